From an optimization exercise on the open Yosys and OpenROAD flow, aimed at small area, a short achievable clock period and few clock cycles per item; shortcuts taken in it are not production practice. Where RTL was checked, it was by simulation tests only, not by an equivalence proof against the original. The runs stand in the order in which they began. Some may have run side by side, so a run need not build on the results above it, and the first need not be the original design. The series may have gaps, and a smaller design here may also do less where the tests do not look. Only the layout flow was run in runs 1 to 6, 11 to 14, 16, 21 and 28; the RTL was not checked for function there.

--- flow/run.sh ---
#!/bin/bash
# synth_recipe.tcl (not shown) runs the flow's synth.tcl, then flattens the netlist and writes it again
# the make line also repeats each setting of config.mk as NAME=value (left out here)
make -C /OpenROAD-flow-scripts/flow DESIGN_CONFIG=/design/flow/config.mk WORK_HOME=/design/flow/orfs CLKGATE_MAP_FILE= SYNTH_SCRIPT=/design/flow/synth_recipe.tcl finish
--- flow/config.mk ---
export PLATFORM = sky130hd
export DESIGN_NAME = fifo_hexdump_top
export DESIGN_NICKNAME = fifo_hexdump_top
export VERILOG_FILES = /design/flow/design.v
export SDC_FILE = /design/flow/constraint.sdc
export NUM_CORES = 8
export LEC_CHECK = 0
export ABC_CLOCK_PERIOD_IN_PS = 5000
export CAP_MARGIN = 40
export CORE_MARGIN = 2
export CORE_UTILIZATION = 55
export CTS_CLUSTER_DIAMETER = 60
export CTS_CLUSTER_SIZE = 30
export PLACE_DENSITY = 0.62
export SLEW_MARGIN = 60
--- flow/constraint.sdc ---
create_clock -name core_clock -period 25.0 [get_ports {MCLK}]
set_input_delay 5.0000 -clock core_clock [delete_from_list [all_inputs] [get_ports {MCLK}]]
set_output_delay 5.0000 -clock core_clock [all_outputs]
set_load 0.01 [all_outputs]
--- flow/design.v ---
`default_nettype none
package fifo_hexdump_pkg;
    localparam int BUF_BIT_AW  = 13;                   
    localparam int BUF_BYTE_AW = 10;                   
    localparam logic [7:0] CHAR_CR    = 8'h0D;
    localparam logic [7:0] CHAR_LF    = 8'h0A;
    localparam logic [7:0] CHAR_SPACE = 8'h20;
    localparam logic [3:0] P_IDLE  = 4'd0;             
    localparam logic [3:0] P_TITLE = 4'd1;             
    localparam logic [3:0] P_HI    = 4'd2;             
    localparam logic [3:0] P_LO    = 4'd3;             
    localparam logic [3:0] P_SP    = 4'd4;             
    localparam logic [3:0] P_CR    = 4'd5;             
    localparam logic [3:0] P_LF    = 4'd6;
    localparam logic [3:0] P_CR2   = 4'd7;             
    localparam logic [3:0] P_LF2   = 4'd8;
    localparam logic [3:0] P_DONE  = 4'd9;             
endpackage
`default_nettype wire
`timescale 1ns/1ns
`default_nettype none
module sipo_buffer #(
    parameter int NBYTES = 480
) (
    input  wire                                        MCLK,
    input  wire                                        buf_wr_en_n,
    input  wire  [fifo_hexdump_pkg::BUF_BIT_AW-1:0]    buf_wr_addr,
    input  wire                                        buf_wr_bit,
    input  wire  [fifo_hexdump_pkg::BUF_BYTE_AW-1:0]   rd_addr,
    output logic [7:0]                                 rd_data
);
    localparam int AW = fifo_hexdump_pkg::BUF_BYTE_AW;
    logic [AW-1:0] na;
    assign na = !buf_wr_en_n ? buf_wr_addr[fifo_hexdump_pkg::BUF_BIT_AW-1:3] : rd_addr;
    logic [7:0] p0, p1, p2;      
    logic [7:0] wsel;            
    logic       w_d;
    always_ff @(posedge MCLK) begin
        for (int i = 0; i < 8; i++) begin
            p0[i]   <= (na[2:0] == 3'(i));
            p1[i]   <= (na[5:3] == 3'(i));
            p2[i]   <= (na[9:6] == 4'(i));
            wsel[i] <= !buf_wr_en_n && (buf_wr_addr[2:0] == 3'(7 - i));
        end
        w_d <= buf_wr_bit;
    end
    logic [NBYTES-1:0] rsel;
    for (genvar r = 0; r < NBYTES; r++) begin : g_sel
        assign rsel[r] = p0[r % 8] & p1[(r / 8) % 8] & p2[r / 64];
    end
    logic [8*NBYTES-1:0] store;
    always_comb begin
        rd_data = '0;
        for (int r = 0; r < NBYTES; r++)
            rd_data = rd_data | (store[8*r +: 8] & {8{rsel[r]}});
    end
    logic [7:0] wbyte;
    for (genvar c = 0; c < 8; c++) begin : g_merge
        assign wbyte[c] = wsel[c] ? w_d : rd_data[c];
    end
    for (genvar r = 0; r < NBYTES; r++) begin : g_row
        always_ff @(posedge MCLK) begin
            if (rsel[r]) store[8*r +: 8] <= wbyte;
        end
    end
endmodule
`default_nettype wire
`timescale 1ns/1ns
`default_nettype none
module text_rom (
    input  wire        boot,
    input  wire  [4:0] idx,
    output logic [7:0] ch
);
    localparam logic [32*8-1:0] BOOT_TITLE = {"BUBBLE MEMORY BOOT LOADER DUMP", 8'h0D, 8'h0A};
    localparam logic [12*8-1:0] USER_TITLE = "USER PAGE 0x";
    always_comb begin
        if (boot) ch = BOOT_TITLE[8*(31 - idx) +: 8];
        else if (idx < 5'd12) ch = USER_TITLE[8*(11 - idx) +: 8];
        else ch = fifo_hexdump_pkg::CHAR_SPACE;
    end
endmodule
`default_nettype wire
`timescale 1ns/1ns
`default_nettype none
module fifo_writer (
    input  wire        MCLK,
    input  wire        rst,
    input  wire        go,           
    input  wire  [7:0] ch,           
    input  wire        txe_n,
    output logic       adv,          
    output logic [7:0] fifo_data,
    output logic       wr_n
);
    logic lo2;
    assign adv = !wr_n && !lo2;
    always_ff @(posedge MCLK) begin
        if (rst) begin
            wr_n <= 1'b1;
            lo2  <= 1'b0;
        end else if (!wr_n) begin
            wr_n <= lo2;
            lo2  <= !lo2;
        end else if (go && !txe_n) begin
            wr_n <= 1'b0;
        end
    end
    always_ff @(posedge MCLK) begin
        if (wr_n) fifo_data <= ch;
    end
endmodule
`default_nettype wire
`timescale 1ns/1ns
`default_nettype none
module message_sequencer #(
    parameter int BOOT_LINES     = 30,
    parameter int USER_LINES     = 8,
    parameter int BYTES_PER_LINE = 16
) (
    input  wire                                        MCLK,
    input  wire                                        rst,
    input  wire                                        send_boot_n,
    input  wire                                        send_user_n,
    input  wire                                        fifo_en_n,
    input  wire  [11:0]                                rel_page,
    output logic [fifo_hexdump_pkg::BUF_BYTE_AW-1:0]   rd_addr,
    input  wire  [7:0]                                 rd_data,
    input  wire                                        adv,
    output logic                                       go,
    output logic [7:0]                                 ch
);
    localparam int AW         = fifo_hexdump_pkg::BUF_BYTE_AW;
    localparam int BOOT_BYTES = BOOT_LINES * BYTES_PER_LINE;
    localparam int USER_BYTES = USER_LINES * BYTES_PER_LINE;
    localparam int BPL_W      = $clog2(BYTES_PER_LINE);
    logic [3:0]    pos;
    logic          boot;
    logic [4:0]    ti;
    logic [AW-1:0] b;
    logic [7:0]    cur_byte;
    logic [11:0]   page_q;
    assign rd_addr = b;
    always_ff @(posedge MCLK) begin
        cur_byte <= rd_data;
        page_q   <= rel_page;
    end
    logic req, rel;
    assign rel = send_boot_n && send_user_n;
    assign req = !rel && !fifo_en_n;
    logic last_title, line_end, dump_end;
    assign last_title = boot ? (ti == 5'd31) : (ti == 5'd16);
    assign line_end   = (b[BPL_W-1:0] == '0);            
    assign dump_end   = (b == (boot ? AW'(BOOT_BYTES) : AW'(USER_BYTES)));
    always_ff @(posedge MCLK) begin
        if (rst || rel) begin
            pos <= fifo_hexdump_pkg::P_IDLE;
        end else if (pos == fifo_hexdump_pkg::P_IDLE) begin
            if (req) begin
                pos  <= fifo_hexdump_pkg::P_TITLE;
                boot <= !send_boot_n;
                ti   <= '0;
                b    <= '0;
            end
        end else if (adv) begin
            case (pos)
                fifo_hexdump_pkg::P_TITLE: begin
                    ti <= ti + 5'd1;
                    if (last_title) pos <= fifo_hexdump_pkg::P_HI;
                end
                fifo_hexdump_pkg::P_HI: pos <= fifo_hexdump_pkg::P_LO;
                fifo_hexdump_pkg::P_LO: begin
                    b   <= b + AW'(1);                       
                    pos <= fifo_hexdump_pkg::P_SP;
                end
                fifo_hexdump_pkg::P_SP: pos <= line_end ? fifo_hexdump_pkg::P_CR : fifo_hexdump_pkg::P_HI;
                fifo_hexdump_pkg::P_CR:  pos <= fifo_hexdump_pkg::P_LF;
                fifo_hexdump_pkg::P_LF:  pos <= dump_end ? fifo_hexdump_pkg::P_CR2 : fifo_hexdump_pkg::P_HI;
                fifo_hexdump_pkg::P_CR2: pos <= fifo_hexdump_pkg::P_LF2;
                default:                 pos <= fifo_hexdump_pkg::P_DONE;
            endcase
        end
    end
    assign go = (pos != fifo_hexdump_pkg::P_IDLE) && (pos != fifo_hexdump_pkg::P_DONE);
    function automatic logic [7:0] hexc(input logic [3:0] n);
        hexc = (n < 4'd10) ? (8'h30 + {4'h0, n}) : (8'h37 + {4'h0, n});
    endfunction
    logic [7:0] title_ch;
    text_rom u_text_rom (
        .boot (boot),
        .idx  (ti),
        .ch   (title_ch)
    );
    logic [7:0] user_tail;
    always_comb begin
        case (ti)
            5'd12:   user_tail = hexc(page_q[11:8]);
            5'd13:   user_tail = hexc(page_q[7:4]);
            5'd14:   user_tail = hexc(page_q[3:0]);
            5'd15:   user_tail = fifo_hexdump_pkg::CHAR_CR;
            default: user_tail = fifo_hexdump_pkg::CHAR_LF;
        endcase
    end
    always_comb begin
        case (pos)
            fifo_hexdump_pkg::P_TITLE: ch = (boot || ti < 5'd12) ? title_ch : user_tail;
            fifo_hexdump_pkg::P_HI:    ch = hexc(cur_byte[7:4]);
            fifo_hexdump_pkg::P_LO:    ch = hexc(cur_byte[3:0]);
            fifo_hexdump_pkg::P_SP:    ch = fifo_hexdump_pkg::CHAR_SPACE;
            fifo_hexdump_pkg::P_CR,
            fifo_hexdump_pkg::P_CR2:   ch = fifo_hexdump_pkg::CHAR_CR;
            default:                   ch = fifo_hexdump_pkg::CHAR_LF;
        endcase
    end
endmodule
`default_nettype wire
`timescale 1ns/1ns
`default_nettype none
module fifo_hexdump_top #(
    parameter int BOOT_LINES     = 30,
    parameter int USER_LINES     = 8,
    parameter int BYTES_PER_LINE = 16
) (
    input  wire                                  MCLK,
    input  wire                                  rst,
    input  wire                                  buf_wr_en_n,
    input  wire  [fifo_hexdump_pkg::BUF_BIT_AW-1:0] buf_wr_addr,
    input  wire                                  buf_wr_bit,
    input  wire                                  send_boot_n,
    input  wire                                  send_user_n,
    input  wire  [11:0]                          rel_page,
    input  wire                                  fifo_en_n,
    input  wire                                  txe_n,
    output logic [7:0]                           fifo_data,
    output logic                                 wr_n
);
    localparam int MAX_LINES = (BOOT_LINES > USER_LINES) ? BOOT_LINES : USER_LINES;
    logic [fifo_hexdump_pkg::BUF_BYTE_AW-1:0] rd_addr;
    logic [7:0]                               rd_data;
    logic                                     go;
    logic                                     adv;
    logic [7:0]                               ch;
    sipo_buffer #(
        .NBYTES (MAX_LINES * BYTES_PER_LINE)
    ) u_sipo_buffer (
        .MCLK        (MCLK),
        .buf_wr_en_n (buf_wr_en_n),
        .buf_wr_addr (buf_wr_addr),
        .buf_wr_bit  (buf_wr_bit),
        .rd_addr     (rd_addr),
        .rd_data     (rd_data)
    );
    message_sequencer #(
        .BOOT_LINES     (BOOT_LINES),
        .USER_LINES     (USER_LINES),
        .BYTES_PER_LINE (BYTES_PER_LINE)
    ) u_message_sequencer (
        .MCLK        (MCLK),
        .rst         (rst),
        .send_boot_n (send_boot_n),
        .send_user_n (send_user_n),
        .fifo_en_n   (fifo_en_n),
        .rel_page    (rel_page),
        .rd_addr     (rd_addr),
        .rd_data     (rd_data),
        .adv         (adv),
        .go          (go),
        .ch          (ch)
    );
    fifo_writer u_fifo_writer (
        .MCLK      (MCLK),
        .rst       (rst),
        .go        (go),
        .ch        (ch),
        .txe_n     (txe_n),
        .adv       (adv),
        .fifo_data (fifo_data),
        .wr_n      (wr_n)
    );
endmodule
`default_nettype wire
==> flow_metrics.env, run 1 <==
export IMPL_gp_congestion=0.991
export IMPL_yosysWarnings=4
export IMPL_startpoint_type="register"
export IMPL_first_pass_iters=9
export IMPL_cts_root_buf="clkbuf_16"
export IMPL_synth_top_cell_area_share=0.786
export IMPL_num_rows=190
export IMPL_busiest_layer="met2"
export IMPL_io_pin_count=42
export IMPL_drt_wl_total_mm=576
export IMPL_worst_path_largest_cell_delay_ps=800
export IMPL_h_tree_depth=4
export IMPL_die_w_um=522
export IMPL_insertion_delay_ps=1000
export IMPL_ant_nets=0
export IMPL_slew_violations=0
export IMPL_first_global_vias=87300
export IMPL_regToRegSetupSlack_ps=17550
export IMPL_cp_num_buf_inv=11
export IMPL_dp_slack_ps=18010
export IMPL_critical_path_reg2reg_endpoint="u_sipo_buffer.store[1826]"
export IMPL_synthDistinctLibCells=73
export IMPL_maxCapViolations=0
export IMPL_fin_ws_ps=17550
export IMPL_crit_fanout=65
export IMPL_antenna_found_initial=41
export IMPL_cp_common_cell="buf_16"
export IMPL_start_util=0.552
export IMPL_synth_seq_cells=3922
export IMPL_cp_slowest_cell="or4_1"
export IMPL_fmax_mhz=134
export IMPL_drc=0
export IMPL_synth_area_top_cells="edfxtp_1 79%, a22oi_1 5.6%, nand4_1 2.9%"
export IMPL_cts_max_path_buffers=4
export IMPL_route_vias_total=97600
export IMPL_fin_tns_setup_ps=0
export IMPL_ctsHoldBuffers=0
export IMPL_async_reset_ff_frac=0
export IMPL_path_cells="buf_4 > buf_12 > buf_16 > buf_4 > nand2_1 > a2bb2oi_2 > nand4_1 > or4_1 > nor4_4 > buf_4 > nand4_1 > mux2_8 > buf_16 > buf_16 > buf_8 > buf_16 > buf_8 > buf_12"
export IMPL_rsz0062_at_grt="no"
export IMPL_cts_tree="built"
export IMPL_cp_num_cells=18
export IMPL_met1_usage=0.555
export IMPL_critPathRequiredTime_ps=25670
export IMPL_seq_area_frac_synth=0.794
export IMPL_synth_edf_count=3863
export IMPL_dp_hpwl_mm=367
export IMPL_synth_flop_cell="edfxtp_1"
export IMPL_path_class="reg -> reg"
export IMPL_finClkSkew_ps=66.7
export IMPL_post_route_util=0.620
export IMPL_status="finished clean"
export IMPL_cts_sinks=3922
export IMPL_hold_viol_final=0
export IMPL_critPathTopFamily="buffers and inverters"
export IMPL_grt_overflow=0
export IMPL_layout_drive_gt1_share=0.143
export IMPL_numPortBuffers=40
export IMPL_grt_max_degree=101
export IMPL_hp_class="reg -> reg"
export IMPL_yosysTopAreaCell="edfxtp_1"
export IMPL_syn_cell_area_um2=148000
export IMPL_fin_nets=8915
export IMPL_tightestPinTransition_ps=697
export IMPL_hold_end="u_fifo_writer.lo2"
export IMPL_clk_pin_slew_ps=90
export IMPL_synth_cells=8698
export IMPL_holdWs_ps=542
export IMPL_worstReg2RegStart="u_sipo_buffer.p1[5]"
export IMPL_core_um2=267000
export IMPL_grt_pass1_wl_mm=769
export IMPL_setup_viol=0
export IMPL_cts_made_buffers=234
export IMPL_relSlewSlack=0.536
export IMPL_synth_area_per_cell_um2=17.0
export IMPL_grt_util_met3=0.152
export IMPL_cts_setup_buffers=0
export IMPL_grt_usage=0.416
export IMPL_critPathCaptureType="register"
export IMPL_die_area_um2=273000
export IMPL_hold_depth=2
export IMPL_met2_usage=0.584
export IMPL_fp_dieH_um=522
export IMPL_first_iter_violations=20200
export IMPL_worstPathArrival_ps=8120
export IMPL_area_growth_synth_to_final_pct=12.3
export IMPL_min_from="u_fifo_writer.lo2"
export IMPL_ctsResizeCount=0
export IMPL_ff2ff_path_depth=18
export IMPL_fin_crit_sh=0.298
export IMPL_syn_num_nets=8749
export IMPL_period_minus_slack_ps=7450
export IMPL_vias_per_cell=7.72
export IMPL_wire_per_inst_um=45.5
==> cell type report <==
cell class	count	area (um^2)
multi-input cells	3904	28000
inverters	33	124
diodes	29	72.6
repair buffers	769	7460
well taps	3552	4440
clock inverters	190	2430
flip-flops and latches	3922	117000
fillers	19000	102000
clock buffers	247	5990
==> cells in the mapped netlist (5+ instances only) <==
library cell / count
edfxtp_1: 3863
a22oi_1: 1096
clkbuf_1: 764
nand4_1: 689
and3_1: 487
a22o_1: 302
a221oi_1: 182
nand2_1: 182
nor2_1: 105
nand3_1: 90
nor4_1: 80
buf_1: 68
and4_1: 67
o22ai_1: 60
dfxtp_1: 59
nor3_1: 59
a21oi_1: 54
or4_1: 53
a2bb2oi_1: 50
o2bb2ai_1: 43
a222oi_1: 35
inv_1: 31
o21ai_0: 28
a32oi_1: 22
o211ai_1: 19
ha_1: 18
xnor2_1: 17
a31oi_1: 13
a211oi_1: 10
a32o_1: 10
mux2_2: 9
o22a_1: 8
a221o_1: 7
nand2b_1: 7
nor2b_1: 7
o2111ai_1: 7
nor3b_1: 6
a211o_1: 5
and2_1: 5
o21a_1: 5
o32ai_1: 5
xor2_1: 5
==> metrics by stage <==
stage / instances / instance area [um^2]
finish: 12600 / 166000
global route: 12600 / 166000
CTS: 12600 / 165000
detailed placement: 12100 / 156000
global placement: 12000 / 154000
floorplan: 8698 / 148000
==> worst reg2reg max path, delay by kind of cell, from the launching register on <==
| family | cells | cell delay (ps) |
|---|---|---|
| flops | 1 | 500 |
| simple gates | 5 | 2380 |
| buf+inv | 11 | 3230 |
| mux | 1 | 610 |
| compound gates | 1 | 380 |
==> cell families (layout without fill, tap and decap cells) <==
family / after synthesis / in the layout / share of synthesized area
other cells: 1 / 30 / 0.0000254
compound gates: 1988 / 1988 / 0.105
buf+inv: 872 / 1239 / 0.0224
flops: 3922 / 3922 / 0.794
xor+xnor: 22 / 22 / 0.00130
fa+ha+maj: 18 / 18 / 0.00153
simple gates: 1862 / 1862 / 0.0748
mux: 13 / 13 / 0.000958
==> placed cells by master (no fill, tap or decap), drive strengths merged, types with 43 or more instances in the layout <==
cell and count:
a21oi 54, a221oi 182, a22o 302, a22oi 1096, a2bb2oi 50, and3 488, and4 67, buf 715
clkbuf 254, clkinv 86, dfxtp 59, edfxtp 3863, inv 115, nand2 182, nand3 90, nand4 689
nor2 105, nor3 59, nor4 80, o22ai 60, o2bb2ai 43, or4 54
==> how the worst max path moves through the flow <==
stage / start / to / slack, ps
floorplan: u_sipo_buffer.p0[7] / u_sipo_buffer.store[1005] / 5310
global placement: u_sipo_buffer.p0[4] / u_sipo_buffer.store[2444] / 16410
detailed placement: send_boot_n / u_message_sequencer.b[1] / 18010
CTS: u_fifo_writer.wr_n / wr_n / 17710
global route: u_fifo_writer.wr_n / wr_n / 17660
finish: u_sipo_buffer.p1[5] / u_sipo_buffer.store[1826] / 17550
==> state kept, by name, summed over array words and instances, names as in the netlist <==
signal and cells:
u_sipo_buffer.p0 8, u_fifo_writer.lo2 1, u_sipo_buffer.w_d 1, u_fifo_writer.fifo_data 7, u_sipo_buffer.store 3840, u_message_sequencer.ti 5
u_message_sequencer.boot 1, u_fifo_writer.wr_n 1, u_sipo_buffer.p2 8, u_sipo_buffer.p1 8, u_message_sequencer.cur_byte 8, u_sipo_buffer.wsel 8
u_message_sequencer.page_q 12, u_message_sequencer.b 10, u_message_sequencer.pos 4
==> per-layer routing <==
metal,up-vias,share of wire
met1,49700,0.34
met5,-,0.00098
met4,40,0.078
met2,9395,0.42
li1,36700,-
met3,1795,0.16
Power of run 1 is not shown: the default activity estimate is doubtful for this run.
==> inputs of run 2 (changes only) <==
--- a/flow/design.v
+++ b/flow/design.v
@@ -32,27 +32,39 @@
     localparam int AW = fifo_hexdump_pkg::BUF_BYTE_AW;
     logic [AW-1:0] na;
     assign na = !buf_wr_en_n ? buf_wr_addr[fifo_hexdump_pkg::BUF_BIT_AW-1:3] : rd_addr;
-    logic [7:0] p0, p1, p2;      
-    logic [7:0] wsel;            
+    logic [7:0] p0_n, p1_n, p2_n;    
+    logic [7:0] wsel;                
     logic       w_d;
     always_ff @(posedge MCLK) begin
         for (int i = 0; i < 8; i++) begin
-            p0[i]   <= (na[2:0] == 3'(i));
-            p1[i]   <= (na[5:3] == 3'(i));
-            p2[i]   <= (na[9:6] == 4'(i));
+            p0_n[i] <= (na[2:0] != 3'(i));
+            p1_n[i] <= (na[5:3] != 3'(i));
+            p2_n[i] <= (na[9:6] != 4'(i));
             wsel[i] <= !buf_wr_en_n && (buf_wr_addr[2:0] == 3'(7 - i));
         end
         w_d <= buf_wr_bit;
     end
     logic [NBYTES-1:0] rsel;
     for (genvar r = 0; r < NBYTES; r++) begin : g_sel
-        assign rsel[r] = p0[r % 8] & p1[(r / 8) % 8] & p2[r / 64];
+        assign rsel[r] = !(p0_n[r % 8] | p1_n[(r / 8) % 8] | p2_n[r / 64]);
     end
     logic [8*NBYTES-1:0] store;
+    localparam int NG = (NBYTES + 2) / 3;
+    logic [3*NG-1:0]   gsel;
+    logic [24*NG-1:0]  gdat;
+    logic [8*NG-1:0]   gy_n;
+    assign gsel = (3*NG)'(rsel);
+    assign gdat = (24*NG)'(store);
+    for (genvar g = 0; g < NG; g++) begin : g_rd
+        rd_group u_rd (
+            .sel (gsel[3*g +: 3]),
+            .d   (gdat[24*g +: 24]),
+            .y_n (gy_n[8*g +: 8])
+        );
+    end
     always_comb begin
         rd_data = '0;
-        for (int r = 0; r < NBYTES; r++)
-            rd_data = rd_data | (store[8*r +: 8] & {8{rsel[r]}});
+        for (int g = 0; g < NG; g++) rd_data = rd_data | ~gy_n[8*g +: 8];
     end
     logic [7:0] wbyte;
     for (genvar c = 0; c < 8; c++) begin : g_merge
@@ -63,6 +75,13 @@
             if (rsel[r]) store[8*r +: 8] <= wbyte;
         end
     end
+endmodule
+module rd_group (
+    input  wire  [2:0]  sel,
+    input  wire  [23:0] d,
+    output logic [7:0]  y_n
+);
+    assign y_n = ~((d[7:0] & {8{sel[0]}}) | (d[15:8] & {8{sel[1]}}) | (d[23:16] & {8{sel[2]}}));
 endmodule
 `default_nettype wire
 `timescale 1ns/1ns
@@ -107,8 +126,9 @@
         end
     end
     always_ff @(posedge MCLK) begin
-        if (wr_n) fifo_data <= ch;
-    end
+        if (wr_n) fifo_data[6:0] <= ch[6:0];
+    end
+    assign fifo_data[7] = 1'b0;      
 endmodule
 `default_nettype wire
 `timescale 1ns/1ns
--- a/flow/config.mk
+++ b/flow/config.mk
@@ -13,3 +13,5 @@
 export CTS_CLUSTER_SIZE = 30
 export PLACE_DENSITY = 0.62
 export SLEW_MARGIN = 60
+export SYNTH_HIERARCHICAL = 1
+export SYNTH_MINIMUM_KEEP_SIZE = 0
==> flow_metrics.env, run 2 <==
export IMPL_status="finished clean"
export IMPL_post_route_util=0.619
export IMPL_startpoint_type="register"
export IMPL_synth_area_per_cell_um2=19.8
export IMPL_period_minus_slack_ps=7120
export IMPL_route_vias_total=78000
export IMPL_cts_setup_buffers=0
export IMPL_tightestPinTransition_ps=674
export IMPL_antenna_found_initial=18
export IMPL_cts_made_buffers=199
export IMPL_drc=0
export IMPL_path_cells="clkdlybuf4s50_1"
export IMPL_reg_top3="u_sipo_buffer.store: 3840 flops, u_message_sequencer.page_q: 12 flops, u_message_sequencer.b: 10 flops"
export IMPL_rsz0062_at_grt="no"
export IMPL_largest_register_ffs=3840
export IMPL_area_growth_synth_to_final_pct=12.2
export IMPL_dp_slack_ps=18160
export IMPL_hold_depth=2
export IMPL_critPathRequiredTime_ps=20000
export IMPL_worstReg2RegStart="u_sipo_buffer.p2_n[5]"
export IMPL_num_rows=185
export IMPL_cts_tree="built"
export IMPL_cts_root_buf="clkbuf_16"
export IMPL_grt_overflow=0
export IMPL_cp_num_buf_inv=1
export IMPL_die_w_um=508
export IMPL_yosysWarnings=11
export IMPL_critical_path_reg2reg_endpoint="u_sipo_buffer.store[47]"
export IMPL_fp_dieH_um=508
export IMPL_drt_wl_total_mm=372
export IMPL_gp_congestion=0.901
export IMPL_critPathTopFamily="buffers and inverters"
export IMPL_synth_cells=7050
export IMPL_numPortBuffers=40
export IMPL_first_global_vias=71300
export IMPL_cp_num_cells=1
export IMPL_first_pass_iters=13
export IMPL_ff2ff_path_depth=14
export IMPL_first_iter_violations=17200
export IMPL_start_util=0.552
export IMPL_crit_fanout=11
export IMPL_setup_viol=0
export IMPL_fin_tns_setup_ps=0
export IMPL_relSlewSlack=0.551
export IMPL_core_um2=253000
export IMPL_ctsHoldBuffers=0
export IMPL_vias_per_cell=6.99
export IMPL_wire_per_inst_um=33.4
export IMPL_fmax_mhz=140
export IMPL_place_inst=10800
export IMPL_finClkSkew_ps=83.9
export IMPL_regToRegSetupSlack_ps=19020
export IMPL_min_from="u_fifo_writer.lo2"
export IMPL_maxCapViolations=0
export IMPL_fin_ws_ps=17880
export IMPL_h_tree_depth=4
export IMPL_ant_nets=0
export IMPL_ctsResizeCount=0
export IMPL_cp_slowest_cell="clkdlybuf4s50_1"
export IMPL_io_pin_count=42
export IMPL_fillers=17700
export IMPL_die_area_um2=258000
export IMPL_cts_sinks=3922
export IMPL_top_register="u_sipo_buffer.store"
export IMPL_hp_class="reg -> reg"
export IMPL_path_class="reg -> out"
export IMPL_instances_no_fill=11200
export IMPL_hold_end="u_fifo_writer.lo2"
export IMPL_syn_num_nets=7103
export IMPL_dp_hpwl_mm=241
export IMPL_syn_cell_area_um2=140000
export IMPL_layout_drive_gt1_share=0.165
export IMPL_worstPathArrival_ps=2120
export IMPL_grt_pass1_wl_mm=526
export IMPL_grt_max_degree=98
export IMPL_hold_viol_final=0
export IMPL_grt_usage=0.283
export IMPL_final_common_cell="edfxtp_1"
export IMPL_clk_pin_slew_ps=100
export IMPL_fin_crit_sh=0.285
export IMPL_cts_max_path_buffers=3
export IMPL_insertion_delay_ps=940
export IMPL_worst_path_largest_cell_delay_ps=630
export IMPL_slew_violations=0
export IMPL_layout_common_cells="3863 x edfxtp_1, 1281 x a222oi_1, 548 x buf_4"
export IMPL_fin_nets=7669
export IMPL_critPathCaptureType="output pin"
-- run 2: area by class of cell --
type / instances / area, um^2 / area share
clock inverters: 165 / 2400 / 0.0153
repair buffers: 838 / 7020 / 0.0447
clock buffers: 200 / 4990 / 0.0318
well taps: 3366 / 4210 / 0.0268
inverters: 31 / 116 / 0.000741
diodes: 11 / 27.5 / 0.000175
flip-flops and latches: 3922 / 117000 / 0.747
multi-input cells: 2624 / 21000 / 0.134
-- run 2: worst max path at each step --
stage	slack, ps	endpoint	startpoint
final	17880	wr_n	u_fifo_writer.wr_n
after global routing	17760	wr_n	u_fifo_writer.wr_n
after CTS	17770	wr_n	u_fifo_writer.wr_n
after detailed placement	18160	u_message_sequencer.b[1]	send_boot_n
after global placement	17760	u_sipo_buffer.p1_n[0]	buf_wr_en_n
after floorplan	18270	u_message_sequencer.b[0]	fifo_en_n
-- run 2: worst register-to-register path, stage by stage, from the launching register on --
cell and delay [ps]:
dfxtp_4 690, buf_6 470, nor2_2 280, buf_4 250, a222oi_1 420, nand4_1 330
nor4_4 510, buf_4 210, nand4_1 370, or3_4 490, mux2_8 430, buf_8 240
buf_12 230, buf_6 300, buf_6 390
-- run 2: metrics by stage --
stage,hold slack (ps),cell area [um^2]
after floorplan,431,140000
after global placement,447,147000
after detailed placement,460,149000
after CTS,473,156000
after global routing,491,157000
final,470,157000
-- run 2: per-layer routing --
layer | vias to the layer above | global-route usage | routed length, um
met5 | - | 0.00148 | 103
met4 | 10 | 0.0781 | 11000
met3 | 458 | 0.0525 | 42700
met2 | 4713 | 0.407 | 164000
met1 | 40500 | 0.445 | 154000
li1 | 32400 | - | -
Power of run 2 is not shown: the default activity estimate is doubtful for this run.
==> inputs of run 3 (changes only) <==
==> flow/flow/run.sh (new file) <==
#!/bin/bash
# The standard ORFS flow (standard.sh, unchanged synthesis), with the
# timing repair after CTS and after global routing asked to keep a setup
# margin, so that it works on the paths that set the achieved period.
set -euo pipefail
bash standard.sh SETUP_SLACK_MARGIN=18.4 finish > run_standard.log 2>&1
==> flow/standard.sh (new file) <==
#!/bin/bash
# synth_recipe.tcl (not shown) runs the flow's synth.tcl, then flattens the netlist and writes it again
# the make line also repeats each setting of config.mk as NAME=value (left out here)
make -C /OpenROAD-flow-scripts/flow DESIGN_CONFIG=/design/flow/config.mk WORK_HOME=/design/flow/orfs CLKGATE_MAP_FILE= SYNTH_SCRIPT=/design/flow/synth_recipe.tcl "${@:-finish}"
removed: flow/run.sh
==> flow_metrics.env, run 3 <==
export IMPL_drt_wl_total_mm=365
export IMPL_regToRegSetupSlack_ps=18600
export IMPL_layout_common_cells="3863 x edfxtp_1, 1281 x a222oi_1, 527 x buf_4"
export IMPL_hold_viol_final=0
export IMPL_startpoint_type="register"
export IMPL_worst_path_largest_cell_delay_ps=350
export IMPL_antenna_found_initial=25
export IMPL_tightestPinTransition_ps=652
export IMPL_synth_cells=7050
export IMPL_yosysWarnings=11
export IMPL_syn_cell_area_um2=140000
export IMPL_layout_drive_gt1_share=0.162
export IMPL_first_iter_violations=16500
export IMPL_dr_wl_met3_mm=38.7
export IMPL_io_pin_count=42
export IMPL_die_w_um=508
export IMPL_final_common_cell="edfxtp_1"
export IMPL_fin_crit_sh=0.261
export IMPL_clk_pin_slew_ps=80
export IMPL_ff2ff_path_depth=14
export IMPL_cts_made_buffers=210
export IMPL_setup_viol=0
export IMPL_synth_area_per_cell_um2=19.8
export IMPL_grt_max_degree=106
export IMPL_critPathRequiredTime_ps=20000
export IMPL_min_from="u_fifo_writer.lo2"
export IMPL_cts_sinks=3922
export IMPL_gp_congestion=0.893
export IMPL_path_cells="dlygate4sd2_1"
export IMPL_drc=0
export IMPL_wire_per_inst_um=32.9
export IMPL_slew_violations=0
export IMPL_h_tree_depth=4
export IMPL_top_register="u_sipo_buffer.store"
export IMPL_grt_pass1_wl_mm=518
export IMPL_rsz0062_at_grt="no"
export IMPL_core_um2=253000
export IMPL_cp_num_buf_inv=1
export IMPL_relSlewSlack=0.561
export IMPL_die_area_um2=258000
export IMPL_critPathCaptureType="output pin"
export IMPL_vias_per_cell=6.95
export IMPL_status="finished clean"
export IMPL_fmax_mhz=153
export IMPL_fin_nets=7580
export IMPL_path_class="reg -> out"
export IMPL_ctsHoldBuffers=0
export IMPL_largest_register_ffs=3840
export IMPL_dp_hpwl_mm=232
export IMPL_route_vias_total=77000
export IMPL_grt_overflow=0
export IMPL_route_met2_wl_mm=163
export IMPL_critPathTopFamily="flip-flops"
export IMPL_start_util=0.552
export IMPL_first_global_vias=70800
export IMPL_grt_usage=0.277
export IMPL_cts_max_path_buffers=3
export IMPL_crit_start="u_fifo_writer.wr_n"
export IMPL_cp_slowest_cell="dfxtp_4"
export IMPL_hp_class="reg -> reg"
export IMPL_period_minus_slack_ps=6530
export IMPL_worstReg2RegStart="u_sipo_buffer.p0_n[0]"
export IMPL_num_rows=185
export IMPL_routed_top_layer="met5"
export IMPL_reg_top3="u_sipo_buffer.store: 3840 flops, u_message_sequencer.page_q: 12 flops, u_message_sequencer.b: 10 flops"
export IMPL_cts_root_buf="clkbuf_16"
export IMPL_area_growth_synth_to_final_pct=12.3
export IMPL_hold_end="u_fifo_writer.lo2"
export IMPL_numPortBuffers=40
export IMPL_insertion_delay_ps=940
export IMPL_fin_tns_setup_ps=0
export IMPL_hold_depth=2
export IMPL_fp_dieH_um=508
export IMPL_first_pass_iters=11
export IMPL_crit_fanout=2
export IMPL_syn_num_nets=7103
export IMPL_cts_tree="built"
export IMPL_critical_path_reg2reg_endpoint="u_sipo_buffer.store[1982]"
export IMPL_finClkSkew_ps=98.6
export IMPL_fillers=17600
export IMPL_ant_nets=0
export IMPL_wl_met1_mm=152
export IMPL_worstPathArrival_ps=1530
export IMPL_maxCapViolations=0
[run 3: how the worst max path moves through the flow]
stage                                end  slack, ps  depth (start not counted)
2_1_floorplan  u_sipo_buffer.store[1004]      18480                          9
3_3_place_gp    u_message_sequencer.b[0]      17790                          4
4_1_cts                     fifo_data[3]      18410                          1
3_5_place_dp    u_message_sequencer.b[1]      18070                          5
5_1_grt                     fifo_data[2]      18410                          1
6_report                            wr_n      18470                          1
[run 3: through the flow]
| step | utilization | std cells | hold slack (ps) | setup WS (ps) | area, um^2 |
|---|---|---|---|---|---|
| floorplan | - | 7050 | 431 | 18480 | 140000 |
| global placement | 0.579 | 10500 | 455 | 17790 | 147000 |
| detailed placement | 0.586 | 10600 | 492 | 18070 | 148000 |
| CTS | 0.617 | 11000 | 504 | 18410 | 156000 |
| global route | 0.619 | 11100 | 524 | 18410 | 157000 |
| finish | 0.619 | 11100 | 494 | 18470 | 157000 |
[run 3: layout make-up]
class | count | area [um^2] | share of cell area
Inverter | 31 | 116 | 0.000741
Clock inverter | 178 | 2520 | 0.0161
Sequential cell | 3922 | 117000 | 0.747
Multi-Input combinational cell | 2624 | 21200 | 0.135
Clock buffer | 218 | 5330 | 0.0339
Tap cell | 3366 | 4210 | 0.0268
Antenna cell | 8 | 20.0 | 0.000128
Timing Repair Buffer | 738 | 6400 | 0.0407
[run 3: metal layers]
metal,up-vias,global-route usage
li1,32200,-
met1,40000,0.430
met2,4294,0.403
met3,466,0.0531
met4,30,0.0831
met5,-,0.00315
[run 3: what timing repair did]
action	4_1_cts	5_1_grt
resized for setup	17	0
setup buffers	1	0
endpoints found under the setup margin	8	0
Power of run 3 is not shown: the default activity estimate is doubtful for this run.
==> inputs of run 4 (changes only) <==
==> flow/flow/run.sh (replaced) <==
#!/bin/bash
# The standard ORFS flow (standard.sh, unchanged synthesis), with the
# timing repair after CTS and after global routing asked to keep a setup
# margin, so that it works on the paths that set the achieved period.
set -euo pipefail
bash standard.sh SETUP_SLACK_MARGIN=19.0 finish > run_standard.log 2>&1
==> flow_metrics.env, run 4 <==
export IMPL_route_vias_total=77700
export IMPL_synth_area_per_cell_um2=19.8
export IMPL_gp_congestion=0.897
export IMPL_fin_nets=7660
export IMPL_die_w_um=508
export IMPL_numPortBuffers=40
export IMPL_ctsHoldBuffers=0
export IMPL_rsz0062_at_grt="yes"
export IMPL_core_um2=253000
export IMPL_cts_tree="built"
export IMPL_period_minus_slack_ps=6410
export IMPL_first_iter_violations=17300
export IMPL_grt_pass1_wl_mm=524
export IMPL_start_util=0.552
export IMPL_insertion_delay_ps=920
export IMPL_crit_start="u_fifo_writer.fifo_data[6]"
export IMPL_yosysWarnings=11
export IMPL_min_from="u_fifo_writer.lo2"
export IMPL_setup_viol=0
export IMPL_critPathCaptureType="output pin"
export IMPL_fin_crit_sh=0.256
export IMPL_hold_viol_final=0
export IMPL_first_pass_iters=14
export IMPL_relSlewSlack=0.547
export IMPL_h_tree_depth=4
export IMPL_drc=0
export IMPL_tightestPinTransition_ps=680
export IMPL_crit_fanout=1
export IMPL_first_global_vias=71300
export IMPL_syn_cell_area_um2=140000
export IMPL_clk_pin_slew_ps=80
export IMPL_cts_max_path_buffers=3
export IMPL_vias_per_cell=6.96
export IMPL_path_cells="buf_2"
export IMPL_cp_num_buf_inv=1
export IMPL_critPathTopFamily="flip-flops"
export IMPL_slew_violations=0
export IMPL_wire_per_inst_um=33.2
export IMPL_synth_cells=7050
export IMPL_fmax_mhz=156
export IMPL_finClkSkew_ps=57.3
export IMPL_die_area_um2=258000
export IMPL_largest_register_ffs=3840
export IMPL_holdWs_ps=467
export IMPL_regToRegSetupSlack_ps=19080
export IMPL_grt_max_degree=111
export IMPL_cts_made_buffers=207
export IMPL_layout_drive_gt1_share=0.169
export IMPL_antenna_found_initial=16
export IMPL_drt_wl_total_mm=371
export IMPL_fillers=17600
export IMPL_syn_num_nets=7103
export IMPL_io_pin_count=42
export IMPL_hp_class="reg -> reg"
export IMPL_top_register="u_sipo_buffer.store"
export IMPL_worstReg2RegStart="u_sipo_buffer.p2_n[1]"
export IMPL_reg_top3="u_sipo_buffer.store: 3840 flops, u_message_sequencer.page_q: 12 flops, u_message_sequencer.b: 10 flops"
export IMPL_path_class="reg -> out"
export IMPL_area_growth_synth_to_final_pct=12.6
export IMPL_status="finished clean"
export IMPL_fin_tns_setup_ps=0
export IMPL_dp_hpwl_mm=234
export IMPL_grt_usage=0.281
export IMPL_maxCapViolations=0
export IMPL_cp_slowest_cell="edfxtp_1"
export IMPL_grt_overflow=0
export IMPL_num_rows=185
export IMPL_cts_root_buf="clkbuf_16"
export IMPL_layout_common_cells="3863 x edfxtp_1, 1281 x a222oi_1, 573 x buf_4"
export IMPL_critPathRequiredTime_ps=20000
export IMPL_final_common_cell="edfxtp_1"
export IMPL_fp_dieH_um=508
export IMPL_worst_path_largest_cell_delay_ps=370
export IMPL_cts_sinks=3922
export IMPL_startpoint_type="register"
export IMPL_worstPathArrival_ps=1410
export IMPL_ant_nets=0
## run 4: metrics by stage
step | setup WS, ps | util | instances | instance area, um^2
after global routing | 18520 | 0.621 | 11200 | 157000
after floorplan | 19000 | - | 7050 | 140000
final | 18590 | 0.621 | 11200 | 157000
after detailed placement | 18270 | 0.586 | 10700 | 149000
after global placement | 17720 | 0.579 | 10500 | 147000
after CTS | 18520 | 0.618 | 11100 | 157000
## run 4: cell type report
cell class	instances	area (um^2)	share of cell area
Inverter	31	116	0.000739
Clock buffer	218	5310	0.0337
Antenna cell	13	32.5	0.000207
Tap cell	3366	4210	0.0267
Sequential cell	3922	117000	0.745
Clock inverter	168	2370	0.0150
Multi-Input combinational cell	2624	21200	0.134
Timing Repair Buffer	821	7030	0.0446
## run 4: timing repair
action	4_1_cts	5_1_grt
pin swaps	11	24
gates resized for setup	63	26
setup buffers	22	30
gates cloned	1	1
endpoints found under the setup margin	326	136
## run 4: per-layer routing
metal,share of wire,vias up,track usage
met1,0.41,40300,0.433
met4,0.028,12,0.0802
met5,0.00020,-,0
met2,0.45,4591,0.409
li1,-,32400,-
met3,0.11,470,0.0598
## run 4: worst paths after layout
path                                                   to  cells after the start
worst min-delay path                    u_fifo_writer.lo2                      2
worst min register to register          u_fifo_writer.lo2                      2
worst max register to register  u_sipo_buffer.store[1550]                     13
worst max-delay path                         fifo_data[6]                      1
## run 4: tightest hold or removal path, stage by stage (launching register included)
cell	delay, ps
dfxtp_1	320
nand2_1	50
a21oi_1	60
Power of run 4 is not shown: the default activity estimate is doubtful for this run.
==> inputs of run 5 (changes only) <==
--- a/flow/config.mk
+++ b/flow/config.mk
@@ -6,12 +6,12 @@
 export NUM_CORES = 8
 export LEC_CHECK = 0
 export ABC_CLOCK_PERIOD_IN_PS = 5000
-export CAP_MARGIN = 40
+export CAP_MARGIN = 20
 export CORE_MARGIN = 2
 export CORE_UTILIZATION = 55
 export CTS_CLUSTER_DIAMETER = 60
 export CTS_CLUSTER_SIZE = 30
 export PLACE_DENSITY = 0.62
-export SLEW_MARGIN = 60
+export SLEW_MARGIN = 20
 export SYNTH_HIERARCHICAL = 1
 export SYNTH_MINIMUM_KEEP_SIZE = 0
==> flow_metrics.env, run 5 <==
export IMPL_fillers=17700
export IMPL_critPathTopFamily="flip-flops"
export IMPL_cp_num_buf_inv=1
export IMPL_crit_fanout=1
export IMPL_cp_slowest_cell="edfxtp_1"
export IMPL_numPortBuffers=40
export IMPL_dp_slack_ps=18030
export IMPL_insertion_delay_ps=960
export IMPL_setup_viol=0
export IMPL_path_class="reg -> out"
export IMPL_tightestPinTransition_ps=1320
export IMPL_die_area_um2=258000
export IMPL_die_w_um=508
export IMPL_path_cells="buf_2"
export IMPL_layout_common_cells="3863 x edfxtp_1, 1281 x a222oi_1, 530 x buf_4"
export IMPL_clk_pin_slew_ps=90
export IMPL_start_util=0.552
export IMPL_relSlewSlack=0.118
export IMPL_wire_per_inst_um=33.6
export IMPL_ant_nets=0
export IMPL_first_global_vias=70500
export IMPL_num_rows=185
export IMPL_cts_max_path_buffers=3
export IMPL_gp_congestion=0.897
export IMPL_area_growth_synth_to_final_pct=11.2
export IMPL_hp_class="reg -> reg"
export IMPL_fin_ws_ps=18570
export IMPL_layout_drive_gt1_share=0.155
export IMPL_synth_cells=7050
export IMPL_worst_path_largest_cell_delay_ps=370
export IMPL_cts_made_buffers=210
export IMPL_dp_hpwl_mm=228
export IMPL_maxCapViolations=0
export IMPL_syn_cell_area_um2=140000
export IMPL_top_register="u_sipo_buffer.store"
export IMPL_rsz0062_at_grt="yes"
export IMPL_largest_register_ffs=3840
export IMPL_route_vias_total=76400
export IMPL_grt_pass1_wl_mm=520
export IMPL_fin_crit_sh=0.257
export IMPL_drc=0
export IMPL_fmax_mhz=155
export IMPL_final_common_cell="edfxtp_1"
export IMPL_instances_no_fill=11000
export IMPL_place_inst=10500
export IMPL_first_pass_iters=11
export IMPL_worstPathArrival_ps=1430
export IMPL_first_iter_violations=16300
export IMPL_grt_usage=0.280
export IMPL_fp_dieH_um=508
export IMPL_vias_per_cell=6.97
export IMPL_cts_sinks=3922
export IMPL_grt_overflow=0
export IMPL_slew_violations=0
export IMPL_fin_tns_setup_ps=0
export IMPL_finClkSkew_ps=94.6
export IMPL_synth_area_per_cell_um2=19.8
export IMPL_period_minus_slack_ps=6430
export IMPL_fin_nets=7456
export IMPL_reg_top3="u_sipo_buffer.store: 3840 flops, u_message_sequencer.page_q: 12 flops, u_message_sequencer.b: 10 flops"
export IMPL_h_tree_depth=4
export IMPL_hold_viol_final=0
export IMPL_critPathRequiredTime_ps=20000
export IMPL_critPathCaptureType="output pin"
export IMPL_cts_root_buf="clkbuf_16"
export IMPL_cts_tree="built"
export IMPL_startpoint_type="register"
export IMPL_yosysWarnings=11
export IMPL_status="finished clean"
export IMPL_syn_num_nets=7103
export IMPL_io_pin_count=42
export IMPL_antenna_found_initial=13
export IMPL_drt_wl_total_mm=368
export IMPL_core_um2=253000
export IMPL_grt_max_degree=218
run 5: cell count changes in the layout (fill, tap and decap cells not counted), moves of 10 or more:
| cell | previous run | this run |
|---|---|---|
| buf_1 | 61 | 0 |
| buf_12 | 30 | 12 |
| buf_16 | 22 | 2 |
| buf_2 | 52 | 13 |
| buf_4 | 573 | 530 |
| buf_8 | 18 | 5 |
| diode_2 | 13 | 3 |
| dlymetal6s2s_1 | 12 | 0 |
| inv_8 | 36 | 26 |
| nor2_1 | 464 | 475 |
run 5: final cells by class:
type	instances	area, um^2	share of cell area
clock buffer	214	5270	0.0339
multi-input combinational	2626	21100	0.136
tap	3366	4210	0.0271
sequential	3922	117000	0.754
antenna	3	7.51	0.0000483
clock inverter	183	2670	0.0172
inverter	31	116	0.000748
timing repair buffer	612	4960	0.0319
run 5: metal layers:
layer | part of all wire | global-route usage
met1 | 0.41 | 0.429
met2 | 0.44 | 0.406
met3 | 0.12 | 0.0592
met4 | 0.033 | 0.0877
met5 | 0.000073 | 0
run 5: stage by stage:
stage | util | area [um^2] | hold slack [ps]
floorplan | - | 140000 | 431
global placement | 0.579 | 147000 | 445
detailed placement | 0.579 | 147000 | 462
CTS | 0.613 | 155000 | 476
global route | 0.614 | 156000 | 515
finish | 0.614 | 156000 | 468
run 5: path summary, 6_finish.rpt:
check	startpoint	end	slack (ps)	depth (start not counted)
min	u_fifo_writer.lo2	u_fifo_writer.lo2	470	2
max reg2reg	u_sipo_buffer.p2_n[1]	u_sipo_buffer.store[605]	18940	11
min reg2reg	u_fifo_writer.lo2	u_fifo_writer.lo2	470	2
max	u_fifo_writer.fifo_data[6]	fifo_data[6]	18570	1
run 5: what timing repair did:
item / CTS / global route
hold buffers: 0 / 0
gates cloned: 2 / 2
setup buffers: 9 / 6
endpoints found under the setup margin: 2531 / 933
pin swaps: 18 / 19
gates resized for setup: 130 / 34
Power of run 5 is not shown: the default activity estimate is doubtful for this run.
==> inputs of run 6 (changes only) <==
--- a/flow/design.v
+++ b/flow/design.v
@@ -106,6 +106,7 @@
     input  wire        MCLK,
     input  wire        rst,
     input  wire        go,           
+    input  wire        rel,          
     input  wire  [7:0] ch,           
     input  wire        txe_n,
     output logic       adv,          
@@ -121,12 +122,12 @@
         end else if (!wr_n) begin
             wr_n <= lo2;
             lo2  <= !lo2;
-        end else if (go && !txe_n) begin
+        end else if (go && !rel && !txe_n) begin
             wr_n <= 1'b0;
         end
     end
     always_ff @(posedge MCLK) begin
-        if (wr_n) fifo_data[6:0] <= ch[6:0];
+        fifo_data[6:0] <= ch[6:0];
     end
     assign fifo_data[7] = 1'b0;      
 endmodule
@@ -291,6 +292,7 @@
         .MCLK      (MCLK),
         .rst       (rst),
         .go        (go),
+        .rel       (send_boot_n && send_user_n),
         .ch        (ch),
         .txe_n     (txe_n),
         .adv       (adv),
==> flow_metrics.env, run 6 <==
export IMPL_hold_viol_final=0
export IMPL_first_pass_iters=12
export IMPL_cts_made_buffers=197
export IMPL_busiest_layer="met1"
export IMPL_fmax_mhz=158
export IMPL_fin_crit_sh=0.254
export IMPL_synth_cells=7045
export IMPL_die_area_um2=258000
export IMPL_grt_util_met3=0.0568
export IMPL_drt_wl_total_mm=370
export IMPL_grt_overflow=0
export IMPL_period_minus_slack_ps=6350
export IMPL_hold_end="u_fifo_writer.lo2"
export IMPL_ff2ff_path_depth=12
export IMPL_wire_per_inst_um=33.9
export IMPL_setup_viol=0
export IMPL_fin_area_um2=155000
export IMPL_core_um2=253000
export IMPL_vias_per_cell=7.05
export IMPL_first_global_vias=70000
export IMPL_holdWs_ps=556
export IMPL_met1_usage=0.437
export IMPL_min_from="u_fifo_writer.lo2"
export IMPL_startpoint_type="register"
export IMPL_critical_path_reg2reg_endpoint="u_sipo_buffer.store[3342]"
export IMPL_numPortBuffers=40
export IMPL_syn_cell_area_um2=140000
export IMPL_grt_usage=0.280
export IMPL_critPathRequiredTime_ps=20000
export IMPL_ant_nets=0
export IMPL_layout_drive_gt1_share=0.150
export IMPL_worstPathArrival_ps=1350
export IMPL_cp_slowest_cell="dfxtp_2"
export IMPL_slew_violations=0
export IMPL_critPathCaptureType="output pin"
export IMPL_status="finished clean"
export IMPL_antenna_found_initial=21
export IMPL_ctsHoldBuffers=0
export IMPL_final_common_cell="edfxtp_1"
export IMPL_cts_root_buf="clkbuf_16"
export IMPL_hp_class="reg -> reg"
export IMPL_gp_congestion=0.907
export IMPL_syn_num_nets=7098
export IMPL_postPlaceCellArea_um2=147000
export IMPL_regToRegSetupSlack_ps=18870
export IMPL_met2_usage=0.397
export IMPL_crit_fanout=2
export IMPL_worst_path_largest_cell_delay_ps=330
export IMPL_drc=0
export IMPL_fin_tns_setup_ps=0
export IMPL_yosysWarnings=11
export IMPL_worstReg2RegStart="u_sipo_buffer.p0_n[4]"
export IMPL_rsz0062_at_grt="yes"
export IMPL_cp_num_buf_inv=1
export IMPL_dp_slack_ps=17630
export IMPL_cts_max_path_buffers=3
export IMPL_reg_top3="u_sipo_buffer.store: 3840 flops, u_message_sequencer.page_q: 12 flops, u_message_sequencer.b: 10 flops"
export IMPL_grt_pass1_wl_mm=519
export IMPL_fp_dieH_um=508
export IMPL_h_tree_depth=4
export IMPL_die_w_um=508
export IMPL_path_cells="buf_6"
export IMPL_hold_depth=2
export IMPL_io_pin_count=42
export IMPL_cts_tree="built"
export IMPL_maxCapViolations=0
export IMPL_finClkSkew_ps=65.7
export IMPL_route_vias_total=77000
export IMPL_clk_pin_slew_ps=100
export IMPL_synth_area_per_cell_um2=19.8
export IMPL_layout_common_cells="3856 x edfxtp_1, 1281 x a222oi_1, 543 x buf_4"
export IMPL_dp_hpwl_mm=232
export IMPL_first_iter_violations=16600
export IMPL_largest_register_ffs=3840
export IMPL_top_register="u_sipo_buffer.store"
export IMPL_critPathTopFamily="flip-flops"
export IMPL_cts_sinks=3922
export IMPL_path_class="reg -> out"
export IMPL_grt_max_degree=234
export IMPL_crit_start="u_fifo_writer.wr_n"
export IMPL_fin_nets=7452
export IMPL_tightestPinTransition_ps=1420
export IMPL_fin_ws_ps=18650
export IMPL_start_util=0.551
export IMPL_relSlewSlack=0.0533
export IMPL_area_growth_synth_to_final_pct=10.7
export IMPL_num_rows=185
export IMPL_insertion_delay_ps=910
## run 6: timing repair
action                     4_1_cts  5_1_grt
resized for setup              124       29
pin swaps                       23       28
setup buffers                    2       13
cloned                           2        3
setup endpoints to repair     2857      849
## run 6: worst max path at each step
stage                                          end  cells past startpoint
after detailed placement   u_sipo_buffer.store[79]                     12
final                                         wr_n                      1
after global routing                  fifo_data[0]                      1
after CTS                                     wr_n                      1
after global placement       u_sipo_buffer.p1_n[0]                      4
after floorplan           u_message_sequencer.b[0]                      4
## run 6: cell type report
class	instances	area (um^2)
antenna	8	20.0
inverter	32	120
timing repair buffer	622	4990
sequential	3922	117000
multi-input combinational	2624	21000
clock inverter	149	2090
clock buffer	207	5060
tap	3366	4210
fill	17700	98800
## run 6: per-layer routing
metal,vias to the layer above,wire length (um),part of all wire
met1,40100,153000,0.41
met2,4594,162000,0.44
met4,22,12700,0.034
li1,31900,-,-
met5,-,155,0.00042
met3,468,42800,0.12
## run 6: metrics by stage
stage,instances,utilization
after floorplan,7045,-
after global placement,10500,0.579
after detailed placement,10500,0.579
after CTS,10900,0.609
after global routing,10900,0.610
final,10900,0.610
Power of run 6 is not shown: the default activity estimate is doubtful for this run.
==> inputs of run 7 (changes only) <==
--- a/flow/design.v
+++ b/flow/design.v
@@ -44,16 +44,29 @@
         end
         w_d <= buf_wr_bit;
     end
+    localparam int NB = (NBYTES + 7) / 8;
+    logic [NB-1:0] blk_n;
+    for (genvar j = 0; j < NB; j++) begin : g_blk
+        assign blk_n[j] = p1_n[j % 8] | p2_n[j / 8];
+    end
     logic [NBYTES-1:0] rsel;
     for (genvar r = 0; r < NBYTES; r++) begin : g_sel
-        assign rsel[r] = !(p0_n[r % 8] | p1_n[(r / 8) % 8] | p2_n[r / 64]);
+        assign rsel[r] = !(p0_n[r % 8] | blk_n[r / 8]);
     end
+    logic [NBYTES-1:0] rdsel;
+    row_decode #(
+        .NBYTES (NBYTES)
+    ) u_rd_dec (
+        .p0_n  (p0_n),
+        .blk_n (blk_n),
+        .sel   (rdsel)
+    );
     logic [8*NBYTES-1:0] store;
     localparam int NG = (NBYTES + 2) / 3;
     logic [3*NG-1:0]   gsel;
     logic [24*NG-1:0]  gdat;
     logic [8*NG-1:0]   gy_n;
-    assign gsel = (3*NG)'(rsel);
+    assign gsel = (3*NG)'(rdsel);
     assign gdat = (24*NG)'(store);
     for (genvar g = 0; g < NG; g++) begin : g_rd
         rd_group u_rd (
@@ -76,6 +89,17 @@
         end
     end
 endmodule
+module row_decode #(
+    parameter int NBYTES = 480
+) (
+    input  wire  [7:0]                  p0_n,
+    input  wire  [(NBYTES + 7) / 8 - 1:0] blk_n,
+    output logic [NBYTES-1:0]           sel
+);
+    for (genvar r = 0; r < NBYTES; r++) begin : g_sel
+        assign sel[r] = !(p0_n[r % 8] | blk_n[r / 8]);
+    end
+endmodule
 module rd_group (
     input  wire  [2:0]  sel,
     input  wire  [23:0] d,
==> flow_metrics.env, run 7 <==
export IMPL_cts_sinks=3922
export IMPL_h_tree_depth=4
export IMPL_die_area_um2=263000
export IMPL_cp_num_buf_inv=1
export IMPL_fin_nets=7462
export IMPL_synth_area_per_cell_um2=18.7
export IMPL_relSlewSlack=0.215
export IMPL_gp_congestion=0.870
export IMPL_core_um2=257000
export IMPL_ctsHoldBuffers=0
export IMPL_cts_root_buf="clkbuf_16"
export IMPL_num_rows=186
export IMPL_critPathTopFamily="flip-flops"
export IMPL_reg_top3="u_sipo_buffer.store: 3840 flops, u_message_sequencer.page_q: 12 flops, u_message_sequencer.b: 10 flops"
export IMPL_insertion_delay_ps=950
export IMPL_start_util=0.554
export IMPL_hp_class="reg -> reg"
export IMPL_wire_per_inst_um=32.2
export IMPL_io_pin_count=42
export IMPL_critPathCaptureType="output pin"
export IMPL_largest_register_ffs=3840
export IMPL_fillers=18200
export IMPL_status="finished clean"
export IMPL_path_class="reg -> out"
export IMPL_vias_per_cell=7.01
export IMPL_tightestPinTransition_ps=1170
export IMPL_period_minus_slack_ps=6350
export IMPL_cts_made_buffers=214
export IMPL_antenna_found_initial=14
export IMPL_yosysWarnings=11
export IMPL_fin_tns_setup_ps=0
export IMPL_final_common_cell="edfxtp_1"
export IMPL_fp_dieH_um=513
export IMPL_worst_path_largest_cell_delay_ps=340
export IMPL_first_iter_violations=14100
export IMPL_layout_drive_gt1_share=0.0859
export IMPL_clk_pin_slew_ps=100
export IMPL_fin_crit_sh=0.254
export IMPL_maxCapViolations=0
export IMPL_numPortBuffers=40
export IMPL_setup_viol=0
export IMPL_drt_wl_total_mm=353
export IMPL_cts_max_path_buffers=4
export IMPL_slew_violations=0
export IMPL_route_vias_total=76900
export IMPL_syn_cell_area_um2=142000
export IMPL_finClkSkew_ps=91.8
export IMPL_syn_num_nets=7685
export IMPL_layout_common_cells="3856 x edfxtp_1, 1281 x a222oi_1, 1001 x nor2_1"
export IMPL_grt_pass1_wl_mm=508
export IMPL_ant_nets=0
export IMPL_critPathRequiredTime_ps=20000
export IMPL_grt_max_degree=220
export IMPL_startpoint_type="register"
export IMPL_first_pass_iters=15
export IMPL_hold_viol_final=0
export IMPL_first_global_vias=73100
export IMPL_die_w_um=513
export IMPL_dp_hpwl_mm=213
export IMPL_fmax_mhz=157
export IMPL_crit_fanout=1
export IMPL_path_cells="buf_6"
export IMPL_area_growth_synth_to_final_pct=7.84
export IMPL_worstPathArrival_ps=1350
export IMPL_cp_slowest_cell="dfxtp_2"
export IMPL_cts_tree="built"
export IMPL_grt_usage=0.261
export IMPL_grt_overflow=0
export IMPL_top_register="u_sipo_buffer.store"
export IMPL_rsz0062_at_grt="yes"
export IMPL_synth_cells=7632
export IMPL_drc=0
## run 7: path summary, 6_finish.rpt
check	from	end	slack, ps	cells after the start
worst max-delay path	u_fifo_writer.fifo_data[1]	fifo_data[1]	18650	1
worst min register to register	u_fifo_writer.lo2	u_fifo_writer.lo2	570	2
worst min-delay path	u_fifo_writer.lo2	u_fifo_writer.lo2	570	2
worst max register to register	u_sipo_buffer.p1_n[1]	u_sipo_buffer.store[3623]	19050	11
## run 7: per-layer routing
metal	GRT usage	routed length, um
met2	0.423	171000
met5	0	49
met4	0.0770	11700
met3	0.0328	31000
met1	0.375	139000
## run 7: layout make-up
cell class / count / area, um^2 / area share
sequential: 3922 / 117000 / 0.763
tap: 3384 / 4230 / 0.0276
clock buffer: 221 / 5420 / 0.0353
multi-input combinational: 3100 / 22700 / 0.148
inverter: 36 / 140 / 0.000913
timing repair buffer: 135 / 1520 / 0.00991
antenna: 3 / 7.51 / 0.0000489
clock inverter: 167 / 2320 / 0.0151
## run 7: stage by stage
step	area [um^2]	util	setup WS, ps	hold WS (ps)	cells
after detailed placement	145000	0.563	17830	550	10600
final	154000	0.597	18650	569	11000
after global placement	145000	0.563	17680	494	10600
after floorplan	142000	-	18840	480	7632
after CTS	153000	0.596	18590	574	11000
after global routing	154000	0.597	18600	591	11000
## run 7: timing repair
action,4_1_cts,5_1_grt
cloned,1,1
setup buffers,11,5
endpoints found under the setup margin,2813,747
resized for setup,114,26
pin swaps,7,7
Testbench counts for the RTL of run 7, summed over its fixed seeds: cycles 57,032, chars 18,976.
Power of run 7 is not shown: the default activity estimate is doubtful for this run.
==> inputs of run 8 (changes only) <==
--- a/flow/config.mk
+++ b/flow/config.mk
@@ -9,8 +9,8 @@
 export CAP_MARGIN = 20
 export CORE_MARGIN = 2
 export CORE_UTILIZATION = 55
-export CTS_CLUSTER_DIAMETER = 60
-export CTS_CLUSTER_SIZE = 30
+export CTS_CLUSTER_DIAMETER = 80
+export CTS_CLUSTER_SIZE = 28
 export PLACE_DENSITY = 0.62
 export SLEW_MARGIN = 20
 export SYNTH_HIERARCHICAL = 1
==> flow_metrics.env, run 8 <==
export IMPL_status="finished clean"
export IMPL_final_common_cell="edfxtp_1"
export IMPL_die_area_um2=263000
export IMPL_crit_start="u_fifo_writer.wr_n"
export IMPL_critPathRequiredTime_ps=20000
export IMPL_first_pass_iters=11
export IMPL_numPortBuffers=40
export IMPL_grt_overflow=0
export IMPL_cp_slowest_cell="dfxtp_2"
export IMPL_largest_register_ffs=3840
export IMPL_first_iter_violations=14100
export IMPL_cp_num_buf_inv=1
export IMPL_critPathCaptureType="output pin"
export IMPL_postPlaceCellArea_um2=145000
export IMPL_reg_top3="u_sipo_buffer.store: 3840 flops, u_message_sequencer.page_q: 12 flops, u_message_sequencer.b: 10 flops"
export IMPL_dp_hpwl_mm=213
export IMPL_antenna_found_initial=12
export IMPL_cts_tree="built"
export IMPL_drt_wl_total_mm=352
export IMPL_layout_common_cells="3856 x edfxtp_1, 1281 x a222oi_1, 1001 x nor2_1"
export IMPL_area_growth_synth_to_final_pct=6.03
export IMPL_grt_usage=0.260
export IMPL_cts_sinks=3922
export IMPL_yosysWarnings=11
export IMPL_grt_pass1_wl_mm=505
export IMPL_grt_max_degree=220
export IMPL_insertion_delay_ps=870
export IMPL_relSlewSlack=0.214
export IMPL_gp_congestion=0.870
export IMPL_start_util=0.554
export IMPL_die_w_um=513
export IMPL_crit_fanout=2
export IMPL_tightestPinTransition_ps=1180
export IMPL_fin_tns_setup_ps=0
export IMPL_startpoint_type="register"
export IMPL_worst_path_largest_cell_delay_ps=340
export IMPL_critPathTopFamily="flip-flops"
export IMPL_synth_cells=7632
export IMPL_io_pin_count=42
export IMPL_top_register="u_sipo_buffer.store"
export IMPL_worstReg2RegStart="u_sipo_buffer.p0_n[6]"
export IMPL_fp_dieH_um=513
export IMPL_maxCapViolations=0
export IMPL_fmax_mhz=159
export IMPL_ctsHoldBuffers=0
export IMPL_fillers=18400
export IMPL_hold_viol_final=0
export IMPL_route_vias_total=76600
export IMPL_syn_num_nets=7685
export IMPL_min_from="u_fifo_writer.lo2"
export IMPL_path_class="reg -> out"
export IMPL_ant_nets=0
export IMPL_holdWs_ps=573
export IMPL_first_global_vias=72800
export IMPL_clk_pin_slew_ps=100
export IMPL_fin_crit_sh=0.252
export IMPL_h_tree_depth=4
export IMPL_slew_violations=0
export IMPL_hp_class="reg -> reg"
export IMPL_finClkSkew_ps=39.7
export IMPL_cts_root_buf="clkbuf_16"
export IMPL_core_um2=257000
export IMPL_cts_max_path_buffers=3
export IMPL_synth_area_per_cell_um2=18.7
export IMPL_layout_drive_gt1_share=0.0673
export IMPL_place_inst=10600
export IMPL_setup_viol=0
export IMPL_syn_cell_area_um2=142000
export IMPL_rsz0062_at_grt="yes"
export IMPL_wire_per_inst_um=32.5
export IMPL_fin_area_um2=151000
export IMPL_period_minus_slack_ps=6300
export IMPL_fin_nets=7414
export IMPL_instances_no_fill=10800
export IMPL_vias_per_cell=7.06
export IMPL_worstPathArrival_ps=1300
export IMPL_drc=0
export IMPL_path_cells="buf_6"
export IMPL_num_rows=186
export IMPL_cts_made_buffers=169
-- run 8: changes by cell type in the layout (fill, tap and decap cells not counted), moves of 5 or more --
cell and change:
clkinv_8 -21, inv_12 -13, inv_8 -22, clkbuf_1 +27, clkbuf_16 -46, inv_6 -15, clkinv_1 -8, clkinv_4 -6
bufinv_16 -5, inv_16 -13
-- run 8: layout make-up --
cell class	count	area, um^2	area share
Inverter	36	140	0.000928
Timing Repair Buffer	131	1480	0.00983
Antenna cell	5	12.5	0.0000829
Sequential cell	3922	117000	0.776
Clock inverter	59	796	0.00527
Multi-Input combinational cell	3101	22700	0.151
Tap cell	3384	4230	0.0280
Clock buffer	205	4420	0.0292
-- run 8: layer usage --
layer / routed length, um / share of wire / GRT usage
met1: 139000 / 0.39 / 0.374
met2: 172000 / 0.49 / 0.424
met3: 30200 / 0.086 / 0.0310
met4: 10200 / 0.029 / 0.0710
met5: 38 / 0.00011 / 0
-- run 8: worst paths after layout --
path                                     to  slack (ps)  cells after the start
hold reg to reg           u_fifo_writer.lo2         570                      2
setup reg to reg  u_sipo_buffer.store[2879]       19000                     10
hold / removal            u_fifo_writer.lo2         570                      2
setup / recovery                       wr_n       18700                      1
-- run 8: stage by stage --
stage	setup slack, ps	utilization
after global placement	17680	0.563
after detailed placement	17830	0.563
after floorplan	18840	-
after global routing	18630	0.587
final	18700	0.587
after CTS	18630	0.586
-- run 8: timing repair --
action | in CTS | in global routing
pin swaps | 7 | 7
resized for setup | 112 | 20
setup endpoints to repair | 2792 | 761
cloned | 1 | 2
setup buffers | 11 | 1
hold endpoints to repair | 0 | 0
-- run 8: worst register-to-register path: stages (launching register included) --
cell      delay (ps)
dfxtp_4          630
buf_16           380
nor2_1           440
a222oi_1         560
nand4_1          300
nor4_4           660
nand4_1          480
or3_4            510
mux2_8           510
buf_6            380
buf_12           430
Power of run 8 is not shown: the default activity estimate is doubtful for this run.
==> inputs of run 9 (changes only) <==
--- a/flow/config.mk
+++ b/flow/config.mk
@@ -8,10 +8,10 @@
 export ABC_CLOCK_PERIOD_IN_PS = 5000
 export CAP_MARGIN = 20
 export CORE_MARGIN = 2
-export CORE_UTILIZATION = 55
-export CTS_CLUSTER_DIAMETER = 80
-export CTS_CLUSTER_SIZE = 28
-export PLACE_DENSITY = 0.62
+export CORE_UTILIZATION = 70
+export CTS_CLUSTER_DIAMETER = 60
+export CTS_CLUSTER_SIZE = 30
+export PLACE_DENSITY = 0.78
 export SLEW_MARGIN = 20
 export SYNTH_HIERARCHICAL = 1
 export SYNTH_MINIMUM_KEEP_SIZE = 0
==> flow_metrics.env, run 9 <==
export IMPL_status="finished clean"
export IMPL_path_class="reg -> out"
export IMPL_cts_made_buffers=185
export IMPL_grt_overflow=0
export IMPL_fin_nets=7441
export IMPL_reg_top3="u_sipo_buffer.store: 3840 flops, u_message_sequencer.page_q: 12 flops, u_message_sequencer.b: 10 flops"
export IMPL_hold_end="u_fifo_writer.lo2"
export IMPL_postPlaceCellArea_um2=144000
export IMPL_min_from="u_fifo_writer.lo2"
export IMPL_worstReg2RegStart="u_sipo_buffer.p0_n[3]"
export IMPL_drt_wl_total_mm=345
export IMPL_die_w_um=455
export IMPL_hold_viol_final=0
export IMPL_final_common_cell="edfxtp_1"
export IMPL_num_rows=165
export IMPL_layout_common_cells="3856 x edfxtp_1, 1281 x a222oi_1, 1001 x nor2_1"
export IMPL_hp_class="reg -> reg"
export IMPL_route_vias_total=79900
export IMPL_yosysWarnings=11
export IMPL_cp_slowest_cell="dfxtp_2"
export IMPL_rsz0062_at_grt="yes"
export IMPL_area_growth_synth_to_final_pct=6.38
export IMPL_slew_violations=0
export IMPL_grt_usage=0.326
export IMPL_cts_root_buf="clkbuf_16"
export IMPL_insertion_delay_ps=890
export IMPL_first_pass_iters=15
export IMPL_tightestPinTransition_ps=1160
export IMPL_ff2ff_path_depth=11
export IMPL_cp_num_cells=1
export IMPL_gp_congestion=0.926
export IMPL_drc=0
export IMPL_worst_path_largest_cell_delay_ps=340
export IMPL_cts_sinks=3922
export IMPL_worstPathArrival_ps=1320
export IMPL_crit_fanout=1
export IMPL_place_inst=9831
export IMPL_grt_max_degree=249
export IMPL_synth_cells=7632
export IMPL_relSlewSlack=0.229
export IMPL_critPathRequiredTime_ps=20000
export IMPL_instances_no_fill=10200
export IMPL_syn_cell_area_um2=142000
export IMPL_fp_dieH_um=455
export IMPL_period_minus_slack_ps=6320
export IMPL_wire_per_inst_um=33.8
export IMPL_first_iter_violations=19100
export IMPL_cts_tree="built"
export IMPL_top_register="u_sipo_buffer.store"
export IMPL_maxCapViolations=0
export IMPL_layout_drive_gt1_share=0.0780
export IMPL_h_tree_depth=4
export IMPL_io_pin_count=42
export IMPL_path_cells="buf_6"
export IMPL_antenna_found_initial=9
export IMPL_ctsHoldBuffers=0
export IMPL_fmax_mhz=158
export IMPL_dp_hpwl_mm=202
export IMPL_startpoint_type="register"
export IMPL_core_um2=202000
export IMPL_cp_num_buf_inv=1
export IMPL_start_util=0.704
export IMPL_cts_max_path_buffers=3
export IMPL_fin_crit_sh=0.253
export IMPL_largest_register_ffs=3840
export IMPL_ant_nets=0
export IMPL_critical_path_reg2reg_endpoint="u_sipo_buffer.store[1705]"
export IMPL_fin_area_um2=151000
export IMPL_critPathCaptureType="output pin"
export IMPL_first_global_vias=74400
export IMPL_numPortBuffers=40
export IMPL_regToRegSetupSlack_ps=19010
export IMPL_finClkSkew_ps=52.9
export IMPL_fin_tns_setup_ps=0
export IMPL_die_area_um2=207000
export IMPL_vias_per_cell=7.82
export IMPL_setup_viol=0
export IMPL_clk_pin_slew_ps=100
export IMPL_hold_depth=2
export IMPL_synth_area_per_cell_um2=18.7
export IMPL_syn_num_nets=7685
export IMPL_critPathTopFamily="flip-flops"
export IMPL_grt_pass1_wl_mm=496
[run 9: worst max-delay path by stage]
stage,from,to,slack [ps]
after floorplan,send_boot_n,u_message_sequencer.b[0],18840
after global placement,u_sipo_buffer.p0_n[3],u_sipo_buffer.store[1060],17690
after detailed placement,u_sipo_buffer.p0_n[0],u_sipo_buffer.store[1468],17780
after CTS,u_fifo_writer.fifo_data[5],fifo_data[5],18620
after global routing,u_fifo_writer.fifo_data[5],fifo_data[5],18630
final,u_fifo_writer.fifo_data[5],fifo_data[5],18680
[run 9: area by class of cell]
type                       count  area [um^2]
timing repair buffer         143         1760
clock buffer                 209         4890
tap                         2672         3340
fill                       10700        50700
antenna                       12         30.0
multi-input combinational   3100        22600
clock inverter               124         1570
inverter                      36          140
sequential                  3922       117000
[run 9: stage by stage]
stage               hold slack, ps  setup WS, ps  utilization
floorplan                      480         18840            -
global placement               496         17690        0.712
detailed placement             526         17780        0.712
CTS                            547         18620        0.747
global route                   589         18630        0.749
finish                         543         18680        0.749
[run 9: repair_timing]
action | in CTS | in global routing
pin swaps | 3 | 4
gates resized for setup | 96 | 26
gates cloned | 1 | 3
hold endpoints to repair | 0 | 0
endpoints found under the setup margin | 2878 | 1163
setup buffers | 10 | 20
[run 9: per-layer routing]
layer / GRT usage / share of wire
met1: 0.475 / 0.35
met2: 0.502 / 0.47
met3: 0.0616 / 0.14
met4: 0.123 / 0.040
met5: 0 / 0.00013
Power of run 9 is not shown: the default activity estimate is doubtful for this run.
==> inputs of run 10 (changes only) <==
--- a/flow/config.mk
+++ b/flow/config.mk
@@ -9,8 +9,8 @@
 export CAP_MARGIN = 20
 export CORE_MARGIN = 2
 export CORE_UTILIZATION = 70
-export CTS_CLUSTER_DIAMETER = 60
-export CTS_CLUSTER_SIZE = 30
+export CTS_CLUSTER_DIAMETER = 80
+export CTS_CLUSTER_SIZE = 28
 export PLACE_DENSITY = 0.78
 export SLEW_MARGIN = 20
 export SYNTH_HIERARCHICAL = 1
==> flow_metrics.env, run 10 <==
export IMPL_cts_max_path_buffers=3
export IMPL_layout_common_cells="3856 x edfxtp_1, 1281 x a222oi_1, 1001 x nor2_1"
export IMPL_cp_slowest_cell="dfxtp_2"
export IMPL_hold_viol_final=0
export IMPL_die_area_um2=207000
export IMPL_grt_pass1_wl_mm=492
export IMPL_relSlewSlack=0.253
export IMPL_period_minus_slack_ps=6310
export IMPL_fin_nets=7405
export IMPL_critPathCaptureType="output pin"
export IMPL_worst_path_largest_cell_delay_ps=340
export IMPL_fin_ws_ps=18690
export IMPL_startpoint_type="register"
export IMPL_path_cells="buf_6"
export IMPL_yosysWarnings=11
export IMPL_num_rows=165
export IMPL_final_common_cell="edfxtp_1"
export IMPL_fin_crit_sh=0.253
export IMPL_top_register="u_sipo_buffer.store"
export IMPL_instances_no_fill=10100
export IMPL_dp_hpwl_mm=202
export IMPL_io_pin_count=42
export IMPL_h_tree_depth=4
export IMPL_tightestPinTransition_ps=1120
export IMPL_die_w_um=455
export IMPL_critPathRequiredTime_ps=20000
export IMPL_worstPathArrival_ps=1310
export IMPL_antenna_found_initial=10
export IMPL_layout_drive_gt1_share=0.0609
export IMPL_insertion_delay_ps=880
export IMPL_route_vias_total=79300
export IMPL_critPathTopFamily="flip-flops"
export IMPL_multi_input_area_um2=22600
export IMPL_seqCellArea_um2=117000
export IMPL_dr_wl_met3_mm=46.9
export IMPL_syn_cell_area_um2=142000
export IMPL_largest_register_ffs=3840
export IMPL_first_iter_violations=18400
export IMPL_holdWs_ps=553
export IMPL_cts_root_buf="clkbuf_16"
export IMPL_synth_cells=7632
export IMPL_crit_fanout=2
export IMPL_start_util=0.704
export IMPL_cts_made_buffers=161
export IMPL_drc=0
export IMPL_setup_viol=0
export IMPL_grt_max_degree=241
export IMPL_hp_class="reg -> reg"
export IMPL_synth_area_per_cell_um2=18.7
export IMPL_numPortBuffers=40
export IMPL_reg_top3="u_sipo_buffer.store: 3840 flops, u_message_sequencer.page_q: 12 flops, u_message_sequencer.b: 10 flops"
export IMPL_rsz0062_at_grt="yes"
export IMPL_area_growth_synth_to_final_pct=5.00
export IMPL_grt_usage=0.324
export IMPL_fp_dieH_um=455
export IMPL_syn_num_nets=7685
export IMPL_drt_wl_total_mm=342
export IMPL_ant_nets=0
export IMPL_route_met2_wl_mm=160
export IMPL_fin_tns_setup_ps=0
export IMPL_cts_sinks=3922
export IMPL_first_global_vias=73900
export IMPL_slew_violations=0
export IMPL_dp_slack_ps=17780
export IMPL_cp_num_buf_inv=1
export IMPL_core_um2=202000
export IMPL_fillers=11000
export IMPL_first_pass_iters=17
export IMPL_finClkSkew_ps=58.0
export IMPL_wire_per_inst_um=33.8
export IMPL_clk_pin_slew_ps=100
export IMPL_grt_overflow=0
export IMPL_maxCapViolations=0
export IMPL_routed_top_layer="met5"
export IMPL_status="finished clean"
export IMPL_wl_met1_mm=120
export IMPL_fmax_mhz=158
export IMPL_place_inst=9831
export IMPL_vias_per_cell=7.85
export IMPL_path_class="reg -> out"
export IMPL_cts_tree="built"
export IMPL_gp_congestion=0.926
export IMPL_ctsHoldBuffers=0
==> run 10: final timing paths <==
check	slack, ps	endpoint	from	cells past startpoint
worst max-delay path	18690	wr_n	u_fifo_writer.wr_n	1
worst min-delay path	550	u_fifo_writer.lo2	u_fifo_writer.lo2	2
worst max register to register	18960	u_sipo_buffer.store[3718]	u_sipo_buffer.p0_n[0]	11
worst min register to register	550	u_fifo_writer.lo2	u_fifo_writer.lo2	2
==> run 10: layout make-up <==
cell class                      instances  share of cell area
Timing Repair Buffer                  130              0.0108
Antenna cell                            6            0.000100
Sequential cell                      3922               0.784
Tap cell                             2672              0.0224
Multi-Input combinational cell       3101               0.151
Inverter                               36            0.000937
Clock inverter                         22             0.00193
Clock buffer                          209              0.0287
==> run 10: metal layers <==
layer	global-route usage	up-vias
met5	0	-
met4	0.125	10
li1	-	32200
met1	0.472	39400
met3	0.0606	746
met2	0.499	6936
==> run 10: timing repair <==
action / CTS / global route
gates cloned: 2 / 2
endpoints found under the setup margin: 2878 / 1109
pin swaps: 3 / 6
setup buffers: 9 / 11
gates resized for setup: 95 / 32
==> run 10: per-stage QoR <==
step,cell area [um^2],util
floorplan,142000,-
global placement,144000,0.712
detailed placement,144000,0.712
CTS,149000,0.737
global route,149000,0.740
finish,149000,0.740
Power of run 10 is not shown: the default activity estimate is doubtful for this run.
==> inputs of run 11 (changes only) <==
--- a/flow/design.v
+++ b/flow/design.v
@@ -226,7 +226,7 @@
             endcase
         end
     end
-    assign go = (pos != fifo_hexdump_pkg::P_IDLE) && (pos != fifo_hexdump_pkg::P_DONE);
+    assign go = (pos == fifo_hexdump_pkg::P_IDLE) ? req : (pos != fifo_hexdump_pkg::P_DONE);
     function automatic logic [7:0] hexc(input logic [3:0] n);
         hexc = (n < 4'd10) ? (8'h30 + {4'h0, n}) : (8'h37 + {4'h0, n});
     endfunction
@@ -248,6 +248,7 @@
     end
     always_comb begin
         case (pos)
+            fifo_hexdump_pkg::P_IDLE:  ch = send_boot_n ? "U" : "B";         
             fifo_hexdump_pkg::P_TITLE: ch = (boot || ti < 5'd12) ? title_ch : user_tail;
             fifo_hexdump_pkg::P_HI:    ch = hexc(cur_byte[7:4]);
             fifo_hexdump_pkg::P_LO:    ch = hexc(cur_byte[3:0]);
==> flow_metrics.env, run 11 <==
export IMPL_status="finished clean"
export IMPL_cts_tree="built"
export IMPL_top_register="u_sipo_buffer.store"
export IMPL_syn_num_nets=7692
export IMPL_rsz0062_at_grt="yes"
export IMPL_io_pin_count=42
export IMPL_route_vias_total=78900
export IMPL_final_common_cell="edfxtp_1"
export IMPL_start_util=0.704
export IMPL_cp_slowest_cell="dfxtp_2"
export IMPL_wire_per_inst_um=33.5
export IMPL_hold_viol_final=0
export IMPL_fmax_mhz=159
export IMPL_drc=0
export IMPL_cts_made_buffers=161
export IMPL_relSlewSlack=0.0978
export IMPL_fin_crit_sh=0.252
export IMPL_syn_cell_area_um2=142000
export IMPL_startpoint_type="register"
export IMPL_ctsHoldBuffers=0
export IMPL_layout_drive_gt1_share=0.0607
export IMPL_cts_root_buf="clkbuf_16"
export IMPL_first_pass_iters=14
export IMPL_critPathRequiredTime_ps=20000
export IMPL_grt_usage=0.321
export IMPL_reg_top3="u_sipo_buffer.store: 3840 flops, u_message_sequencer.page_q: 12 flops, u_message_sequencer.b: 10 flops"
export IMPL_path_class="reg -> out"
export IMPL_core_um2=202000
export IMPL_critPathCaptureType="output pin"
export IMPL_setup_viol=0
export IMPL_critPathTopFamily="flip-flops"
export IMPL_cts_max_path_buffers=3
export IMPL_antenna_found_initial=15
export IMPL_grt_pass1_wl_mm=490
export IMPL_first_iter_violations=18300
export IMPL_path_cells="buf_6"
export IMPL_die_area_um2=207000
export IMPL_drt_wl_total_mm=339
export IMPL_die_w_um=455
export IMPL_period_minus_slack_ps=6300
export IMPL_worst_path_largest_cell_delay_ps=330
export IMPL_synth_cells=7639
export IMPL_tightestPinTransition_ps=1350
export IMPL_numPortBuffers=40
export IMPL_dp_hpwl_mm=201
export IMPL_synth_area_per_cell_um2=18.6
export IMPL_finClkSkew_ps=67.6
export IMPL_cts_sinks=3922
export IMPL_yosysWarnings=11
export IMPL_insertion_delay_ps=880
export IMPL_layout_common_cells="3856 x edfxtp_1, 1280 x a222oi_1, 1003 x nor2_1"
export IMPL_grt_max_degree=253
export IMPL_area_growth_synth_to_final_pct=5.07
export IMPL_clk_pin_slew_ps=100
export IMPL_maxCapViolations=0
export IMPL_cp_num_buf_inv=1
export IMPL_grt_overflow=0
export IMPL_slew_violations=0
export IMPL_crit_fanout=1
export IMPL_fp_dieH_um=455
export IMPL_gp_congestion=0.901
export IMPL_first_global_vias=74000
export IMPL_h_tree_depth=4
export IMPL_num_rows=165
export IMPL_fin_nets=7407
export IMPL_worstPathArrival_ps=1300
export IMPL_vias_per_cell=7.81
export IMPL_hp_class="reg -> reg"
export IMPL_largest_register_ffs=3840
export IMPL_ant_nets=0
export IMPL_fin_tns_setup_ps=0
## run 11: through the flow
step / std cells / setup WS, ps / hold slack (ps) / cell area, um^2 / utilization
2_1_floorplan: 7639 / 18820 / 480 / 142000 / -
3_3_place_gp: 9832 / 17800 / 521 / 144000 / 0.711
3_5_place_dp: 9835 / 17660 / 536 / 144000 / 0.712
4_1_cts: 10100 / 18650 / 563 / 149000 / 0.737
5_1_grt: 10100 / 18650 / 625 / 150000 / 0.740
6_report: 10100 / 18700 / 545 / 150000 / 0.740
## run 11: area by class of cell
class                           count  area [um^2]
Clock inverter                     25          412
Fill cell                       10900        52600
Clock buffer                      212         4230
Tap cell                         2672         3340
Sequential cell                  3922       117000
Inverter                           36          135
Antenna cell                        5         12.5
Timing Repair Buffer              124         1530
Multi-Input combinational cell   3109        22700
## run 11: repair_timing
item / in CTS / in global routing
gates cloned: 5 / 7
pin swaps: 4 / 2
resized for setup: 109 / 35
setup buffers: 7 / 6
endpoints found under the setup margin: 3345 / 1104
## run 11: layer usage
metal / GRT usage / wire [um]
met1: 0.463 / 119000
met2: 0.494 / 160000
met3: 0.0581 / 44100
met4: 0.137 / 15900
met5: 0 / 112
## run 11: worst paths after layout
path                            cells after the start  slack, ps                       start                         to
worst max-delay path                                1      18700  u_fifo_writer.fifo_data[1]               fifo_data[1]
worst min-delay path                                2        550           u_fifo_writer.lo2          u_fifo_writer.lo2
worst max register to register                     10      18880       u_sipo_buffer.p1_n[0]  u_sipo_buffer.store[2640]
worst min register to register                      2        550           u_fifo_writer.lo2          u_fifo_writer.lo2
Power of run 11 is not shown: the default activity estimate is doubtful for this run.
==> inputs of run 12 (changes only) <==
--- a/flow/design.v
+++ b/flow/design.v
@@ -53,31 +53,37 @@
     for (genvar r = 0; r < NBYTES; r++) begin : g_sel
         assign rsel[r] = !(p0_n[r % 8] | blk_n[r / 8]);
     end
-    logic [NBYTES-1:0] rdsel;
-    row_decode #(
-        .NBYTES (NBYTES)
-    ) u_rd_dec (
-        .p0_n  (p0_n),
-        .blk_n (blk_n),
-        .sel   (rdsel)
-    );
     logic [8*NBYTES-1:0] store;
-    localparam int NG = (NBYTES + 2) / 3;
-    logic [3*NG-1:0]   gsel;
-    logic [24*NG-1:0]  gdat;
-    logic [8*NG-1:0]   gy_n;
-    assign gsel = (3*NG)'(rdsel);
-    assign gdat = (24*NG)'(store);
-    for (genvar g = 0; g < NG; g++) begin : g_rd
-        rd_group u_rd (
-            .sel (gsel[3*g +: 3]),
-            .d   (gdat[24*g +: 24]),
-            .y_n (gy_n[8*g +: 8])
-        );
+    localparam int NG = (NB + 2) / 3;
+    logic [3*NG-1:0] gblk;
+    always_comb begin
+        gblk = '0;
+        for (int j = 0; j < NB; j++) gblk[j] = !blk_n[j];
+    end
+    logic [7:0] lane [8];
+    for (genvar i = 0; i < 8; i++) begin : g_lane
+        logic [24*NG-1:0] gdat;
+        logic [8*NG-1:0]  gy_n;
+        always_comb begin
+            gdat = '0;
+            for (int j = 0; j < NB; j++)
+                if (8*j + i < NBYTES) gdat[8*j +: 8] = store[8*(8*j + i) +: 8];
+        end
+        for (genvar g = 0; g < NG; g++) begin : g_rd
+            rd_group u_rd (
+                .sel (gblk[3*g +: 3]),
+                .d   (gdat[24*g +: 24]),
+                .y_n (gy_n[8*g +: 8])
+            );
+        end
+        always_comb begin
+            lane[i] = '0;
+            for (int g = 0; g < NG; g++) lane[i] = lane[i] | ~gy_n[8*g +: 8];
+        end
     end
     always_comb begin
         rd_data = '0;
-        for (int g = 0; g < NG; g++) rd_data = rd_data | ~gy_n[8*g +: 8];
+        for (int i = 0; i < 8; i++) rd_data = rd_data | (lane[i] & {8{!p0_n[i]}});
     end
     logic [7:0] wbyte;
     for (genvar c = 0; c < 8; c++) begin : g_merge
@@ -89,17 +95,6 @@
         end
     end
 endmodule
-module row_decode #(
-    parameter int NBYTES = 480
-) (
-    input  wire  [7:0]                  p0_n,
-    input  wire  [(NBYTES + 7) / 8 - 1:0] blk_n,
-    output logic [NBYTES-1:0]           sel
-);
-    for (genvar r = 0; r < NBYTES; r++) begin : g_sel
-        assign sel[r] = !(p0_n[r % 8] | blk_n[r / 8]);
-    end
-endmodule
 module rd_group (
     input  wire  [2:0]  sel,
     input  wire  [23:0] d,
==> flow_metrics.env, run 12 <==
export IMPL_layout_common_cells="3856 x edfxtp_1, 1280 x a222oi_1, 602 x nor2_1"
export IMPL_grt_overflow=0
export IMPL_layout_drive_gt1_share=0.0776
export IMPL_place_inst=9597
export IMPL_tightestPinTransition_ps=1330
export IMPL_fin_crit_sh=0.254
export IMPL_io_pin_count=42
export IMPL_worst_path_largest_cell_delay_ps=370
export IMPL_status="finished clean"
export IMPL_route_vias_total=79100
export IMPL_grt_max_degree=268
export IMPL_cts_root_buf="clkbuf_16"
export IMPL_critPathRequiredTime_ps=20000
export IMPL_insertion_delay_ps=900
export IMPL_final_common_cell="edfxtp_1"
export IMPL_cts_max_path_buffers=3
export IMPL_cp_num_buf_inv=1
export IMPL_cp_slowest_cell="dfxtp_4"
export IMPL_cts_made_buffers=159
export IMPL_first_global_vias=74400
export IMPL_numPortBuffers=40
export IMPL_maxCapViolations=0
export IMPL_ctsHoldBuffers=0
export IMPL_syn_cell_area_um2=140000
export IMPL_startpoint_type="register"
export IMPL_cts_tree="built"
export IMPL_path_cells="buf_6"
export IMPL_fin_tns_setup_ps=0
export IMPL_instances_no_fill=9829
export IMPL_synth_cells=7227
export IMPL_fp_dieH_um=452
export IMPL_rsz0062_at_grt="yes"
export IMPL_clk_pin_slew_ps=90
export IMPL_grt_pass1_wl_mm=535
export IMPL_finClkSkew_ps=42.4
export IMPL_critPathTopFamily="flip-flops"
export IMPL_first_iter_violations=20400
export IMPL_antenna_found_initial=9
export IMPL_synth_area_per_cell_um2=19.4
export IMPL_yosysWarnings=12
export IMPL_top_register="u_sipo_buffer.store"
export IMPL_crit_fanout=3
export IMPL_num_rows=164
export IMPL_period_minus_slack_ps=6340
export IMPL_relSlewSlack=0.112
export IMPL_hold_viol_final=0
export IMPL_die_area_um2=204000
export IMPL_setup_viol=0
export IMPL_fillers=10900
export IMPL_grt_usage=0.369
export IMPL_drt_wl_total_mm=381
export IMPL_dp_hpwl_mm=234
export IMPL_core_um2=199000
export IMPL_h_tree_depth=4
export IMPL_fin_nets=7175
export IMPL_slew_violations=0
export IMPL_die_w_um=452
export IMPL_hp_class="reg -> reg"
export IMPL_vias_per_cell=8.05
export IMPL_worstPathArrival_ps=1340
export IMPL_syn_num_nets=7280
export IMPL_largest_register_ffs=3840
export IMPL_wire_per_inst_um=38.8
export IMPL_drc=0
export IMPL_start_util=0.703
export IMPL_reg_top3="u_sipo_buffer.store: 3840 flops, u_message_sequencer.page_q: 12 flops, u_message_sequencer.b: 10 flops"
export IMPL_gp_congestion=0.987
export IMPL_ant_nets=0
export IMPL_first_pass_iters=14
export IMPL_cts_sinks=3922
export IMPL_path_class="reg -> out"
export IMPL_critPathCaptureType="output pin"
export IMPL_area_growth_synth_to_final_pct=5.63
export IMPL_fmax_mhz=158
-- run 12: cell count changes in the layout (fill, tap and decap cells not counted), sizes merged, moves of 16 or more --
cell / delta
a21oi: +64
nor4: -72
nand4: -16
nor3: +64
inv: +43
clkinvlp: +28
clkbuf: -19
nor2: -391
buf: +66
-- run 12: timing repair --
item	4_1_cts	5_1_grt
cloned	4	7
pin swaps	2	8
resized for setup	79	25
setup buffers	2	3
endpoints found under the setup margin	2088	1413
-- run 12: path summary, 6_finish.rpt --
| path | startpoint | endpoint | slack, ps | cells past startpoint |
|---|---|---|---|---|
| max | u_fifo_writer.wr_n | wr_n | 18660 | 1 |
| min | u_fifo_writer.lo2 | u_fifo_writer.lo2 | 550 | 2 |
| max reg2reg | u_sipo_buffer.p1_n[4] | u_sipo_buffer.store[215] | 18800 | 11 |
| min reg2reg | u_fifo_writer.lo2 | u_fifo_writer.lo2 | 550 | 2 |
-- run 12: per-layer routing --
metal | vias to the layer above | share of wire | global-route usage
li1 | 31200 | - | -
met1 | 39100 | 0.32 | 0.503
met2 | 7767 | 0.45 | 0.544
met3 | 1029 | 0.16 | 0.0932
met4 | 10 | 0.076 | 0.229
met5 | - | 0.00018 | 0
-- run 12: metrics by stage --
step                      hold slack (ps)  setup WS, ps   util  area, um^2
final                                 546         18660  0.743      148000
after CTS                             541         18610  0.742      148000
after detailed placement              517         17690  0.718      143000
after global placement                502         17770  0.718      143000
after floorplan                       480         17320      -      141000
after global routing                  591         18620  0.743      148000
-- run 12: cell type report --
class / instances / area [um^2] / area share
clock buffers: 195 / 4240 / 0.0286
clock inverters: 12 / 169 / 0.00114
well taps: 2656 / 3320 / 0.0224
repair inverters: 10 / 50.0 / 0.000338
flip-flops and latches: 3922 / 117000 / 0.791
diodes: 5 / 12.5 / 0.0000844
inverters: 102 / 459 / 0.00310
multi-input cells: 2741 / 21000 / 0.142
repair buffers: 186 / 1740 / 0.0117
-- run 12: worst register-to-register path: stages, from the launching register on --
cell and delay (ps):
dfxtp_2 650, or2_4 380, clkinvlp_4 540, buf_4 460
a222oi_1 560, nand4_1 430, nor3_2 650, a21oi_1 180
nor4_2 540, a41oi_4 540, buf_12 370, buf_16 330
Power of run 12 is not shown: the default activity estimate is doubtful for this run.
==> inputs of run 13 (changes only) <==
--- a/flow/design.v
+++ b/flow/design.v
@@ -53,37 +53,31 @@
     for (genvar r = 0; r < NBYTES; r++) begin : g_sel
         assign rsel[r] = !(p0_n[r % 8] | blk_n[r / 8]);
     end
+    logic [NBYTES-1:0] rdsel;
+    row_decode #(
+        .NBYTES (NBYTES)
+    ) u_rd_dec (
+        .p0_n  (p0_n),
+        .blk_n (blk_n),
+        .sel   (rdsel)
+    );
     logic [8*NBYTES-1:0] store;
-    localparam int NG = (NB + 2) / 3;
-    logic [3*NG-1:0] gblk;
-    always_comb begin
-        gblk = '0;
-        for (int j = 0; j < NB; j++) gblk[j] = !blk_n[j];
-    end
-    logic [7:0] lane [8];
-    for (genvar i = 0; i < 8; i++) begin : g_lane
-        logic [24*NG-1:0] gdat;
-        logic [8*NG-1:0]  gy_n;
-        always_comb begin
-            gdat = '0;
-            for (int j = 0; j < NB; j++)
-                if (8*j + i < NBYTES) gdat[8*j +: 8] = store[8*(8*j + i) +: 8];
-        end
-        for (genvar g = 0; g < NG; g++) begin : g_rd
-            rd_group u_rd (
-                .sel (gblk[3*g +: 3]),
-                .d   (gdat[24*g +: 24]),
-                .y_n (gy_n[8*g +: 8])
-            );
-        end
-        always_comb begin
-            lane[i] = '0;
-            for (int g = 0; g < NG; g++) lane[i] = lane[i] | ~gy_n[8*g +: 8];
-        end
+    localparam int NG = (NBYTES + 2) / 3;
+    logic [3*NG-1:0]   gsel;
+    logic [24*NG-1:0]  gdat;
+    logic [8*NG-1:0]   gy_n;
+    assign gsel = (3*NG)'(rdsel);
+    assign gdat = (24*NG)'(store);
+    for (genvar g = 0; g < NG; g++) begin : g_rd
+        rd_group u_rd (
+            .sel (gsel[3*g +: 3]),
+            .d   (gdat[24*g +: 24]),
+            .y_n (gy_n[8*g +: 8])
+        );
     end
     always_comb begin
         rd_data = '0;
-        for (int i = 0; i < 8; i++) rd_data = rd_data | (lane[i] & {8{!p0_n[i]}});
+        for (int g = 0; g < NG; g++) rd_data = rd_data | ~gy_n[8*g +: 8];
     end
     logic [7:0] wbyte;
     for (genvar c = 0; c < 8; c++) begin : g_merge
@@ -95,6 +89,17 @@
         end
     end
 endmodule
+module row_decode #(
+    parameter int NBYTES = 480
+) (
+    input  wire  [7:0]                  p0_n,
+    input  wire  [(NBYTES + 7) / 8 - 1:0] blk_n,
+    output logic [NBYTES-1:0]           sel
+);
+    for (genvar r = 0; r < NBYTES; r++) begin : g_sel
+        assign sel[r] = !(p0_n[r % 8] | blk_n[r / 8]);
+    end
+endmodule
 module rd_group (
     input  wire  [2:0]  sel,
     input  wire  [23:0] d,
==> flow/flow/run.sh (replaced) <==
#!/bin/bash
# The standard ORFS flow (standard.sh, unchanged synthesis), with the
# timing repair after CTS and after global routing asked to keep a setup
# margin, so that it works on the paths that set the achieved period.
set -euo pipefail
bash standard.sh SETUP_SLACK_MARGIN=18.75 finish > run_standard.log 2>&1
==> flow_metrics.env, run 13 <==
export IMPL_path_class="reg -> reg"
export IMPL_cts_tree="built"
export IMPL_drt_wl_total_mm=336
export IMPL_reg_top3="u_sipo_buffer.store: 3840 flops, u_message_sequencer.page_q: 12 flops, u_message_sequencer.b: 10 flops"
export IMPL_yosysWarnings=11
export IMPL_worstPathArrival_ps=6840
export IMPL_syn_num_nets=7692
export IMPL_drc=0
export IMPL_fp_dieH_um=455
export IMPL_grt_overflow=0
export IMPL_critPathRequiredTime_ps=25470
export IMPL_startpoint_type="register"
export IMPL_die_area_um2=207000
export IMPL_cp_slowest_cell="nor4_1"
export IMPL_antenna_found_initial=6
export IMPL_numPortBuffers=40
export IMPL_cts_sinks=3922
export IMPL_tightestPinTransition_ps=1160
export IMPL_vias_per_cell=7.82
export IMPL_synth_cells=7639
export IMPL_fin_tns_setup_ps=0
export IMPL_period_minus_slack_ps=6360
export IMPL_area_growth_synth_to_final_pct=4.65
export IMPL_route_vias_total=78900
export IMPL_min_from="u_fifo_writer.lo2"
export IMPL_ant_nets=0
export IMPL_fin_crit_sh=0.254
export IMPL_grt_max_degree=214
export IMPL_worstReg2RegStart="u_sipo_buffer.p0_n[6]"
export IMPL_insertion_delay_ps=880
export IMPL_synth_area_per_cell_um2=18.6
export IMPL_largest_register_ffs=3840
export IMPL_h_tree_depth=4
export IMPL_worst_path_largest_cell_delay_ps=960
export IMPL_num_rows=165
export IMPL_syn_cell_area_um2=142000
export IMPL_cp_num_buf_inv=3
export IMPL_gp_congestion=0.926
export IMPL_hp_class="reg -> reg"
export IMPL_rsz0062_at_grt="yes"
export IMPL_first_iter_violations=17700
export IMPL_relSlewSlack=0.227
export IMPL_crit_start="u_sipo_buffer.p0_n[6]"
export IMPL_cts_made_buffers=161
export IMPL_fin_nets=7405
export IMPL_path_cells="buf_8 > nor2_1 > a222oi_1 > nand4_1 > nor4_1 > nand4_1 > or3_4 > mux2_8 > buf_4 > buf_4"
export IMPL_first_pass_iters=17
export IMPL_wire_per_inst_um=33.3
export IMPL_slew_violations=0
export IMPL_cts_root_buf="clkbuf_16"
export IMPL_clk_pin_slew_ps=100
export IMPL_io_pin_count=42
export IMPL_cts_max_path_buffers=3
export IMPL_critPathTopFamily="simple AND/OR/NAND/NOR gates"
export IMPL_layout_drive_gt1_share=0.0572
export IMPL_core_um2=202000
export IMPL_critPathCaptureType="register"
export IMPL_maxCapViolations=0
export IMPL_layout_common_cells="3856 x edfxtp_1, 1280 x a222oi_1, 1003 x nor2_1"
export IMPL_setup_viol=0
export IMPL_ctsHoldBuffers=0
export IMPL_fmax_mhz=157
export IMPL_start_util=0.704
export IMPL_grt_usage=0.319
export IMPL_hold_viol_final=0
export IMPL_top_register="u_sipo_buffer.store"
export IMPL_finClkSkew_ps=44.5
export IMPL_dp_hpwl_mm=201
export IMPL_status="finished clean"
export IMPL_final_common_cell="edfxtp_1"
export IMPL_first_global_vias=73700
export IMPL_crit_fanout=111
export IMPL_grt_pass1_wl_mm=487
export IMPL_die_w_um=455
[run 13: cell type report]
type	count	area, um^2
Clock buffer	206	4340
Multi-Input combinational cell	3103	22400
Timing Repair Buffer	128	1350
Fill cell	11000	53200
Tap cell	2672	3340
Clock inverter	14	205
Sequential cell	3922	117000
Antenna cell	11	27.5
Inverter	36	135
[run 13: worst paths after layout]
| check | slack (ps) | depth (start not counted) | end |
|---|---|---|---|
| worst max-delay path | 18640 | 10 | u_sipo_buffer.store[3548] |
| worst min-delay path | 520 | 2 | u_fifo_writer.lo2 |
| worst max register to register | 18640 | 10 | u_sipo_buffer.store[3548] |
| worst min register to register | 520 | 2 | u_fifo_writer.lo2 |
[run 13: metal layers]
metal / part of all wire / vias up / routed length, um / global-route usage
li1: - / 32200 / - / -
met4: 0.047 / 2 / 15800 / 0.135
met2: 0.47 / 6443 / 158000 / 0.491
met3: 0.13 / 775 / 42500 / 0.0547
met5: 0.000033 / - / 11 / 0
met1: 0.36 / 39400 / 120000 / 0.463
[run 13: tightest hold or removal path: cells and delay by family (launching register included)]
family | cells | cell delay, ps
simple gates | 1 | 70
flops | 1 | 350
xor+xnor | 1 | 70
[run 13: metrics by stage]
stage               worst slack (ps)  utilization  std cells  hold slack, ps  cell area, um^2
floorplan                      18770            -       7639             480           142000
global placement               17850        0.712       9845             512           144000
detailed placement             17780        0.712       9845             510           144000
CTS                            18630        0.736      10100             531           149000
global route                   18640        0.737      10100             573           149000
finish                         18640        0.737      10100             525           149000
[run 13: repair_timing]
| item | in CTS | in global routing |
|---|---|---|
| setup endpoints to repair | 1943 | 1018 |
| pin swaps | 2 | 5 |
| resized for setup | 75 | 27 |
| setup buffers | 5 | 11 |
Power of run 13 is not shown: the default activity estimate is doubtful for this run.
==> inputs of run 14 (changes only) <==
--- a/flow/design.v
+++ b/flow/design.v
@@ -53,31 +53,37 @@
     for (genvar r = 0; r < NBYTES; r++) begin : g_sel
         assign rsel[r] = !(p0_n[r % 8] | blk_n[r / 8]);
     end
-    logic [NBYTES-1:0] rdsel;
-    row_decode #(
-        .NBYTES (NBYTES)
-    ) u_rd_dec (
-        .p0_n  (p0_n),
-        .blk_n (blk_n),
-        .sel   (rdsel)
-    );
     logic [8*NBYTES-1:0] store;
-    localparam int NG = (NBYTES + 2) / 3;
-    logic [3*NG-1:0]   gsel;
-    logic [24*NG-1:0]  gdat;
-    logic [8*NG-1:0]   gy_n;
-    assign gsel = (3*NG)'(rdsel);
-    assign gdat = (24*NG)'(store);
-    for (genvar g = 0; g < NG; g++) begin : g_rd
-        rd_group u_rd (
-            .sel (gsel[3*g +: 3]),
-            .d   (gdat[24*g +: 24]),
-            .y_n (gy_n[8*g +: 8])
-        );
+    localparam int NG = (NB + 2) / 3;
+    logic [3*NG-1:0] gblk;
+    always_comb begin
+        gblk = '0;
+        for (int j = 0; j < NB; j++) gblk[j] = !blk_n[j];
+    end
+    logic [7:0] lane [8];
+    for (genvar i = 0; i < 8; i++) begin : g_lane
+        logic [24*NG-1:0] gdat;
+        logic [8*NG-1:0]  gy_n;
+        always_comb begin
+            gdat = '0;
+            for (int j = 0; j < NB; j++)
+                if (8*j + i < NBYTES) gdat[8*j +: 8] = store[8*(8*j + i) +: 8];
+        end
+        for (genvar g = 0; g < NG; g++) begin : g_rd
+            rd_group u_rd (
+                .sel (gblk[3*g +: 3]),
+                .d   (gdat[24*g +: 24]),
+                .y_n (gy_n[8*g +: 8])
+            );
+        end
+        always_comb begin
+            lane[i] = '0;
+            for (int g = 0; g < NG; g++) lane[i] = lane[i] | ~gy_n[8*g +: 8];
+        end
     end
     always_comb begin
         rd_data = '0;
-        for (int g = 0; g < NG; g++) rd_data = rd_data | ~gy_n[8*g +: 8];
+        for (int i = 0; i < 8; i++) rd_data = rd_data | (lane[i] & {8{!p0_n[i]}});
     end
     logic [7:0] wbyte;
     for (genvar c = 0; c < 8; c++) begin : g_merge
@@ -89,17 +95,6 @@
         end
     end
 endmodule
-module row_decode #(
-    parameter int NBYTES = 480
-) (
-    input  wire  [7:0]                  p0_n,
-    input  wire  [(NBYTES + 7) / 8 - 1:0] blk_n,
-    output logic [NBYTES-1:0]           sel
-);
-    for (genvar r = 0; r < NBYTES; r++) begin : g_sel
-        assign sel[r] = !(p0_n[r % 8] | blk_n[r / 8]);
-    end
-endmodule
 module rd_group (
     input  wire  [2:0]  sel,
     input  wire  [23:0] d,
==> flow/flow/run.sh (replaced) <==
#!/bin/bash
# The standard ORFS flow (standard.sh, unchanged synthesis), with the
# timing repair after CTS and after global routing asked to keep a setup
# margin, so that it works on the paths that set the achieved period.
set -euo pipefail
bash standard.sh SETUP_SLACK_MARGIN=19.3 finish > run_standard.log 2>&1
==> flow_metrics.env, run 14 <==
export IMPL_worst_path_largest_cell_delay_ps=340
export IMPL_first_iter_violations=20800
export IMPL_cts_max_path_buffers=3
export IMPL_layout_drive_gt1_share=0.0826
export IMPL_worstPathArrival_ps=1330
export IMPL_first_global_vias=74000
export IMPL_core_um2=199000
export IMPL_h_tree_depth=4
export IMPL_gp_congestion=0.945
export IMPL_layout_common_cells="3856 x edfxtp_1, 1280 x a222oi_1, 599 x nor2_1"
export IMPL_grt_overflow=0
export IMPL_vias_per_cell=8.01
export IMPL_largest_register_ffs=3840
export IMPL_critPathCaptureType="output pin"
export IMPL_critPathTopFamily="flip-flops"
export IMPL_fmax_mhz=158
export IMPL_route_vias_total=78900
export IMPL_num_rows=164
export IMPL_period_minus_slack_ps=6330
export IMPL_fin_area_um2=149000
export IMPL_fin_nets=7179
export IMPL_die_area_um2=204000
export IMPL_fin_ws_ps=18670
export IMPL_clk_pin_slew_ps=100
export IMPL_maxCapViolations=0
export IMPL_syn_cell_area_um2=140000
export IMPL_area_growth_synth_to_final_pct=5.96
export IMPL_cts_tree="built"
export IMPL_first_pass_iters=12
export IMPL_tightestPinTransition_ps=1300
export IMPL_crit_start="u_fifo_writer.fifo_data[0]"
export IMPL_drt_wl_total_mm=374
export IMPL_postPlaceCellArea_um2=143000
export IMPL_yosysWarnings=12
export IMPL_grt_max_degree=262
export IMPL_critPathRequiredTime_ps=20000
export IMPL_finClkSkew_ps=44.6
export IMPL_fin_tns_setup_ps=0
export IMPL_syn_num_nets=7280
export IMPL_cts_sinks=3922
export IMPL_top_register="u_sipo_buffer.store"
export IMPL_synth_cells=7227
export IMPL_wire_per_inst_um=38.0
export IMPL_dp_slack_ps=17970
export IMPL_ant_nets=0
export IMPL_hold_depth=2
export IMPL_cts_made_buffers=161
export IMPL_path_cells="buf_6"
export IMPL_ff2ff_path_depth=12
export IMPL_cp_num_buf_inv=1
export IMPL_cp_slowest_cell="dfxtp_2"
export IMPL_drc=0
export IMPL_final_common_cell="edfxtp_1"
export IMPL_setup_viol=0
export IMPL_io_pin_count=42
export IMPL_dp_hpwl_mm=225
export IMPL_path_class="reg -> out"
export IMPL_critical_path_reg2reg_endpoint="u_sipo_buffer.store[45]"
export IMPL_fp_dieH_um=452
export IMPL_startpoint_type="register"
export IMPL_status="finished clean"
export IMPL_die_w_um=452
export IMPL_setup_worst_path_end="fifo_data[0]"
export IMPL_synth_area_per_cell_um2=19.4
export IMPL_slew_violations=0
export IMPL_cp_num_cells=1
export IMPL_relSlewSlack=0.135
export IMPL_crit_fanout=1
export IMPL_reg_top3="u_sipo_buffer.store: 3840 flops, u_message_sequencer.page_q: 12 flops, u_message_sequencer.b: 10 flops"
export IMPL_insertion_delay_ps=890
export IMPL_regToRegSetupSlack_ps=19100
export IMPL_hp_class="reg -> reg"
export IMPL_worstReg2RegStart="u_sipo_buffer.p1_n[7]"
export IMPL_numPortBuffers=40
export IMPL_grt_usage=0.363
export IMPL_antenna_found_initial=7
export IMPL_rsz0062_at_grt="yes"
export IMPL_start_util=0.703
export IMPL_cts_root_buf="clkbuf_16"
export IMPL_hold_viol_final=0
export IMPL_ctsHoldBuffers=0
export IMPL_grt_pass1_wl_mm=527
export IMPL_fin_crit_sh=0.253
## run 14: per-stage QoR
stage / utilization / hold WS (ps) / instances
6_report: 0.745 / 532 / 9842
5_1_grt: 0.745 / 645 / 9840
4_1_cts: 0.743 / 539 / 9812
3_5_place_dp: 0.718 / 514 / 9575
3_3_place_gp: 0.718 / 512 / 9575
2_1_floorplan: - / 480 / 7227
## run 14: cell type report
class | instances | area (um^2)
diodes | 3 | 7.51
clock buffers | 194 | 4280
clock inverters | 26 | 275
fillers | 10800 | 50800
inverters | 102 | 470
multi-input cells | 2740 | 21300
flip-flops and latches | 3922 | 117000
well taps | 2656 | 3320
repair buffers | 189 | 1820
repair inverters | 10 | 57.6
## run 14: worst min-delay path by stage
stage                            startpoint           endpoint  slack, ps
final                     u_fifo_writer.lo2  u_fifo_writer.lo2        530
after global routing      u_fifo_writer.lo2  u_fifo_writer.lo2        640
after CTS                 u_fifo_writer.lo2  u_fifo_writer.lo2        540
after detailed placement  u_fifo_writer.lo2  u_fifo_writer.lo2        510
after global placement    u_fifo_writer.lo2  u_fifo_writer.lo2        510
after floorplan           u_fifo_writer.lo2  u_fifo_writer.lo2        480
## run 14: per-layer routing
layer / GRT usage / part of all wire / vias up
met5: 0 / 0.000083 / -
met4: 0.219 / 0.075 / 4
met3: 0.0840 / 0.15 / 1006
met2: 0.543 / 0.46 / 7566
met1: 0.495 / 0.32 / 39000
li1: - / - / 31300
## run 14: timing repair
item | CTS | global route
pin swaps | 9 | 20
resized for setup | 115 | 40
setup buffers | 9 | 18
setup endpoints to repair | 3072 | 2258
cloned | 8 | 6
hold endpoints to repair | 0 | 0
Power of run 14 is not shown: the default activity estimate is doubtful for this run.
==> inputs of run 15 (changes only) <==
--- a/flow/design.v
+++ b/flow/design.v
@@ -178,13 +178,7 @@
     logic          boot;
     logic [4:0]    ti;
     logic [AW-1:0] b;
-    logic [7:0]    cur_byte;
-    logic [11:0]   page_q;
     assign rd_addr = b;
-    always_ff @(posedge MCLK) begin
-        cur_byte <= rd_data;
-        page_q   <= rel_page;
-    end
     logic req, rel;
     assign rel = send_boot_n && send_user_n;
     assign req = !rel && !fifo_en_n;
@@ -234,9 +228,9 @@
     logic [7:0] user_tail;
     always_comb begin
         case (ti)
-            5'd12:   user_tail = hexc(page_q[11:8]);
-            5'd13:   user_tail = hexc(page_q[7:4]);
-            5'd14:   user_tail = hexc(page_q[3:0]);
+            5'd12:   user_tail = hexc(rel_page[11:8]);
+            5'd13:   user_tail = hexc(rel_page[7:4]);
+            5'd14:   user_tail = hexc(rel_page[3:0]);
             5'd15:   user_tail = fifo_hexdump_pkg::CHAR_CR;
             default: user_tail = fifo_hexdump_pkg::CHAR_LF;
         endcase
@@ -245,8 +239,8 @@
         case (pos)
             fifo_hexdump_pkg::P_IDLE:  ch = send_boot_n ? "U" : "B";         
             fifo_hexdump_pkg::P_TITLE: ch = (boot || ti < 5'd12) ? title_ch : user_tail;
-            fifo_hexdump_pkg::P_HI:    ch = hexc(cur_byte[7:4]);
-            fifo_hexdump_pkg::P_LO:    ch = hexc(cur_byte[3:0]);
+            fifo_hexdump_pkg::P_HI:    ch = hexc(rd_data[7:4]);
+            fifo_hexdump_pkg::P_LO:    ch = hexc(rd_data[3:0]);
             fifo_hexdump_pkg::P_SP:    ch = fifo_hexdump_pkg::CHAR_SPACE;
             fifo_hexdump_pkg::P_CR,
             fifo_hexdump_pkg::P_CR2:   ch = fifo_hexdump_pkg::CHAR_CR;
==> flow/flow/run.sh (replaced) <==
#!/bin/bash
# The standard ORFS flow (standard.sh, unchanged synthesis), with the
# timing repair after CTS and after global routing asked to keep a setup
# margin, so that it works on the paths that set the achieved period.
set -euo pipefail
bash standard.sh SETUP_SLACK_MARGIN=19.0 finish > run_standard.log 2>&1
==> flow_metrics.env, run 15 <==
export IMPL_cts_sinks=3902
export IMPL_rsz0062_at_grt="yes"
export IMPL_synth_area_per_cell_um2=19.4
export IMPL_hold_viol_final=0
export IMPL_fin_nets=7126
export IMPL_reg_top3="u_sipo_buffer.store: 3840 flops, u_message_sequencer.b: 10 flops"
export IMPL_insertion_delay_ps=910
export IMPL_layout_drive_gt1_share=0.0769
export IMPL_tightestPinTransition_ps=1300
export IMPL_worstPathArrival_ps=1340
export IMPL_first_pass_iters=14
export IMPL_grt_overflow=0
export IMPL_hp_class="reg -> reg"
export IMPL_area_growth_synth_to_final_pct=5.52
export IMPL_fmax_mhz=158
export IMPL_syn_num_nets=7258
export IMPL_num_rows=164
export IMPL_cts_root_buf="clkbuf_16"
export IMPL_final_common_cell="edfxtp_1"
export IMPL_grt_usage=0.355
export IMPL_worst_path_largest_cell_delay_ps=360
export IMPL_period_minus_slack_ps=6340
export IMPL_top_register="u_sipo_buffer.store"
export IMPL_post_route_util=0.741
export IMPL_yosysWarnings=12
export IMPL_gp_congestion=0.947
export IMPL_fp_dieH_um=451
export IMPL_crit_fanout=1
export IMPL_first_global_vias=73200
export IMPL_wire_per_inst_um=37.5
export IMPL_die_w_um=451
export IMPL_cp_slowest_cell="dfxtp_4"
export IMPL_numPortBuffers=40
export IMPL_critPathCaptureType="output pin"
export IMPL_h_tree_depth=4
export IMPL_syn_cell_area_um2=140000
export IMPL_slew_violations=0
export IMPL_ctsHoldBuffers=0
export IMPL_largest_register_ffs=3840
export IMPL_route_vias_total=77500
export IMPL_layout_common_cells="3856 x edfxtp_1, 1280 x a222oi_1, 603 x nor2_1"
export IMPL_io_pin_count=42
export IMPL_core_um2=199000
export IMPL_setup_viol=0
export IMPL_drt_wl_total_mm=366
export IMPL_grt_pass1_wl_mm=515
export IMPL_cts_tree="built"
export IMPL_synth_cells=7205
export IMPL_critPathRequiredTime_ps=20000
export IMPL_fin_crit_sh=0.253
export IMPL_start_util=0.702
export IMPL_cts_made_buffers=161
export IMPL_status="finished clean"
export IMPL_cts_max_path_buffers=3
export IMPL_antenna_found_initial=14
export IMPL_dp_hpwl_mm=222
export IMPL_clk_pin_slew_ps=90
export IMPL_place_inst=9543
export IMPL_fin_tns_setup_ps=0
export IMPL_first_iter_violations=18400
export IMPL_die_area_um2=203000
export IMPL_multi_input_area_um2=21000
export IMPL_vias_per_cell=7.93
export IMPL_critPathTopFamily="flip-flops"
export IMPL_ant_nets=0
export IMPL_finClkSkew_ps=52.6
export IMPL_cp_num_buf_inv=1
export IMPL_path_class="reg -> out"
export IMPL_startpoint_type="register"
export IMPL_path_cells="buf_6"
export IMPL_maxCapViolations=0
export IMPL_fillers=10800
export IMPL_seqCellArea_um2=117000
export IMPL_instances_no_fill=9773
export IMPL_relSlewSlack=0.130
export IMPL_drc=0
export IMPL_grt_max_degree=261
==> run 15: path summary, 6_finish.rpt <==
| path | startpoint | to | slack [ps] | cells after the start |
|---|---|---|---|---|
| worst max-delay path | u_fifo_writer.fifo_data[6] | fifo_data[6] | 18660 | 1 |
| worst min register to register | u_fifo_writer.lo2 | u_fifo_writer.lo2 | 530 | 2 |
| worst max register to register | u_sipo_buffer.p1_n[1] | u_fifo_writer.fifo_data[4] | 18810 | 16 |
| worst min-delay path | u_fifo_writer.lo2 | u_fifo_writer.lo2 | 530 | 2 |
==> run 15: per-stage QoR <==
step           area [um^2]  setup WS [ps]  hold WS, ps
2_1_floorplan       140000          17320          480
3_3_place_gp        143000          17830          500
3_5_place_dp        143000          17820          501
4_1_cts             147000          18620          526
5_1_grt             148000          18630          585
6_report            148000          18660          525
==> run 15: cell type report <==
type / count / area share
clock inverter: 25 / 0.00204
multi-input combinational: 2741 / 0.143
clock buffer: 175 / 0.0282
sequential: 3902 / 0.791
antenna: 7 / 0.000119
inverter: 99 / 0.00304
timing repair buffer: 158 / 0.0101
timing repair inverter: 10 / 0.000373
tap: 2656 / 0.0225
==> run 15: tightest hold or removal path: cells and delay by family, from the launching register on <==
family           cells  cell delay, ps
XOR/XNOR             1              70
flip-flops           1             350
AND/OR/NAND/NOR      1              70
==> run 15: what timing repair did <==
action,in CTS,in global routing
endpoints found under the setup margin,1753,1280
hold endpoints to repair,0,0
setup buffers,1,8
gates resized for setup,70,40
pin swaps,0,6
cloned,7,4
==> run 15: per-layer routing <==
layer | share of wire | vias up | global-route usage
met3 | 0.14 | 894 | 0.0830
li1 | - | 31100 | -
met2 | 0.47 | 6841 | 0.539
met5 | 0.000052 | - | 0
met1 | 0.32 | 38700 | 0.478
met4 | 0.070 | 4 | 0.210
Testbench counts for the RTL of run 15, summed over its fixed seeds: cycles 57,008, chars 18,976.
Power of run 15 is not shown: the default activity estimate is doubtful for this run.
==> inputs of run 16 (changes only) <==
--- a/flow/design.v
+++ b/flow/design.v
@@ -32,23 +32,21 @@
     localparam int AW = fifo_hexdump_pkg::BUF_BYTE_AW;
     logic [AW-1:0] na;
     assign na = !buf_wr_en_n ? buf_wr_addr[fifo_hexdump_pkg::BUF_BIT_AW-1:3] : rd_addr;
-    logic [7:0] p0_n, p1_n, p2_n;    
-    logic [7:0] wsel;                
-    logic       w_d;
+    localparam int NB = (NBYTES + 7) / 8;
+    logic [7:0]    p0_n;
+    logic [NB-1:0] blk;
+    logic [7:0]    wsel;             
+    logic          w_d;
     always_ff @(posedge MCLK) begin
         for (int i = 0; i < 8; i++) begin
             p0_n[i] <= (na[2:0] != 3'(i));
-            p1_n[i] <= (na[5:3] != 3'(i));
-            p2_n[i] <= (na[9:6] != 4'(i));
             wsel[i] <= !buf_wr_en_n && (buf_wr_addr[2:0] == 3'(7 - i));
         end
+        for (int j = 0; j < NB; j++) blk[j] <= (na[AW-1:3] == (AW-3)'(j));
         w_d <= buf_wr_bit;
     end
-    localparam int NB = (NBYTES + 7) / 8;
     logic [NB-1:0] blk_n;
-    for (genvar j = 0; j < NB; j++) begin : g_blk
-        assign blk_n[j] = p1_n[j % 8] | p2_n[j / 8];
-    end
+    assign blk_n = ~blk;
     logic [NBYTES-1:0] rsel;
     for (genvar r = 0; r < NBYTES; r++) begin : g_sel
         assign rsel[r] = !(p0_n[r % 8] | blk_n[r / 8]);
@@ -58,7 +56,7 @@
     logic [3*NG-1:0] gblk;
     always_comb begin
         gblk = '0;
-        for (int j = 0; j < NB; j++) gblk[j] = !blk_n[j];
+        for (int j = 0; j < NB; j++) gblk[j] = blk[j];
     end
     logic [7:0] lane [8];
     for (genvar i = 0; i < 8; i++) begin : g_lane
==> flow_metrics.env, run 16 <==
export IMPL_hold_viol_final=0
export IMPL_drc=0
export IMPL_route_met2_wl_mm=161
export IMPL_dr_wl_met3_mm=44.5
export IMPL_layout_common_cells="3856 x edfxtp_1, 1280 x a222oi_1, 491 x nor2b_1"
export IMPL_fp_dieH_um=454
export IMPL_grt_overflow=0
export IMPL_cts_made_buffers=161
export IMPL_num_rows=164
export IMPL_syn_cell_area_um2=141000
export IMPL_grt_usage=0.327
export IMPL_holdWs_ps=529
export IMPL_grt_pass1_wl_mm=492
export IMPL_largest_register_ffs=3840
export IMPL_hold_depth=2
export IMPL_first_iter_violations=17600
export IMPL_core_um2=200000
export IMPL_vias_per_cell=7.82
export IMPL_gp_congestion=0.906
export IMPL_layout_drive_gt1_share=0.0654
export IMPL_syn_num_nets=7200
export IMPL_fin_crit_sh=0.252
export IMPL_area_growth_synth_to_final_pct=5.68
export IMPL_first_pass_iters=14
export IMPL_ff2ff_path_depth=10
export IMPL_cts_sinks=3946
export IMPL_worst_path_largest_cell_delay_ps=340
export IMPL_clk_pin_slew_ps=100
export IMPL_setup_viol=0
export IMPL_io_pin_count=42
export IMPL_critPathRequiredTime_ps=20000
export IMPL_fillers=11000
export IMPL_dp_hpwl_mm=203
export IMPL_path_cells="buf_6"
export IMPL_tightestPinTransition_ps=1180
export IMPL_yosysWarnings=12
export IMPL_rsz0062_at_grt="yes"
export IMPL_maxCapViolations=0
export IMPL_critPathCaptureType="output pin"
export IMPL_wl_met1_mm=121
export IMPL_drt_wl_total_mm=339
export IMPL_period_minus_slack_ps=6310
export IMPL_hp_class="reg -> reg"
export IMPL_cts_max_path_buffers=3
export IMPL_wire_per_inst_um=34.5
export IMPL_cp_num_cells=1
export IMPL_fmax_mhz=158
export IMPL_numPortBuffers=40
export IMPL_route_vias_total=76700
export IMPL_finClkSkew_ps=42.9
export IMPL_status="finished clean"
export IMPL_cts_tree="built"
export IMPL_final_common_cell="edfxtp_1"
export IMPL_slew_violations=0
export IMPL_critPathTopFamily="flip-flops"
export IMPL_routed_top_layer="met5"
export IMPL_relSlewSlack=0.208
export IMPL_cts_root_buf="clkbuf_16"
export IMPL_cp_num_buf_inv=1
export IMPL_fin_nets=7146
export IMPL_die_w_um=454
export IMPL_start_util=0.706
export IMPL_path_class="reg -> out"
export IMPL_ctsHoldBuffers=0
export IMPL_startpoint_type="register"
export IMPL_reg_top3="u_sipo_buffer.store: 3840 flops, u_sipo_buffer.blk: 60 flops, u_message_sequencer.b: 10 flops"
export IMPL_h_tree_depth=4
export IMPL_synth_area_per_cell_um2=19.8
export IMPL_seqCellArea_um2=118000
export IMPL_top_register="u_sipo_buffer.store"
export IMPL_insertion_delay_ps=880
export IMPL_ant_nets=0
export IMPL_crit_fanout=1
export IMPL_worstPathArrival_ps=1310
export IMPL_multi_input_area_um2=22000
export IMPL_die_area_um2=206000
export IMPL_antenna_found_initial=13
export IMPL_first_global_vias=72000
export IMPL_grt_max_degree=226
export IMPL_synth_cells=7147
export IMPL_fin_tns_setup_ps=0
export IMPL_cp_slowest_cell="dfxtp_2"
run 16: worst paths after layout:
path / from / end / slack, ps
max reg2reg: u_sipo_buffer.blk[37] / u_sipo_buffer.store[1624] / 19060
max: u_fifo_writer.fifo_data[1] / fifo_data[1] / 18690
min: u_fifo_writer.lo2 / u_fifo_writer.lo2 / 530
min reg2reg: u_fifo_writer.lo2 / u_fifo_writer.lo2 / 530
run 16: through the flow:
step / util / cells / worst slack, ps / instance area (um^2)
4_1_cts: 0.746 / 9797 / 18640 / 149000
2_1_floorplan: - / 7147 / 17910 / 142000
3_5_place_dp: 0.723 / 9580 / 17690 / 145000
5_1_grt: 0.746 / 9803 / 18650 / 149000
3_3_place_gp: 0.723 / 9579 / 17730 / 145000
6_report: 0.746 / 9807 / 18690 / 149000
run 16: worst register-to-register path, cell delays in order, from the launching register on:
cell and delay (ps):
dfxtp_2 500, buf_4 320, buf_4 330, a222oi_1 520
nand4_1 210, nor3_1 850, a21oi_1 350, nor4_2 730
a41oi_4 530, buf_12 460, buf_6 690
run 16: what timing repair did:
action / CTS / global route
endpoints found under the setup margin: 433 / 345
resized for setup: 55 / 10
gates cloned: 1 / 0
setup buffers: 1 / 2
pin swaps: 2 / 1
hold endpoints to repair: 0 / 0
run 16: area by class of cell:
cell class	count	area share
Sequential cell	3946	0.788
Multi-Input combinational cell	2749	0.147
Clock buffer	201	0.0287
Tap cell	2656	0.0222
Timing Repair Buffer	189	0.0117
Inverter	46	0.00116
Clock inverter	14	0.00104
Antenna cell	6	0.000100
run 16: metal layers:
layer | global-route usage | vias up
li1 | - | 31300
met5 | 0 | -
met3 | 0.0615 | 566
met1 | 0.485 | 38900
met4 | 0.107 | 12
met2 | 0.504 | 5984
Power of run 16 is not shown: the default activity estimate is doubtful for this run.
==> inputs of run 17 (changes only) <==
--- a/flow/design.v
+++ b/flow/design.v
@@ -32,21 +32,23 @@
     localparam int AW = fifo_hexdump_pkg::BUF_BYTE_AW;
     logic [AW-1:0] na;
     assign na = !buf_wr_en_n ? buf_wr_addr[fifo_hexdump_pkg::BUF_BIT_AW-1:3] : rd_addr;
-    localparam int NB = (NBYTES + 7) / 8;
-    logic [7:0]    p0_n;
-    logic [NB-1:0] blk;
-    logic [7:0]    wsel;             
-    logic          w_d;
+    logic [7:0] p0_n, p1_n, p2_n;    
+    logic [7:0] wsel;                
+    logic       w_d;
     always_ff @(posedge MCLK) begin
         for (int i = 0; i < 8; i++) begin
             p0_n[i] <= (na[2:0] != 3'(i));
+            p1_n[i] <= (na[5:3] != 3'(i));
+            p2_n[i] <= (na[9:6] != 4'(i));
             wsel[i] <= !buf_wr_en_n && (buf_wr_addr[2:0] == 3'(7 - i));
         end
-        for (int j = 0; j < NB; j++) blk[j] <= (na[AW-1:3] == (AW-3)'(j));
         w_d <= buf_wr_bit;
     end
+    localparam int NB = (NBYTES + 7) / 8;
     logic [NB-1:0] blk_n;
-    assign blk_n = ~blk;
+    for (genvar j = 0; j < NB; j++) begin : g_blk
+        assign blk_n[j] = p1_n[j % 8] | p2_n[j / 8];
+    end
     logic [NBYTES-1:0] rsel;
     for (genvar r = 0; r < NBYTES; r++) begin : g_sel
         assign rsel[r] = !(p0_n[r % 8] | blk_n[r / 8]);
@@ -56,7 +58,7 @@
     logic [3*NG-1:0] gblk;
     always_comb begin
         gblk = '0;
-        for (int j = 0; j < NB; j++) gblk[j] = blk[j];
+        for (int j = 0; j < NB; j++) gblk[j] = !blk_n[j];
     end
     logic [7:0] lane [8];
     for (genvar i = 0; i < 8; i++) begin : g_lane
--- a/flow/config.mk
+++ b/flow/config.mk
@@ -8,10 +8,10 @@
 export ABC_CLOCK_PERIOD_IN_PS = 5000
 export CAP_MARGIN = 20
 export CORE_MARGIN = 2
-export CORE_UTILIZATION = 70
+export CORE_UTILIZATION = 62
 export CTS_CLUSTER_DIAMETER = 80
 export CTS_CLUSTER_SIZE = 28
-export PLACE_DENSITY = 0.78
+export PLACE_DENSITY = 0.7
 export SLEW_MARGIN = 20
 export SYNTH_HIERARCHICAL = 1
 export SYNTH_MINIMUM_KEEP_SIZE = 0
==> flow_metrics.env, run 17 <==
export IMPL_grt_max_degree=270
export IMPL_fillers=14500
export IMPL_cp_num_cells=1
export IMPL_layout_common_cells="3856 x edfxtp_1, 1280 x a222oi_1, 597 x nor2_1"
export IMPL_wire_per_inst_um=37.6
export IMPL_worstPathArrival_ps=1350
export IMPL_drt_wl_total_mm=381
export IMPL_gp_congestion=0.938
export IMPL_cts_sinks=3902
export IMPL_clk_pin_slew_ps=100
export IMPL_tightestPinTransition_ps=1280
export IMPL_relSlewSlack=0.147
export IMPL_critPathTopFamily="flip-flops"
export IMPL_worstReg2RegStart="u_sipo_buffer.p2_n[3]"
export IMPL_antenna_found_initial=11
export IMPL_ant_nets=0
export IMPL_status="finished clean"
export IMPL_critPathRequiredTime_ps=20000
export IMPL_setup_worst_path_end="wr_n"
export IMPL_dp_hpwl_mm=233
export IMPL_setup_viol=0
export IMPL_crit_start="u_fifo_writer.wr_n"
export IMPL_vias_per_cell=7.63
export IMPL_cp_num_buf_inv=1
export IMPL_drc=0
export IMPL_yosysWarnings=12
export IMPL_largest_register_ffs=3840
export IMPL_worst_path_largest_cell_delay_ps=360
export IMPL_rsz0062_at_grt="yes"
export IMPL_grt_overflow=0
export IMPL_route_vias_total=77300
export IMPL_fp_dieH_um=479
export IMPL_cp_slowest_cell="dfxtp_4"
export IMPL_cts_root_buf="clkbuf_16"
export IMPL_hold_viol_final=0
export IMPL_cts_made_buffers=162
export IMPL_num_rows=174
export IMPL_fin_crit_sh=0.254
export IMPL_io_pin_count=42
export IMPL_startpoint_type="register"
export IMPL_area_growth_synth_to_final_pct=6.05
export IMPL_final_common_cell="edfxtp_1"
export IMPL_first_iter_violations=17600
export IMPL_path_cells="buf_6"
export IMPL_grt_pass1_wl_mm=534
export IMPL_layout_drive_gt1_share=0.0807
export IMPL_start_util=0.623
export IMPL_finClkSkew_ps=47.9
export IMPL_fmax_mhz=157
export IMPL_grt_usage=0.327
export IMPL_reg_top3="u_sipo_buffer.store: 3840 flops, u_message_sequencer.b: 10 flops"
export IMPL_top_register="u_sipo_buffer.store"
export IMPL_synth_cells=7205
export IMPL_maxCapViolations=0
export IMPL_critPathCaptureType="output pin"
export IMPL_first_global_vias=72900
export IMPL_seqCellArea_um2=117000
export IMPL_ff2ff_path_depth=11
export IMPL_multi_input_area_um2=21200
export IMPL_first_pass_iters=12
export IMPL_ctsHoldBuffers=0
export IMPL_critical_path_reg2reg_endpoint="u_sipo_buffer.store[2208]"
export IMPL_cts_max_path_buffers=3
export IMPL_syn_num_nets=7258
export IMPL_h_tree_depth=4
export IMPL_slew_violations=0
export IMPL_numPortBuffers=40
export IMPL_die_w_um=479
export IMPL_cts_tree="built"
export IMPL_path_class="reg -> out"
export IMPL_fin_tns_setup_ps=0
export IMPL_die_area_um2=229000
export IMPL_fin_nets=7146
export IMPL_crit_fanout=2
export IMPL_period_minus_slack_ps=6350
export IMPL_synth_area_per_cell_um2=19.4
export IMPL_hp_class="reg -> reg"
export IMPL_syn_cell_area_um2=140000
export IMPL_regToRegSetupSlack_ps=18860
export IMPL_insertion_delay_ps=880
export IMPL_core_um2=224000
==> run 17: what timing repair did <==
item                                    4_1_cts  5_1_grt
resized for setup                            80       33
pin swaps                                     4       12
setup buffers                                 1        9
endpoints found under the setup margin     2031     1581
cloned                                        6        4
==> run 17: cell type report <==
class | count | share of cell area
flip-flops and latches | 3902 | 0.787
multi-input cells | 2743 | 0.143
clock buffers | 184 | 0.0282
well taps | 2992 | 0.0252
repair buffers | 177 | 0.0111
inverters | 99 | 0.00301
clock inverters | 22 | 0.00246
repair inverters | 8 | 0.000270
diodes | 5 | 0.0000843
==> run 17: routing by layer <==
layer	wire length (um)	up-vias	global-route usage	share of wire
li1	-	31200	-	-
met2	175000	5946	0.492	0.46
met4	24000	2	0.174	0.063
met3	50900	768	0.0799	0.13
met5	13	-	0	0.000034
met1	131000	39400	0.448	0.34
==> run 17: worst min-delay path by stage <==
| stage | start | to | cells after the start |
|---|---|---|---|
| after floorplan | u_fifo_writer.lo2 | u_fifo_writer.lo2 | 2 |
| after global placement | u_fifo_writer.lo2 | u_fifo_writer.lo2 | 2 |
| after detailed placement | u_fifo_writer.lo2 | u_fifo_writer.lo2 | 2 |
| after CTS | u_fifo_writer.lo2 | u_fifo_writer.lo2 | 2 |
| after global routing | u_fifo_writer.lo2 | u_fifo_writer.lo2 | 2 |
| final | u_fifo_writer.lo2 | u_fifo_writer.lo2 | 2 |
==> run 17: per-stage QoR <==
stage	hold slack [ps]	setup slack (ps)	area, um^2	instances	utilization
floorplan	480	17320	140000	7205	-
global placement	495	17740	143000	9893	0.638
detailed placement	504	17710	143000	9896	0.638
CTS	533	18610	148000	10100	0.659
global route	569	18620	148000	10100	0.661
finish	539	18650	148000	10100	0.661
Testbench counts for the RTL of run 17, summed over its fixed seeds: cycles 57,008, chars 18,976.
Power of run 17 is not shown: the default activity estimate is doubtful for this run.
==> inputs of run 18 (changes only) <==
--- a/flow/config.mk
+++ b/flow/config.mk
@@ -8,10 +8,10 @@
 export ABC_CLOCK_PERIOD_IN_PS = 5000
 export CAP_MARGIN = 20
 export CORE_MARGIN = 2
-export CORE_UTILIZATION = 62
-export CTS_CLUSTER_DIAMETER = 80
-export CTS_CLUSTER_SIZE = 28
-export PLACE_DENSITY = 0.7
+export CORE_UTILIZATION = 70
+export CTS_CLUSTER_DIAMETER = 120
+export CTS_CLUSTER_SIZE = 26
+export PLACE_DENSITY = 0.78
 export SLEW_MARGIN = 20
 export SYNTH_HIERARCHICAL = 1
 export SYNTH_MINIMUM_KEEP_SIZE = 0
==> flow_metrics.env, run 18 <==
export IMPL_status="finished clean"
export IMPL_fp_dieH_um=451
export IMPL_grt_overflow=0
export IMPL_tightestPinTransition_ps=1270
export IMPL_fin_nets=7133
export IMPL_grt_pass1_wl_mm=515
export IMPL_area_growth_synth_to_final_pct=5.58
export IMPL_finClkSkew_ps=47.4
export IMPL_grt_max_degree=261
export IMPL_numPortBuffers=40
export IMPL_top_register="u_sipo_buffer.store"
export IMPL_critPathCaptureType="output pin"
export IMPL_fin_tns_setup_ps=0
export IMPL_cp_slowest_cell="dfxtp_4"
export IMPL_crit_fanout=1
export IMPL_core_um2=199000
export IMPL_num_rows=164
export IMPL_start_util=0.702
export IMPL_grt_usage=0.354
export IMPL_layout_drive_gt1_share=0.0761
export IMPL_drc=0
export IMPL_drt_wl_total_mm=365
export IMPL_first_iter_violations=19300
export IMPL_synth_area_per_cell_um2=19.4
export IMPL_dp_hpwl_mm=222
export IMPL_route_vias_total=77700
export IMPL_period_minus_slack_ps=6340
export IMPL_syn_cell_area_um2=140000
export IMPL_path_class="reg -> out"
export IMPL_maxCapViolations=0
export IMPL_path_cells="buf_6"
export IMPL_die_w_um=451
export IMPL_setup_viol=0
export IMPL_relSlewSlack=0.149
export IMPL_first_pass_iters=17
export IMPL_die_area_um2=203000
export IMPL_io_pin_count=42
export IMPL_vias_per_cell=7.94
export IMPL_startpoint_type="register"
export IMPL_first_global_vias=73200
export IMPL_worst_path_largest_cell_delay_ps=370
export IMPL_slew_violations=0
export IMPL_critPathTopFamily="flip-flops"
export IMPL_cts_max_path_buffers=3
export IMPL_reg_top3="u_sipo_buffer.store: 3840 flops, u_message_sequencer.b: 10 flops"
export IMPL_multi_input_area_um2=21000
export IMPL_layout_common_cells="3856 x edfxtp_1, 1280 x a222oi_1, 605 x nor2_1"
export IMPL_cts_root_buf="clkbuf_16"
export IMPL_fmax_mhz=158
export IMPL_cts_sinks=3902
export IMPL_h_tree_depth=4
export IMPL_cts_tree="built"
export IMPL_synth_cells=7205
export IMPL_clk_pin_slew_ps=100
export IMPL_cp_num_buf_inv=1
export IMPL_worstPathArrival_ps=1340
export IMPL_rsz0062_at_grt="yes"
export IMPL_insertion_delay_ps=880
export IMPL_gp_congestion=0.947
export IMPL_fin_crit_sh=0.254
export IMPL_hold_viol_final=0
export IMPL_critPathRequiredTime_ps=20000
export IMPL_wire_per_inst_um=37.3
export IMPL_seqCellArea_um2=117000
export IMPL_hp_class="reg -> reg"
export IMPL_largest_register_ffs=3840
export IMPL_final_common_cell="edfxtp_1"
export IMPL_cts_made_buffers=168
export IMPL_fillers=10800
export IMPL_yosysWarnings=12
export IMPL_ant_nets=0
export IMPL_antenna_found_initial=11
export IMPL_syn_num_nets=7258
run 18: cell count changes in the layout (fill, tap and decap cells not counted), sizes merged:
cell,previous run,this run
buf,144,125
bufinv,5,0
clkinv,3,5
clkinvlp,29,31
diode,5,10
inv,92,82
a41oi,11,9
clkbuf,185,192
clkdlybuf4s15,1,0
run 18: worst reg2reg max path, cell delays in order, from the launching register on:
cell      delay [ps]
dfxtp_2          610
or2_2            460
inv_2            430
buf_4            430
a222oi_1         490
nand4_1          360
nor3_1          1100
a21oi_1          220
nor4_2           540
a41oi_4          210
buf_4            400
buf_12           470
run 18: timing repair:
item	in CTS	in global routing
endpoints found under the hold margin	0	0
resized for setup	69	34
cloned	6	5
hold buffers	0	0
setup buffers	1	8
setup endpoints to repair	1753	1274
pin swaps	0	6
run 18: worst paths after layout:
kind / start / to / slack (ps) / depth (start not counted)
max: u_fifo_writer.fifo_data[6] / fifo_data[6] / 18660 / 1
min: u_fifo_writer.lo2 / u_fifo_writer.lo2 / 530 / 2
max reg2reg: u_sipo_buffer.p1_n[2] / u_sipo_buffer.store[3581] / 18720 / 11
min reg2reg: u_fifo_writer.lo2 / u_fifo_writer.lo2 / 530 / 2
run 18: metal layers:
layer,vias up,part of all wire,global-route usage
li1,31100,-,-
met3,853,0.15,0.0837
met4,2,0.069,0.211
met1,38700,0.32,0.476
met2,6929,0.46,0.537
met5,-,0.000036,0
run 18: cell type report:
class / instances / share of cell area
Multi-Input combinational cell: 2741 / 0.142
Timing Repair Buffer: 157 / 0.00990
Sequential cell: 3902 / 0.791
Timing Repair inverter: 11 / 0.000390
Antenna cell: 10 / 0.000169
Tap cell: 2656 / 0.0225
Clock buffer: 191 / 0.0302
Inverter: 99 / 0.00304
Clock inverter: 8 / 0.000822
run 18: metrics by stage:
stage / hold slack [ps] / setup WS (ps) / instances / instance area (um^2) / util
finish: 527 / 18660 / 9775 / 148000 / 0.741
global route: 589 / 18630 / 9771 / 148000 / 0.741
CTS: 529 / 18620 / 9749 / 147000 / 0.740
detailed placement: 501 / 17820 / 9543 / 143000 / 0.716
global placement: 500 / 17830 / 9543 / 143000 / 0.716
floorplan: 480 / 17320 / 7205 / 140000 / -
Power of run 18 is not shown: the default activity estimate is doubtful for this run.
==> inputs of run 19 (changes only) <==
--- a/flow/design.v
+++ b/flow/design.v
@@ -89,12 +89,31 @@
     for (genvar c = 0; c < 8; c++) begin : g_merge
         assign wbyte[c] = wsel[c] ? w_d : rd_data[c];
     end
+    logic [NBYTES-1:0] hold;
+    row_hold #(
+        .NBYTES (NBYTES)
+    ) u_hold (
+        .p0    (~p0_n),
+        .blk   (gblk[NB-1:0]),
+        .hold  (hold)
+    );
     for (genvar r = 0; r < NBYTES; r++) begin : g_row
         always_ff @(posedge MCLK) begin
-            if (rsel[r]) store[8*r +: 8] <= wbyte;
+            store[8*r +: 8] <= (wbyte & {8{rsel[r]}}) | (store[8*r +: 8] & {8{hold[r]}});
         end
     end
 endmodule
+module row_hold #(
+    parameter int NBYTES = 480
+) (
+    input  wire  [7:0]                    p0,
+    input  wire  [(NBYTES + 7) / 8 - 1:0] blk,
+    output logic [NBYTES-1:0]             hold
+);
+    for (genvar r = 0; r < NBYTES; r++) begin : g_hold
+        assign hold[r] = !(p0[r % 8] & blk[r / 8]);
+    end
+endmodule
 module rd_group (
     input  wire  [2:0]  sel,
     input  wire  [23:0] d,
--- a/flow/config.mk
+++ b/flow/config.mk
@@ -9,8 +9,8 @@
 export CAP_MARGIN = 20
 export CORE_MARGIN = 2
 export CORE_UTILIZATION = 70
-export CTS_CLUSTER_DIAMETER = 120
-export CTS_CLUSTER_SIZE = 26
+export CTS_CLUSTER_DIAMETER = 80
+export CTS_CLUSTER_SIZE = 28
 export PLACE_DENSITY = 0.78
 export SLEW_MARGIN = 20
 export SYNTH_HIERARCHICAL = 1
==> flow_metrics.env, run 19 <==
export IMPL_status="finished clean"
export IMPL_ant_nets=0
export IMPL_insertion_delay_ps=890
export IMPL_core_um2=202000
export IMPL_first_global_vias=113000
export IMPL_yosysWarnings=12
export IMPL_syn_num_nets=16300
export IMPL_critPathRequiredTime_ps=20000
export IMPL_cts_tree="built"
export IMPL_worst_path_largest_cell_delay_ps=340
export IMPL_path_cells="buf_6"
export IMPL_cts_root_buf="clkbuf_16"
export IMPL_crit_fanout=2
export IMPL_ctsHoldBuffers=0
export IMPL_area_growth_synth_to_final_pct=2.59
export IMPL_cts_sinks=3902
export IMPL_period_minus_slack_ps=6320
export IMPL_path_class="reg -> out"
export IMPL_io_pin_count=42
export IMPL_cp_num_buf_inv=1
export IMPL_maxCapViolations=0
export IMPL_startpoint_type="register"
export IMPL_slew_violations=0
export IMPL_synth_cells=16300
export IMPL_grt_pass1_wl_mm=695
export IMPL_layout_drive_gt1_share=0.0403
export IMPL_die_w_um=455
export IMPL_route_vias_total=127000
export IMPL_relSlewSlack=0.169
export IMPL_rsz0062_at_grt="yes"
export IMPL_numPortBuffers=40
export IMPL_fin_nets=15300
export IMPL_largest_register_ffs=3840
export IMPL_grt_usage=0.430
export IMPL_die_area_um2=207000
export IMPL_fp_dieH_um=455
export IMPL_gp_congestion=0.998
export IMPL_multi_input_area_um2=56900
export IMPL_clk_pin_slew_ps=100
export IMPL_cp_slowest_cell="dfxtp_2"
export IMPL_first_iter_violations=27600
export IMPL_setup_viol=0
export IMPL_hp_class="reg -> reg"
export IMPL_drc=0
export IMPL_fin_crit_sh=0.253
export IMPL_final_common_cell="nand2_1"
export IMPL_num_rows=165
export IMPL_wire_per_inst_um=26.1
export IMPL_hold_viol_final=0
export IMPL_vias_per_cell=7.05
export IMPL_layout_common_cells="4864 x nand2_1, 3867 x dfxtp_1, 2265 x o21ai_0"
export IMPL_cts_max_path_buffers=3
export IMPL_first_pass_iters=15
export IMPL_synth_area_per_cell_um2=8.75
export IMPL_start_util=0.704
export IMPL_grt_overflow=0
export IMPL_grt_max_degree=226
export IMPL_fillers=15400
export IMPL_dp_hpwl_mm=293
export IMPL_fmax_mhz=158
export IMPL_antenna_found_initial=26
export IMPL_tightestPinTransition_ps=1250
export IMPL_critPathCaptureType="output pin"
export IMPL_drt_wl_total_mm=470
export IMPL_worstPathArrival_ps=1320
export IMPL_reg_top3="u_sipo_buffer.store: 3840 flops, u_message_sequencer.b: 10 flops"
export IMPL_syn_cell_area_um2=142000
export IMPL_cts_made_buffers=160
export IMPL_critPathTopFamily="flip-flops"
export IMPL_fin_tns_setup_ps=0
export IMPL_top_register="u_sipo_buffer.store"
export IMPL_seqCellArea_um2=78300
export IMPL_h_tree_depth=4
export IMPL_finClkSkew_ps=47.6
run 19: repair_timing:
item,CTS,global route
setup endpoints to repair,3465,1330
endpoints found under the hold margin,0,0
pin swaps,27,17
setup buffers,19,17
gates resized for setup,154,23
gates cloned,20,5
run 19: layout make-up:
cell class | instances | share of cell area
Sequential cell | 3902 | 0.536
Multi-Input combinational cell | 10900 | 0.390
Clock buffer | 179 | 0.0298
Tap cell | 2672 | 0.0229
Timing Repair Buffer | 255 | 0.0189
Clock inverter | 17 | 0.00152
Inverter | 50 | 0.00142
Antenna cell | 15 | 0.000257
run 19: final timing paths:
check / start / to / slack (ps) / depth (start not counted)
max reg2reg: u_sipo_buffer.p2_n[6] / u_sipo_buffer.store[2030] / 18790 / 14
min reg2reg: u_sipo_buffer.store[3050] / u_sipo_buffer.store[3050] / 460 / 2
max: u_fifo_writer.wr_n / wr_n / 18680 / 1
min: u_sipo_buffer.store[3050] / u_sipo_buffer.store[3050] / 460 / 2
run 19: stage by stage:
step | instance area [um^2] | utilization | worst slack [ps] | std cells | hold WS [ps]
after floorplan | 143000 | - | 19000 | 16300 | 428
after global routing | 146000 | 0.722 | 18640 | 18000 | 476
final | 146000 | 0.722 | 18680 | 18000 | 462
after CTS | 146000 | 0.720 | 18650 | 18000 | 465
after detailed placement | 140000 | 0.693 | 15730 | 17700 | 444
after global placement | 140000 | 0.692 | 15860 | 17700 | 437
run 19: routing by layer:
metal  share of wire  wire length, um  vias to the layer above  track usage
li1                -                -                    56200            -
met1            0.37           176000                    59800        0.583
met2            0.43           201000                     9660        0.636
met3            0.14            66500                     1424        0.111
met4           0.057            27000                       10        0.219
met5         0.00017               80                        -            0
Testbench counts for the RTL of run 19, summed over its fixed seeds: cycles 57,008, chars 18,976.
Power of run 19 is not shown: the default activity estimate is doubtful for this run.
==> inputs of run 20 (changes only) <==
--- a/flow/config.mk
+++ b/flow/config.mk
@@ -8,10 +8,10 @@
 export ABC_CLOCK_PERIOD_IN_PS = 5000
 export CAP_MARGIN = 20
 export CORE_MARGIN = 2
-export CORE_UTILIZATION = 70
+export CORE_UTILIZATION = 60
 export CTS_CLUSTER_DIAMETER = 80
 export CTS_CLUSTER_SIZE = 28
-export PLACE_DENSITY = 0.78
+export PLACE_DENSITY = 0.68
 export SLEW_MARGIN = 20
 export SYNTH_HIERARCHICAL = 1
 export SYNTH_MINIMUM_KEEP_SIZE = 0
==> flow_metrics.env, run 20 <==
export IMPL_fin_nets=15300
export IMPL_numPortBuffers=40
export IMPL_finClkSkew_ps=40.9
export IMPL_regToRegSetupSlack_ps=18890
export IMPL_setup_viol=0
export IMPL_insertion_delay_ps=880
export IMPL_area_growth_synth_to_final_pct=2.93
export IMPL_cts_made_buffers=165
export IMPL_hold_viol_final=0
export IMPL_synth_area_per_cell_um2=8.75
export IMPL_startpoint_type="register"
export IMPL_ctsHoldBuffers=0
export IMPL_drc=0
export IMPL_critPathCaptureType="output pin"
export IMPL_relSlewSlack=0.126
export IMPL_maxCapViolations=0
export IMPL_dp_slack_ps=16770
export IMPL_die_w_um=491
export IMPL_worst_path_largest_cell_delay_ps=340
export IMPL_reg_top3="u_sipo_buffer.store: 3840 flops, u_message_sequencer.b: 10 flops"
export IMPL_fillers=20300
export IMPL_rsz0062_at_grt="yes"
export IMPL_period_minus_slack_ps=6330
export IMPL_cp_num_buf_inv=1
export IMPL_gp_congestion=0.933
export IMPL_synth_cells=16300
export IMPL_wire_per_inst_um=25.4
export IMPL_grt_usage=0.369
export IMPL_fin_tns_setup_ps=0
export IMPL_cts_sinks=3902
export IMPL_grt_pass1_wl_mm=702
export IMPL_path_cells="buf_6"
export IMPL_io_pin_count=42
export IMPL_setup_worst_path_end="wr_n"
export IMPL_die_area_um2=241000
export IMPL_critical_path_reg2reg_endpoint="u_sipo_buffer.store[1814]"
export IMPL_crit_start="u_fifo_writer.wr_n"
export IMPL_final_common_cell="nand2_1"
export IMPL_layout_common_cells="4864 x nand2_1, 3864 x dfxtp_1, 2264 x o21ai_0"
export IMPL_top_register="u_sipo_buffer.store"
export IMPL_status="finished clean"
export IMPL_ant_nets=0
export IMPL_largest_register_ffs=3840
export IMPL_cts_root_buf="clkbuf_16"
export IMPL_num_rows=178
export IMPL_start_util=0.605
export IMPL_first_pass_iters=13
export IMPL_tightestPinTransition_ps=1310
export IMPL_cts_max_path_buffers=3
export IMPL_worstReg2RegStart="u_sipo_buffer.p2_n[4]"
export IMPL_worstPathArrival_ps=1330
export IMPL_slew_violations=0
export IMPL_clk_pin_slew_ps=110
export IMPL_fmax_mhz=158
export IMPL_route_vias_total=124000
export IMPL_h_tree_depth=4
export IMPL_grt_max_degree=208
export IMPL_layout_drive_gt1_share=0.0405
export IMPL_antenna_found_initial=16
export IMPL_fin_crit_sh=0.253
export IMPL_syn_cell_area_um2=142000
export IMPL_syn_num_nets=16300
export IMPL_vias_per_cell=6.73
export IMPL_yosysWarnings=12
export IMPL_hp_class="reg -> reg"
export IMPL_cp_slowest_cell="dfxtp_2"
export IMPL_critPathRequiredTime_ps=20000
export IMPL_crit_fanout=2
export IMPL_core_um2=236000
export IMPL_dp_hpwl_mm=297
export IMPL_fp_dieH_um=491
export IMPL_path_class="reg -> out"
export IMPL_first_global_vias=112000
export IMPL_grt_overflow=0
export IMPL_first_iter_violations=23400
export IMPL_ff2ff_path_depth=12
export IMPL_cts_tree="built"
export IMPL_fin_ws_ps=18670
export IMPL_drt_wl_total_mm=469
export IMPL_critPathTopFamily="flip-flops"
export IMPL_cp_num_cells=1
-- run 20: repair_timing --
item / CTS / global route
endpoints found under the setup margin: 3447 / 1372
pin swaps: 18 / 12
setup buffers: 7 / 6
cloned: 14 / 3
gates resized for setup: 156 / 29
-- run 20: final cells by class --
type	instances	area, um^2	share of cell area
repair buffers	224	2310	0.0158
diodes	10	25.0	0.000171
flip-flops and latches	3902	78300	0.534
clock buffers	188	4400	0.0300
well taps	3150	3940	0.0269
multi-input cells	10900	56900	0.388
inverters	50	208	0.00142
clock inverters	47	529	0.00361
-- run 20: worst min path at each step --
stage                                    from                   endpoint  slack [ps]  cells after the start
global route        u_sipo_buffer.store[3371]  u_sipo_buffer.store[3371]         480                      2
floorplan            u_sipo_buffer.store[100]   u_sipo_buffer.store[100]         430                      2
finish              u_sipo_buffer.store[2875]  u_sipo_buffer.store[2875]         460                      2
global placement    u_sipo_buffer.store[1409]  u_sipo_buffer.store[1409]         440                      2
detailed placement  u_sipo_buffer.store[1836]  u_sipo_buffer.store[1836]         440                      2
CTS                 u_sipo_buffer.store[3733]  u_sipo_buffer.store[3733]         460                      2
-- run 20: through the flow --
step | hold WS, ps | area (um^2) | util | std cells
after floorplan | 428 | 143000 | - | 16300
after detailed placement | 444 | 141000 | 0.597 | 18200
after global routing | 478 | 147000 | 0.622 | 18500
after CTS | 464 | 146000 | 0.621 | 18500
final | 462 | 147000 | 0.622 | 18500
after global placement | 436 | 141000 | 0.597 | 18200
-- run 20: per-layer routing --
metal / routed length [um] / share of wire / track usage / up-vias
li1: - / - / - / 56200
met1: 190000 / 0.41 / 0.528 / 59800
met2: 204000 / 0.43 / 0.554 / 7546
met3: 55600 / 0.12 / 0.0650 / 863
met4: 19400 / 0.041 / 0.142 / 10
met5: 60 / 0.00013 / 0 / -
Power of run 20 is not shown: the default activity estimate is doubtful for this run.
==> inputs of run 21 (changes only) <==
--- a/flow/design.v
+++ b/flow/design.v
@@ -49,10 +49,6 @@
     for (genvar j = 0; j < NB; j++) begin : g_blk
         assign blk_n[j] = p1_n[j % 8] | p2_n[j / 8];
     end
-    logic [NBYTES-1:0] rsel;
-    for (genvar r = 0; r < NBYTES; r++) begin : g_sel
-        assign rsel[r] = !(p0_n[r % 8] | blk_n[r / 8]);
-    end
     logic [8*NBYTES-1:0] store;
     localparam int NG = (NB + 2) / 3;
     logic [3*NG-1:0] gblk;
@@ -90,30 +86,62 @@
         assign wbyte[c] = wsel[c] ? w_d : rd_data[c];
     end
     logic [NBYTES-1:0] hold;
-    row_hold #(
-        .NBYTES (NBYTES)
-    ) u_hold (
-        .p0    (~p0_n),
-        .blk   (gblk[NB-1:0]),
-        .hold  (hold)
-    );
+    for (genvar r = 0; r < NBYTES; r++) begin : g_hold
+        assign hold[r] = !(!p0_n[r % 8] & gblk[r / 8]);
+    end
+    logic [7:0]          wbyte_n;
+    logic [8*NBYTES-1:0] store_d;
+    assign wbyte_n = ~wbyte;
     for (genvar r = 0; r < NBYTES; r++) begin : g_row
+        row_next u_next (
+            .q      (store[8*r +: 8]),
+            .sel_n  (hold[r]),
+            .hold   (hold[r]),
+            .w_n    (wbyte_n),
+            .d      (store_d[8*r +: 8])
+        );
         always_ff @(posedge MCLK) begin
-            store[8*r +: 8] <= (wbyte & {8{rsel[r]}}) | (store[8*r +: 8] & {8{hold[r]}});
+            store[8*r +: 8] <= store_d[8*r +: 8];
         end
     end
 endmodule
-module row_hold #(
-    parameter int NBYTES = 480
-) (
-    input  wire  [7:0]                    p0,
-    input  wire  [(NBYTES + 7) / 8 - 1:0] blk,
-    output logic [NBYTES-1:0]             hold
+module row_next (
+    input  wire  [7:0] q,
+    input  wire        sel_n,
+    input  wire        hold,
+    input  wire  [7:0] w_n,
+    output logic [7:0] d
 );
-    for (genvar r = 0; r < NBYTES; r++) begin : g_hold
-        assign hold[r] = !(p0[r % 8] & blk[r / 8]);
+    logic [7:0] kept_n;
+    for (genvar c = 0; c < 8; c++) begin : g_bit
+        nand2_cell u_keep (
+            .a (q[c]),
+            .b (hold),
+            .y (kept_n[c])
+        );
+        oai21_cell u_next (
+            .a1 (w_n[c]),
+            .a2 (sel_n),
+            .b1 (kept_n[c]),
+            .y  (d[c])
+        );
     end
 endmodule
+module nand2_cell (
+    input  wire  a,
+    input  wire  b,
+    output logic y
+);
+    assign y = !(a && b);
+endmodule
+module oai21_cell (
+    input  wire  a1,
+    input  wire  a2,
+    input  wire  b1,
+    output logic y
+);
+    assign y = !((a1 || a2) && b1);
+endmodule
 module rd_group (
     input  wire  [2:0]  sel,
     input  wire  [23:0] d,
==> flow_metrics.env, run 21 <==
export IMPL_critical_path_reg2reg_endpoint="u_sipo_buffer.store[3063]"
export IMPL_cp_num_buf_inv=1
export IMPL_tightestPinTransition_ps=1220
export IMPL_drc=0
export IMPL_insertion_delay_ps=890
export IMPL_clk_pin_slew_ps=110
export IMPL_hp_class="reg -> reg"
export IMPL_vias_per_cell=6.82
export IMPL_ff2ff_path_depth=13
export IMPL_top_register="u_sipo_buffer.store"
export IMPL_maxCapViolations=0
export IMPL_cts_max_path_buffers=3
export IMPL_path_cells="buf_6"
export IMPL_grt_usage=0.395
export IMPL_first_iter_violations=23200
export IMPL_period_minus_slack_ps=6410
export IMPL_core_um2=225000
export IMPL_rsz0062_at_grt="yes"
export IMPL_area_growth_synth_to_final_pct=7.50
export IMPL_grt_max_degree=205
export IMPL_fmax_mhz=156
export IMPL_cts_tree="built"
export IMPL_critPathRequiredTime_ps=20000
export IMPL_fillers=18700
export IMPL_cts_made_buffers=163
export IMPL_layout_drive_gt1_share=0.0441
export IMPL_syn_num_nets=14900
export IMPL_largest_register_ffs=3840
export IMPL_fp_dieH_um=480
export IMPL_hold_end="u_sipo_buffer.store[1097]"
export IMPL_status="finished clean"
export IMPL_setup_viol=0
export IMPL_io_pin_count=42
export IMPL_cts_sinks=3902
export IMPL_critPathCaptureType="output pin"
export IMPL_yosysWarnings=12
export IMPL_grt_overflow=0
export IMPL_finClkSkew_ps=38.9
export IMPL_slew_violations=0
export IMPL_min_from="u_sipo_buffer.store[1097]"
export IMPL_worst_path_largest_cell_delay_ps=420
export IMPL_path_class="reg -> out"
export IMPL_post_route_util=0.650
export IMPL_die_area_um2=231000
export IMPL_worstPathArrival_ps=1410
export IMPL_numPortBuffers=40
export IMPL_ctsHoldBuffers=0
export IMPL_synth_area_per_cell_um2=9.15
export IMPL_num_rows=174
export IMPL_hold_depth=2
export IMPL_layout_common_cells="3885 x nand2_1, 3854 x dfxtp_1, 3848 x o21ai_1"
export IMPL_ant_nets=0
export IMPL_h_tree_depth=4
export IMPL_critPathTopFamily="flip-flops"
export IMPL_gp_congestion=0.891
export IMPL_relSlewSlack=0.189
export IMPL_antenna_found_initial=29
export IMPL_dp_hpwl_mm=286
export IMPL_cp_num_cells=1
export IMPL_start_util=0.605
export IMPL_regToRegSetupSlack_ps=18870
export IMPL_seqCellArea_um2=78400
export IMPL_reg_top3="u_sipo_buffer.store: 3840 flops, u_message_sequencer.b: 10 flops"
export IMPL_startpoint_type="register"
export IMPL_synth_cells=14900
export IMPL_fin_crit_sh=0.257
export IMPL_grt_pass1_wl_mm=703
export IMPL_hold_viol_final=0
export IMPL_fin_tns_setup_ps=0
export IMPL_syn_cell_area_um2=136000
export IMPL_first_pass_iters=13
export IMPL_first_global_vias=112000
export IMPL_die_w_um=480
export IMPL_cp_slowest_cell="dfxtp_4"
export IMPL_crit_fanout=1
export IMPL_multi_input_area_um2=56400
export IMPL_drt_wl_total_mm=479
export IMPL_final_common_cell="nand2_1"
export IMPL_worstReg2RegStart="u_sipo_buffer.p2_n[0]"
export IMPL_route_vias_total=122000
export IMPL_wire_per_inst_um=26.8
export IMPL_cts_root_buf="clkbuf_16"
export IMPL_fin_nets=14900
## run 21: how the worst max path moves through the flow
stage,start,end,slack (ps)
6_report,u_fifo_writer.fifo_data[0],fifo_data[0],18590
5_1_grt,u_fifo_writer.fifo_data[2],fifo_data[2],18560
4_1_cts,u_fifo_writer.fifo_data[2],fifo_data[2],18550
3_5_place_dp,u_sipo_buffer.p1_n[7],u_sipo_buffer.store[2835],16820
3_3_place_gp,u_sipo_buffer.p1_n[7],u_sipo_buffer.store[2347],16950
2_1_floorplan,rel_page[8],u_fifo_writer.fifo_data[1],18890
## run 21: layout make-up
cell class,count,share of cell area
sequential,3902,0.536
tap,2992,0.0256
antenna,22,0.000376
clock buffer,191,0.0305
inverter,37,0.000949
multi-input combinational,10400,0.386
timing repair buffer,271,0.0192
clock inverter,25,0.00212
## run 21: metal layers
layer | up-vias | wire length, um | GRT usage
li1 | 55200 | - | -
met1 | 57700 | 183000 | 0.512
met2 | 7699 | 213000 | 0.613
met3 | 1215 | 55700 | 0.0854
met4 | 14 | 27000 | 0.222
met5 | - | 87 | 0
## run 21: per-stage QoR
stage / cells / hold WS (ps) / setup slack, ps / cell area (um^2)
2_1_floorplan: 14900 / 434 / 18890 / 136000
3_3_place_gp: 17600 / 442 / 16950 / 140000
3_5_place_dp: 17600 / 449 / 16820 / 140000
4_1_cts: 17800 / 464 / 18550 / 146000
5_1_grt: 17900 / 477 / 18560 / 146000
6_report: 17900 / 463 / 18590 / 146000
## run 21: what timing repair did
item / 4_1_cts / 5_1_grt
resized for setup: 158 / 60
hold endpoints to repair: 0 / 0
setup buffers: 19 / 10
pin swaps: 23 / 15
endpoints found under the setup margin: 3523 / 1967
cloned: 21 / 0
Power of run 21 is not shown: the default activity estimate is doubtful for this run.
==> inputs of run 22 (changes only) <==
--- a/flow/design.v
+++ b/flow/design.v
@@ -86,9 +86,13 @@
         assign wbyte[c] = wsel[c] ? w_d : rd_data[c];
     end
     logic [NBYTES-1:0] hold;
-    for (genvar r = 0; r < NBYTES; r++) begin : g_hold
-        assign hold[r] = !(!p0_n[r % 8] & gblk[r / 8]);
-    end
+    row_hold #(
+        .NBYTES (NBYTES)
+    ) u_hold (
+        .p0   (~p0_n),
+        .blk  (gblk[NB-1:0]),
+        .hold (hold)
+    );
     logic [7:0]          wbyte_n;
     logic [8*NBYTES-1:0] store_d;
     assign wbyte_n = ~wbyte;
@@ -105,6 +109,17 @@
         end
     end
 endmodule
+module row_hold #(
+    parameter int NBYTES = 480
+) (
+    input  wire  [7:0]                    p0,
+    input  wire  [(NBYTES + 7) / 8 - 1:0] blk,
+    output logic [NBYTES-1:0]             hold
+);
+    for (genvar r = 0; r < NBYTES; r++) begin : g_hold
+        assign hold[r] = !(p0[r % 8] & blk[r / 8]);
+    end
+endmodule
 module row_next (
     input  wire  [7:0] q,
     input  wire        sel_n,
==> flow/flow/run.sh (replaced) <==
#!/bin/bash
# The standard ORFS flow (standard.sh, unchanged synthesis), with
# the timing repair after CTS and after global routing asked to keep a setup
# margin, so that it works on the paths that set the achieved period, and
# with all pins on one edge of the die.
set -euo pipefail
here=$(pwd)
bash standard.sh SETUP_SLACK_MARGIN=19.0 IO_CONSTRAINTS="$here/flow/io.tcl" finish > run_standard.log 2>&1
==> flow/flow/io.tcl (new file) <==
# Keep every signal pin on the top edge, so that the control logic, the
# output registers and their port buffers all sit close together.
set_io_pin_constraint -region top:* -pin_names [get_object_name [concat [all_inputs] [all_outputs]]]
==> flow_metrics.env, run 22 <==
export IMPL_syn_cell_area_um2=135000
export IMPL_synth_area_per_cell_um2=9.12
export IMPL_firstError="Error: floorplan.tcl, 162 invalid command name \"get_object_name\""
export IMPL_stop_stage="floorplan (2_1_floorplan)"
export IMPL_start_util=0.603
export IMPL_fp_dieH_um=479
export IMPL_num_rows=174
export IMPL_synth_cells=14800
export IMPL_syn_num_nets=14900
export IMPL_yosysWarnings=12
export IMPL_status="aborted with a tool error"
export IMPL_die_w_um=479
Testbench counts for the RTL of run 22, summed over its fixed seeds: cycles 57,008, chars 18,976.
==> inputs of run 23 (changes only) <==
==> flow/flow/io.tcl (replaced) <==
# Keep every signal pin on the top edge, so that the control logic, the
# output registers and their port buffers all sit close together.
set my_pins {}
foreach p [concat [all_inputs] [all_outputs]] { lappend my_pins [get_full_name $p] }
set_io_pin_constraint -region top:* -pin_names $my_pins
==> flow_metrics.env, run 23 <==
export IMPL_status="finished clean"
export IMPL_fin_area_um2=145000
export IMPL_area_growth_synth_to_final_pct=6.94
export IMPL_cts_max_path_buffers=3
export IMPL_crit_fanout=2
export IMPL_insertion_delay_ps=900
export IMPL_worst_path_largest_cell_delay_ps=370
export IMPL_startpoint_type="register"
export IMPL_setup_viol=0
export IMPL_layout_drive_gt1_share=0.0415
export IMPL_numPortBuffers=40
export IMPL_h_tree_depth=4
export IMPL_cp_num_buf_inv=1
export IMPL_dr_wl_met3_mm=46.8
export IMPL_first_global_vias=108000
export IMPL_cts_made_buffers=163
export IMPL_num_rows=174
export IMPL_synth_area_per_cell_um2=9.12
export IMPL_die_area_um2=230000
export IMPL_cts_root_buf="clkbuf_16"
export IMPL_fin_crit_sh=0.254
export IMPL_period_minus_slack_ps=6350
export IMPL_post_route_util=0.645
export IMPL_fp_dieH_um=479
export IMPL_first_iter_violations=22400
export IMPL_slew_violations=0
export IMPL_critPathTopFamily="flip-flops"
export IMPL_cp_slowest_cell="dfxtp_4"
export IMPL_drt_wl_total_mm=447
export IMPL_path_cells="buf_6"
export IMPL_fmax_mhz=157
export IMPL_finClkSkew_ps=42.2
export IMPL_critPathRequiredTime_ps=20000
export IMPL_reg_top3="u_sipo_buffer.store: 3840 flops, u_message_sequencer.b: 10 flops"
export IMPL_ctsHoldBuffers=0
export IMPL_postPlaceCellArea_um2=139000
export IMPL_gp_congestion=0.930
export IMPL_routed_top_layer="met5"
export IMPL_grt_pass1_wl_mm=661
export IMPL_fin_nets=14800
export IMPL_fin_tns_setup_ps=0
export IMPL_largest_register_ffs=3840
export IMPL_yosysWarnings=12
export IMPL_vias_per_cell=6.64
export IMPL_maxCapViolations=0
export IMPL_hold_viol_final=0
export IMPL_synth_cells=14800
export IMPL_hp_class="reg -> reg"
export IMPL_drc=0
export IMPL_layout_common_cells="4360 x nand2_1, 3868 x dfxtp_1, 3847 x o21ai_1"
export IMPL_top_register="u_sipo_buffer.store"
export IMPL_critPathCaptureType="output pin"
export IMPL_ant_nets=0
export IMPL_syn_cell_area_um2=135000
export IMPL_antenna_found_initial=24
export IMPL_path_class="reg -> out"
export IMPL_core_um2=225000
export IMPL_die_w_um=479
export IMPL_tightestPinTransition_ps=1350
export IMPL_cts_tree="built"
export IMPL_first_pass_iters=11
export IMPL_wire_per_inst_um=25.0
export IMPL_worstPathArrival_ps=1350
export IMPL_io_pin_count=42
export IMPL_syn_num_nets=14900
export IMPL_grt_max_degree=185
export IMPL_route_vias_total=118000
export IMPL_dp_hpwl_mm=273
export IMPL_grt_overflow=0
export IMPL_rsz0062_at_grt="yes"
export IMPL_clk_pin_slew_ps=90
export IMPL_route_met2_wl_mm=199
export IMPL_cts_sinks=3902
export IMPL_start_util=0.603
export IMPL_final_common_cell="nand2_1"
export IMPL_grt_usage=0.367
export IMPL_relSlewSlack=0.103
export IMPL_wl_met1_mm=181
-- run 23: metal layers --
metal | global-route usage | vias to the layer above
met3 | 0.0641 | 860
met5 | 0 | -
met2 | 0.572 | 6639
met4 | 0.162 | 20
li1 | - | 54700
met1 | 0.500 | 56200
-- run 23: area by class of cell --
| cell class | instances | area, um^2 |
|---|---|---|
| Multi-Input combinational cell | 10400 | 55100 |
| Inverter | 48 | 200 |
| Tap cell | 2992 | 3740 |
| Antenna cell | 7 | 17.5 |
| Clock buffer | 182 | 4220 |
| Clock inverter | 40 | 553 |
| Sequential cell | 3902 | 78300 |
| Timing Repair Buffer | 250 | 2770 |
| Fill cell | 19000 | 79800 |
-- run 23: what timing repair did --
item | in CTS | in global routing
gates resized for setup | 112 | 40
gates cloned | 14 | 5
pin swaps | 12 | 11
endpoints found under the setup margin | 3393 | 1039
setup buffers | 10 | 8
hold endpoints to repair | 0 | 0
-- run 23: path summary, 6_finish.rpt --
kind,slack [ps],from,depth (start not counted),to
hold reg to reg,460,u_sipo_buffer.store[3616],2,u_sipo_buffer.store[3616]
hold / removal,460,u_sipo_buffer.store[3616],2,u_sipo_buffer.store[3616]
setup reg to reg,18850,u_sipo_buffer.p2_n[0],12,u_sipo_buffer.store[3454]
setup / recovery,18650,u_fifo_writer.wr_n,1,wr_n
-- run 23: stage by stage --
stage / hold slack, ps / setup slack, ps / instances
floorplan: 434 / 18770 / 14800
CTS: 464 / 18590 / 17800
global placement: 443 / 16210 / 17600
global route: 475 / 18610 / 17800
detailed placement: 450 / 16950 / 17600
finish: 462 / 18650 / 17800
Power of run 23 is not shown: the default activity estimate is doubtful for this run.
==> inputs of run 24 (changes only) <==
==> flow/flow/run.sh (replaced) <==
#!/bin/bash
# The standard ORFS flow (standard.sh, unchanged synthesis), with the
# timing repair after CTS and after global routing asked to keep a setup
# margin, so that it works on the paths that set the achieved period.
set -euo pipefail
bash standard.sh SETUP_SLACK_MARGIN=19.0 finish > run_standard.log 2>&1
removed: flow/flow/io.tcl
==> flow_metrics.env, run 24 <==
export IMPL_post_route_util=0.642
export IMPL_core_um2=225000
export IMPL_instances_no_fill=17800
export IMPL_status="finished clean"
export IMPL_ant_nets=0
export IMPL_startpoint_type="register"
export IMPL_tightestPinTransition_ps=1270
export IMPL_relSlewSlack=0.156
export IMPL_cts_tree="built"
export IMPL_critPathRequiredTime_ps=20000
export IMPL_yosysWarnings=12
export IMPL_cts_max_path_buffers=3
export IMPL_grt_usage=0.360
export IMPL_reg_top3="u_sipo_buffer.store: 3840 flops, u_message_sequencer.b: 10 flops"
export IMPL_numPortBuffers=40
export IMPL_fin_nets=14800
export IMPL_cp_num_buf_inv=1
export IMPL_ctsHoldBuffers=0
export IMPL_io_pin_count=42
export IMPL_multi_input_area_um2=55100
export IMPL_grt_max_degree=203
export IMPL_antenna_found_initial=14
export IMPL_gp_congestion=0.928
export IMPL_hp_class="reg -> reg"
export IMPL_grt_pass1_wl_mm=651
export IMPL_insertion_delay_ps=870
export IMPL_crit_fanout=3
export IMPL_syn_num_nets=14900
export IMPL_critPathCaptureType="output pin"
export IMPL_rsz0062_at_grt="yes"
export IMPL_finClkSkew_ps=38.6
export IMPL_first_pass_iters=13
export IMPL_die_area_um2=230000
export IMPL_largest_register_ffs=3840
export IMPL_place_inst=17600
export IMPL_maxCapViolations=0
export IMPL_clk_pin_slew_ps=100
export IMPL_start_util=0.603
export IMPL_cts_made_buffers=162
export IMPL_period_minus_slack_ps=6310
export IMPL_fmax_mhz=159
export IMPL_fin_area_um2=144000
export IMPL_setup_viol=0
export IMPL_vias_per_cell=6.63
export IMPL_postPlaceCellArea_um2=139000
export IMPL_path_cells="buf_6"
export IMPL_path_class="reg -> out"
export IMPL_first_iter_violations=21800
export IMPL_synth_cells=14800
export IMPL_cp_slowest_cell="dfxtp_2"
export IMPL_first_global_vias=107000
export IMPL_cts_sinks=3902
export IMPL_drc=0
export IMPL_synth_area_per_cell_um2=9.12
export IMPL_die_w_um=479
export IMPL_dp_hpwl_mm=267
export IMPL_layout_common_cells="4360 x nand2_1, 3866 x dfxtp_1, 3847 x o21ai_1"
export IMPL_hold_viol_final=0
export IMPL_drt_wl_total_mm=436
export IMPL_cts_root_buf="clkbuf_16"
export IMPL_grt_overflow=0
export IMPL_final_common_cell="nand2_1"
export IMPL_worst_path_largest_cell_delay_ps=360
export IMPL_layout_drive_gt1_share=0.0396
export IMPL_syn_cell_area_um2=135000
export IMPL_slew_violations=0
export IMPL_wire_per_inst_um=24.5
export IMPL_seqCellArea_um2=78300
export IMPL_fillers=18900
export IMPL_fin_tns_setup_ps=0
export IMPL_fp_dieH_um=479
export IMPL_num_rows=174
export IMPL_top_register="u_sipo_buffer.store"
export IMPL_h_tree_depth=4
export IMPL_critPathTopFamily="flip-flops"
export IMPL_worstPathArrival_ps=1310
export IMPL_route_vias_total=118000
export IMPL_area_growth_synth_to_final_pct=6.46
export IMPL_fin_crit_sh=0.252
[run 24: worst paths after layout]
path	slack, ps	end	startpoint	depth (start not counted)
hold reg to reg	460	u_sipo_buffer.store[572]	u_sipo_buffer.store[572]	2
hold / removal	460	u_sipo_buffer.store[572]	u_sipo_buffer.store[572]	2
setup reg to reg	18870	u_sipo_buffer.store[2962]	u_sipo_buffer.p1_n[3]	12
setup / recovery	18690	wr_n	u_fifo_writer.wr_n	1
[run 24: repair_timing]
action                                  in CTS  in global routing
resized for setup                          115                 34
setup buffers                                7                  4
endpoints found under the setup margin    3072               1031
pin swaps                                   11                  4
cloned                                      14                  2
[run 24: through the flow]
step,worst slack (ps),hold WS (ps)
floorplan,18770,434
global placement,17170,443
detailed placement,17030,449
CTS,18620,464
global route,18640,475
finish,18690,463
[run 24: layout make-up]
cell class	instances	share of cell area
flip-flops and latches	3902	0.543
multi-input cells	10400	0.382
diodes	2	0.0000347
inverters	48	0.00139
repair buffers	225	0.0155
clock buffers	183	0.0294
clock inverters	32	0.00265
well taps	2992	0.0260
[run 24: layer usage]
metal,track usage,up-vias,wire (um)
met2,0.545,6437,190000
met3,0.0730,825,47300
met4,0.141,10,18000
met5,0,-,74
met1,0.504,56200,181000
li1,-,54700,-
Power of run 24 is not shown: the default activity estimate is doubtful for this run.
==> inputs of run 25 (changes only) <==
==> flow/flow/run.sh (replaced) <==
#!/bin/bash
# The standard ORFS flow (standard.sh, unchanged synthesis), with the
# timing repair after CTS and after global routing asked to keep a setup
# margin, so that it works on the paths that set the achieved period.
set -euo pipefail
bash standard.sh SETUP_SLACK_MARGIN=19.2 finish > run_standard.log 2>&1
==> flow_metrics.env, run 25 <==
export IMPL_cts_made_buffers=164
export IMPL_num_rows=174
export IMPL_wire_per_inst_um=25.2
export IMPL_antenna_found_initial=11
export IMPL_cts_root_buf="clkbuf_16"
export IMPL_numPortBuffers=40
export IMPL_grt_usage=0.370
export IMPL_top_register="u_sipo_buffer.store"
export IMPL_first_iter_violations=22600
export IMPL_fmax_mhz=158
export IMPL_core_um2=225000
export IMPL_layout_common_cells="4359 x nand2_1, 3863 x dfxtp_1, 3849 x o21ai_1"
export IMPL_largest_register_ffs=3840
export IMPL_critPathRequiredTime_ps=20000
export IMPL_status="finished clean"
export IMPL_final_common_cell="nand2_1"
export IMPL_cts_tree="built"
export IMPL_ant_nets=0
export IMPL_dp_hpwl_mm=275
export IMPL_critPathTopFamily="flip-flops"
export IMPL_insertion_delay_ps=880
export IMPL_yosysWarnings=12
export IMPL_period_minus_slack_ps=6340
export IMPL_rsz0062_at_grt="yes"
export IMPL_cts_max_path_buffers=3
export IMPL_first_global_vias=106000
export IMPL_setup_viol=0
export IMPL_worstPathArrival_ps=1340
export IMPL_clk_pin_slew_ps=100
export IMPL_fin_crit_sh=0.254
export IMPL_hold_viol_final=0
export IMPL_finClkSkew_ps=33.2
export IMPL_syn_cell_area_um2=135000
export IMPL_met2_usage=0.561
export IMPL_die_w_um=479
export IMPL_slew_violations=0
export IMPL_gp_congestion=0.955
export IMPL_crit_fanout=2
export IMPL_start_util=0.603
export IMPL_fin_nets=14800
export IMPL_path_class="reg -> out"
export IMPL_vias_per_cell=6.66
export IMPL_grt_pass1_wl_mm=663
export IMPL_fin_tns_setup_ps=0
export IMPL_die_area_um2=230000
export IMPL_worst_path_largest_cell_delay_ps=370
export IMPL_met1_usage=0.519
export IMPL_worstReg2RegStart="u_sipo_buffer.p1_n[5]"
export IMPL_path_cells="buf_6"
export IMPL_drt_wl_total_mm=449
export IMPL_startpoint_type="register"
export IMPL_maxCapViolations=0
export IMPL_drc=0
export IMPL_crit_start="u_fifo_writer.wr_n"
export IMPL_reg_top3="u_sipo_buffer.store: 3840 flops, u_message_sequencer.b: 10 flops"
export IMPL_relSlewSlack=0.0945
export IMPL_busiest_layer="met2"
export IMPL_h_tree_depth=4
export IMPL_synth_area_per_cell_um2=9.12
export IMPL_grt_overflow=0
export IMPL_area_growth_synth_to_final_pct=7.09
export IMPL_layout_drive_gt1_share=0.0435
export IMPL_hp_class="reg -> reg"
export IMPL_critPathCaptureType="output pin"
export IMPL_first_pass_iters=11
export IMPL_ctsHoldBuffers=0
export IMPL_fillers=18800
export IMPL_cp_num_buf_inv=1
export IMPL_grt_util_met3=0.0637
export IMPL_io_pin_count=42
export IMPL_fp_dieH_um=479
export IMPL_cp_slowest_cell="dfxtp_2"
export IMPL_route_vias_total=119000
export IMPL_syn_num_nets=14900
export IMPL_synth_cells=14800
export IMPL_tightestPinTransition_ps=1360
export IMPL_grt_max_degree=181
export IMPL_cts_sinks=3902
export IMPL_min_from="u_sipo_buffer.store[3445]"
==> run 25: layer usage <==
metal,wire length (um),part of all wire,up-vias
met5,40,0.000089,-
met2,196000,0.44,6700
met3,47500,0.11,879
met1,184000,0.41,56500
li1,-,-,54800
met4,21300,0.047,6
==> run 25: final cells by class <==
| type | instances | area, um^2 | area share |
|---|---|---|---|
| Clock inverter | 31 | 389 | 0.00268 |
| Inverter | 48 | 215 | 0.00148 |
| Sequential cell | 3902 | 78300 | 0.540 |
| Multi-Input combinational cell | 10400 | 55300 | 0.381 |
| Tap cell | 2992 | 3740 | 0.0258 |
| Antenna cell | 7 | 17.5 | 0.000121 |
| Clock buffer | 188 | 4480 | 0.0309 |
| Timing Repair Buffer | 237 | 2640 | 0.0182 |
==> run 25: final timing paths <==
check	endpoint	slack, ps	depth (start not counted)
max	wr_n	18660	1
min	u_sipo_buffer.store[3445]	460	2
max reg2reg	u_sipo_buffer.store[1944]	19030	13
min reg2reg	u_sipo_buffer.store[3445]	460	2
==> run 25: metrics by stage <==
| stage | hold WS [ps] | setup slack, ps | util | instances | area [um^2] |
|---|---|---|---|---|---|
| after floorplan | 434 | 18770 | - | 14800 | 136000 |
| after global placement | 443 | 16760 | 0.619 | 17600 | 139000 |
| after detailed placement | 449 | 16700 | 0.619 | 17600 | 139000 |
| after CTS | 463 | 18630 | 0.644 | 17800 | 145000 |
| after global routing | 476 | 18600 | 0.646 | 17800 | 145000 |
| final | 462 | 18660 | 0.646 | 17800 | 145000 |
==> run 25: repair_timing <==
item	4_1_cts	5_1_grt
endpoints found under the setup margin	3329	1520
cloned	20	3
setup buffers	16	7
gates resized for setup	179	37
pin swaps	19	14
hold endpoints to repair	0	0
==> run 25: tightest hold or removal path: stages, from the launching register on <==
cell,delay [ps]
dfxtp_1,320
nand2_1,50
o21ai_1,50
Power of run 25 is not shown: the default activity estimate is doubtful for this run.
==> inputs of run 26 (changes only) <==
--- a/flow/design.v
+++ b/flow/design.v
@@ -32,12 +32,13 @@
     localparam int AW = fifo_hexdump_pkg::BUF_BYTE_AW;
     logic [AW-1:0] na;
     assign na = !buf_wr_en_n ? buf_wr_addr[fifo_hexdump_pkg::BUF_BIT_AW-1:3] : rd_addr;
-    logic [7:0] p0_n, p1_n, p2_n;    
+    logic [7:0] p0;                  
+    logic [7:0] p1_n, p2_n;          
     logic [7:0] wsel;                
     logic       w_d;
     always_ff @(posedge MCLK) begin
         for (int i = 0; i < 8; i++) begin
-            p0_n[i] <= (na[2:0] != 3'(i));
+            p0[i]   <= (na[2:0] == 3'(i));
             p1_n[i] <= (na[5:3] != 3'(i));
             p2_n[i] <= (na[9:6] != 4'(i));
             wsel[i] <= !buf_wr_en_n && (buf_wr_addr[2:0] == 3'(7 - i));
@@ -79,7 +80,7 @@
     end
     always_comb begin
         rd_data = '0;
-        for (int i = 0; i < 8; i++) rd_data = rd_data | (lane[i] & {8{!p0_n[i]}});
+        for (int i = 0; i < 8; i++) rd_data = rd_data | (lane[i] & {8{p0[i]}});
     end
     logic [7:0] wbyte;
     for (genvar c = 0; c < 8; c++) begin : g_merge
@@ -89,7 +90,7 @@
     row_hold #(
         .NBYTES (NBYTES)
     ) u_hold (
-        .p0   (~p0_n),
+        .p0   (p0),
         .blk  (gblk[NB-1:0]),
         .hold (hold)
     );
@@ -236,18 +237,20 @@
     localparam int BOOT_BYTES = BOOT_LINES * BYTES_PER_LINE;
     localparam int USER_BYTES = USER_LINES * BYTES_PER_LINE;
     localparam int BPL_W      = $clog2(BYTES_PER_LINE);
+    localparam int MAX_BYTES  = (BOOT_BYTES > USER_BYTES) ? BOOT_BYTES : USER_BYTES;
+    localparam int BW         = $clog2(MAX_BYTES + 1);
     logic [3:0]    pos;
     logic          boot;
     logic [4:0]    ti;
-    logic [AW-1:0] b;
-    assign rd_addr = b;
+    logic [BW-1:0] b;                
+    assign rd_addr = AW'(b);
     logic req, rel;
     assign rel = send_boot_n && send_user_n;
     assign req = !rel && !fifo_en_n;
     logic last_title, line_end, dump_end;
     assign last_title = boot ? (ti == 5'd31) : (ti == 5'd16);
     assign line_end   = (b[BPL_W-1:0] == '0);            
-    assign dump_end   = (b == (boot ? AW'(BOOT_BYTES) : AW'(USER_BYTES)));
+    assign dump_end   = (b == (boot ? BW'(BOOT_BYTES) : BW'(USER_BYTES)));
     always_ff @(posedge MCLK) begin
         if (rst || rel) begin
             pos <= fifo_hexdump_pkg::P_IDLE;
@@ -266,7 +269,7 @@
                 end
                 fifo_hexdump_pkg::P_HI: pos <= fifo_hexdump_pkg::P_LO;
                 fifo_hexdump_pkg::P_LO: begin
-                    b   <= b + AW'(1);                       
+                    b   <= b + BW'(1);                       
                     pos <= fifo_hexdump_pkg::P_SP;
                 end
                 fifo_hexdump_pkg::P_SP: pos <= line_end ? fifo_hexdump_pkg::P_CR : fifo_hexdump_pkg::P_HI;
==> flow/flow/run.sh (replaced) <==
#!/bin/bash
# The standard ORFS flow (standard.sh, unchanged synthesis), with the
# timing repair after CTS and after global routing asked to keep a setup
# margin, so that it works on the paths that set the achieved period.
set -euo pipefail
bash standard.sh SETUP_SLACK_MARGIN=19.0 finish > run_standard.log 2>&1
==> flow_metrics.env, run 26 <==
export IMPL_cts_max_path_buffers=3
export IMPL_drc=0
export IMPL_rsz0062_at_grt="yes"
export IMPL_layout_drive_gt1_share=0.0343
export IMPL_fin_tns_setup_ps=0
export IMPL_hold_viol_final=0
export IMPL_gp_congestion=0.897
export IMPL_ff2ff_path_depth=12
export IMPL_regToRegSetupSlack_ps=18810
export IMPL_cts_sinks=3901
export IMPL_syn_cell_area_um2=135000
export IMPL_synth_cells=14800
export IMPL_antenna_found_initial=24
export IMPL_cp_num_buf_inv=1
export IMPL_area_growth_synth_to_final_pct=6.33
export IMPL_clk_pin_slew_ps=100
export IMPL_io_pin_count=42
export IMPL_startpoint_type="register"
export IMPL_relSlewSlack=0.169
export IMPL_post_route_util=0.640
export IMPL_critPathRequiredTime_ps=20000
export IMPL_finClkSkew_ps=38.9
export IMPL_start_util=0.602
export IMPL_crit_fanout=2
export IMPL_hold_end="u_sipo_buffer.store[3043]"
export IMPL_layout_common_cells="4365 x nand2_1, 3856 x dfxtp_1, 3848 x o21ai_1"
export IMPL_cts_made_buffers=162
export IMPL_synth_area_per_cell_um2=9.16
export IMPL_cts_tree="built"
export IMPL_route_vias_total=117000
export IMPL_die_area_um2=229000
export IMPL_fillers=18900
export IMPL_fin_nets=14700
export IMPL_worstPathArrival_ps=1340
export IMPL_hold_depth=2
export IMPL_fmax_mhz=158
export IMPL_path_class="reg -> out"
export IMPL_first_global_vias=107000
export IMPL_top_register="u_sipo_buffer.store"
export IMPL_critical_path_reg2reg_endpoint="u_sipo_buffer.store[1791]"
export IMPL_drt_wl_total_mm=433
export IMPL_core_um2=224000
export IMPL_die_w_um=479
export IMPL_path_cells="buf_6"
export IMPL_yosysWarnings=12
export IMPL_status="finished clean"
export IMPL_grt_usage=0.359
export IMPL_critPathTopFamily="flip-flops"
export IMPL_tightestPinTransition_ps=1250
export IMPL_insertion_delay_ps=880
export IMPL_grt_pass1_wl_mm=650
export IMPL_first_pass_iters=10
export IMPL_fp_dieH_um=479
export IMPL_ctsHoldBuffers=0
export IMPL_ant_nets=0
export IMPL_fin_crit_sh=0.254
export IMPL_period_minus_slack_ps=6340
export IMPL_largest_register_ffs=3840
export IMPL_grt_overflow=0
export IMPL_hp_class="reg -> reg"
export IMPL_first_iter_violations=20600
export IMPL_vias_per_cell=6.62
export IMPL_cts_root_buf="clkbuf_16"
export IMPL_num_rows=174
export IMPL_worstReg2RegStart="u_sipo_buffer.p2_n[6]"
export IMPL_grt_max_degree=199
export IMPL_maxCapViolations=0
export IMPL_critPathCaptureType="output pin"
export IMPL_numPortBuffers=40
export IMPL_min_from="u_sipo_buffer.store[3043]"
export IMPL_wire_per_inst_um=24.5
export IMPL_dp_hpwl_mm=269
export IMPL_setup_viol=0
export IMPL_h_tree_depth=4
export IMPL_final_common_cell="nand2_1"
export IMPL_worst_path_largest_cell_delay_ps=360
export IMPL_syn_num_nets=14800
export IMPL_slew_violations=0
export IMPL_cp_slowest_cell="dfxtp_2"
export IMPL_reg_top3="u_sipo_buffer.store: 3840 flops, u_message_sequencer.b: 9 flops"
[run 26: changes by cell type in the layout (fill, tap and decap cells not counted), moves of 15 or more]
cell,delta
nor2_2,-16
a41o_2,-17
a21oi_1,-68
nor2_1,-60
or3_1,+67
buf_12,-15
clkdlybuf4s50_1,+17
o31ai_1,+62
nor3_1,-40
nor3_2,-21
[run 26: cell type report]
cell class,count,area (um^2),area share
Antenna cell,8,20.0,0.000139
Clock buffer,184,4280,0.0298
Clock inverter,32,372,0.00259
Inverter,28,105,0.000731
Multi-Input combinational cell,10300,54600,0.380
Sequential cell,3901,78300,0.545
Tap cell,2992,3740,0.0261
Timing Repair Buffer,218,2280,0.0159
[run 26: worst max path at each step]
stage / cells after the start / slack (ps) / from / endpoint
floorplan: 10 / 11440 / u_sipo_buffer.p2_n[3] / u_sipo_buffer.store[0]
global placement: 5 / 17880 / send_boot_n / u_message_sequencer.b[2]
finish: 1 / 18660 / u_fifo_writer.wr_n / wr_n
detailed placement: 5 / 17780 / send_boot_n / u_message_sequencer.b[2]
CTS: 1 / 18610 / u_fifo_writer.wr_n / wr_n
global route: 1 / 18620 / u_fifo_writer.wr_n / wr_n
[run 26: layer usage]
| layer | wire length (um) | GRT usage | up-vias |
|---|---|---|---|
| met5 | 85 | 0 | - |
| met4 | 17000 | 0.142 | 12 |
| met3 | 45300 | 0.0636 | 739 |
| met1 | 180000 | 0.502 | 55800 |
| li1 | - | - | 54400 |
| met2 | 191000 | 0.555 | 6323 |
[run 26: what timing repair did]
item	in CTS	in global routing
setup buffers	5	4
setup endpoints to repair	2240	1521
gates resized for setup	95	30
hold endpoints to repair	0	0
cloned	3	1
pin swaps	4	3
[run 26: through the flow]
step / instance area (um^2) / worst slack [ps] / hold slack (ps) / cells
after floorplan: 136000 / 11440 / 433 / 14800
after global placement: 139000 / 17880 / 443 / 17500
after detailed placement: 139000 / 17780 / 449 / 17500
after CTS: 143000 / 18610 / 464 / 17700
after global routing: 144000 / 18620 / 475 / 17700
final: 144000 / 18660 / 463 / 17700
[run 26: tightest hold or removal path: stages (launching register included)]
cell and delay (ps):
dfxtp_1 320, nand2_1 50, o21ai_1 50
Testbench counts for the RTL of run 26, summed over its fixed seeds: cycles 57,008, chars 18,976.
Power of run 26 is not shown: the default activity estimate is doubtful for this run.
==> inputs of run 27 (changes only) <==
==> flow/flow/run.sh (replaced) <==
#!/bin/bash
# The standard ORFS flow (standard.sh, unchanged synthesis), with
# the timing repair after CTS and after global routing asked to keep a setup
# margin, so that it works on the paths that set the achieved period, and
# with plain buffers (not delay cells) on the ports.
set -euo pipefail
bash standard.sh SETUP_SLACK_MARGIN=19.0 "BUFFER_PORTS_ARGS=-buffer_cell sky130_fd_sc_hd__buf_2" finish > run_standard.log 2>&1
==> flow_metrics.env, run 27 <==
export IMPL_layout_drive_gt1_share=0.0372
export IMPL_crit_start="u_fifo_writer.fifo_data[4]"
export IMPL_largest_register_ffs=3840
export IMPL_fp_dieH_um=479
export IMPL_cts_tree="built"
export IMPL_wire_per_inst_um=24.3
export IMPL_drt_wl_total_mm=431
export IMPL_vias_per_cell=6.61
export IMPL_drc=0
export IMPL_reg_top3="u_sipo_buffer.store: 3840 flops, u_message_sequencer.b: 9 flops"
export IMPL_io_pin_count=42
export IMPL_numPortBuffers=40
export IMPL_relSlewSlack=0.285
export IMPL_antenna_found_initial=18
export IMPL_critical_path_reg2reg_endpoint="u_sipo_buffer.store[2379]"
export IMPL_worstPathArrival_ps=1310
export IMPL_path_class="reg -> out"
export IMPL_first_pass_iters=14
export IMPL_regToRegSetupSlack_ps=18910
export IMPL_gp_congestion=0.891
export IMPL_cp_num_cells=1
export IMPL_fin_tns_setup_ps=0
export IMPL_startpoint_type="register"
export IMPL_die_w_um=479
export IMPL_grt_max_degree=190
export IMPL_ff2ff_path_depth=11
export IMPL_synth_cells=14800
export IMPL_top_register="u_sipo_buffer.store"
export IMPL_rsz0062_at_grt="yes"
export IMPL_dp_hpwl_mm=266
export IMPL_dp_slack_ps=16660
export IMPL_tightestPinTransition_ps=1060
export IMPL_setup_viol=0
export IMPL_cp_num_buf_inv=1
export IMPL_syn_cell_area_um2=135000
export IMPL_post_route_util=0.641
export IMPL_path_cells="buf_2"
export IMPL_critPathTopFamily="flip-flops"
export IMPL_period_minus_slack_ps=6310
export IMPL_hold_viol_final=0
export IMPL_crit_fanout=1
export IMPL_grt_pass1_wl_mm=646
export IMPL_fin_crit_sh=0.252
export IMPL_slew_violations=0
export IMPL_route_vias_total=117000
export IMPL_die_area_um2=229000
export IMPL_insertion_delay_ps=870
export IMPL_yosysWarnings=12
export IMPL_hold_end="u_sipo_buffer.store[2629]"
export IMPL_critPathRequiredTime_ps=20000
export IMPL_holdWs_ps=464
export IMPL_fmax_mhz=159
export IMPL_min_from="u_sipo_buffer.store[2629]"
export IMPL_start_util=0.602
export IMPL_h_tree_depth=4
export IMPL_ant_nets=0
export IMPL_first_iter_violations=21100
export IMPL_cts_sinks=3901
export IMPL_synth_area_per_cell_um2=9.16
export IMPL_core_um2=224000
export IMPL_cts_max_path_buffers=3
export IMPL_num_rows=174
export IMPL_maxCapViolations=0
export IMPL_grt_overflow=0
export IMPL_worstReg2RegStart="u_sipo_buffer.p1_n[7]"
export IMPL_fin_ws_ps=18690
export IMPL_cts_root_buf="clkbuf_16"
export IMPL_syn_num_nets=14800
export IMPL_cts_made_buffers=164
export IMPL_final_common_cell="nand2_1"
export IMPL_hp_class="reg -> reg"
export IMPL_first_global_vias=107000
export IMPL_layout_common_cells="4365 x nand2_1, 3861 x dfxtp_1, 3846 x o21ai_1"
export IMPL_fin_nets=14700
export IMPL_area_growth_synth_to_final_pct=6.50
export IMPL_hold_depth=2
export IMPL_cp_slowest_cell="dfxtp_1"
export IMPL_finClkSkew_ps=39.1
export IMPL_critPathCaptureType="output pin"
export IMPL_grt_usage=0.357
export IMPL_clk_pin_slew_ps=110
export IMPL_worst_path_largest_cell_delay_ps=330
export IMPL_status="finished clean"
run 27: cell types whose count changed in the layout (fill, tap and decap cells not counted), moves of 8 or more:
cell	delta
buf_6	-9
buf_2	+36
clkdlybuf4s50_1	-32
clkbuf_16	+8
dfxtp_2	-10
diode_2	+8
run 27: stage by stage:
stage	cells	instance area (um^2)
after floorplan	14800	136000
after global placement	17500	138000
after detailed placement	17500	138000
after CTS	17700	144000
after global routing	17700	144000
final	17700	144000
run 27: layout make-up:
cell class,instances,area [um^2]
Clock buffer,194,4490
Sequential cell,3901,78300
Antenna cell,16,40.0
Tap cell,2992,3740
Timing Repair Buffer,227,2330
Fill cell,18800,80500
Inverter,28,105
Multi-Input combinational cell,10300,54600
Clock inverter,29,330
run 27: repair_timing:
action | in CTS | in global routing
cloned | 6 | 2
endpoints found under the setup margin | 2878 | 1472
hold buffers | 0 | 0
pin swaps | 10 | 2
gates resized for setup | 85 | 29
setup buffers | 8 | 0
run 27: worst max-delay path by stage:
| stage | to | slack (ps) |
|---|---|---|
| 3_5_place_dp | u_sipo_buffer.store[3036] | 16660 |
| 4_1_cts | fifo_data[4] | 18650 |
| 3_3_place_gp | u_sipo_buffer.store[660] | 16850 |
| 5_1_grt | fifo_data[5] | 18650 |
| 6_report | fifo_data[4] | 18690 |
| 2_1_floorplan | u_sipo_buffer.store[0] | 11440 |
run 27: worst min-delay path: stages, from the launching register on:
cell and delay (ps):
dfxtp_1 320, nand2_1 50, o21ai_1 50
run 27: layer usage:
layer	global-route usage	vias up	share of wire
met4	0.137	6	0.038
met3	0.0617	719	0.10
met2	0.561	6374	0.45
met5	0	-	0.000090
li1	-	54400	-
met1	0.492	55700	0.41
Power of run 27 is not shown: the default activity estimate is doubtful for this run.
==> inputs of run 28 (changes only) <==
--- a/flow/design.v
+++ b/flow/design.v
@@ -20,7 +20,8 @@
 `timescale 1ns/1ns
 `default_nettype none
 module sipo_buffer #(
-    parameter int NBYTES = 480
+    parameter int NBYTES = 480,
+    parameter int RB     = 2                     
 ) (
     input  wire                                        MCLK,
     input  wire                                        buf_wr_en_n,
@@ -29,84 +30,105 @@
     input  wire  [fifo_hexdump_pkg::BUF_BYTE_AW-1:0]   rd_addr,
     output logic [7:0]                                 rd_data
 );
-    localparam int AW = fifo_hexdump_pkg::BUF_BYTE_AW;
+    localparam int AW  = fifo_hexdump_pkg::BUF_BYTE_AW;
+    localparam int RBW = $clog2(RB);
+    localparam int W   = 8 * RB;                 
+    localparam int NR  = (NBYTES + RB - 1) / RB;
+    localparam int RAW = AW - RBW;               
     logic [AW-1:0] na;
     assign na = !buf_wr_en_n ? buf_wr_addr[fifo_hexdump_pkg::BUF_BIT_AW-1:3] : rd_addr;
-    logic [7:0] p0;                  
-    logic [7:0] p1_n, p2_n;          
-    logic [7:0] wsel;                
-    logic       w_d;
+    logic [RAW-1:0] nr;
+    assign nr = na[AW-1:RBW];
+    logic [7:0]     p0;              
+    logic [7:0]     p1_n, p2_n;      
+    logic [RB-1:0]  bsel;            
+    logic [W-1:0]   wsel;            
+    logic           w_d;
     always_ff @(posedge MCLK) begin
         for (int i = 0; i < 8; i++) begin
-            p0[i]   <= (na[2:0] == 3'(i));
-            p1_n[i] <= (na[5:3] != 3'(i));
-            p2_n[i] <= (na[9:6] != 4'(i));
-            wsel[i] <= !buf_wr_en_n && (buf_wr_addr[2:0] == 3'(7 - i));
+            p0[i]   <= (nr[2:0] == 3'(i));
+            p1_n[i] <= (nr[5:3] != 3'(i));
+            p2_n[i] <= (nr[RAW-1:6] != (RAW-6)'(i));
+        end
+        for (int k = 0; k < RB; k++) begin
+            bsel[k] <= (na[RBW-1:0] == RBW'(k));
+            for (int i = 0; i < 8; i++)
+                wsel[8*k + i] <= !buf_wr_en_n && (na[RBW-1:0] == RBW'(k)) &&
+                                 (buf_wr_addr[2:0] == 3'(7 - i));
         end
         w_d <= buf_wr_bit;
     end
-    localparam int NB = (NBYTES + 7) / 8;
+    localparam int NB = (NR + 7) / 8;
     logic [NB-1:0] blk_n;
     for (genvar j = 0; j < NB; j++) begin : g_blk
         assign blk_n[j] = p1_n[j % 8] | p2_n[j / 8];
     end
-    logic [8*NBYTES-1:0] store;
+    logic [W*NR-1:0] store;
     localparam int NG = (NB + 2) / 3;
     logic [3*NG-1:0] gblk;
     always_comb begin
         gblk = '0;
         for (int j = 0; j < NB; j++) gblk[j] = !blk_n[j];
     end
-    logic [7:0] lane [8];
+    logic [W-1:0] lane [8];
     for (genvar i = 0; i < 8; i++) begin : g_lane
-        logic [24*NG-1:0] gdat;
-        logic [8*NG-1:0]  gy_n;
+        logic [3*W*NG-1:0] gdat;
+        logic [W*NG-1:0]   gy_n;
         always_comb begin
             gdat = '0;
             for (int j = 0; j < NB; j++)
-                if (8*j + i < NBYTES) gdat[8*j +: 8] = store[8*(8*j + i) +: 8];
+                if (8*j + i < NR) gdat[W*j +: W] = store[W*(8*j + i) +: W];
         end
         for (genvar g = 0; g < NG; g++) begin : g_rd
-            rd_group u_rd (
+            rd_group #(
+                .W (W)
+            ) u_rd (
                 .sel (gblk[3*g +: 3]),
-                .d   (gdat[24*g +: 24]),
-                .y_n (gy_n[8*g +: 8])
+                .d   (gdat[3*W*g +: 3*W]),
+                .y_n (gy_n[W*g +: W])
             );
         end
         always_comb begin
             lane[i] = '0;
-            for (int g = 0; g < NG; g++) lane[i] = lane[i] | ~gy_n[8*g +: 8];
+            for (int g = 0; g < NG; g++) lane[i] = lane[i] | ~gy_n[W*g +: W];
         end
     end
+    logic [W-1:0] rrow;
+    always_comb begin
+        rrow = '0;
+        for (int i = 0; i < 8; i++) rrow = rrow | (lane[i] & {W{p0[i]}});
+    end
     always_comb begin
         rd_data = '0;
-        for (int i = 0; i < 8; i++) rd_data = rd_data | (lane[i] & {8{p0[i]}});
+        for (int k = 0; k < RB; k++) rd_data = rd_data | (rrow[8*k +: 8] & {8{bsel[k]}});
     end
-    logic [7:0] wbyte;
-    for (genvar c = 0; c < 8; c++) begin : g_merge
-        assign wbyte[c] = wsel[c] ? w_d : rd_data[c];
+    logic [W-1:0] wrow;
+    for (genvar c = 0; c < W; c++) begin : g_merge
+        assign wrow[c] = wsel[c] ? w_d : rrow[c];
     end
-    logic [NBYTES-1:0] hold;
+    logic [NR-1:0] hold;
     row_hold #(
-        .NBYTES (NBYTES)
+        .NBYTES (NR)
     ) u_hold (
         .p0   (p0),
         .blk  (gblk[NB-1:0]),
         .hold (hold)
     );
-    logic [7:0]          wbyte_n;
-    logic [8*NBYTES-1:0] store_d;
-    assign wbyte_n = ~wbyte;
-    for (genvar r = 0; r < NBYTES; r++) begin : g_row
-        row_next u_next (
-            .q      (store[8*r +: 8]),
-            .sel_n  (hold[r]),
-            .hold   (hold[r]),
-            .w_n    (wbyte_n),
-            .d      (store_d[8*r +: 8])
-        );
+    logic [W-1:0]    wrow_n;
+    logic [W*NR-1:0] store_d;
+    assign wrow_n = ~wrow;
+    for (genvar r = 0; r < NR; r++) begin : g_row
+        for (genvar k = 0; k < RB; k++) begin : g_byte
+            row_next u_next (
+                .q      (store[W*r + 8*k +: 8]),
+                .sel_n  (hold[r]),
+                .hold   (hold[r]),
+                .w_n    (wrow_n[8*k +: 8]),
+                .d      (store_d[W*r + 8*k +: 8])
+            );
+        end
         always_ff @(posedge MCLK) begin
-            store[8*r +: 8] <= store_d[8*r +: 8];
+            store[W*r +: W] <= store_d[W*r +: W];
         end
     end
 endmodule
@@ -158,12 +180,14 @@
 );
     assign y = !((a1 || a2) && b1);
 endmodule
-module rd_group (
-    input  wire  [2:0]  sel,
-    input  wire  [23:0] d,
-    output logic [7:0]  y_n
+module rd_group #(
+    parameter int W = 8
+) (
+    input  wire  [2:0]     sel,
+    input  wire  [3*W-1:0] d,
+    output logic [W-1:0]   y_n
 );
-    assign y_n = ~((d[7:0] & {8{sel[0]}}) | (d[15:8] & {8{sel[1]}}) | (d[23:16] & {8{sel[2]}}));
+    assign y_n = ~((d[W-1:0] & {W{sel[0]}}) | (d[2*W-1:W] & {W{sel[1]}}) | (d[3*W-1:2*W] & {W{sel[2]}}));
 endmodule
 `default_nettype wire
 `timescale 1ns/1ns
==> flow_metrics.env, run 28 <==
export IMPL_top_register="u_sipo_buffer.store"
export IMPL_clk_pin_slew_ps=110
export IMPL_hp_class="reg -> reg"
export IMPL_worst_path_largest_cell_delay_ps=380
export IMPL_finClkSkew_ps=34.0
export IMPL_grt_max_degree=124
export IMPL_crit_fanout=1
export IMPL_critical_path_reg2reg_endpoint="u_sipo_buffer.store[216]"
export IMPL_cts_max_path_buffers=3
export IMPL_fin_tns_setup_ps=0
export IMPL_hold_depth=2
export IMPL_hold_end="u_sipo_buffer.store[1526]"
export IMPL_cp_num_buf_inv=1
export IMPL_relSlewSlack=0.136
export IMPL_fin_nets=14700
export IMPL_maxCapViolations=0
export IMPL_ff2ff_path_depth=13
export IMPL_rsz0062_at_grt="yes"
export IMPL_wire_per_inst_um=26.7
export IMPL_path_cells="buf_6"
export IMPL_critPathTopFamily="flip-flops"
export IMPL_fp_dieH_um=478
export IMPL_reg_top3="u_sipo_buffer.store: 3840 flops, u_sipo_buffer.wsel: 16 flops, u_message_sequencer.b: 9 flops"
export IMPL_synth_area_per_cell_um2=9.33
export IMPL_first_global_vias=109000
export IMPL_die_area_um2=229000
export IMPL_postPlaceCellArea_um2=139000
export IMPL_route_vias_total=120000
export IMPL_cts_sinks=3907
export IMPL_slew_violations=0
export IMPL_syn_num_nets=14500
export IMPL_num_rows=174
export IMPL_grt_pass1_wl_mm=675
export IMPL_synth_cells=14500
export IMPL_numPortBuffers=40
export IMPL_period_minus_slack_ps=6340
export IMPL_tightestPinTransition_ps=1300
export IMPL_ant_nets=0
export IMPL_drc=0
export IMPL_hold_viol_final=0
export IMPL_cts_root_buf="clkbuf_16"
export IMPL_drt_wl_total_mm=472
export IMPL_h_tree_depth=4
export IMPL_cp_slowest_cell="dfxtp_2"
export IMPL_regToRegSetupSlack_ps=18770
export IMPL_ctsHoldBuffers=0
export IMPL_core_um2=224000
export IMPL_worstReg2RegStart="u_sipo_buffer.p2_n[0]"
export IMPL_worstPathArrival_ps=1340
export IMPL_cts_tree="built"
export IMPL_dp_hpwl_mm=267
export IMPL_first_pass_iters=11
export IMPL_syn_cell_area_um2=135000
export IMPL_insertion_delay_ps=870
export IMPL_gp_congestion=0.881
export IMPL_antenna_found_initial=13
export IMPL_post_route_util=0.647
export IMPL_status="finished clean"
export IMPL_grt_usage=0.380
export IMPL_layout_common_cells="4158 x nand2_1, 3874 x dfxtp_1, 3847 x o21ai_1"
export IMPL_die_w_um=478
export IMPL_final_common_cell="nand2_1"
export IMPL_critPathRequiredTime_ps=20000
export IMPL_startpoint_type="register"
export IMPL_fin_area_um2=145000
export IMPL_cts_made_buffers=162
export IMPL_grt_overflow=0
export IMPL_start_util=0.602
export IMPL_largest_register_ffs=3840
export IMPL_io_pin_count=42
export IMPL_layout_drive_gt1_share=0.0535
export IMPL_vias_per_cell=6.76
export IMPL_critPathCaptureType="output pin"
export IMPL_instances_no_fill=17700
export IMPL_yosysWarnings=12
export IMPL_place_inst=17400
export IMPL_area_growth_synth_to_final_pct=7.41
export IMPL_min_from="u_sipo_buffer.store[1526]"
export IMPL_fin_crit_sh=0.253
export IMPL_fmax_mhz=158
export IMPL_setup_viol=0
export IMPL_first_iter_violations=23100
export IMPL_path_class="reg -> out"
-- run 28: changes by cell type in the layout (fill, tap and decap cells not counted), sizes merged, moves of 8 or more --
cell    change
buf       +104
nand4      -38
nand2     -114
o31ai      +63
nand2b      -8
mux2       +40
nor2       -10
o22ai       +9
or3        -69
-- run 28: final cells by class --
class | count | area, um^2
multi-input combinational | 10200 | 54700
timing repair buffer | 325 | 3120
fill | 18500 | 79200
sequential | 3907 | 78400
clock buffer | 192 | 4430
antenna | 9 | 22.5
clock inverter | 26 | 275
inverter | 32 | 138
tap | 2992 | 3740
-- run 28: layer usage --
metal  up-vias  GRT usage  part of all wire
li1      54100          -                 -
met1     57000      0.520              0.40
met5         -          0           0.00014
met2      7441      0.583              0.43
met4        10      0.187             0.054
met3       952     0.0634              0.12
-- run 28: worst max-delay path by stage --
stage                                           from                    endpoint  cells past startpoint  slack, ps
after floorplan                          rel_page[5]  u_fifo_writer.fifo_data[1]                      6      18940
after global placement         u_sipo_buffer.p2_n[0]   u_sipo_buffer.store[1845]                     13      17730
after detailed placement       u_sipo_buffer.p2_n[0]    u_sipo_buffer.store[885]                     13      17600
after CTS                 u_fifo_writer.fifo_data[0]                fifo_data[0]                      1      18620
after global routing      u_fifo_writer.fifo_data[0]                fifo_data[0]                      1      18620
final                     u_fifo_writer.fifo_data[0]                fifo_data[0]                      1      18660
-- run 28: stage by stage --
stage               setup WS [ps]  hold WS [ps]
floorplan                   18940           434
global placement            17730           443
detailed placement          17600           448
CTS                         18620           464
global route                18620           475
finish                      18660           463
-- run 28: timing repair --
action | CTS | global route
endpoints found under the setup margin | 2106 | 1058
hold endpoints to repair | 0 | 0
pin swaps | 0 | 5
gates cloned | 9 | 14
setup buffers | 1 | 1
resized for setup | 73 | 29
Power of run 28 is not shown: the default activity estimate is doubtful for this run.
==> inputs of run 29 (changes only) <==
==> flow/design.v: back to that of run 26 <==
--- a/flow/config.mk
+++ b/flow/config.mk
@@ -9,8 +9,8 @@
 export CAP_MARGIN = 20
 export CORE_MARGIN = 2
 export CORE_UTILIZATION = 60
-export CTS_CLUSTER_DIAMETER = 80
-export CTS_CLUSTER_SIZE = 28
+export CTS_CLUSTER_DIAMETER = 50
+export CTS_CLUSTER_SIZE = 20
 export PLACE_DENSITY = 0.68
 export SLEW_MARGIN = 20
 export SYNTH_HIERARCHICAL = 1
==> flow_metrics.env, run 29 <==
export IMPL_hp_class="reg -> reg"
export IMPL_fp_dieH_um=479
export IMPL_cts_max_path_buffers=4
export IMPL_critPathCaptureType="output pin"
export IMPL_first_iter_violations=21900
export IMPL_final_common_cell="nand2_1"
export IMPL_setup_viol=0
export IMPL_grt_overflow=0
export IMPL_h_tree_depth=5
export IMPL_period_minus_slack_ps=6380
export IMPL_reg_top3="u_sipo_buffer.store: 3840 flops, u_message_sequencer.b: 9 flops"
export IMPL_path_cells="buf_6"
export IMPL_route_met2_wl_mm=195
export IMPL_multi_input_area_um2=54600
export IMPL_worstPathArrival_ps=1380
export IMPL_wire_per_inst_um=24.2
export IMPL_start_util=0.602
export IMPL_first_pass_iters=13
export IMPL_hold_viol_final=0
export IMPL_critPathTopFamily="flip-flops"
export IMPL_io_pin_count=42
export IMPL_startpoint_type="register"
export IMPL_layout_drive_gt1_share=0.0603
export IMPL_vias_per_cell=6.58
export IMPL_ctsHoldBuffers=0
export IMPL_numPortBuffers=40
export IMPL_wl_met1_mm=178
export IMPL_clk_pin_slew_ps=70
export IMPL_drt_wl_total_mm=437
export IMPL_cp_num_buf_inv=1
export IMPL_num_rows=174
export IMPL_status="finished clean"
export IMPL_grt_max_degree=190
export IMPL_fin_crit_sh=0.255
export IMPL_crit_start="u_fifo_writer.wr_n"
export IMPL_synth_cells=14800
export IMPL_critPathRequiredTime_ps=20000
export IMPL_crit_fanout=2
export IMPL_cts_made_buffers=330
export IMPL_die_w_um=479
export IMPL_worst_path_largest_cell_delay_ps=330
export IMPL_routed_top_layer="met5"
export IMPL_fmax_mhz=157
export IMPL_finClkSkew_ps=54.9
export IMPL_dp_hpwl_mm=266
export IMPL_route_vias_total=119000
export IMPL_antenna_found_initial=25
export IMPL_min_from="u_sipo_buffer.store[2667]"
export IMPL_core_um2=224000
export IMPL_syn_cell_area_um2=135000
export IMPL_dr_wl_met3_mm=45.7
export IMPL_grt_usage=0.363
export IMPL_top_register="u_sipo_buffer.store"
export IMPL_cts_root_buf="clkbuf_16"
export IMPL_worstReg2RegStart="u_sipo_buffer.p1_n[7]"
export IMPL_regToRegSetupSlack_ps=18880
export IMPL_die_area_um2=229000
export IMPL_place_inst=17500
export IMPL_cts_tree="built"
export IMPL_fin_tns_setup_ps=0
export IMPL_post_route_util=0.670
export IMPL_first_global_vias=110000
export IMPL_area_growth_synth_to_final_pct=11.3
export IMPL_maxCapViolations=0
export IMPL_ant_nets=0
export IMPL_fin_nets=14900
export IMPL_syn_num_nets=14800
export IMPL_instances_no_fill=18100
export IMPL_tightestPinTransition_ps=1070
export IMPL_yosysWarnings=12
export IMPL_cts_sinks=3901
export IMPL_seqCellArea_um2=78300
export IMPL_drc=0
export IMPL_grt_pass1_wl_mm=657
export IMPL_slew_violations=0
export IMPL_rsz0062_at_grt="yes"
export IMPL_path_class="reg -> out"
export IMPL_fillers=18100
export IMPL_largest_register_ffs=3840
export IMPL_synth_area_per_cell_um2=9.16
export IMPL_layout_common_cells="4365 x nand2_1, 3861 x dfxtp_1, 3846 x o21ai_1"
export IMPL_cp_slowest_cell="dfxtp_2"
export IMPL_gp_congestion=0.891
export IMPL_relSlewSlack=0.280
export IMPL_insertion_delay_ps=970
## run 29: cell count changes in the layout (fill, tap and decap cells not counted), sizes merged, moves of 40 or more
| cell | change |
|---|---|
| clkinv | +60 |
| o31ai | -63 |
| inv | +84 |
| nand2 | +114 |
| or3 | +69 |
| mux2 | -40 |
| buf | -106 |
| clkbuf | +185 |
## run 29: final timing paths
| check | cells after the start | endpoint |
|---|---|---|
| worst max register to register | 11 | u_sipo_buffer.store[2971] |
| worst min register to register | 2 | u_sipo_buffer.store[2667] |
| worst min-delay path | 2 | u_sipo_buffer.store[2667] |
| worst max-delay path | 1 | wr_n |
## run 29: final cells by class
| type | count | area share |
|---|---|---|
| well taps | 2992 | 0.0249 |
| clock inverters | 214 | 0.0175 |
| flip-flops and latches | 3901 | 0.520 |
| repair buffers | 226 | 0.0153 |
| inverters | 28 | 0.000698 |
| diodes | 15 | 0.000249 |
| clock buffers | 374 | 0.0582 |
| multi-input cells | 10300 | 0.363 |
## run 29: through the flow
| stage | hold slack, ps | setup slack (ps) | area (um^2) |
|---|---|---|---|
| global route | 471 | 18560 | 150000 |
| CTS | 460 | 18560 | 150000 |
| global placement | 442 | 16850 | 138000 |
| detailed placement | 449 | 16660 | 138000 |
| finish | 459 | 18620 | 150000 |
| floorplan | 433 | 11440 | 136000 |
## run 29: worst register-to-register path: stages (launching register included)
cell and delay, ps:
dfxtp_2 650, nor2_4 300, buf_4 360, a222oi_1 530
nand4_1 410, or3_1 660, o31ai_1 790, nand4_1 480
o41ai_4 420, buf_8 510, buf_8 670, o21ai_1 220
## run 29: what timing repair did
| item | CTS | global route |
|---|---|---|
| endpoints found under the setup margin | 2858 | 1270 |
| setup buffers | 8 | 0 |
| gates resized for setup | 86 | 34 |
| gates cloned | 6 | 1 |
| pin swaps | 11 | 6 |
## run 29: per-layer routing
metal  up-vias  track usage
met4         8        0.155
met5         -            0
met3       944       0.0656
li1      55000            -
met1     56500        0.495
met2      6624        0.567
Testbench counts for the RTL of run 29, summed over its fixed seeds: cycles 57,008, chars 18,976.
Power of run 29 is not shown: the default activity estimate is doubtful for this run.
==> inputs of run 30 (changes only) <==
==> flow/flow/run.sh (replaced) <==
#!/bin/bash
# The standard ORFS flow (standard.sh, unchanged synthesis), with
# the timing repair after CTS and after global routing asked to keep a setup
# margin, so that it works on the paths that set the achieved period; with
# resizing free to change a cell's footprint (detailed placement follows
# every repair); and with plain buffers (not delay cells) on the ports.
set -euo pipefail
bash standard.sh SETUP_SLACK_MARGIN=19.0 MATCH_CELL_FOOTPRINT=0 "BUFFER_PORTS_ARGS=-buffer_cell sky130_fd_sc_hd__buf_2" finish > run_standard.log 2>&1
--- a/flow/config.mk
+++ b/flow/config.mk
@@ -9,8 +9,8 @@
 export CAP_MARGIN = 20
 export CORE_MARGIN = 2
 export CORE_UTILIZATION = 60
-export CTS_CLUSTER_DIAMETER = 50
-export CTS_CLUSTER_SIZE = 20
+export CTS_CLUSTER_DIAMETER = 80
+export CTS_CLUSTER_SIZE = 28
 export PLACE_DENSITY = 0.68
 export SLEW_MARGIN = 20
 export SYNTH_HIERARCHICAL = 1
==> flow_metrics.env, run 30 <==
export IMPL_fin_tns_setup_ps=0
export IMPL_dp_hpwl_mm=276
export IMPL_instances_no_fill=17700
export IMPL_fin_crit_sh=0.253
export IMPL_synth_cells=14800
export IMPL_fp_dieH_um=479
export IMPL_insertion_delay_ps=880
export IMPL_path_class="reg -> out"
export IMPL_slew_violations=0
export IMPL_clk_pin_slew_ps=100
export IMPL_ctsHoldBuffers=0
export IMPL_cts_tree="built"
export IMPL_antenna_found_initial=42
export IMPL_reg_top3="u_sipo_buffer.store: 3840 flops, u_message_sequencer.b: 9 flops"
export IMPL_finClkSkew_ps=32.9
export IMPL_hold_end="u_sipo_buffer.store[1102]"
export IMPL_cp_num_buf_inv=1
export IMPL_ff2ff_path_depth=13
export IMPL_fin_nets=14700
export IMPL_hp_class="reg -> reg"
export IMPL_first_pass_iters=12
export IMPL_layout_drive_gt1_share=0.0382
export IMPL_startpoint_type="register"
export IMPL_num_rows=174
export IMPL_min_from="u_sipo_buffer.store[1102]"
export IMPL_route_vias_total=118000
export IMPL_start_util=0.602
export IMPL_regToRegSetupSlack_ps=18920
export IMPL_critPathCaptureType="output pin"
export IMPL_cts_made_buffers=164
export IMPL_status="finished clean"
export IMPL_worst_path_largest_cell_delay_ps=340
export IMPL_fmax_mhz=158
export IMPL_synth_area_per_cell_um2=9.16
export IMPL_core_um2=224000
export IMPL_worstReg2RegStart="u_sipo_buffer.p1_n[2]"
export IMPL_tightestPinTransition_ps=1200
export IMPL_wire_per_inst_um=25.4
export IMPL_layout_common_cells="4365 x nand2_1, 3860 x dfxtp_1, 3846 x o21ai_1"
export IMPL_cts_max_path_buffers=3
export IMPL_grt_usage=0.373
export IMPL_die_area_um2=229000
export IMPL_critPathTopFamily="flip-flops"
export IMPL_fin_ws_ps=18690
export IMPL_rsz0062_at_grt="yes"
export IMPL_crit_fanout=1
export IMPL_relSlewSlack=0.203
export IMPL_final_common_cell="nand2_1"
export IMPL_cts_sinks=3901
export IMPL_vias_per_cell=6.66
export IMPL_grt_overflow=0
export IMPL_worstPathArrival_ps=1310
export IMPL_grt_pass1_wl_mm=666
export IMPL_die_w_um=479
export IMPL_ant_nets=0
export IMPL_yosysWarnings=12
export IMPL_critical_path_reg2reg_endpoint="u_sipo_buffer.store[1075]"
export IMPL_maxCapViolations=0
export IMPL_cp_slowest_cell="dfxtp_2"
export IMPL_holdWs_ps=464
export IMPL_syn_cell_area_um2=135000
export IMPL_dp_slack_ps=17060
export IMPL_hold_viol_final=0
export IMPL_first_iter_violations=22500
export IMPL_top_register="u_sipo_buffer.store"
export IMPL_io_pin_count=42
export IMPL_h_tree_depth=4
export IMPL_period_minus_slack_ps=6310
export IMPL_area_growth_synth_to_final_pct=6.51
export IMPL_critPathRequiredTime_ps=20000
export IMPL_syn_num_nets=14800
export IMPL_grt_max_degree=187
export IMPL_largest_register_ffs=3840
export IMPL_first_global_vias=108000
export IMPL_gp_congestion=0.918
export IMPL_drc=0
export IMPL_drt_wl_total_mm=451
export IMPL_path_cells="buf_6"
export IMPL_cts_root_buf="clkbuf_16"
export IMPL_place_inst=17500
export IMPL_hold_depth=2
export IMPL_setup_viol=0
export IMPL_numPortBuffers=40
## run 30: cell count changes in the layout (fill, tap and decap cells not counted), sizes merged
cell | previous run | this run
diode | 15 | 25
buf | 219 | 225
clkinvlp | 21 | 2
clkbuf | 377 | 192
clkinv | 72 | 12
o41ai | 9 | 10
bufinv | 26 | 6
bufbuf | 4 | 0
inv | 123 | 49
## run 30: final cells by class
cell class,count,area [um^2]
Fill cell,19000,80500
Sequential cell,3901,78300
Clock buffer,182,4280
Tap cell,2992,3740
Inverter,28,105
Timing Repair Buffer,235,2320
Clock inverter,41,528
Antenna cell,25,62.6
Multi-Input combinational cell,10300,54600
## run 30: worst max path at each step
| stage | from | endpoint | slack, ps | depth (start not counted) |
|---|---|---|---|---|
| after floorplan | u_sipo_buffer.p2_n[4] | u_sipo_buffer.store[0] | 11500 | 10 |
| after global placement | u_sipo_buffer.p2_n[2] | u_sipo_buffer.store[888] | 17180 | 13 |
| after detailed placement | u_sipo_buffer.p2_n[4] | u_sipo_buffer.store[2880] | 17060 | 13 |
| after CTS | u_fifo_writer.fifo_data[6] | fifo_data[6] | 18630 | 1 |
| after global routing | u_fifo_writer.fifo_data[6] | fifo_data[6] | 18640 | 1 |
| final | u_fifo_writer.fifo_data[6] | fifo_data[6] | 18690 | 1 |
## run 30: what timing repair did
item	CTS	global route
resized for setup	87	22
gates cloned	12	3
setup buffers	10	7
pin swaps	10	11
endpoints found under the hold margin	0	0
setup endpoints to repair	2344	1485
## run 30: per-layer routing
layer,global-route usage,routed length (um),up-vias
met5,0,83,-
met4,0.196,24500,12
met3,0.0637,47000,889
met2,0.576,199000,6602
met1,0.502,180000,56300
li1,-,-,54400
## run 30: through the flow
stage          cell area [um^2]  utilization
2_1_floorplan            136000            -
3_3_place_gp             138000        0.617
3_5_place_dp             138000        0.617
4_1_cts                  144000        0.640
5_1_grt                  144000        0.641
6_report                 144000        0.641
## run 30: worst reg2reg max path, stage by stage (launching register included)
cell and delay, ps:
dfxtp_1 330, buf_4 320, nor2_4 180, buf_4 320, buf_4 380, a222oi_1 540, nand4_1 640, or3_1 670
o31ai_1 570, nand2_1 230, o41ai_4 390, buf_8 570, buf_8 590, o21ai_1 260
Power of run 30 is not shown: the default activity estimate is doubtful for this run.
==> inputs of run 31 (changes only) <==
--- a/flow/flow/run.sh
+++ b/flow/flow/run.sh
@@ -5,4 +5,4 @@
 # resizing free to change a cell's footprint (detailed placement follows
 # every repair); and with plain buffers (not delay cells) on the ports.
 set -euo pipefail
-bash standard.sh SETUP_SLACK_MARGIN=19.0 MATCH_CELL_FOOTPRINT=0 "BUFFER_PORTS_ARGS=-buffer_cell sky130_fd_sc_hd__buf_2" finish > run_standard.log 2>&1
+bash standard.sh SETUP_SLACK_MARGIN=19.3 MATCH_CELL_FOOTPRINT=0 "BUFFER_PORTS_ARGS=-buffer_cell sky130_fd_sc_hd__buf_2" finish > run_standard.log 2>&1
==> flow_metrics.env, run 31 <==
export IMPL_io_pin_count=42
export IMPL_hp_class="reg -> reg"
export IMPL_dp_slack_ps=17060
export IMPL_cts_root_buf="clkbuf_16"
export IMPL_setup_viol=0
export IMPL_syn_num_nets=14800
export IMPL_wire_per_inst_um=25.5
export IMPL_first_global_vias=109000
export IMPL_top_register="u_sipo_buffer.store"
export IMPL_layout_drive_gt1_share=0.0398
export IMPL_route_vias_total=119000
export IMPL_maxCapViolations=0
export IMPL_critPathCaptureType="output pin"
export IMPL_drc=0
export IMPL_cts_made_buffers=164
export IMPL_grt_pass1_wl_mm=670
export IMPL_tightestPinTransition_ps=1190
export IMPL_first_pass_iters=13
export IMPL_reg_top3="u_sipo_buffer.store: 3840 flops, u_message_sequencer.b: 9 flops"
export IMPL_cts_sinks=3901
export IMPL_cts_tree="built"
export IMPL_final_common_cell="nand2_1"
export IMPL_numPortBuffers=40
export IMPL_status="finished clean"
export IMPL_worstPathArrival_ps=1310
export IMPL_layout_common_cells="4365 x nand2_1, 3858 x dfxtp_1, 3847 x o21ai_1"
export IMPL_h_tree_depth=4
export IMPL_path_class="reg -> out"
export IMPL_die_w_um=479
export IMPL_cp_num_buf_inv=1
export IMPL_regToRegSetupSlack_ps=19190
export IMPL_syn_cell_area_um2=135000
export IMPL_startpoint_type="register"
export IMPL_synth_area_per_cell_um2=9.16
export IMPL_vias_per_cell=6.68
export IMPL_core_um2=224000
export IMPL_finClkSkew_ps=31.8
export IMPL_hold_viol_final=0
export IMPL_dp_hpwl_mm=276
export IMPL_grt_usage=0.376
export IMPL_clk_pin_slew_ps=100
export IMPL_area_growth_synth_to_final_pct=6.71
export IMPL_worst_path_largest_cell_delay_ps=340
export IMPL_grt_max_degree=187
export IMPL_fin_ws_ps=18690
export IMPL_largest_register_ffs=3840
export IMPL_critPathRequiredTime_ps=20000
export IMPL_insertion_delay_ps=880
export IMPL_num_rows=174
export IMPL_gp_congestion=0.918
export IMPL_slew_violations=0
export IMPL_die_area_um2=229000
export IMPL_ant_nets=0
export IMPL_path_cells="buf_6"
export IMPL_yosysWarnings=12
export IMPL_fin_crit_sh=0.253
export IMPL_start_util=0.602
export IMPL_fin_tns_setup_ps=0
export IMPL_synth_cells=14800
export IMPL_critPathTopFamily="flip-flops"
export IMPL_relSlewSlack=0.206
export IMPL_period_minus_slack_ps=6310
export IMPL_crit_fanout=1
export IMPL_first_iter_violations=22700
export IMPL_fp_dieH_um=479
export IMPL_fmax_mhz=158
export IMPL_ctsHoldBuffers=0
export IMPL_cp_slowest_cell="dfxtp_2"
export IMPL_grt_overflow=0
export IMPL_fin_nets=14700
export IMPL_antenna_found_initial=43
export IMPL_rsz0062_at_grt="yes"
export IMPL_cts_max_path_buffers=3
export IMPL_drt_wl_total_mm=453
[run 31: cell types whose count changed in the layout (fill, tap and decap cells not counted), moves of 2 or more]
cell | before | now
o31ai_1 | 58 | 50
o31ai_2 | 8 | 15
buf_12 | 21 | 26
or3_1 | 72 | 67
or3_4 | 2 | 7
buf_6 | 20 | 24
buf_8 | 8 | 4
diode_2 | 25 | 21
dfxtp_4 | 15 | 18
buf_16 | 4 | 6
clkbuf_16 | 176 | 178
dfxtp_1 | 3860 | 3858
[run 31: cell type report]
type | count | area [um^2]
flip-flops and latches | 3901 | 78300
well taps | 2992 | 3740
clock buffers | 182 | 4280
fillers | 19000 | 80200
multi-input cells | 10300 | 54700
repair buffers | 243 | 2500
diodes | 21 | 52.6
inverters | 28 | 105
clock inverters | 41 | 528
[run 31: worst register-to-register path, delay by kind of cell (launching register included)]
family / cells / cell delay, ps
DFF: 1 / 330
buffers and inverters: 6 / 2040
AOI/OAI and AO/OA: 4 / 1600
and+or+nand+nor: 4 / 1740
[run 31: worst paths after layout]
| kind | from | end | cells past startpoint |
|---|---|---|---|
| min | u_sipo_buffer.store[1322] | u_sipo_buffer.store[1322] | 2 |
| min reg2reg | u_sipo_buffer.store[1322] | u_sipo_buffer.store[1322] | 2 |
| max reg2reg | u_sipo_buffer.p1_n[2] | u_sipo_buffer.store[1203] | 14 |
| max | u_fifo_writer.fifo_data[6] | fifo_data[6] | 1 |
[run 31: through the flow]
stage                     hold slack [ps]   util  instance area (um^2)  instances
after floorplan                       433      -                136000      14800
after global placement                442  0.617                138000      17500
after detailed placement              449  0.617                138000      17500
after CTS                             465  0.641                144000      17700
after global routing                  475  0.642                144000      17700
final                                 462  0.643                144000      17800
[run 31: what timing repair did]
item / 4_1_cts / 5_1_grt
endpoints found under the hold margin: 0 / 0
pin swaps: 21 / 15
gates cloned: 16 / 1
setup endpoints to repair: 3124 / 1196
resized for setup: 111 / 32
setup buffers: 19 / 4
[run 31: metal layers]
layer	track usage	up-vias	wire, um	share of wire
met3	0.0652	944	47700	0.11
li1	-	54500	-	-
met5	0	-	147	0.00032
met4	0.198	22	25500	0.056
met1	0.505	56400	181000	0.40
met2	0.580	6700	199000	0.44
Power of run 31 is not shown: the default activity estimate is doubtful for this run.

what the ideal ports hide:
The results above use ideal ports. As a check the final layouts listed here were re-extracted and re-timed, cells and wires unchanged.
Step 1 (the two cells are an assumption about what drives the block):
set clk [get_ports {MCLK}]
set_driving_cell -lib_cell sky130_fd_sc_hd__clkbuf_16 $clk
set_driving_cell -lib_cell sky130_fd_sc_hd__buf_2 [delete_from_list [all_inputs] $clk]
Step 2 also shifts input and output timing later by t, the mid clock arrival at the registers, as if the neighbouring blocks saw the same clock.
Slacks: ideal ports / drivers / drivers and shift; pairs: ideal ports / drivers.
| run | shift t [ns] | slack for setup (ns) | worst hold slack (ns) | worst setup path after step 2 | clock arrival spread, ns |
|---|---|---|---|---|---|
| run 1 | 1.070 | 17.551 / 17.551 / 17.551 | 0.542 / 0.542 / 0.542 | register to register | 0.068 / 0.069 |
| run 2 | 0.990 | 17.876 / 17.785 / 18.129 | 0.470 / 0.470 / 0.470 | input to register | 0.085 / 0.085 |
| run 3 | 0.988 | 18.470 / 18.376 / 18.084 | 0.494 / 0.494 / 0.494 | input to register | 0.099 / 0.099 |
| run 4 | 0.998 | 18.591 / 18.488 / 18.203 | 0.467 / 0.467 / 0.467 | input to register | 0.058 / 0.057 |
| run 5 | 1.004 | 18.568 / 18.477 / 18.219 | 0.468 / 0.468 / 0.468 | input to register | 0.101 / 0.101 |
| run 6 | 0.974 | 18.653 / 18.559 / 18.202 | 0.556 / 0.556 / 0.556 | input to register | 0.066 / 0.065 |
| run 7 | 1.002 | 18.646 / 18.552 / 18.135 | 0.569 / 0.569 / 0.569 | input to register | 0.092 / 0.092 |
| run 8 | 0.936 | 18.697 / 18.607 / 18.164 | 0.573 / 0.573 / 0.573 | input to register | 0.040 / 0.040 |
| run 9 | 0.960 | 18.681 / 18.586 / 18.128 | 0.543 / 0.543 / 0.543 | input to register | 0.053 / 0.053 |
| run 10 | 0.945 | 18.687 / 18.595 / 18.190 | 0.553 / 0.553 / 0.553 | input to register | 0.058 / 0.058 |
| run 11 | 0.943 | 18.700 / 18.603 / 18.208 | 0.545 / 0.545 / 0.545 | input to register | 0.068 / 0.068 |
| run 12 | 0.961 | 18.656 / 18.569 / 18.173 | 0.546 / 0.546 / 0.546 | input to register | 0.042 / 0.042 |
| run 13 | 0.945 | 18.638 / 18.602 / 17.983 | 0.525 / 0.525 / 0.525 | input to register | 0.044 / 0.045 |
| run 14 | 0.950 | 18.669 / 18.582 / 18.413 | 0.532 / 0.532 / 0.532 | input to register | 0.044 / 0.044 |
| run 15 | 0.961 | 18.663 / 18.581 / 18.157 | 0.525 / 0.525 / 0.525 | input to register | 0.052 / 0.052 |
| run 16 | 0.955 | 18.690 / 18.594 / 18.227 | 0.529 / 0.529 / 0.529 | input to register | 0.043 / 0.043 |
| run 17 | 0.966 | 18.650 / 18.546 / 18.195 | 0.539 / 0.539 / 0.539 | input to register | 0.048 / 0.049 |
| run 18 | 0.955 | 18.661 / 18.563 / 18.180 | 0.527 / 0.527 / 0.527 | input to register | 0.048 / 0.048 |
| run 19 | 0.969 | 18.677 / 18.578 / 18.216 | 0.462 / 0.462 / 0.462 | input to register | 0.047 / 0.048 |
| run 20 | 0.955 | 18.669 / 18.577 / 18.073 | 0.462 / 0.462 / 0.462 | input to register | 0.041 / 0.041 |
| run 21 | 0.962 | 18.586 / 18.493 / 18.155 | 0.463 / 0.463 / 0.463 | input to register | 0.039 / 0.039 |
| run 23 | 0.982 | 18.647 / 18.543 / 18.041 | 0.462 / 0.462 / 0.462 | input to register | 0.042 / 0.042 |
| run 24 | 0.946 | 18.695 / 18.601 / 18.195 | 0.463 / 0.463 / 0.463 | input to register | 0.039 / 0.039 |
| run 25 | 0.956 | 18.662 / 18.566 / 18.191 | 0.462 / 0.462 / 0.462 | input to register | 0.033 / 0.033 |
| run 26 | 0.957 | 18.661 / 18.568 / 18.138 | 0.463 / 0.463 / 0.463 | input to register | 0.039 / 0.040 |
| run 27 | 0.943 | 18.692 / 18.599 / 18.057 | 0.464 / 0.464 / 0.464 | input to register | 0.039 / 0.039 |
| run 28 | 0.950 | 18.664 / 18.567 / 18.474 | 0.463 / 0.463 / 0.463 | input to register | 0.036 / 0.036 |
| run 29 | 1.035 | 18.618 / 18.525 / 17.926 | 0.459 / 0.459 / 0.459 | input to register | 0.055 / 0.055 |
| run 30 | 0.956 | 18.687 / 18.595 / 18.249 | 0.464 / 0.464 / 0.464 | input to register | 0.033 / 0.033 |
| run 31 | 0.974 | 18.686 / 18.576 / 18.300 | 0.462 / 0.462 / 0.462 | input to register | 0.032 / 0.032 |
After both steps setup and hold are still met in every run listed. The setup slack of run 29, which loses most, moves by -0.093 ns with the drivers and by -0.692 ns with both steps.
